Context: an optimization exercise on an open-source flow, tuned for small area and a short achievable clock period. The choices shown serve that exercise and are no tape-out recipe.
Where RTL was checked, it was by simulation tests only, not by an equivalence proof against the original.
Runs are listed by start time; runs that overlapped did not see each other's results, and the first one shown may already differ from the original design.
Some runs may be left out. An edit can pass the tests and still lose a function that they never use.
For runs 2 and 15, only the layout was checked, not whether the RTL still works.

$ cat run.sh
#!/bin/bash
# synth_recipe.tcl (not shown) runs the flow's synth.tcl, then flattens the netlist and writes it again
# the make line also repeats each setting of config.mk as NAME=value (left out here)
make -C /OpenROAD-flow-scripts/flow DESIGN_CONFIG=/design/flow/config.mk WORK_HOME=/design/flow/orfs CLKGATE_MAP_FILE= SYNTH_SCRIPT=/design/flow/synth_recipe.tcl finish
$ cat config.mk
export PLATFORM = sky130hd
export DESIGN_NAME = stack_core
export DESIGN_NICKNAME = stack_core
export VERILOG_FILES = /design/flow/design.v
export SDC_FILE = /design/flow/constraint.sdc
export NUM_CORES = 4
export LEC_CHECK = 0
export CAP_MARGIN = 20
export CORE_MARGIN = 2
export CORE_UTILIZATION = 40
export SLEW_MARGIN = 20
$ cat constraint.sdc
create_clock -name core_clock -period 110.0 [get_ports {clk}]
set_input_delay 22.0000 -clock core_clock [delete_from_list [all_inputs] [get_ports {clk}]]
set_output_delay 22.0000 -clock core_clock [all_outputs]
set_load 0.01 [all_outputs]
$ cat design.v
`timescale 1ns/1ps
`default_nettype none
package isa_pkg;
    typedef logic [4:0] opcode_t;
    typedef logic [3:0] alu_op_t;
    typedef logic [1:0] fault_t;
    localparam alu_op_t IADD = 4'h0;
    localparam alu_op_t ISUB = 4'h1;
    localparam alu_op_t IMUL = 4'h2;
    localparam alu_op_t IDIV = 4'h3;
    localparam alu_op_t IREM = 4'h4;
    localparam alu_op_t INEG = 4'h5;
    localparam alu_op_t IOR  = 4'h8;
    localparam alu_op_t IXOR = 4'h9;
    localparam alu_op_t ISHL = 4'hC;
    localparam alu_op_t ISHR = 4'hD;
    localparam alu_op_t IAND = 4'hF;
    localparam opcode_t OP_PUSH = 5'h10;
    localparam opcode_t OP_POP  = 5'h11;
    localparam opcode_t OP_DUP  = 5'h12;
    localparam opcode_t OP_SWAP = 5'h13;
    localparam fault_t FAULT_NONE      = 2'd0;
    localparam fault_t FAULT_UNDERFLOW = 2'd1;
    localparam fault_t FAULT_OVERFLOW  = 2'd2;
    localparam fault_t FAULT_ILLEGAL   = 2'd3;
endpackage
`default_nettype wire
`timescale 1ns/1ps
`default_nettype none
package stack_pkg;
    typedef logic [31:0] word_t;
    localparam int STACK_DEPTH = 8;
    typedef logic [3:0] depth_t;
    typedef logic [2:0] sp_t;
endpackage
`default_nettype wire
`timescale 1ns/1ps
`default_nettype none
module alu (
    input  stack_pkg::word_t operand_a,
    input  stack_pkg::word_t operand_b,
    input  isa_pkg::alu_op_t op_select,
    output stack_pkg::word_t result
);
    logic [15:0] a_lo;
    logic [15:0] b_lo;
    logic [4:0]  shamt;
    assign a_lo  = operand_a[15:0];
    assign b_lo  = operand_b[15:0];
    assign shamt = operand_b[4:0];
    always_comb begin
        case (op_select)
            isa_pkg::IADD: result = operand_a + operand_b;
            isa_pkg::ISUB: result = operand_a - operand_b;
            isa_pkg::IMUL: result = a_lo * b_lo;
            isa_pkg::IDIV: begin
                if (b_lo == 16'd0) begin
                    result = 32'hFFFF_FFFF;
                end else begin
                    result = a_lo / b_lo;
                end
            end
            isa_pkg::IREM: begin
                if (b_lo == 16'd0) begin
                    result = {16'd0, a_lo};
                end else begin
                    result = a_lo % b_lo;
                end
            end
            isa_pkg::INEG: result = ~operand_a;
            isa_pkg::IOR:  result = operand_a | operand_b;
            isa_pkg::IXOR: result = operand_a ^ operand_b;
            isa_pkg::IAND: result = operand_a & operand_b;
            isa_pkg::ISHL: result = operand_a << shamt;
            isa_pkg::ISHR: result = operand_a >> shamt;
            default: result = 32'd0;
        endcase
    end
endmodule
`default_nettype wire
`timescale 1ns/1ps
`default_nettype none
module operand_stack (
    input  logic              clk,
    input  logic              rst_n,
    input  logic              push,
    input  logic              pop,
    input  logic              pop_write,
    input  logic              write_top,
    input  logic              swap,
    input  stack_pkg::word_t  wr_data,
    output stack_pkg::word_t  top,
    output stack_pkg::word_t  next,
    output stack_pkg::depth_t depth
);
    stack_pkg::word_t  entries [stack_pkg::STACK_DEPTH];
    stack_pkg::depth_t count;
    stack_pkg::sp_t    top_idx;
    stack_pkg::sp_t    next_idx;
    stack_pkg::sp_t    free_idx;
    assign free_idx = count[2:0];
    assign top_idx  = stack_pkg::sp_t'(count - 4'd1);
    assign next_idx = stack_pkg::sp_t'(count - 4'd2);
    assign top   = (count != 4'd0) ? entries[top_idx] : '0;
    assign next  = (count >= 4'd2) ? entries[next_idx] : '0;
    assign depth = count;
    always_ff @(posedge clk) begin
        if (!rst_n) begin
            count <= '0;
        end else if (push) begin
            count <= count + 4'd1;
        end else if (pop || pop_write) begin
            count <= count - 4'd1;
        end
    end
    always_ff @(posedge clk) begin
        if (push) begin
            entries[free_idx] <= wr_data;
        end
        if (pop_write) begin
            entries[next_idx] <= wr_data;
        end
        if (write_top) begin
            entries[top_idx] <= wr_data;
        end
        if (swap) begin
            entries[top_idx]  <= entries[next_idx];
            entries[next_idx] <= entries[top_idx];
        end
    end
endmodule
`default_nettype wire
`timescale 1ns/1ps
`default_nettype none
module stack_control (
    input  logic              clk,
    input  logic              rst_n,
    input  logic              cmd_valid,
    input  isa_pkg::opcode_t  cmd_op,
    input  stack_pkg::word_t  cmd_imm,
    input  stack_pkg::word_t  top,
    input  stack_pkg::word_t  next,
    input  stack_pkg::depth_t depth,
    input  stack_pkg::word_t  alu_result,
    output isa_pkg::alu_op_t  alu_op,
    output stack_pkg::word_t  operand_a,
    output stack_pkg::word_t  operand_b,
    output logic              push,
    output logic              pop,
    output logic              pop_write,
    output logic              write_top,
    output logic              swap,
    output stack_pkg::word_t  wr_data,
    output logic              done,
    output logic              fault,
    output isa_pkg::fault_t   fault_code
);
    logic   is_alu;
    logic   alu_legal;
    logic   is_unary;
    logic   full;
    isa_pkg::fault_t fault_c;
    logic   push_c;
    logic   pop_c;
    logic   pop_write_c;
    logic   write_top_c;
    logic   swap_c;
    assign is_alu   = ~cmd_op[4];
    assign alu_op   = cmd_op[3:0];
    assign is_unary = (alu_op == isa_pkg::INEG);
    assign full     = (depth >= stack_pkg::depth_t'(stack_pkg::STACK_DEPTH));
    always_comb begin
        case (alu_op)
            isa_pkg::IADD, isa_pkg::ISUB, isa_pkg::IMUL, isa_pkg::IDIV, isa_pkg::IREM, isa_pkg::INEG,
            isa_pkg::IOR, isa_pkg::IXOR, isa_pkg::ISHL, isa_pkg::ISHR, isa_pkg::IAND: alu_legal = 1'b1;
            default:                     alu_legal = 1'b0;
        endcase
    end
    assign operand_a = is_unary ? top : next;
    assign operand_b = top;
    always_comb begin
        fault_c     = isa_pkg::FAULT_NONE;
        push_c      = 1'b0;
        pop_c       = 1'b0;
        pop_write_c = 1'b0;
        write_top_c = 1'b0;
        swap_c      = 1'b0;
        if (is_alu) begin
            if (!alu_legal) begin
                fault_c = isa_pkg::FAULT_ILLEGAL;
            end else if (is_unary) begin
                if (depth < 4'd1) begin
                    fault_c = isa_pkg::FAULT_UNDERFLOW;
                end else begin
                    write_top_c = 1'b1;
                end
            end else if (depth < 4'd2) begin
                fault_c = isa_pkg::FAULT_UNDERFLOW;
            end else begin
                pop_write_c = 1'b1;
            end
        end else begin
            case (cmd_op)
                isa_pkg::OP_PUSH: begin
                    if (full) fault_c = isa_pkg::FAULT_OVERFLOW;
                    else      push_c  = 1'b1;
                end
                isa_pkg::OP_POP: begin
                    if (depth < 4'd1) fault_c = isa_pkg::FAULT_UNDERFLOW;
                    else              pop_c   = 1'b1;
                end
                isa_pkg::OP_DUP: begin
                    if (depth < 4'd1) fault_c = isa_pkg::FAULT_UNDERFLOW;
                    else if (full)    fault_c = isa_pkg::FAULT_OVERFLOW;
                    else              push_c  = 1'b1;
                end
                isa_pkg::OP_SWAP: begin
                    if (depth < 4'd2) fault_c = isa_pkg::FAULT_UNDERFLOW;
                    else              swap_c  = 1'b1;
                end
                default: fault_c = isa_pkg::FAULT_ILLEGAL;
            endcase
        end
    end
    assign push      = cmd_valid & push_c;
    assign pop       = cmd_valid & pop_c;
    assign pop_write = cmd_valid & pop_write_c;
    assign write_top = cmd_valid & write_top_c;
    assign swap      = cmd_valid & swap_c;
    assign wr_data = (cmd_op == isa_pkg::OP_PUSH) ? cmd_imm :
                     (cmd_op == isa_pkg::OP_DUP)  ? top     : alu_result;
    always_ff @(posedge clk) begin
        if (!rst_n) begin
            done       <= 1'b0;
            fault      <= 1'b0;
            fault_code <= isa_pkg::FAULT_NONE;
        end else begin
            done       <= cmd_valid;
            fault      <= cmd_valid && (fault_c != isa_pkg::FAULT_NONE);
            fault_code <= cmd_valid ? fault_c : isa_pkg::FAULT_NONE;
        end
    end
endmodule
`default_nettype wire
`timescale 1ns/1ps
`default_nettype none
module stack_core (
    input  logic              clk,
    input  logic              rst_n,
    input  logic              cmd_valid,
    input  isa_pkg::opcode_t  cmd_op,
    input  stack_pkg::word_t  cmd_imm,
    output logic              done,
    output logic              fault,
    output isa_pkg::fault_t   fault_code,
    output stack_pkg::word_t  tos,
    output stack_pkg::depth_t depth
);
    stack_pkg::word_t   top;
    stack_pkg::word_t   next;
    stack_pkg::word_t   wr_data;
    stack_pkg::word_t   operand_a;
    stack_pkg::word_t   operand_b;
    stack_pkg::word_t   alu_result;
    isa_pkg::alu_op_t alu_op;
    logic    push;
    logic    pop;
    logic    pop_write;
    logic    write_top;
    logic    swap;
    assign tos = top;
    stack_control u_control (
        .clk        (clk),
        .rst_n      (rst_n),
        .cmd_valid  (cmd_valid),
        .cmd_op     (cmd_op),
        .cmd_imm    (cmd_imm),
        .top        (top),
        .next       (next),
        .depth      (depth),
        .alu_result (alu_result),
        .alu_op     (alu_op),
        .operand_a  (operand_a),
        .operand_b  (operand_b),
        .push       (push),
        .pop        (pop),
        .pop_write  (pop_write),
        .write_top  (write_top),
        .swap       (swap),
        .wr_data    (wr_data),
        .done       (done),
        .fault      (fault),
        .fault_code (fault_code)
    );
    operand_stack u_stack (
        .clk       (clk),
        .rst_n     (rst_n),
        .push      (push),
        .pop       (pop),
        .pop_write (pop_write),
        .write_top (write_top),
        .swap      (swap),
        .wr_data   (wr_data),
        .top       (top),
        .next      (next),
        .depth     (depth)
    );
    alu u_alu (
        .operand_a (operand_a),
        .operand_b (operand_b),
        .op_select (alu_op),
        .result    (alu_result)
    );
endmodule
`default_nettype wire
==> out/results.env, run 1 <==
FINALCLOCKSKEW_PS=26.3
CRITPATHARRIVALTIME_PS=107880
CRITICAL-PATH-MAX-STAGE-DELAY_PS=590
H-TREE-DEPTH=1
GRT_USE_TOTAL_PCT=35.5
CRITPATHLAUNCHTYPE='primary input'
SEQUENTIAL_STANDARD_CELL_AREA_UM2=7850
CTS_TREE='built'
WORSTHOLDPATHTYPE='reg2reg'
POST_SYNTH.CELL_AREA_AVG_UM2=7.75
WORSTSETUPENDPOINTTYPE='flip-flop'
POST-ROUTE-PERIOD-UTIL_PCT=97.8
SLEW_VIOLATIONS=0
CTS_HOLD_REPAIR.BUFFERS=0
GRT_FIRST_PASS_WIRELENGTH_UM=383000
ROUTED-VIA-COUNT=63136
NETS=8569
TIMING_WORST_SLEW_PIN_VALUE_PS=1250
DETAIL_ROUTE.FIRST_PASS.ITERATIONS=6
GRT_ANTENNA_BEFORE_REPAIR=10
FP.DIEH_UM=379
DRV.MAX_CAP_VIOLATION_COUNT=0
TRITONCTS.NUM_BUFFERS=29
POST_SYNTH_INSTANCE_AREA_UM2=56200
FILLERINSTANCES=13480
FINAL-HOLD-VIOLATION-COUNT=0
MAX-CLOCK-PATH-BUFFERS=3
CLOCK-SINKS=264
BOUNDARYPINS=80
CLK_LATENCY_PS=600
CLKTRANSATPATHREGS_PS=60
SYNTHTOLAYOUTAREAGROWTH_PCT=21.6
POST_SYNTH_NUM_CELL_TYPES=130
TIMING.FMAX_MHz=9.30
CRITICAL_PATH_CLASS='in2reg'
GRT_REMAINING_OVERFLOW=0
FINALWIRELENGTH_UM=270000
CORE_AREA_UM2=140000
GRT_MAX_DEGREE=66
RUN_STATUS='timing/DRC/antenna clean'
FINAL_LAYOUT_SIZE_SUFFIX_GT1_SHARE_PCT=20.2
SYNTH.YOSYS.SEQ_AREA_SHARE_PCT=14.0
POST_DRT_VIA_CELL_RATIO=6.56
AVGROUTEDWIREPERCELL_UM=28.0
FINAL_ANTENNA_NET_COUNT=0
DRT_ITER0_MARKERS=7380
CRITICAL_PATH_MOST_COMMON_CELL='sky130_fd_sc_hd__o21a_1'
PLACEMENT_ROWS=137
START_UTIL_PCT=40.3
FIN_TNS_SETUP_PS=0
UNREPAIRED_SETUP_ENDPOINTS_AFTER_GLOBAL_ROUTING='yes'
SYNTH_ENABLE_FLOP_CELLS=256
DETAILED_PLACE_HPWL_UM=196000
CRITPATHMAXFANOUT=8
MULTI_INPUT_AREA_UM2=48900
DIE_AREA_UM2=144000
SYNTH_TOP_FLOP_CELL='sky130_fd_sc_hd__edfxtp_1'
ROOT_BUFFER='sky130_fd_sc_hd__clkbuf_16'
SYNTH.FF_LATCH_COUNT=264
YS.WARNINGS.COUNT=3
FIN_CRIT_PS=107550
WIDTH_OF_THE_CHIP_UM=379
SLEW-LIMIT-HEADROOM_PCT=15.9
DRC=0
SYNTH_CELLS=7256
SETUP_VIOL=0
PORT_BUFFERS=79
WORSTPATHREQUIRED_PS=110320
CRITICAL_PATH.SLOWEST_CELL='sky130_fd_sc_hd__or4b_2'
VIA_COUNT_OF_THE_FIRST_GLOBAL_ROUTING_PASS=58045
SYNTHARSTFLOPSHARE_PCT=0
GPL_CONGESTION=1.05
[synth_stat cells, types with 18 or more instances]
cell	instances	area, µm²
sky130_fd_sc_hd__nand2_1	847	3180
sky130_fd_sc_hd__nor2_1	734	2760
sky130_fd_sc_hd__ha_1	603	7540
sky130_fd_sc_hd__a21oi_1	495	2480
sky130_fd_sc_hd__inv_1	383	1440
sky130_fd_sc_hd__o21ai_0	349	1750
sky130_fd_sc_hd__nor3_1	323	1620
sky130_fd_sc_hd__clkbuf_1	275	1030
sky130_fd_sc_hd__edfxtp_1	256	7690
sky130_fd_sc_hd__o21a_1	214	1610
sky130_fd_sc_hd__fa_1	196	3920
sky130_fd_sc_hd__xnor2_1	180	1580
sky130_fd_sc_hd__o31ai_1	150	1130
sky130_fd_sc_hd__o211ai_1	148	1110
sky130_fd_sc_hd__mux2i_1	139	1390
sky130_fd_sc_hd__nand3_1	132	661
sky130_fd_sc_hd__a21o_1	105	788
sky130_fd_sc_hd__mux2_2	96	1080
sky130_fd_sc_hd__xor2_1	86	753
sky130_fd_sc_hd__a31oi_1	79	494
sky130_fd_sc_hd__mux4_2	75	1690
sky130_fd_sc_hd__a211oi_1	70	526
sky130_fd_sc_hd__buf_1	68	255
sky130_fd_sc_hd__o22ai_1	68	425
sky130_fd_sc_hd__nand2b_1	67	419
sky130_fd_sc_hd__or2_2	65	407
sky130_fd_sc_hd__or3_1	56	350
sky130_fd_sc_hd__nor4_1	55	344
sky130_fd_sc_hd__a221oi_1	53	464
sky130_fd_sc_hd__nand4_1	53	332
sky130_fd_sc_hd__nor2b_1	51	319
sky130_fd_sc_hd__and2_1	50	313
sky130_fd_sc_hd__o21bai_1	50	375
sky130_fd_sc_hd__and3_1	46	288
sky130_fd_sc_hd__o221ai_1	41	359
sky130_fd_sc_hd__o21ai_1	39	195
sky130_fd_sc_hd__a22oi_1	35	263
sky130_fd_sc_hd__a2111oi_0	33	289
sky130_fd_sc_hd__o2111ai_1	33	289
sky130_fd_sc_hd__a211o_1	32	280
sky130_fd_sc_hd__buf_2	26	130
sky130_fd_sc_hd__a41oi_1	19	166
sky130_fd_sc_hd__a21boi_0	18	135
[metal layers]
metal,track usage [%],part of all wire [%],up-vias
li1,-,-,28019
met1,46.8,40,30519
met2,54.5,43,3781
met3,8.06,11,805
met4,17.3,6.3,12
met5,0,0.028,-
[worst max-delay path: cells and delay by family]
kind	cells	cell delay, ps
AND/OR/NAND/NOR	112	18370
AO/OA/AOI/OAI	277	53010
adder cells (fa/ha/maj)	31	8360
multiplexers	11	3430
buffers and inverters	18	2530
[layout make-up]
class	count	share of cell area, %
multi-input combinational	6232	71.5
sequential	264	11.5
timing repair buffer	805	9.83
tap	1876	3.43
inverter	398	2.19
clock buffer	32	1.08
clock inverter	22	0.474
antenna	2	0.00732
[flip-flops by register name, summed over array words and instances (netlist names)]
name	count
u_control.fault	1
u_control.done	1
u_control.fault_code	2
u_stack.entries	256
u_stack.count	4
[cell usage in the layout, fill, tap and decap left out, types with 38 or more instances in the layout]
master	instances
sky130_fd_sc_hd__clkdlybuf4s50_1	75
sky130_fd_sc_hd__nand4_1	53
sky130_fd_sc_hd__o21ai_1	52
sky130_fd_sc_hd__a31oi_1	73
sky130_fd_sc_hd__o22ai_1	60
sky130_fd_sc_hd__ha_1	547
sky130_fd_sc_hd__a221oi_1	50
sky130_fd_sc_hd__or2_2	58
sky130_fd_sc_hd__nand3_1	123
sky130_fd_sc_hd__o31ai_1	132
sky130_fd_sc_hd__fa_1	196
sky130_fd_sc_hd__buf_4	669
sky130_fd_sc_hd__edfxtp_1	256
sky130_fd_sc_hd__inv_1	370
sky130_fd_sc_hd__nor3_1	310
sky130_fd_sc_hd__or3_1	46
sky130_fd_sc_hd__a211oi_1	64
sky130_fd_sc_hd__o21ai_0	301
sky130_fd_sc_hd__mux4_2	75
sky130_fd_sc_hd__nor4_1	46
sky130_fd_sc_hd__xor2_1	86
sky130_fd_sc_hd__nor2b_1	46
sky130_fd_sc_hd__and2_1	42
sky130_fd_sc_hd__nand2b_1	63
sky130_fd_sc_hd__o21a_1	211
sky130_fd_sc_hd__mux2_2	81
sky130_fd_sc_hd__nand2_1	822
sky130_fd_sc_hd__o21bai_1	48
sky130_fd_sc_hd__a21o_1	103
sky130_fd_sc_hd__a21oi_2	51
sky130_fd_sc_hd__xnor2_1	179
sky130_fd_sc_hd__nor2_1	683
sky130_fd_sc_hd__o211ai_1	148
sky130_fd_sc_hd__ha_4	45
sky130_fd_sc_hd__mux2i_1	134
sky130_fd_sc_hd__a21oi_1	430
sky130_fd_sc_hd__and3_1	38
[kinds of logic after synthesis]
kind of cell	after synthesis	synth area share, %
buffers and inverters	781	5.37
other	1	0.00667
AO/OA/AOI/OAI	2250	27.4
flip-flops	264	14.0
adder cells (fa/ha/maj)	799	20.4
AND/OR/NAND/NOR	2579	21.2
multiplexers	313	7.48
XOR/XNOR	269	4.23
[path summary, 6_finish.rpt]
path | startpoint | to | slack (ps) | depth (start not counted)
min | u_stack.count[3] | u_stack.count[3] | 800 | 2
max reg2reg | u_stack.count[0] | u_stack.entries[4][31] | 18800 | 455
max | cmd_op[0] | u_stack.entries[4][31] | 2450 | 449
min reg2reg | u_stack.count[3] | u_stack.count[3] | 800 | 2
[timing repair]
item	CTS	global route
endpoints found under the setup margin	256	256
pin swaps	9	376
cloned	0	11
setup buffers	9	291
resized for setup	33	510
[metrics by stage]
stage | worst slack [ps] | instance area, µm² | utilization [%] | std cells | hold slack [ps]
detailed placement | -1790 | 62000 | 44.4 | 9266 | 760
CTS | 25.4 | 63400 | 45.4 | 9329 | 775
floorplan | 6.52 | 57300 | - | 7271 | 660
global placement | -359 | 62000 | 44.4 | 9266 | 753
global route | -1330 | 68400 | 49.0 | 9630 | 837
finish | 2450 | 68400 | 49.0 | 9631 | 801
Power of run 1 is left out: the tool's default activity adds up to more than one toggle a clock period on the data nets, which glitch-free logic cannot reach.
==> run 2: changes to the inputs <==
==> design.v (replaced) <==
`timescale 1ns/1ps
`default_nettype none
package isa_pkg;
    typedef logic [4:0] opcode_t;
    typedef logic [3:0] alu_op_t;
    typedef logic [1:0] fault_t;
    localparam alu_op_t IADD = 4'h0;
    localparam alu_op_t ISUB = 4'h1;
    localparam alu_op_t IMUL = 4'h2;
    localparam alu_op_t IDIV = 4'h3;
    localparam alu_op_t IREM = 4'h4;
    localparam alu_op_t INEG = 4'h5;
    localparam alu_op_t IOR  = 4'h8;
    localparam alu_op_t IXOR = 4'h9;
    localparam alu_op_t ISHL = 4'hC;
    localparam alu_op_t ISHR = 4'hD;
    localparam alu_op_t IAND = 4'hF;
    localparam opcode_t OP_PUSH = 5'h10;
    localparam opcode_t OP_POP  = 5'h11;
    localparam opcode_t OP_DUP  = 5'h12;
    localparam opcode_t OP_SWAP = 5'h13;
    localparam fault_t FAULT_NONE      = 2'd0;
    localparam fault_t FAULT_UNDERFLOW = 2'd1;
    localparam fault_t FAULT_OVERFLOW  = 2'd2;
    localparam fault_t FAULT_ILLEGAL   = 2'd3;
endpackage
`default_nettype wire
`timescale 1ns/1ps
`default_nettype none
package stack_pkg;
    typedef logic [31:0] word_t;
    localparam int STACK_DEPTH = 8;
    typedef logic [3:0] depth_t;
    typedef logic [2:0] sp_t;
endpackage
`default_nettype wire
`timescale 1ns/1ps
`default_nettype none
module fa_cell (
    input  logic a,
    input  logic b,
    input  logic c,
    output logic s,
    output logic co
);
    assign s  = a ^ b ^ c;
    assign co = (a & b) | (a & c) | (b & c);
endmodule
module rca #(parameter int W = 32) (
    input  logic [W-1:0] a,
    input  logic [W-1:0] b,
    input  logic         ci,
    output logic [W-1:0] s
);
    logic [W:0] c;
    assign c[0] = ci;
    genvar j;
    generate
        for (j = 0; j < W; j++) begin : g_bit
            fa_cell u_fa (.a(a[j]), .b(b[j]), .c(c[j]), .s(s[j]), .co(c[j+1]));
        end
    endgenerate
endmodule
module mul16 (
    input  logic [15:0] a,
    input  logic [15:0] b,
    output logic [31:0] p
);
    logic [16:0] s [16];
    logic [15:0] c [16];
    genvar i, j;
    generate
        for (j = 0; j < 16; j++) begin : g_row0
            assign s[0][j] = a[j] & b[0];
            assign c[0][j] = 1'b0;
        end
        assign s[0][16] = 1'b0;
        for (i = 1; i < 16; i++) begin : g_row
            assign p[i-1]    = s[i-1][0];
            assign s[i][16]  = 1'b0;
            for (j = 0; j < 16; j++) begin : g_col
                fa_cell u_fa (.a(a[j] & b[i]), .b(s[i-1][j+1]), .c(c[i-1][j]),
                              .s(s[i][j]), .co(c[i][j]));
            end
        end
    endgenerate
    assign p[15] = s[15][0];
    rca #(.W(16)) u_final (.a(s[15][16:1]), .b(c[15]), .ci(1'b0), .s(p[31:16]));
endmodule
module divu16 (
    input  logic [15:0] a,
    input  logic [15:0] d,
    output logic [15:0] q,
    output logic [15:0] r
);
    logic [16:0] hz;
    assign hz[15] = 1'b1;
    genvar k;
    generate
        for (k = 14; k >= 0; k--) begin : g_hz
            assign hz[k] = hz[k+1] & ~d[k+1];
        end
        for (k = 0; k < 16; k++) begin : g_row
            logic [k:0]   x;
            logic [k+1:0] diff;
            logic [k:0]   rem;
            if (k == 0) begin : g_first
                assign x = a[15];
            end else begin : g_rest
                assign x = {g_row[k-1].rem, a[15-k]};
            end
            assign diff = {1'b0, x} - {1'b0, d[k:0]};
            assign q[15-k] = hz[k] & ~diff[k+1];
            assign rem = q[15-k] ? diff[k:0] : x;
        end
    endgenerate
    assign r = g_row[15].rem;
endmodule
module alu (
    input  stack_pkg::word_t n,
    input  stack_pkg::word_t t,
    output stack_pkg::word_t r_add,
    output stack_pkg::word_t r_sub,
    output stack_pkg::word_t r_mul,
    output stack_pkg::word_t r_div,
    output stack_pkg::word_t r_rem,
    output stack_pkg::word_t r_shl,
    output stack_pkg::word_t r_shr
);
    logic [15:0] q;
    logic [15:0] rm;
    logic        dz;
    divu16 u_div (.a(n[15:0]), .d(t[15:0]), .q(q), .r(rm));
    mul16  u_mul (.a(n[15:0]), .b(t[15:0]), .p(r_mul));
    rca #(.W(32)) u_add (.a(n), .b(t),  .ci(1'b0), .s(r_add));
    rca #(.W(32)) u_sub (.a(n), .b(~t), .ci(1'b1), .s(r_sub));
    assign dz    = (t[15:0] == 16'd0);
    assign r_div = {{16{dz}}, q};
    assign r_rem = {16'd0, rm};
    assign r_shl = n << t[4:0];
    assign r_shr = n >> t[4:0];
endmodule
`default_nettype wire
`timescale 1ns/1ps
`default_nettype none
module operand_stack (
    input  logic              clk,
    input  logic [6:0]        wr_en,
    input  stack_pkg::word_t  wr_data,
    input  logic [6:0]        rd_sel,
    output stack_pkg::word_t  rd_data
);
    stack_pkg::word_t entries [7];
    always_ff @(posedge clk) begin
        for (int i = 0; i < 7; i++) begin
            if (wr_en[i]) entries[i] <= wr_data;
        end
    end
    always_comb begin
        rd_data = '0;
        for (int i = 0; i < 7; i++) begin
            rd_data = rd_data | (entries[i] & {32{rd_sel[i]}});
        end
    end
endmodule
`default_nettype wire
`timescale 1ns/1ps
`default_nettype none
module stack_control (
    input  logic              cmd_valid,
    input  isa_pkg::opcode_t  cmd_op,
    input  stack_pkg::depth_t depth,
    output isa_pkg::fault_t   fault_c,
    output logic              do_push,
    output logic              do_dup,
    output logic              do_pop,
    output logic              do_swap,
    output logic              do_neg,
    output logic              do_bin
);
    logic [3:0] code;
    logic       is_alu;
    logic       alu_legal;
    logic       ge1;
    logic       ge2;
    logic       full;
    assign code   = cmd_op[3:0];
    assign is_alu = ~cmd_op[4];
    assign ge1    = (depth != 4'd0);
    assign ge2    = (depth > 4'd1);
    assign full   = depth[3];
    always_comb begin
        case (code)
            4'h6, 4'h7, 4'hA, 4'hB, 4'hE: alu_legal = 1'b0;
            default:                      alu_legal = 1'b1;
        endcase
    end
    always_comb begin
        fault_c = isa_pkg::FAULT_NONE;
        do_push = 1'b0;
        do_dup  = 1'b0;
        do_pop  = 1'b0;
        do_swap = 1'b0;
        do_neg  = 1'b0;
        do_bin  = 1'b0;
        if (is_alu) begin
            if (!alu_legal)               fault_c = isa_pkg::FAULT_ILLEGAL;
            else if (code == isa_pkg::INEG) begin
                if (!ge1)                 fault_c = isa_pkg::FAULT_UNDERFLOW;
                else                      do_neg  = cmd_valid;
            end else if (!ge2)            fault_c = isa_pkg::FAULT_UNDERFLOW;
            else                          do_bin  = cmd_valid;
        end else begin
            case (cmd_op)
                isa_pkg::OP_PUSH: begin
                    if (full)             fault_c = isa_pkg::FAULT_OVERFLOW;
                    else                  do_push = cmd_valid;
                end
                isa_pkg::OP_POP: begin
                    if (!ge1)             fault_c = isa_pkg::FAULT_UNDERFLOW;
                    else                  do_pop  = cmd_valid;
                end
                isa_pkg::OP_DUP: begin
                    if (!ge1)             fault_c = isa_pkg::FAULT_UNDERFLOW;
                    else if (full)        fault_c = isa_pkg::FAULT_OVERFLOW;
                    else                  do_dup  = cmd_valid;
                end
                isa_pkg::OP_SWAP: begin
                    if (!ge2)             fault_c = isa_pkg::FAULT_UNDERFLOW;
                    else                  do_swap = cmd_valid;
                end
                default:                  fault_c = isa_pkg::FAULT_ILLEGAL;
            endcase
        end
    end
endmodule
`default_nettype wire
`timescale 1ns/1ps
`default_nettype none
module stack_core (
    input  logic              clk,
    input  logic              rst_n,
    input  logic              cmd_valid,
    input  isa_pkg::opcode_t  cmd_op,
    input  stack_pkg::word_t  cmd_imm,
    output logic              done,
    output logic              fault,
    output isa_pkg::fault_t   fault_code,
    output stack_pkg::word_t  tos,
    output stack_pkg::depth_t depth
);
    stack_pkg::word_t  top;
    stack_pkg::word_t  next;
    stack_pkg::depth_t count;
    isa_pkg::fault_t   fault_c;
    logic do_push, do_dup, do_pop, do_swap, do_neg, do_bin;
    logic [6:0] wr_en;
    logic [6:0] rd_sel;
    stack_pkg::word_t r_add, r_sub, r_mul, r_div, r_rem, r_shl, r_shr;
    stack_pkg::word_t alu_res;
    stack_pkg::word_t top_d;
    assign tos   = top;
    assign depth = count;
    stack_control u_control (
        .cmd_valid (cmd_valid),
        .cmd_op    (cmd_op),
        .depth     (count),
        .fault_c   (fault_c),
        .do_push   (do_push),
        .do_dup    (do_dup),
        .do_pop    (do_pop),
        .do_swap   (do_swap),
        .do_neg    (do_neg),
        .do_bin    (do_bin)
    );
    always_comb begin
        for (int i = 0; i < 7; i++) begin
            rd_sel[i] = (count == 4'(i + 2));
            wr_en[i]  = ((do_push | do_dup) & (count == 4'(i + 1))) |
                        (do_swap & (count == 4'(i + 2)));
        end
    end
    operand_stack u_stack (
        .clk     (clk),
        .wr_en   (wr_en),
        .wr_data (top),
        .rd_sel  (rd_sel),
        .rd_data (next)
    );
    alu u_alu (
        .n     (next),
        .t     (top),
        .r_add (r_add),
        .r_sub (r_sub),
        .r_mul (r_mul),
        .r_div (r_div),
        .r_rem (r_rem),
        .r_shl (r_shl),
        .r_shr (r_shr)
    );
    always_comb begin
        case (cmd_op[3:0])
            isa_pkg::IADD: alu_res = r_add;
            isa_pkg::ISUB: alu_res = r_sub;
            isa_pkg::IMUL: alu_res = r_mul;
            isa_pkg::IDIV: alu_res = r_div;
            isa_pkg::IREM: alu_res = r_rem;
            isa_pkg::IOR:  alu_res = next | top;
            isa_pkg::IXOR: alu_res = next ^ top;
            isa_pkg::ISHL: alu_res = r_shl;
            isa_pkg::ISHR: alu_res = r_shr;
            default:       alu_res = next & top;
        endcase
    end
    always_comb begin
        top_d = top;
        if (do_push)               top_d = cmd_imm;
        else if (do_pop | do_swap) top_d = next;
        else if (do_neg)           top_d = ~top;
        else if (do_bin)           top_d = alu_res;
    end
    always_ff @(posedge clk) begin
        if (!rst_n) begin
            count      <= '0;
            top        <= '0;
            done       <= 1'b0;
            fault      <= 1'b0;
            fault_code <= isa_pkg::FAULT_NONE;
        end else begin
            top        <= top_d;
            if (do_push | do_dup)     count <= count + 4'd1;
            else if (do_pop | do_bin) count <= count - 4'd1;
            done       <= cmd_valid;
            fault      <= cmd_valid && (fault_c != isa_pkg::FAULT_NONE);
            fault_code <= cmd_valid ? fault_c : isa_pkg::FAULT_NONE;
        end
    end
endmodule
`default_nettype wire
--- a/config.mk
+++ b/config.mk
@@ -5,6 +5,7 @@
 export SDC_FILE = /design/flow/constraint.sdc
 export NUM_CORES = 4
 export LEC_CHECK = 0
+export ABC_AREA = 1
 export CAP_MARGIN = 20
 export CORE_MARGIN = 2
 export CORE_UTILIZATION = 40
==> out/results.env, run 2 <==
ROOT_BUFFER='sky130_fd_sc_hd__clkbuf_16'
GPL_CONGESTION=1.01  # -3.9%
SLEW_VIOLATIONS=0  # unchanged
MAX-CLOCK-PATH-BUFFERS=3  # unchanged
CRITPATHARRIVALTIME_PS=33030  # -74850 ps
ROUTED-VIA-COUNT=27806  # -56%
YS.WARNINGS.COUNT=9  # +6
TIMING_WORST_SLEW_PIN_VALUE_PS=1020  # -232 ps
VIA_COUNT_OF_THE_FIRST_GLOBAL_ROUTING_PASS=27237  # -53%
NETS=4468  # -48%
DRT_ITER0_MARKERS=2721  # -63%
CORE_AREA_UM2=79100  # -43%
FINAL_LAYOUT_SIZE_SUFFIX_GT1_SHARE_PCT=9.01  # -11 points
LARGESTREGISTERS='u_stack.entries (224), top (32), count (4)'
POST_SYNTH_NUM_CELL_TYPES=72  # -45%
HOLD_PATH_END='count[0]'
DETAIL_ROUTE.FIRST_PASS.ITERATIONS=6  # unchanged
POST_SYNTH_INSTANCE_AREA_UM2=32100  # -43%
SYNTH_TOP_CELLS_BY_AREA='sky130_fd_sc_hd__edfxtp_1, sky130_fd_sc_hd__fa_1, sky130_fd_sc_hd__ha_1, sky130_fd_sc_hd__nand2_1, sky130_fd_sc_hd__inv_1'
REGTOREGSTARTPOINT='count[0]'
CLOCK-SINKS=264  # unchanged
POST_SYNTH.CELL_AREA_AVG_UM2=8.25  # +6.5%
FIN_TNS_SETUP_PS=0  # unchanged
CLK_LATENCY_PS=570  # -30 ps
CRIT-REG2REG-CAPTURE='top[1]'
SYNTH.FF_LATCH_COUNT=264  # unchanged
FINAL-HOLD-VIOLATION-COUNT=0  # unchanged
CP.BUFFERS_INVERTERS=21  # +3
SETUP_VIOL=0  # unchanged
SYNTHTOLAYOUTAREAGROWTH_PCT=8.15
CRITPATHMAXFANOUT=25  # +17
H-TREE-DEPTH=1  # unchanged
FINALWIRELENGTH_UM=114000  # -58%
WIDTH_OF_THE_CHIP_UM=287  # -24%
FIN_CRIT_PS=32580  # -74970 ps
CELLS_AFTER_DPL=4884  # -47%
WORST-R2R-CELL-COUNT=190  # -58%
CRITICAL-PATH-MAX-STAGE-DELAY_PS=610  # +20 ps
SLEW-LIMIT-HEADROOM_PCT=32.0  # +16 points
AVGROUTEDWIREPERCELL_UM=23.1  # -18%
FP.DIEH_UM=287  # -24%
TRITONCTS.NUM_BUFFERS=28  # -3.4%
POST-ROUTE-PERIOD-UTIL_PCT=29.6  # -68 points
SYNTH_TOP_AREA_SHARE_PCT=21.0  # +7.3 points
WORSTSETUPENDPOINTTYPE='flip-flop'
PORT_BUFFERS=79  # unchanged
CRIT_FAMILY='simple AND/OR/NAND/NOR gates'
CRITPATHLAUNCHTYPE='flip-flop'
CRITICAL_PATH_CLASS='reg2reg'
YOSYS.CELL_COUNT.TOP_TYPE='sky130_fd_sc_hd__nand2_1'
CTS_RESIZED=0  # -100%
POST_DRT_VIA_CELL_RATIO=5.63  # -14%
UNREPAIRED_SETUP_ENDPOINTS_AFTER_GLOBAL_ROUTING='no'
GRT_FIRST_PASS_WIRELENGTH_UM=172000  # -55%
GRT_ANTENNA_BEFORE_REPAIR=1  # -9
SYNTH.YOSYS.SEQ_AREA_SHARE_PCT=23.5  # +9.5 points
LARGEST_REGISTER_FFS=224  # -13%
SYNTH.CELLS.MOST_FREQUENT='sky130_fd_sc_hd__nand2_1, sky130_fd_sc_hd__inv_1, sky130_fd_sc_hd__nor2_1'
POST_ROUTE_INSTS_NO_FILL=4935  # -49%
SYNTH_TOP_FLOP_CELL='sky130_fd_sc_hd__edfxtp_1'
BOUNDARYPINS=80  # unchanged
DRV.MAX_CAP_VIOLATION_COUNT=0  # unchanged
WORSTHOLDPATHTYPE='reg2reg'
POSTCTSSETUPBUFFERS=0  # -9
HOLD_PATH_STARTPOINT='count[0]'
RUN_STATUS='timing/DRC/antenna clean'
TIMING.FMAX_MHz=30.7  # +230%
START_UTIL_PCT=40.5  # +0.22 points
CLKTRANSATPATHREGS_PS=80  # +20 ps
YOSYSTOPAREACELL='sky130_fd_sc_hd__edfxtp_1'
PLACEMENT_ROWS=103  # -25%
LARGEST-REGISTER='u_stack.entries'
HOLD-PATH-CELL-COUNT=1  # -1
FINAL_CELL_MIX='sky130_fd_sc_hd__nand2_1, sky130_fd_sc_hd__inv_1, sky130_fd_sc_hd__nor2_1'
SYNTH_ENABLE_FLOP_CELLS=224  # -13%
R2R_SLACK_PS=77420  # +58620 ps
DIE_AREA_UM2=82400  # -43%
CRITICAL_PATH_MOST_COMMON_CELL='sky130_fd_sc_hd__nand2_1'
GRT_MAX_DEGREE=69  # +4.5%
CTS_HOLD_REPAIR.BUFFERS=0  # unchanged
MOST_FREQUENT_STANDARD_CELL_IN_THE_LAYOUT_EXCLUDING_FILL_AND_TAP_CELLS='sky130_fd_sc_hd__nand2_1'
SYNTHARSTFLOPSHARE_PCT=0  # unchanged
GRT_REMAINING_OVERFLOW=0  # unchanged
GRT_USE_TOTAL_PCT=27.6  # -7.9 points
SYNTH_CELLS=3884  # -46%
FINAL_ANTENNA_NET_COUNT=0  # unchanged
WORSTPATHREQUIRED_PS=110450  # +130 ps
CTS_TREE='built'
CRITICAL_PATH.SLOWEST_CELL='sky130_fd_sc_hd__nand2_1'
DRC=0  # unchanged
DETAILED_PLACE_HPWL_UM=85600  # -56%
FINALCLOCKSKEW_PS=27.7  # +1.41 ps
-- run 2: stage by stage --
stage	area (µm²)	utilization (%)	worst slack [ps]	hold slack [ps]
after floorplan	32100	-	84610	526
after global placement	33800	42.7	78940	518
after detailed placement	33800	42.7	77730	536
after CTS	34700	43.8	77640	544
after global routing	34700	43.8	73850	585
final	34700	43.8	77420	548
-- run 2: layout make-up --
class,count,area (µm²)
Multi-Input combinational cell,2916,21700
Sequential cell,264,7540
Inverter,501,1900
Antenna cell,1,2.50
Clock inverter,11,119
Timing Repair Buffer,153,1350
Clock buffer,39,783
Fill cell,7958,44500
Tap cell,1050,1310
-- run 2: how the worst max path moves through the flow --
stage	start	end	slack [ps]	depth (start not counted)
finish	count[0]	top[1]	77420	190
global route	count[1]	top[1]	73850	190
CTS	count[0]	top[1]	77640	190
detailed placement	count[0]	top[1]	77730	190
global placement	count[0]	top[6]	78940	193
floorplan	cmd_op[3]	u_stack.entries[0][0]	84610	8
-- run 2: kinds of logic (layout without fill, tap and decap cells) --
family / after synthesis / in the layout / share of synthesized area, %
AOI/OAI and AO/OA: 822 / 822 / 15.8
xor gates and xnor gates: 63 / 63 / 1.72
adders and majority gates: 564 / 564 / 29.0
buffers and inverters: 704 / 704 / 9.32
DFF: 264 / 264 / 23.5
muxes: 8 / 8 / 0.250
other: 0 / 1 / 0
and+or+nand+nor: 1459 / 1459 / 20.4
-- run 2: routing by layer --
layer | GRT usage (%) | wire (µm) | vias to the layer above
met5 | 0 | 13 | -
met4 | 9.08 | 4460 | 2
met3 | 4.68 | 9760 | 227
met2 | 43.1 | 50400 | 1230
met1 | 38.9 | 49400 | 13504
li1 | - | - | 12843
-- run 2: worst register-to-register path: cells and delay by family, from the launching register on --
family          cells  cell delay [ps]
compound gates     65             9840
simple gates       87            12050
fa+ha+maj          17             5910
buf+inv            21             4300
flops               1              370
Power of run 2 is left out for the same reason.
==> run 3: changes to the inputs <==
==> design.v (replaced) <==
`timescale 1ns/1ps
`default_nettype none
package isa_pkg;
    typedef logic [4:0] opcode_t;
    typedef logic [3:0] alu_op_t;
    typedef logic [1:0] fault_t;
    localparam alu_op_t IADD = 4'h0;
    localparam alu_op_t ISUB = 4'h1;
    localparam alu_op_t IMUL = 4'h2;
    localparam alu_op_t IDIV = 4'h3;
    localparam alu_op_t IREM = 4'h4;
    localparam alu_op_t INEG = 4'h5;
    localparam alu_op_t IOR  = 4'h8;
    localparam alu_op_t IXOR = 4'h9;
    localparam alu_op_t ISHL = 4'hC;
    localparam alu_op_t ISHR = 4'hD;
    localparam alu_op_t IAND = 4'hF;
    localparam opcode_t OP_PUSH = 5'h10;
    localparam opcode_t OP_POP  = 5'h11;
    localparam opcode_t OP_DUP  = 5'h12;
    localparam opcode_t OP_SWAP = 5'h13;
    localparam fault_t FAULT_NONE      = 2'd0;
    localparam fault_t FAULT_UNDERFLOW = 2'd1;
    localparam fault_t FAULT_OVERFLOW  = 2'd2;
    localparam fault_t FAULT_ILLEGAL   = 2'd3;
endpackage
`default_nettype wire
`timescale 1ns/1ps
`default_nettype none
package stack_pkg;
    typedef logic [31:0] word_t;
    localparam int STACK_DEPTH = 8;
    typedef logic [3:0] depth_t;
    typedef logic [2:0] sp_t;
endpackage
`default_nettype wire
`timescale 1ns/1ps
`default_nettype none
module fa_cell (
    input  logic a,
    input  logic b,
    input  logic c,
    output logic s,
    output logic co
);
    assign s  = a ^ b ^ c;
    assign co = (a & b) | (a & c) | (b & c);
endmodule
module rca #(parameter int W = 32) (
    input  logic [W-1:0] a,
    input  logic [W-1:0] b,
    input  logic         ci,
    output logic [W-1:0] s
);
    logic [W:0] c;
    assign c[0] = ci;
    genvar j;
    generate
        for (j = 0; j < W; j++) begin : g_bit
            fa_cell u_fa (.a(a[j]), .b(b[j]), .c(c[j]), .s(s[j]), .co(c[j+1]));
        end
    endgenerate
endmodule
module mul16 (
    input  logic [15:0] a,
    input  logic [15:0] b,
    output logic [31:0] p
);
    logic [16:0] s [16];
    logic [15:0] c [16];
    genvar i, j;
    generate
        for (j = 0; j < 16; j++) begin : g_row0
            assign s[0][j] = a[j] & b[0];
            assign c[0][j] = 1'b0;
        end
        assign s[0][16] = 1'b0;
        for (i = 1; i < 16; i++) begin : g_row
            assign p[i-1]    = s[i-1][0];
            assign s[i][16]  = 1'b0;
            for (j = 0; j < 16; j++) begin : g_col
                fa_cell u_fa (.a(a[j] & b[i]), .b(s[i-1][j+1]), .c(c[i-1][j]),
                              .s(s[i][j]), .co(c[i][j]));
            end
        end
    endgenerate
    assign p[15] = s[15][0];
    rca #(.W(16)) u_final (.a(s[15][16:1]), .b(c[15]), .ci(1'b0), .s(p[31:16]));
endmodule
module shifts (
    input  stack_pkg::word_t n,
    input  logic [4:0]       sh,
    output stack_pkg::word_t r_shl,
    output stack_pkg::word_t r_shr
);
    assign r_shl = n << sh;
    assign r_shr = n >> sh;
endmodule
module alu (
    input  stack_pkg::word_t n,
    input  stack_pkg::word_t t,
    output stack_pkg::word_t r_add,
    output stack_pkg::word_t r_sub,
    output stack_pkg::word_t r_mul,
    output logic [15:0]      r_quo,
    output logic [15:0]      r_rem,
    output logic             r_dz,
    output stack_pkg::word_t r_shl,
    output stack_pkg::word_t r_shr
);
    divu16 u_div (.a(n[15:0]), .d(t[15:0]), .q(r_quo), .r(r_rem));
    mul16  u_mul (.a(n[15:0]), .b(t[15:0]), .p(r_mul));
    rca #(.W(32)) u_add (.a(n), .b(t),  .ci(1'b0), .s(r_add));
    rca #(.W(32)) u_sub (.a(n), .b(~t), .ci(1'b1), .s(r_sub));
    shifts u_sh (.n(n), .sh(t[4:0]), .r_shl(r_shl), .r_shr(r_shr));
    assign r_dz = (t[15:0] == 16'd0);
endmodule
module divu16 (
    input  wire [15:0] a,
    input  wire [15:0] d,
    output wire [15:0] q,
    output wire [15:0] r
);
    wire [17:0] m1 = {2'b00, d};
    wire [17:0] m2 = {1'b0, d, 1'b0};
    wire [17:0] m3 = m1 + m2;
    wire [18:0] zh1;
    assign zh1[18] = 1'b1;
    assign zh1[17] = zh1[18] & ~m1[17];
    assign zh1[16] = zh1[17] & ~m1[16];
    assign zh1[15] = zh1[16] & ~m1[15];
    assign zh1[14] = zh1[15] & ~m1[14];
    assign zh1[13] = zh1[14] & ~m1[13];
    assign zh1[12] = zh1[13] & ~m1[12];
    assign zh1[11] = zh1[12] & ~m1[11];
    assign zh1[10] = zh1[11] & ~m1[10];
    assign zh1[9] = zh1[10] & ~m1[9];
    assign zh1[8] = zh1[9] & ~m1[8];
    assign zh1[7] = zh1[8] & ~m1[7];
    assign zh1[6] = zh1[7] & ~m1[6];
    assign zh1[5] = zh1[6] & ~m1[5];
    assign zh1[4] = zh1[5] & ~m1[4];
    assign zh1[3] = zh1[4] & ~m1[3];
    assign zh1[2] = zh1[3] & ~m1[2];
    assign zh1[1] = zh1[2] & ~m1[1];
    assign zh1[0] = zh1[1] & ~m1[0];
    wire [18:0] zh2;
    assign zh2[18] = 1'b1;
    assign zh2[17] = zh2[18] & ~m2[17];
    assign zh2[16] = zh2[17] & ~m2[16];
    assign zh2[15] = zh2[16] & ~m2[15];
    assign zh2[14] = zh2[15] & ~m2[14];
    assign zh2[13] = zh2[14] & ~m2[13];
    assign zh2[12] = zh2[13] & ~m2[12];
    assign zh2[11] = zh2[12] & ~m2[11];
    assign zh2[10] = zh2[11] & ~m2[10];
    assign zh2[9] = zh2[10] & ~m2[9];
    assign zh2[8] = zh2[9] & ~m2[8];
    assign zh2[7] = zh2[8] & ~m2[7];
    assign zh2[6] = zh2[7] & ~m2[6];
    assign zh2[5] = zh2[6] & ~m2[5];
    assign zh2[4] = zh2[5] & ~m2[4];
    assign zh2[3] = zh2[4] & ~m2[3];
    assign zh2[2] = zh2[3] & ~m2[2];
    assign zh2[1] = zh2[2] & ~m2[1];
    assign zh2[0] = zh2[1] & ~m2[0];
    wire [18:0] zh3;
    assign zh3[18] = 1'b1;
    assign zh3[17] = zh3[18] & ~m3[17];
    assign zh3[16] = zh3[17] & ~m3[16];
    assign zh3[15] = zh3[16] & ~m3[15];
    assign zh3[14] = zh3[15] & ~m3[14];
    assign zh3[13] = zh3[14] & ~m3[13];
    assign zh3[12] = zh3[13] & ~m3[12];
    assign zh3[11] = zh3[12] & ~m3[11];
    assign zh3[10] = zh3[11] & ~m3[10];
    assign zh3[9] = zh3[10] & ~m3[9];
    assign zh3[8] = zh3[9] & ~m3[8];
    assign zh3[7] = zh3[8] & ~m3[7];
    assign zh3[6] = zh3[7] & ~m3[6];
    assign zh3[5] = zh3[6] & ~m3[5];
    assign zh3[4] = zh3[5] & ~m3[4];
    assign zh3[3] = zh3[4] & ~m3[3];
    assign zh3[2] = zh3[3] & ~m3[2];
    assign zh3[1] = zh3[2] & ~m3[1];
    assign zh3[0] = zh3[1] & ~m3[0];
    wire s0_x0 = a[15];
    wire [1:0] s0m1_s = {1'b0, {s0_x0}} - {1'b0, m1[0:0]};
    wire s0_ge1 = zh1[1] & ~s0m1_s[1];
    assign q[15] = s0_ge1;
    wire s0_r0 = s0_ge1 ? s0m1_s[0] : s0_x0;
    wire s1_x0 = a[14];
    wire s1_x1 = s0_r0;
    wire [2:0] s1m1_s = {1'b0, {s1_x1, s1_x0}} - {1'b0, m1[1:0]};
    wire s1_ge1 = zh1[2] & ~s1m1_s[2];
    assign q[14] = s1_ge1;
    wire s1_r0 = s1_ge1 ? s1m1_s[0] : s1_x0;
    wire s1_r1 = s1_ge1 ? s1m1_s[1] : s1_x1;
    wire s2_x0 = a[13];
    wire s2_x1 = s1_r0;
    wire s2_x2 = s1_r1;
    wire [3:0] s2m1_s = {1'b0, {s2_x2, s2_x1, s2_x0}} - {1'b0, m1[2:0]};
    wire s2_ge1 = zh1[3] & ~s2m1_s[3];
    assign q[13] = s2_ge1;
    wire s2_r0 = s2_ge1 ? s2m1_s[0] : s2_x0;
    wire s2_r1 = s2_ge1 ? s2m1_s[1] : s2_x1;
    wire s2_r2 = s2_ge1 ? s2m1_s[2] : s2_x2;
    wire s3_x0 = a[12];
    wire s3_x1 = s2_r0;
    wire s3_x2 = s2_r1;
    wire s3_x3 = s2_r2;
    wire [4:0] s3m1_s = {1'b0, {s3_x3, s3_x2, s3_x1, s3_x0}} - {1'b0, m1[3:0]};
    wire s3_ge1 = zh1[4] & ~s3m1_s[4];
    assign q[12] = s3_ge1;
    wire s3_r0 = s3_ge1 ? s3m1_s[0] : s3_x0;
    wire s3_r1 = s3_ge1 ? s3m1_s[1] : s3_x1;
    wire s3_r2 = s3_ge1 ? s3m1_s[2] : s3_x2;
    wire s3_r3 = s3_ge1 ? s3m1_s[3] : s3_x3;
    wire s4_x0 = a[11];
    wire s4_x1 = s3_r0;
    wire s4_x2 = s3_r1;
    wire s4_x3 = s3_r2;
    wire s4_x4 = s3_r3;
    wire [5:0] s4m1_s = {1'b0, {s4_x4, s4_x3, s4_x2, s4_x1, s4_x0}} - {1'b0, m1[4:0]};
    wire s4_ge1 = zh1[5] & ~s4m1_s[5];
    assign q[11] = s4_ge1;
    wire s4_r0 = s4_ge1 ? s4m1_s[0] : s4_x0;
    wire s4_r1 = s4_ge1 ? s4m1_s[1] : s4_x1;
    wire s4_r2 = s4_ge1 ? s4m1_s[2] : s4_x2;
    wire s4_r3 = s4_ge1 ? s4m1_s[3] : s4_x3;
    wire s4_r4 = s4_ge1 ? s4m1_s[4] : s4_x4;
    wire s5_x0 = a[10];
    wire s5_x1 = s4_r0;
    wire s5_x2 = s4_r1;
    wire s5_x3 = s4_r2;
    wire s5_x4 = s4_r3;
    wire s5_x5 = s4_r4;
    wire [6:0] s5m1_s = {1'b0, {s5_x5, s5_x4, s5_x3, s5_x2, s5_x1, s5_x0}} - {1'b0, m1[5:0]};
    wire s5_ge1 = zh1[6] & ~s5m1_s[6];
    assign q[10] = s5_ge1;
    wire s5_r0 = s5_ge1 ? s5m1_s[0] : s5_x0;
    wire s5_r1 = s5_ge1 ? s5m1_s[1] : s5_x1;
    wire s5_r2 = s5_ge1 ? s5m1_s[2] : s5_x2;
    wire s5_r3 = s5_ge1 ? s5m1_s[3] : s5_x3;
    wire s5_r4 = s5_ge1 ? s5m1_s[4] : s5_x4;
    wire s5_r5 = s5_ge1 ? s5m1_s[5] : s5_x5;
    wire s6_x0 = a[9];
    wire s6_x1 = s5_r0;
    wire s6_x2 = s5_r1;
    wire s6_x3 = s5_r2;
    wire s6_x4 = s5_r3;
    wire s6_x5 = s5_r4;
    wire s6_x6 = s5_r5;
    wire [7:0] s6m1_s = {1'b0, {s6_x6, s6_x5, s6_x4, s6_x3, s6_x2, s6_x1, s6_x0}} - {1'b0, m1[6:0]};
    wire s6_ge1 = zh1[7] & ~s6m1_s[7];
    assign q[9] = s6_ge1;
    wire s6_r0 = s6_ge1 ? s6m1_s[0] : s6_x0;
    wire s6_r1 = s6_ge1 ? s6m1_s[1] : s6_x1;
    wire s6_r2 = s6_ge1 ? s6m1_s[2] : s6_x2;
    wire s6_r3 = s6_ge1 ? s6m1_s[3] : s6_x3;
    wire s6_r4 = s6_ge1 ? s6m1_s[4] : s6_x4;
    wire s6_r5 = s6_ge1 ? s6m1_s[5] : s6_x5;
    wire s6_r6 = s6_ge1 ? s6m1_s[6] : s6_x6;
    wire s7_x0 = a[8];
    wire s7_x1 = s6_r0;
    wire s7_x2 = s6_r1;
    wire s7_x3 = s6_r2;
    wire s7_x4 = s6_r3;
    wire s7_x5 = s6_r4;
    wire s7_x6 = s6_r5;
    wire s7_x7 = s6_r6;
    wire [8:0] s7m1_s = {1'b0, {s7_x7, s7_x6, s7_x5, s7_x4, s7_x3, s7_x2, s7_x1, s7_x0}} - {1'b0, m1[7:0]};
    wire s7_ge1 = zh1[8] & ~s7m1_s[8];
    assign q[8] = s7_ge1;
    wire s7_r0 = s7_ge1 ? s7m1_s[0] : s7_x0;
    wire s7_r1 = s7_ge1 ? s7m1_s[1] : s7_x1;
    wire s7_r2 = s7_ge1 ? s7m1_s[2] : s7_x2;
    wire s7_r3 = s7_ge1 ? s7m1_s[3] : s7_x3;
    wire s7_r4 = s7_ge1 ? s7m1_s[4] : s7_x4;
    wire s7_r5 = s7_ge1 ? s7m1_s[5] : s7_x5;
    wire s7_r6 = s7_ge1 ? s7m1_s[6] : s7_x6;
    wire s7_r7 = s7_ge1 ? s7m1_s[7] : s7_x7;
    wire s8_x0 = a[6];
    wire s8_x1 = a[7];
    wire s8_x2 = s7_r0;
    wire s8_x3 = s7_r1;
    wire s8_x4 = s7_r2;
    wire s8_x5 = s7_r3;
    wire s8_x6 = s7_r4;
    wire s8_x7 = s7_r5;
    wire s8_x8 = s7_r6;
    wire s8_x9 = s7_r7;
    wire [10:0] s8m1_s = {1'b0, {s8_x9, s8_x8, s8_x7, s8_x6, s8_x5, s8_x4, s8_x3, s8_x2, s8_x1, s8_x0}} - {1'b0, m1[9:0]};
    wire s8_ge1 = zh1[10] & ~s8m1_s[10];
    wire [10:0] s8m2_s = {1'b0, {s8_x9, s8_x8, s8_x7, s8_x6, s8_x5, s8_x4, s8_x3, s8_x2, s8_x1, s8_x0}} - {1'b0, m2[9:0]};
    wire s8_ge2 = zh2[10] & ~s8m2_s[10];
    wire [10:0] s8m3_s = {1'b0, {s8_x9, s8_x8, s8_x7, s8_x6, s8_x5, s8_x4, s8_x3, s8_x2, s8_x1, s8_x0}} - {1'b0, m3[9:0]};
    wire s8_ge3 = zh3[10] & ~s8m3_s[10];
    assign q[7] = s8_ge2;
    assign q[6] = s8_ge3 | (s8_ge1 & ~s8_ge2);
    wire s8_r0 = s8_ge3 ? s8m3_s[0] : s8_ge2 ? s8m2_s[0] : s8_ge1 ? s8m1_s[0] : s8_x0;
    wire s8_r1 = s8_ge3 ? s8m3_s[1] : s8_ge2 ? s8m2_s[1] : s8_ge1 ? s8m1_s[1] : s8_x1;
    wire s8_r2 = s8_ge3 ? s8m3_s[2] : s8_ge2 ? s8m2_s[2] : s8_ge1 ? s8m1_s[2] : s8_x2;
    wire s8_r3 = s8_ge3 ? s8m3_s[3] : s8_ge2 ? s8m2_s[3] : s8_ge1 ? s8m1_s[3] : s8_x3;
    wire s8_r4 = s8_ge3 ? s8m3_s[4] : s8_ge2 ? s8m2_s[4] : s8_ge1 ? s8m1_s[4] : s8_x4;
    wire s8_r5 = s8_ge3 ? s8m3_s[5] : s8_ge2 ? s8m2_s[5] : s8_ge1 ? s8m1_s[5] : s8_x5;
    wire s8_r6 = s8_ge3 ? s8m3_s[6] : s8_ge2 ? s8m2_s[6] : s8_ge1 ? s8m1_s[6] : s8_x6;
    wire s8_r7 = s8_ge3 ? s8m3_s[7] : s8_ge2 ? s8m2_s[7] : s8_ge1 ? s8m1_s[7] : s8_x7;
    wire s8_r8 = s8_ge3 ? s8m3_s[8] : s8_ge2 ? s8m2_s[8] : s8_ge1 ? s8m1_s[8] : s8_x8;
    wire s8_r9 = s8_ge3 ? s8m3_s[9] : s8_ge2 ? s8m2_s[9] : s8_ge1 ? s8m1_s[9] : s8_x9;
    wire s9_x0 = a[4];
    wire s9_x1 = a[5];
    wire s9_x2 = s8_r0;
    wire s9_x3 = s8_r1;
    wire s9_x4 = s8_r2;
    wire s9_x5 = s8_r3;
    wire s9_x6 = s8_r4;
    wire s9_x7 = s8_r5;
    wire s9_x8 = s8_r6;
    wire s9_x9 = s8_r7;
    wire s9_x10 = s8_r8;
    wire s9_x11 = s8_r9;
    wire [12:0] s9m1_s = {1'b0, {s9_x11, s9_x10, s9_x9, s9_x8, s9_x7, s9_x6, s9_x5, s9_x4, s9_x3, s9_x2, s9_x1, s9_x0}} - {1'b0, m1[11:0]};
    wire s9_ge1 = zh1[12] & ~s9m1_s[12];
    wire [12:0] s9m2_s = {1'b0, {s9_x11, s9_x10, s9_x9, s9_x8, s9_x7, s9_x6, s9_x5, s9_x4, s9_x3, s9_x2, s9_x1, s9_x0}} - {1'b0, m2[11:0]};
    wire s9_ge2 = zh2[12] & ~s9m2_s[12];
    wire [12:0] s9m3_s = {1'b0, {s9_x11, s9_x10, s9_x9, s9_x8, s9_x7, s9_x6, s9_x5, s9_x4, s9_x3, s9_x2, s9_x1, s9_x0}} - {1'b0, m3[11:0]};
    wire s9_ge3 = zh3[12] & ~s9m3_s[12];
    assign q[5] = s9_ge2;
    assign q[4] = s9_ge3 | (s9_ge1 & ~s9_ge2);
    wire s9_r0 = s9_ge3 ? s9m3_s[0] : s9_ge2 ? s9m2_s[0] : s9_ge1 ? s9m1_s[0] : s9_x0;
    wire s9_r1 = s9_ge3 ? s9m3_s[1] : s9_ge2 ? s9m2_s[1] : s9_ge1 ? s9m1_s[1] : s9_x1;
    wire s9_r2 = s9_ge3 ? s9m3_s[2] : s9_ge2 ? s9m2_s[2] : s9_ge1 ? s9m1_s[2] : s9_x2;
    wire s9_r3 = s9_ge3 ? s9m3_s[3] : s9_ge2 ? s9m2_s[3] : s9_ge1 ? s9m1_s[3] : s9_x3;
    wire s9_r4 = s9_ge3 ? s9m3_s[4] : s9_ge2 ? s9m2_s[4] : s9_ge1 ? s9m1_s[4] : s9_x4;
    wire s9_r5 = s9_ge3 ? s9m3_s[5] : s9_ge2 ? s9m2_s[5] : s9_ge1 ? s9m1_s[5] : s9_x5;
    wire s9_r6 = s9_ge3 ? s9m3_s[6] : s9_ge2 ? s9m2_s[6] : s9_ge1 ? s9m1_s[6] : s9_x6;
    wire s9_r7 = s9_ge3 ? s9m3_s[7] : s9_ge2 ? s9m2_s[7] : s9_ge1 ? s9m1_s[7] : s9_x7;
    wire s9_r8 = s9_ge3 ? s9m3_s[8] : s9_ge2 ? s9m2_s[8] : s9_ge1 ? s9m1_s[8] : s9_x8;
    wire s9_r9 = s9_ge3 ? s9m3_s[9] : s9_ge2 ? s9m2_s[9] : s9_ge1 ? s9m1_s[9] : s9_x9;
    wire s9_r10 = s9_ge3 ? s9m3_s[10] : s9_ge2 ? s9m2_s[10] : s9_ge1 ? s9m1_s[10] : s9_x10;
    wire s9_r11 = s9_ge3 ? s9m3_s[11] : s9_ge2 ? s9m2_s[11] : s9_ge1 ? s9m1_s[11] : s9_x11;
    wire s10_x0 = a[2];
    wire s10_x1 = a[3];
    wire s10_x2 = s9_r0;
    wire s10_x3 = s9_r1;
    wire s10_x4 = s9_r2;
    wire s10_x5 = s9_r3;
    wire s10_x6 = s9_r4;
    wire s10_x7 = s9_r5;
    wire s10_x8 = s9_r6;
    wire s10_x9 = s9_r7;
    wire s10_x10 = s9_r8;
    wire s10_x11 = s9_r9;
    wire s10_x12 = s9_r10;
    wire s10_x13 = s9_r11;
    wire [14:0] s10m1_s = {1'b0, {s10_x13, s10_x12, s10_x11, s10_x10, s10_x9, s10_x8, s10_x7, s10_x6, s10_x5, s10_x4, s10_x3, s10_x2, s10_x1, s10_x0}} - {1'b0, m1[13:0]};
    wire s10_ge1 = zh1[14] & ~s10m1_s[14];
    wire [14:0] s10m2_s = {1'b0, {s10_x13, s10_x12, s10_x11, s10_x10, s10_x9, s10_x8, s10_x7, s10_x6, s10_x5, s10_x4, s10_x3, s10_x2, s10_x1, s10_x0}} - {1'b0, m2[13:0]};
    wire s10_ge2 = zh2[14] & ~s10m2_s[14];
    wire [14:0] s10m3_s = {1'b0, {s10_x13, s10_x12, s10_x11, s10_x10, s10_x9, s10_x8, s10_x7, s10_x6, s10_x5, s10_x4, s10_x3, s10_x2, s10_x1, s10_x0}} - {1'b0, m3[13:0]};
    wire s10_ge3 = zh3[14] & ~s10m3_s[14];
    assign q[3] = s10_ge2;
    assign q[2] = s10_ge3 | (s10_ge1 & ~s10_ge2);
    wire s10_r0 = s10_ge3 ? s10m3_s[0] : s10_ge2 ? s10m2_s[0] : s10_ge1 ? s10m1_s[0] : s10_x0;
    wire s10_r1 = s10_ge3 ? s10m3_s[1] : s10_ge2 ? s10m2_s[1] : s10_ge1 ? s10m1_s[1] : s10_x1;
    wire s10_r2 = s10_ge3 ? s10m3_s[2] : s10_ge2 ? s10m2_s[2] : s10_ge1 ? s10m1_s[2] : s10_x2;
    wire s10_r3 = s10_ge3 ? s10m3_s[3] : s10_ge2 ? s10m2_s[3] : s10_ge1 ? s10m1_s[3] : s10_x3;
    wire s10_r4 = s10_ge3 ? s10m3_s[4] : s10_ge2 ? s10m2_s[4] : s10_ge1 ? s10m1_s[4] : s10_x4;
    wire s10_r5 = s10_ge3 ? s10m3_s[5] : s10_ge2 ? s10m2_s[5] : s10_ge1 ? s10m1_s[5] : s10_x5;
    wire s10_r6 = s10_ge3 ? s10m3_s[6] : s10_ge2 ? s10m2_s[6] : s10_ge1 ? s10m1_s[6] : s10_x6;
    wire s10_r7 = s10_ge3 ? s10m3_s[7] : s10_ge2 ? s10m2_s[7] : s10_ge1 ? s10m1_s[7] : s10_x7;
    wire s10_r8 = s10_ge3 ? s10m3_s[8] : s10_ge2 ? s10m2_s[8] : s10_ge1 ? s10m1_s[8] : s10_x8;
    wire s10_r9 = s10_ge3 ? s10m3_s[9] : s10_ge2 ? s10m2_s[9] : s10_ge1 ? s10m1_s[9] : s10_x9;
    wire s10_r10 = s10_ge3 ? s10m3_s[10] : s10_ge2 ? s10m2_s[10] : s10_ge1 ? s10m1_s[10] : s10_x10;
    wire s10_r11 = s10_ge3 ? s10m3_s[11] : s10_ge2 ? s10m2_s[11] : s10_ge1 ? s10m1_s[11] : s10_x11;
    wire s10_r12 = s10_ge3 ? s10m3_s[12] : s10_ge2 ? s10m2_s[12] : s10_ge1 ? s10m1_s[12] : s10_x12;
    wire s10_r13 = s10_ge3 ? s10m3_s[13] : s10_ge2 ? s10m2_s[13] : s10_ge1 ? s10m1_s[13] : s10_x13;
    wire s11_x0 = a[0];
    wire s11_x1 = a[1];
    wire s11_x2 = s10_r0;
    wire s11_x3 = s10_r1;
    wire s11_x4 = s10_r2;
    wire s11_x5 = s10_r3;
    wire s11_x6 = s10_r4;
    wire s11_x7 = s10_r5;
    wire s11_x8 = s10_r6;
    wire s11_x9 = s10_r7;
    wire s11_x10 = s10_r8;
    wire s11_x11 = s10_r9;
    wire s11_x12 = s10_r10;
    wire s11_x13 = s10_r11;
    wire s11_x14 = s10_r12;
    wire s11_x15 = s10_r13;
    wire [16:0] s11m1_s = {1'b0, {s11_x15, s11_x14, s11_x13, s11_x12, s11_x11, s11_x10, s11_x9, s11_x8, s11_x7, s11_x6, s11_x5, s11_x4, s11_x3, s11_x2, s11_x1, s11_x0}} - {1'b0, m1[15:0]};
    wire s11_ge1 = zh1[16] & ~s11m1_s[16];
    wire [16:0] s11m2_s = {1'b0, {s11_x15, s11_x14, s11_x13, s11_x12, s11_x11, s11_x10, s11_x9, s11_x8, s11_x7, s11_x6, s11_x5, s11_x4, s11_x3, s11_x2, s11_x1, s11_x0}} - {1'b0, m2[15:0]};
    wire s11_ge2 = zh2[16] & ~s11m2_s[16];
    wire [16:0] s11m3_s = {1'b0, {s11_x15, s11_x14, s11_x13, s11_x12, s11_x11, s11_x10, s11_x9, s11_x8, s11_x7, s11_x6, s11_x5, s11_x4, s11_x3, s11_x2, s11_x1, s11_x0}} - {1'b0, m3[15:0]};
    wire s11_ge3 = zh3[16] & ~s11m3_s[16];
    assign q[1] = s11_ge2;
    assign q[0] = s11_ge3 | (s11_ge1 & ~s11_ge2);
    wire s11_r0 = s11_ge3 ? s11m3_s[0] : s11_ge2 ? s11m2_s[0] : s11_ge1 ? s11m1_s[0] : s11_x0;
    wire s11_r1 = s11_ge3 ? s11m3_s[1] : s11_ge2 ? s11m2_s[1] : s11_ge1 ? s11m1_s[1] : s11_x1;
    wire s11_r2 = s11_ge3 ? s11m3_s[2] : s11_ge2 ? s11m2_s[2] : s11_ge1 ? s11m1_s[2] : s11_x2;
    wire s11_r3 = s11_ge3 ? s11m3_s[3] : s11_ge2 ? s11m2_s[3] : s11_ge1 ? s11m1_s[3] : s11_x3;
    wire s11_r4 = s11_ge3 ? s11m3_s[4] : s11_ge2 ? s11m2_s[4] : s11_ge1 ? s11m1_s[4] : s11_x4;
    wire s11_r5 = s11_ge3 ? s11m3_s[5] : s11_ge2 ? s11m2_s[5] : s11_ge1 ? s11m1_s[5] : s11_x5;
    wire s11_r6 = s11_ge3 ? s11m3_s[6] : s11_ge2 ? s11m2_s[6] : s11_ge1 ? s11m1_s[6] : s11_x6;
    wire s11_r7 = s11_ge3 ? s11m3_s[7] : s11_ge2 ? s11m2_s[7] : s11_ge1 ? s11m1_s[7] : s11_x7;
    wire s11_r8 = s11_ge3 ? s11m3_s[8] : s11_ge2 ? s11m2_s[8] : s11_ge1 ? s11m1_s[8] : s11_x8;
    wire s11_r9 = s11_ge3 ? s11m3_s[9] : s11_ge2 ? s11m2_s[9] : s11_ge1 ? s11m1_s[9] : s11_x9;
    wire s11_r10 = s11_ge3 ? s11m3_s[10] : s11_ge2 ? s11m2_s[10] : s11_ge1 ? s11m1_s[10] : s11_x10;
    wire s11_r11 = s11_ge3 ? s11m3_s[11] : s11_ge2 ? s11m2_s[11] : s11_ge1 ? s11m1_s[11] : s11_x11;
    wire s11_r12 = s11_ge3 ? s11m3_s[12] : s11_ge2 ? s11m2_s[12] : s11_ge1 ? s11m1_s[12] : s11_x12;
    wire s11_r13 = s11_ge3 ? s11m3_s[13] : s11_ge2 ? s11m2_s[13] : s11_ge1 ? s11m1_s[13] : s11_x13;
    wire s11_r14 = s11_ge3 ? s11m3_s[14] : s11_ge2 ? s11m2_s[14] : s11_ge1 ? s11m1_s[14] : s11_x14;
    wire s11_r15 = s11_ge3 ? s11m3_s[15] : s11_ge2 ? s11m2_s[15] : s11_ge1 ? s11m1_s[15] : s11_x15;
    assign r = {s11_r15, s11_r14, s11_r13, s11_r12, s11_r11, s11_r10, s11_r9, s11_r8, s11_r7, s11_r6, s11_r5, s11_r4, s11_r3, s11_r2, s11_r1, s11_r0};
endmodule
`default_nettype wire
`timescale 1ns/1ps
`default_nettype none
module operand_stack (
    input  logic              clk,
    input  logic [6:0]        wr_en,
    input  stack_pkg::word_t  wr_data,
    input  logic [6:0]        rd_sel,
    output stack_pkg::word_t  rd_data
);
    stack_pkg::word_t entries [7];
    always_ff @(posedge clk) begin
        for (int i = 0; i < 7; i++) begin
            if (wr_en[i]) entries[i] <= wr_data;
        end
    end
    always_comb begin
        rd_data = '0;
        for (int i = 0; i < 7; i++) begin
            rd_data = rd_data | (entries[i] & {32{rd_sel[i]}});
        end
    end
endmodule
`default_nettype wire
`timescale 1ns/1ps
`default_nettype none
module stack_control (
    input  logic              rst_n,
    input  logic              cmd_valid,
    input  isa_pkg::opcode_t  cmd_op,
    input  stack_pkg::depth_t depth,
    output isa_pkg::fault_t   fault_c,
    output logic              inc,
    output logic              dec,
    output logic [6:0]        wr_en,
    output logic [6:0]        rd_sel,
    output logic [3:0]        lut,
    output logic              s_imm,
    output logic              s_add,
    output logic              s_sub,
    output logic              s_mul,
    output logic              s_quo,
    output logic              s_rem,
    output logic              s_shl,
    output logic              s_shr
);
    logic [3:0] code;
    logic       is_alu;
    logic       alu_legal;
    logic       ge1;
    logic       ge2;
    logic       full;
    logic       do_push, do_dup, do_pop, do_swap, do_neg, do_bin;
    assign code   = cmd_op[3:0];
    assign is_alu = ~cmd_op[4];
    assign ge1    = (depth != 4'd0);
    assign ge2    = (depth > 4'd1);
    assign full   = depth[3];
    always_comb begin
        case (code)
            4'h6, 4'h7, 4'hA, 4'hB, 4'hE: alu_legal = 1'b0;
            default:                      alu_legal = 1'b1;
        endcase
    end
    always_comb begin
        fault_c = isa_pkg::FAULT_NONE;
        do_push = 1'b0;
        do_dup  = 1'b0;
        do_pop  = 1'b0;
        do_swap = 1'b0;
        do_neg  = 1'b0;
        do_bin  = 1'b0;
        if (is_alu) begin
            if (!alu_legal)               fault_c = isa_pkg::FAULT_ILLEGAL;
            else if (code == isa_pkg::INEG) begin
                if (!ge1)                 fault_c = isa_pkg::FAULT_UNDERFLOW;
                else                      do_neg  = 1'b1;
            end else if (!ge2)            fault_c = isa_pkg::FAULT_UNDERFLOW;
            else                          do_bin  = 1'b1;
        end else begin
            case (cmd_op)
                isa_pkg::OP_PUSH: begin
                    if (full)             fault_c = isa_pkg::FAULT_OVERFLOW;
                    else                  do_push = 1'b1;
                end
                isa_pkg::OP_POP: begin
                    if (!ge1)             fault_c = isa_pkg::FAULT_UNDERFLOW;
                    else                  do_pop  = 1'b1;
                end
                isa_pkg::OP_DUP: begin
                    if (!ge1)             fault_c = isa_pkg::FAULT_UNDERFLOW;
                    else if (full)        fault_c = isa_pkg::FAULT_OVERFLOW;
                    else                  do_dup  = 1'b1;
                end
                isa_pkg::OP_SWAP: begin
                    if (!ge2)             fault_c = isa_pkg::FAULT_UNDERFLOW;
                    else                  do_swap = 1'b1;
                end
                default:                  fault_c = isa_pkg::FAULT_ILLEGAL;
            endcase
        end
    end
    logic go;
    assign go  = cmd_valid & rst_n;
    assign inc = go & (do_push | do_dup);
    assign dec = go & (do_pop | do_bin);
    always_comb begin
        for (int i = 0; i < 7; i++) begin
            rd_sel[i] = (depth == 4'(i + 2));
            wr_en[i]  = go & (((do_push | do_dup) & (depth == 4'(i + 1))) |
                              (do_swap & (depth == 4'(i + 2))));
        end
    end
    always_comb begin
        lut   = 4'b0000;
        s_imm = 1'b0;
        s_add = 1'b0;
        s_sub = 1'b0;
        s_mul = 1'b0;
        s_quo = 1'b0;
        s_rem = 1'b0;
        s_shl = 1'b0;
        s_shr = 1'b0;
        if (!rst_n) begin
            lut = 4'b0000;                         
        end else if (!cmd_valid) begin
            lut = 4'b1010;                         
        end else if (do_push) begin
            s_imm = 1'b1;
        end else if (do_pop | do_swap) begin
            lut = 4'b1100;                         
        end else if (do_neg) begin
            lut = 4'b0101;                         
        end else if (do_bin) begin
            case (code)
                isa_pkg::IADD: s_add = 1'b1;
                isa_pkg::ISUB: s_sub = 1'b1;
                isa_pkg::IMUL: s_mul = 1'b1;
                isa_pkg::IDIV: s_quo = 1'b1;
                isa_pkg::IREM: s_rem = 1'b1;
                isa_pkg::IOR:  lut   = 4'b1110;    
                isa_pkg::IXOR: lut   = 4'b0110;    
                isa_pkg::ISHL: s_shl = 1'b1;
                isa_pkg::ISHR: s_shr = 1'b1;
                default:       lut   = 4'b1000;    
            endcase
        end else begin
            lut = 4'b1010;                         
        end
    end
endmodule
`default_nettype wire
`timescale 1ns/1ps
`default_nettype none
module top_mux (
    input  logic [3:0]       lut,
    input  logic             s_imm,
    input  logic             s_add,
    input  logic             s_sub,
    input  logic             s_mul,
    input  logic             s_quo,
    input  logic             s_rem,
    input  logic             s_shl,
    input  logic             s_shr,
    input  stack_pkg::word_t n,
    input  stack_pkg::word_t t,
    input  stack_pkg::word_t imm,
    input  stack_pkg::word_t r_add,
    input  stack_pkg::word_t r_sub,
    input  stack_pkg::word_t r_mul,
    input  logic [15:0]      r_quo,
    input  logic [15:0]      r_rem,
    input  logic             r_dz,
    input  stack_pkg::word_t r_shl,
    input  stack_pkg::word_t r_shr,
    output stack_pkg::word_t y
);
    always_comb begin
        for (int j = 0; j < 32; j++) begin
            y[j] = lut[{n[j], t[j]}] |
                   (s_imm & imm[j]) | (s_add & r_add[j]) | (s_sub & r_sub[j]) |
                   (s_mul & r_mul[j]) | (s_shl & r_shl[j]) | (s_shr & r_shr[j]);
            if (j < 16) y[j] = y[j] | (s_quo & r_quo[j]) | (s_rem & r_rem[j]);
            else        y[j] = y[j] | (s_quo & r_dz);
        end
    end
endmodule
module stack_core (
    input  logic              clk,
    input  logic              rst_n,
    input  logic              cmd_valid,
    input  isa_pkg::opcode_t  cmd_op,
    input  stack_pkg::word_t  cmd_imm,
    output logic              done,
    output logic              fault,
    output isa_pkg::fault_t   fault_code,
    output stack_pkg::word_t  tos,
    output stack_pkg::depth_t depth
);
    stack_pkg::word_t  top;
    stack_pkg::word_t  next;
    stack_pkg::depth_t count;
    isa_pkg::fault_t   fault_c;
    logic inc, dec;
    logic [6:0] wr_en;
    logic [6:0] rd_sel;
    logic [3:0] lut;
    logic s_imm, s_add, s_sub, s_mul, s_quo, s_rem, s_shl, s_shr;
    stack_pkg::word_t r_add, r_sub, r_mul, r_shl, r_shr;
    logic [15:0] r_quo, r_rem;
    logic        r_dz;
    stack_pkg::word_t top_d;
    assign tos   = top;
    assign depth = count;
    stack_control u_control (
        .rst_n     (rst_n),
        .cmd_valid (cmd_valid),
        .cmd_op    (cmd_op),
        .depth     (count),
        .fault_c   (fault_c),
        .inc       (inc),
        .dec       (dec),
        .wr_en     (wr_en),
        .rd_sel    (rd_sel),
        .lut       (lut),
        .s_imm     (s_imm),
        .s_add     (s_add),
        .s_sub     (s_sub),
        .s_mul     (s_mul),
        .s_quo     (s_quo),
        .s_rem     (s_rem),
        .s_shl     (s_shl),
        .s_shr     (s_shr)
    );
    operand_stack u_stack (
        .clk     (clk),
        .wr_en   (wr_en),
        .wr_data (top),
        .rd_sel  (rd_sel),
        .rd_data (next)
    );
    alu u_alu (
        .n     (next),
        .t     (top),
        .r_add (r_add),
        .r_sub (r_sub),
        .r_mul (r_mul),
        .r_quo (r_quo),
        .r_rem (r_rem),
        .r_dz  (r_dz),
        .r_shl (r_shl),
        .r_shr (r_shr)
    );
    top_mux u_mux (
        .lut   (lut),
        .s_imm (s_imm),
        .s_add (s_add),
        .s_sub (s_sub),
        .s_mul (s_mul),
        .s_quo (s_quo),
        .s_rem (s_rem),
        .s_shl (s_shl),
        .s_shr (s_shr),
        .n     (next),
        .t     (top),
        .imm   (cmd_imm),
        .r_add (r_add),
        .r_sub (r_sub),
        .r_mul (r_mul),
        .r_quo (r_quo),
        .r_rem (r_rem),
        .r_dz  (r_dz),
        .r_shl (r_shl),
        .r_shr (r_shr),
        .y     (top_d)
    );
    always_ff @(posedge clk) begin
        top <= top_d;
        if (!rst_n) begin
            count      <= '0;
            done       <= 1'b0;
            fault      <= 1'b0;
            fault_code <= isa_pkg::FAULT_NONE;
        end else begin
            if (inc)      count <= count + 4'd1;
            else if (dec) count <= count - 4'd1;
            done       <= cmd_valid;
            fault      <= cmd_valid && (fault_c != isa_pkg::FAULT_NONE);
            fault_code <= cmd_valid ? fault_c : isa_pkg::FAULT_NONE;
        end
    end
endmodule
`default_nettype wire
==> flow/run.sh (new file) <==
#!/bin/bash
# The standard layout, with the setup repair asked to leave a margin of
# slack at the design's own clock period, so that the resizer keeps working on
# the paths that set the achieved period
set -euo pipefail
export SETUP_SLACK_MARGIN=85
bash standard.sh > standard_make.log 2>&1
==> standard.sh (new file) <==
#!/bin/bash
# synth_recipe.tcl (not shown) runs the flow's synth.tcl, then flattens the netlist and writes it again
# the make line also repeats each setting of config.mk as NAME=value (left out here)
make -C /OpenROAD-flow-scripts/flow DESIGN_CONFIG=/design/flow/config.mk WORK_HOME=/design/flow/orfs CLKGATE_MAP_FILE= SYNTH_SCRIPT=/design/flow/synth_recipe.tcl "${@:-finish}"
removed: run.sh
==> out/results.env, run 3 <==
YS.WARNINGS.COUNT=10  # +1
GRT_FIRST_PASS_WIRELENGTH_UM=176000  # +2.5%
START_UTIL_PCT=40.6  # +0.067 points
SYNTH_CELLS=3873  # -0.28%
POST-ROUTE-PERIOD-UTIL_PCT=22.6  # -7.0 points
H-TREE-DEPTH=1  # unchanged
CLKTRANSATPATHREGS_PS=70  # about the same
MOST_FREQUENT_STANDARD_CELL_IN_THE_LAYOUT_EXCLUDING_FILL_AND_TAP_CELLS='sky130_fd_sc_hd__nand2_1'
FIN_TNS_SETUP_PS=0  # unchanged
FP.DIEH_UM=288  # +0.16%
LARGESTREGISTERS='u_stack.entries (224), top (32), count (4)'
PLACEMENT_ROWS=103  # unchanged
FINALWIRELENGTH_UM=118000  # +3.6%
NETS=4524  # +1.3%
CORE_AREA_UM2=79300  # +0.16%
DIE_AREA_UM2=82700  # +0.32%
CRITPATHARRIVALTIME_PS=25290  # -7740 ps
DETAIL_ROUTE.FIRST_PASS.ITERATIONS=6  # unchanged
ROUTED-VIA-COUNT=28861  # +3.8%
SYNTH.FF_LATCH_COUNT=264  # unchanged
SYNTHARSTFLOPSHARE_PCT=0  # unchanged
WIDTH_OF_THE_CHIP_UM=288  # +0.16%
SYNTH.YOSYS.SEQ_AREA_SHARE_PCT=23.4  # -0.077 points
FINAL_ANTENNA_NET_COUNT=0  # unchanged
SEQUENTIAL_STANDARD_CELL_AREA_UM2=7540  # about the same
PORT_BUFFERS=79  # unchanged
FIN_CRIT_PS=24860  # -7720 ps
CLK_LATENCY_PS=550  # -20 ps
SYNTH_ENABLE_FLOP_CELLS=224  # unchanged
SLEW-LIMIT-HEADROOM_PCT=27.7  # -4.3 points
SLEW_VIOLATIONS=0  # unchanged
YOSYS.CELL_COUNT.TOP_TYPE='sky130_fd_sc_hd__nand2_1'
SETUP_VIOL=0  # unchanged
CTS_HOLD_REPAIR.BUFFERS=0  # unchanged
YOSYSTOPAREACELL='sky130_fd_sc_hd__edfxtp_1'
HOLD-PATH-CELL-COUNT=2  # +1
RUN_STATUS='timing/DRC/antenna clean'
TIMING.FMAX_MHz=40.2  # +31%
AVGROUTEDWIREPERCELL_UM=23.7  # +2.5%
GRT_ANTENNA_BEFORE_REPAIR=5  # +4
CRITPATHMAXFANOUT=13  # -48%
CRITICAL_PATH_CLASS='in2reg'
DRT_ITER0_MARKERS=2875  # +5.7%
POST_SYNTH_INSTANCE_AREA_UM2=32200  # +0.33%
POST_SYNTH.CELL_AREA_AVG_UM2=8.30  # +0.61%
MAX-CLOCK-PATH-BUFFERS=3  # unchanged
SYNTH_TOP_AREA_SHARE_PCT=20.9  # -0.069 points
SYNTH_TOP_FLOP_CELL='sky130_fd_sc_hd__edfxtp_1'
WORSTSETUPENDPOINTTYPE='flip-flop'
GRT_REMAINING_OVERFLOW=0  # unchanged
LARGEST_REGISTER_FFS=224  # unchanged
DRC=0  # unchanged
CTS_TREE='built'
WORSTPATHREQUIRED_PS=110430  # -20 ps
SYNTH.CELLS.MOST_FREQUENT='sky130_fd_sc_hd__nand2_1, sky130_fd_sc_hd__inv_1, sky130_fd_sc_hd__nor2_1'
CLOCK-SINKS=264  # unchanged
GRT_MAX_DEGREE=59  # -14%
LARGEST-REGISTER='u_stack.entries'
DRV.MAX_CAP_VIOLATION_COUNT=0  # unchanged
MULTI_INPUT_AREA_UM2=22500  # +3.9%
WORST-R2R-CELL-COUNT=147  # -23%
BOUNDARYPINS=80  # unchanged
FINALCLOCKSKEW_PS=15.8  # -11.9 ps
VIA_COUNT_OF_THE_FIRST_GLOBAL_ROUTING_PASS=27954  # +2.6%
POST_SYNTH_NUM_CELL_TYPES=71  # -1.4%
GRT_USE_TOTAL_PCT=28.2  # +0.54 points
CRITPATHLAUNCHTYPE='primary input'
ROOT_BUFFER='sky130_fd_sc_hd__clkbuf_16'
GPL_CONGESTION=1.01  # about the same
TRITONCTS.NUM_BUFFERS=27  # -3.6%
FINAL_CELL_MIX='sky130_fd_sc_hd__nand2_1, sky130_fd_sc_hd__inv_1, sky130_fd_sc_hd__nor2_1'
SYNTHTOLAYOUTAREAGROWTH_PCT=11.2
FILLERINSTANCES=7940  # -0.23%
NUM_ANTENNA_CELLS=0  # -1
FINAL_LAYOUT_SIZE_SUFFIX_GT1_SHARE_PCT=9.62  # +0.61 points
SYNTH_TOP_CELLS_BY_AREA='sky130_fd_sc_hd__edfxtp_1, sky130_fd_sc_hd__fa_1, sky130_fd_sc_hd__ha_1, sky130_fd_sc_hd__nand2_1, sky130_fd_sc_hd__inv_1'
FINAL-HOLD-VIOLATION-COUNT=0  # unchanged
DETAILED_PLACE_HPWL_UM=88800  # +3.8%
TIMING_WORST_SLEW_PIN_VALUE_PS=1070  # +56.8 ps
WORSTHOLDPATHTYPE='reg2reg'
UNREPAIRED_SETUP_ENDPOINTS_AFTER_GLOBAL_ROUTING='yes'
POST_DRT_VIA_CELL_RATIO=5.79  # +2.7%
## run 3: changes by cell type in the layout (fill, tap and decap cells not counted), sizes merged, moves of 11 or more
cell,delta
nand2,-96
xor2,+41
buf,+40
a221oi,+31
inv,-26
xnor2,+25
o21bai,+22
o22ai,-18
a22o,+17
clkinvlp,+15
o21ai,+15
a2111oi,+12
and2,-12
clkinv,-11
## run 3: stage by stage
| stage | cell area, µm² | util [%] | std cells | hold WS (ps) | setup slack [ps] |
|---|---|---|---|---|---|
| after global routing | 35800 | 45.1 | 4988 | 649 | 84970 |
| after CTS | 35400 | 44.6 | 4967 | 591 | 84880 |
| after floorplan | 32200 | - | 3873 | 574 | 84770 |
| after detailed placement | 34100 | 43.1 | 4903 | 581 | 82610 |
| final | 35800 | 45.1 | 4988 | 600 | 85140 |
| after global placement | 34100 | 43.1 | 4903 | 573 | 82290 |
## run 3: worst paths after layout
check	slack (ps)	startpoint	to
max reg2reg	87090	top[14]	top[3]
max	85140	cmd_op[3]	top[4]
min	600	count[1]	count[1]
min reg2reg	600	count[1]	count[1]
## run 3: cells by family after synthesis
logic type / after synthesis / synth area share, %
AOI/OAI and AO/OA: 898 / 17.5
xor gates and xnor gates: 129 / 3.54
adders and majority gates: 566 / 29.1
buffers and inverters: 661 / 8.36
DFF: 264 / 23.4
muxes: 14 / 0.436
and+or+nand+nor: 1341 / 17.7
## run 3: repair_timing
| item | in CTS | in global routing |
|---|---|---|
| endpoints found under the hold margin | 0 | 0 |
| setup endpoints to repair | 198 | 28 |
| setup buffers | 12 | 19 |
| gates resized for setup | 66 | 75 |
| pin swaps | 6 | 11 |
| gates cloned | 3 | 2 |
## run 3: routing by layer
metal  global-route usage, %  share of wire (%)  vias up
met5                       0              0.019        -
met1                    40.2                 44    14147
met2                    43.8                 43     1287
li1                        -                  -    13167
met4                    9.00                3.9        4
met3                    4.09                8.5      256
## run 3: critical path, stage by stage
cell and delay, ps:
sky130_fd_sc_hd__clkdlybuf4s15_2 300, sky130_fd_sc_hd__nand2_2 130, sky130_fd_sc_hd__o21ai_0 170, sky130_fd_sc_hd__nor2_1 70, sky130_fd_sc_hd__nor2_1 130, sky130_fd_sc_hd__inv_1 110, sky130_fd_sc_hd__nor3_4 190, sky130_fd_sc_hd__inv_1 100
sky130_fd_sc_hd__a31oi_1 160, sky130_fd_sc_hd__o21ai_0 120, sky130_fd_sc_hd__nand2_2 110, sky130_fd_sc_hd__buf_12 180, sky130_fd_sc_hd__clkinvlp_4 210, sky130_fd_sc_hd__buf_4 200, sky130_fd_sc_hd__o21ai_0 140, sky130_fd_sc_hd__nand3_1 90
sky130_fd_sc_hd__a211oi_1 240, sky130_fd_sc_hd__nand2_1 210, sky130_fd_sc_hd__a221oi_2 320, sky130_fd_sc_hd__nand2_1 100
## run 3: area by class of cell
cell class / count / share of cell area (%)
Inverter: 479 / 5.14
Clock inverter: 8 / 0.287
Clock buffer: 41 / 2.06
Timing Repair inverter: 3 / 0.0490
Sequential cell: 264 / 21.1
Timing Repair Buffer: 194 / 4.78
Multi-Input combinational cell: 2949 / 62.9
Tap cell: 1050 / 3.67
Power of run 3 is left out for the same reason.
==> run 4: changes to the inputs <==
==> run.sh (new file) <==
#!/bin/bash
# synth_recipe.tcl (not shown) runs the flow's synth.tcl, then flattens the netlist and writes it again
# the make line also repeats each setting of config.mk as NAME=value (left out here)
make -C /OpenROAD-flow-scripts/flow DESIGN_CONFIG=/design/flow/config.mk WORK_HOME=/design/flow/orfs CLKGATE_MAP_FILE= SYNTH_SCRIPT=/design/flow/synth_recipe.tcl finish
removed: flow/run.sh
removed: standard.sh
==> out/results.env, run 4 <==
POST-ROUTE-PERIOD-UTIL_PCT=24.5  # +1.9 points
ROUTED-VIA-COUNT=28616  # -0.85%
GRT_ANTENNA_BEFORE_REPAIR=1  # -4
MOST_FREQUENT_STANDARD_CELL_IN_THE_LAYOUT_EXCLUDING_FILL_AND_TAP_CELLS='sky130_fd_sc_hd__nand2_1'
CTS_RESIZED=0  # -100%
DRT_ITER0_MARKERS=2908  # +1.1%
POST_SYNTH_NUM_CELL_TYPES=71  # unchanged
DRC=0  # unchanged
CRITICAL_PATH_CLASS='in2reg'
YOSYS.CELL_COUNT.TOP_TYPE='sky130_fd_sc_hd__nand2_1'
PORT_BUFFERS=79  # unchanged
WORSTHOLDPATHTYPE='reg2reg'
NETS=4480  # -0.97%
LARGESTREGISTERS='u_stack.entries (224), top (32), count (4)'
SYNTH.FF_LATCH_COUNT=264  # unchanged
FIN_CRIT_PS=26910  # +2050 ps
DETAIL_ROUTE.FIRST_PASS.ITERATIONS=9  # +3
START_UTIL_PCT=40.6  # unchanged
WORSTPATHREQUIRED_PS=110460  # +30 ps
WORST-R2R-CELL-COUNT=141  # -4.1%
FIN_TNS_SETUP_PS=0  # unchanged
FINALCLOCKSKEW_PS=24.0  # +8.17 ps
CRITPATHLAUNCHTYPE='primary input'
FINAL_ANTENNA_NET_COUNT=0  # unchanged
YS.WARNINGS.COUNT=10  # unchanged
DRV.MAX_CAP_VIOLATION_COUNT=0  # unchanged
SYNTH_TOP_CELLS_BY_AREA='sky130_fd_sc_hd__edfxtp_1, sky130_fd_sc_hd__fa_1, sky130_fd_sc_hd__ha_1, sky130_fd_sc_hd__nand2_1, sky130_fd_sc_hd__inv_1'
CELLS_AFTER_DPL=4894  # -0.18%
REGTOREGSTARTPOINT='count[1]'
SLEW_VIOLATIONS=0  # unchanged
CRIT_FAMILY='compound AO/OA/AOI/OAI gates'
GPL_CONGESTION=1.04  # +3.0%
CLOCK-SINKS=264  # unchanged
CRIT-REG2REG-CAPTURE='top[3]'
LARGEST_REGISTER_FFS=224  # unchanged
CTS_TREE='built'
CRITICAL-PATH-MAX-STAGE-DELAY_PS=1030  # +710 ps
SYNTH_TOP_FLOP_CELL='sky130_fd_sc_hd__edfxtp_1'
MAX-CLOCK-PATH-BUFFERS=3  # unchanged
SYNTH_CELLS=3873  # unchanged
SYNTH.YOSYS.SEQ_AREA_SHARE_PCT=23.4  # unchanged
BOUNDARYPINS=80  # unchanged
SYNTH_TOP_AREA_SHARE_PCT=20.9  # unchanged
FILLERINSTANCES=7921  # -0.24%
DETAILED_PLACE_HPWL_UM=88400  # -0.50%
LAYOUT.CORE_UTILIZATION_PCT=44.2  # -0.95 points
FP.DIEH_UM=288  # unchanged
YOSYSTOPAREACELL='sky130_fd_sc_hd__edfxtp_1'
POST_ROUTE_INSTS_NO_FILL=4946  # -0.84%
TIMING_WORST_SLEW_PIN_VALUE_PS=1290  # +211 ps
CRITICAL_PATH.SLOWEST_CELL='sky130_fd_sc_hd__a2111oi_0'
CTS_HOLD_REPAIR.BUFFERS=0  # unchanged
SYNTH_ENABLE_FLOP_CELLS=224  # unchanged
GRT_REMAINING_OVERFLOW=0  # unchanged
GRT_FIRST_PASS_WIRELENGTH_UM=175000  # -0.65%
POST_SYNTH.CELL_AREA_AVG_UM2=8.30  # unchanged
SLEW-LIMIT-HEADROOM_PCT=12.1  # -16 points
FINAL_LAYOUT_SIZE_SUFFIX_GT1_SHARE_PCT=6.75  # -2.9 points
HOLD_PATH_STARTPOINT='count[1]'
UNREPAIRED_SETUP_ENDPOINTS_AFTER_GLOBAL_ROUTING='no'
VIA_COUNT_OF_THE_FIRST_GLOBAL_ROUTING_PASS=28073  # +0.43%
FINAL-HOLD-VIOLATION-COUNT=0  # unchanged
TRITONCTS.NUM_BUFFERS=28  # +3.7%
AVGROUTEDWIREPERCELL_UM=23.5  # -0.88%
WIDTH_OF_THE_CHIP_UM=288  # unchanged
CRITPATHARRIVALTIME_PS=27370  # +2080 ps
PLACEMENT_ROWS=103  # unchanged
RUN_STATUS='timing/DRC/antenna clean'
SYNTHARSTFLOPSHARE_PCT=0  # unchanged
HOLD-PATH-CELL-COUNT=2  # unchanged
CORE_AREA_UM2=79300  # unchanged
H-TREE-DEPTH=1  # unchanged
POST_DRT_VIA_CELL_RATIO=5.79  # about the same
R2R_SLACK_PS=84740  # -2350 ps
HOLD_PATH_END='count[1]'
SYNTHTOLAYOUTAREAGROWTH_PCT=8.89
CLK_LATENCY_PS=570  # +20 ps
GRT_MAX_DEGREE=69  # +17%
POST_SYNTH_INSTANCE_AREA_UM2=32200  # unchanged
ROOT_BUFFER='sky130_fd_sc_hd__clkbuf_16'
SETUP_VIOL=0  # unchanged
CP.BUFFERS_INVERTERS=6  # unchanged
LARGEST-REGISTER='u_stack.entries'
FINALWIRELENGTH_UM=116000  # -1.7%
GRT_USE_TOTAL_PCT=27.9  # -0.26 points
TIMING.FMAX_MHz=37.2  # -7.6%
FINAL_CELL_MIX='sky130_fd_sc_hd__nand2_1, sky130_fd_sc_hd__inv_1, sky130_fd_sc_hd__nor2_1'
WORSTSETUPENDPOINTTYPE='flip-flop'
DIE_AREA_UM2=82700  # unchanged
CLKTRANSATPATHREGS_PS=80  # about the same
CRIT_PATH_CELL_TRACE='clkdlybuf4s50_1 -> nor2_1 -> inv_1 -> nor2_1 -> inv_1 -> nor3_1 -> inv_1 -> nand2_1 -> o21ai_0 -> nand2_1 -> buf_4 -> inv_1 -> o21ai_0 -> o21ai_0 -> a2111oi_0 -> o21ai_0 -> a211oi_1 -> nand2_1'
CRITPATHMAXFANOUT=25  # +12
POSTCTSSETUPBUFFERS=0  # -12
SYNTH.CELLS.MOST_FREQUENT='sky130_fd_sc_hd__nand2_1, sky130_fd_sc_hd__inv_1, sky130_fd_sc_hd__nor2_1'
[run 4: per-layer routing]
layer	vias up	routed length, µm	GRT usage [%]	part of all wire [%]
met1	13970	50400	39.1	43
met3	213	10300	4.29	8.9
li1	13063	-	-	-
met4	0	3970	8.66	3.4
met2	1370	51400	44.2	44
met5	-	0	0	0
[run 4: stage by stage]
step	hold WS, ps	setup slack [ps]	cell area, µm²
2_1_floorplan	574	84050	32200
4_1_cts	595	83780	35000
6_report	599	83090	35000
5_1_grt	648	82000	35000
3_3_place_gp	569	82850	34100
3_5_place_dp	584	83180	34100
[run 4: layout make-up]
| type | instances | area (µm²) | share of cell area (%) |
|---|---|---|---|
| multi-input combinational | 2948 | 22100 | 63.0 |
| tap | 1050 | 1310 | 3.75 |
| antenna | 1 | 2.50 | 0.00715 |
| timing repair buffer | 153 | 1350 | 3.84 |
| sequential | 264 | 7540 | 21.5 |
| clock inverter | 18 | 214 | 0.611 |
| inverter | 479 | 1800 | 5.14 |
| clock buffer | 33 | 741 | 2.12 |
[run 4: cells by family after synthesis]
kind of cell / after synthesis / share of synthesized area, %
compound gates: 898 / 17.5
xor+xnor: 129 / 3.54
fa+ha+maj: 566 / 29.1
buf+inv: 661 / 8.36
flops: 264 / 23.4
mux: 14 / 0.436
simple gates: 1341 / 17.7
[run 4: worst max path at each step]
| stage | to | startpoint | cells after the start |
|---|---|---|---|
| 2_1_floorplan | u_stack.entries[4][0] | cmd_op[3] | 9 |
| 3_3_place_gp | top[14] | cmd_op[3] | 19 |
| 3_5_place_dp | top[14] | cmd_op[3] | 18 |
| 4_1_cts | top[14] | cmd_op[3] | 18 |
| 5_1_grt | top[3] | count[1] | 138 |
| 6_report | top[14] | cmd_op[3] | 18 |
[run 4: worst min-delay path: stages (launching register included)]
cell	delay (ps)
sky130_fd_sc_hd__dfxtp_1	380
sky130_fd_sc_hd__nand3_1	100
sky130_fd_sc_hd__o21ai_0	70
Power of run 4 is left out for the same reason.
==> run 5: changes to the inputs <==
==> flow/run.sh (new file) <==
#!/bin/bash
# The standard layout, with two changes to how it is made:
# - the setup repair is asked to leave a margin of slack at the design's own
#   clock period, so that the resizer keeps working on the paths that set the
#   achieved period;
# - the port buffers (one on every input and output, as the standard flow
#   places them) are plain buffers rather than the default delay buffers.
set -euo pipefail
export SETUP_SLACK_MARGIN=85
export BUFFER_PORTS_ARGS="-buffer_cell sky130_fd_sc_hd__buf_2"
bash standard.sh > standard_make.log 2>&1
==> standard.sh (new file) <==
#!/bin/bash
# synth_recipe.tcl (not shown) runs the flow's synth.tcl, then flattens the netlist and writes it again
# the make line also repeats each setting of config.mk as NAME=value (left out here)
make -C /OpenROAD-flow-scripts/flow DESIGN_CONFIG=/design/flow/config.mk WORK_HOME=/design/flow/orfs CLKGATE_MAP_FILE= SYNTH_SCRIPT=/design/flow/synth_recipe.tcl "${@:-finish}"
removed: run.sh
==> out/results.env, run 5 <==
YOSYS.CELL_COUNT.TOP_TYPE='sky130_fd_sc_hd__nand2_1'
CRITICAL_PATH_CLASS='in2reg'
CLK_LATENCY_PS=550  # -20 ps
TRITONCTS.NUM_BUFFERS=27  # -3.6%
POST_ROUTE_INSTS_NO_FILL=4999  # +1.1%
YOSYSTOPAREACELL='sky130_fd_sc_hd__edfxtp_1'
DIE_AREA_UM2=82700  # unchanged
DRC=0  # unchanged
SYNTH_CELLS=3873  # unchanged
CRITPATHARRIVALTIME_PS=25470  # -1900 ps
ROUTED-VIA-COUNT=28696  # +0.28%
FINAL_LAYOUT_SIZE_SUFFIX_GT1_SHARE_PCT=11.9  # +5.1 points
POST_SYNTH_NUM_CELL_TYPES=71  # unchanged
VIA_COUNT_OF_THE_FIRST_GLOBAL_ROUTING_PASS=27694  # -1.4%
SLEW_VIOLATIONS=0  # unchanged
START_UTIL_PCT=40.6  # unchanged
ROOT_BUFFER='sky130_fd_sc_hd__clkbuf_16'
SLEW-LIMIT-HEADROOM_PCT=22.5  # +10 points
NETS=4535  # +1.2%
CLKTRANSATPATHREGS_PS=70  # about the same
CELLS_AFTER_DPL=4901  # +0.14%
SYNTH_TOP_FLOP_CELL='sky130_fd_sc_hd__edfxtp_1'
SETUP_VIOL=0  # unchanged
WORSTPATHREQUIRED_PS=110420  # -40 ps
SYNTH_TOP_CELLS_BY_AREA='sky130_fd_sc_hd__edfxtp_1, sky130_fd_sc_hd__fa_1, sky130_fd_sc_hd__ha_1, sky130_fd_sc_hd__nand2_1, sky130_fd_sc_hd__inv_1'
SYNTH_TOP_AREA_SHARE_PCT=20.9  # unchanged
WIDTH_OF_THE_CHIP_UM=288  # unchanged
SYNTHTOLAYOUTAREAGROWTH_PCT=10.2
LARGESTREGISTERS='u_stack.entries (224), top (32), count (4)'
TIMING.FMAX_MHz=39.9  # +7.4%
NUM_ANTENNA_CELLS=0  # -1
GRT_USE_TOTAL_PCT=28.1  # +0.17 points
CTS_HOLD_REPAIR.BUFFERS=0  # unchanged
POST_SYNTH_INSTANCE_AREA_UM2=32200  # unchanged
CRITPATHLAUNCHTYPE='primary input'
DETAIL_ROUTE.FIRST_PASS.ITERATIONS=6  # -3
DRV.MAX_CAP_VIOLATION_COUNT=0  # unchanged
SYNTH_ENABLE_FLOP_CELLS=224  # unchanged
POST_DRT_VIA_CELL_RATIO=5.74  # -0.78%
SYNTH.CELLS.MOST_FREQUENT='sky130_fd_sc_hd__nand2_1, sky130_fd_sc_hd__inv_1, sky130_fd_sc_hd__nor2_1'
RUN_STATUS='timing/DRC/antenna clean'
FP.DIEH_UM=288  # unchanged
YS.WARNINGS.COUNT=10  # unchanged
TIMING_WORST_SLEW_PIN_VALUE_PS=1150  # -133 ps
SYNTH.FF_LATCH_COUNT=264  # unchanged
GRT_ANTENNA_BEFORE_REPAIR=1  # unchanged
H-TREE-DEPTH=1  # unchanged
WORSTSETUPENDPOINTTYPE='flip-flop'
GRT_MAX_DEGREE=72  # +4.3%
DRT_ITER0_MARKERS=2768  # -4.8%
PORT_BUFFERS=79  # unchanged
POST-ROUTE-PERIOD-UTIL_PCT=22.8  # -1.7 points
DETAILED_PLACE_HPWL_UM=88700  # +0.39%
SYNTH.YOSYS.SEQ_AREA_SHARE_PCT=23.4  # unchanged
FINAL_CELL_MIX='sky130_fd_sc_hd__nand2_1, sky130_fd_sc_hd__inv_1, sky130_fd_sc_hd__nor2_1'
GRT_FIRST_PASS_WIRELENGTH_UM=175000  # -0.11%
CORE_AREA_UM2=79300  # unchanged
LARGEST_REGISTER_FFS=224  # unchanged
POST_SYNTH.CELL_AREA_AVG_UM2=8.30  # unchanged
AVGROUTEDWIREPERCELL_UM=23.6  # +0.67%
SYNTHARSTFLOPSHARE_PCT=0  # unchanged
GPL_CONGESTION=1.04  # +0.28%
GRT_REMAINING_OVERFLOW=0  # unchanged
CTS_TREE='built'
FINALCLOCKSKEW_PS=18.1  # -5.88 ps
FINAL-HOLD-VIOLATION-COUNT=0  # unchanged
DPL_WORST_SLACK_PS=83180  # +3.30 ps
FINALWORSTSETUPSLACK_PS=84950  # +1860 ps
FINALWIRELENGTH_UM=118000  # +1.8%
LARGEST-REGISTER='u_stack.entries'
MOST_FREQUENT_STANDARD_CELL_IN_THE_LAYOUT_EXCLUDING_FILL_AND_TAP_CELLS='sky130_fd_sc_hd__nand2_1'
MAX-CLOCK-PATH-BUFFERS=3  # unchanged
BOUNDARYPINS=80  # unchanged
UNREPAIRED_SETUP_ENDPOINTS_AFTER_GLOBAL_ROUTING='yes'
CLOCK-SINKS=264  # unchanged
PLACEMENT_ROWS=103  # unchanged
FIN_CRIT_PS=25050  # -1860 ps
FINAL_ANTENNA_NET_COUNT=0  # unchanged
FIN_TNS_SETUP_PS=0  # unchanged
CRITPATHMAXFANOUT=11  # -56%
WORSTHOLDPATHTYPE='reg2reg'
-- run 5: cell counts after synthesis --
Identical to the previous run, type by type.
-- run 5: layer usage --
metal  share of wire (%)  track usage [%]  vias to the layer above  wire (µm)
li1                    -                -                    13167          -
met4                 3.9             9.23                        0       4560
met3                 8.4             4.45                      188       9860
met2                  44             44.2                     1187      52100
met5                   0                0                        -          0
met1                  44             39.3                    14154      51600
-- run 5: worst paths after layout --
| kind | from | slack, ps | cells past startpoint | endpoint |
|---|---|---|---|---|
| max | cmd_op[3] | 84950 | 16 | top[15] |
| min | count[1] | 590 | 2 | count[1] |
| max reg2reg | count[0] | 87170 | 145 | top[12] |
| min reg2reg | count[1] | 590 | 2 | count[1] |
-- run 5: repair_timing --
| item | 4_1_cts | 5_1_grt |
|---|---|---|
| hold endpoints to repair | 0 | 0 |
| gates cloned | 2 | 2 |
| setup endpoints to repair | 64 | 58 |
| gates resized for setup | 35 | 87 |
| pin swaps | 3 | 10 |
| setup buffers | 8 | 37 |
-- run 5: cell type report --
class	count	area (µm²)
Timing Repair Buffer	206	1420
Inverter	479	1850
Tap cell	1050	1310
Sequential cell	264	7540
Fill cell	8036	43800
Multi-Input combinational cell	2949	22500
Clock inverter	11	97.6
Timing Repair inverter	2	10.0
Clock buffer	38	747
-- run 5: worst max-delay path, cell delays in order --
cell and delay, ps:
sky130_fd_sc_hd__buf_2 180, sky130_fd_sc_hd__nand2_1 160, sky130_fd_sc_hd__o21ai_0 170, sky130_fd_sc_hd__nor2_1 60, sky130_fd_sc_hd__nor2_1 150, sky130_fd_sc_hd__inv_1 110
sky130_fd_sc_hd__nor3_4 270, sky130_fd_sc_hd__inv_1 110, sky130_fd_sc_hd__a221oi_1 230, sky130_fd_sc_hd__o31ai_1 170, sky130_fd_sc_hd__nand2_2 290, sky130_fd_sc_hd__a21oi_1 150
sky130_fd_sc_hd__a2111oi_2 510, sky130_fd_sc_hd__o211ai_1 310, sky130_fd_sc_hd__a221oi_2 470, sky130_fd_sc_hd__nand2_1 90
-- run 5: kinds of logic after synthesis --
kind of cell    count (synthesis)  share of synthesized area (%)
buf+inv                       661                           8.36
compound gates                898                           17.5
mux                            14                          0.436
xor+xnor                      129                           3.54
flops                         264                           23.4
fa+ha+maj                     566                           29.1
simple gates                 1341                           17.7
-- run 5: through the flow --
| step | area (µm²) | utilization (%) | hold WS, ps |
|---|---|---|---|
| 3_3_place_gp | 33700 | 42.6 | 571 |
| 6_report | 35400 | 44.7 | 590 |
| 2_1_floorplan | 32200 | - | 574 |
| 5_1_grt | 35400 | 44.7 | 601 |
| 3_5_place_dp | 33700 | 42.6 | 580 |
| 4_1_cts | 34800 | 43.9 | 595 |
Power of run 5 is left out for the same reason.
==> run 6: changes to the inputs <==
--- a/config.mk
+++ b/config.mk
@@ -8,5 +8,5 @@
 export ABC_AREA = 1
 export CAP_MARGIN = 20
 export CORE_MARGIN = 2
-export CORE_UTILIZATION = 40
+export CORE_UTILIZATION = 60
 export SLEW_MARGIN = 20
==> out/results.env, run 6 <==
RUN_STATUS='timing/DRC/antenna clean'
YOSYS.CELL_COUNT.TOP_TYPE='sky130_fd_sc_hd__nand2_1'
POST_DRT_VIA_CELL_RATIO=6.53  # +14%
MAX-CLOCK-PATH-BUFFERS=3  # unchanged
HOLD_WS_PS=615  # +24.7 ps
WORSTSETUPENDPOINTTYPE='flip-flop'
SYNTHTOLAYOUTAREAGROWTH_PCT=7.73
PLACEMENT_ROWS=84  # -18%
DETAILED_PLACE_HPWL_UM=88100  # -0.67%
DRC=0  # unchanged
CRITICAL_PATH_CLASS='in2reg'
VIA_COUNT_OF_THE_FIRST_GLOBAL_ROUTING_PASS=29967  # +8.2%
START_UTIL_PCT=61.0  # +20 points
FP.DIEH_UM=236  # -18%
SLEW_VIOLATIONS=0  # unchanged
CLOCK-SINKS=264  # unchanged
MAXUSEDROUTINGLAYER='met5'
ROUTED-VIA-COUNT=30011  # +4.6%
ROOT_BUFFER='sky130_fd_sc_hd__clkbuf_16'
SYNTH_TOP_FLOP_CELL='sky130_fd_sc_hd__edfxtp_1'
YS.WARNINGS.COUNT=10  # unchanged
UNREPAIRED_SETUP_ENDPOINTS_AFTER_GLOBAL_ROUTING='yes'
PORT_BUFFERS=79  # unchanged
HOLD-PATH-CELL-COUNT=2  # unchanged
MULTI_INPUT_AREA_UM2=22400  # -0.37%
SYNTH.CELLS.MOST_FREQUENT='sky130_fd_sc_hd__nand2_1, sky130_fd_sc_hd__inv_1, sky130_fd_sc_hd__nor2_1'
WORSTHOLDPATHTYPE='reg2reg'
FINAL_LAYOUT_SIZE_SUFFIX_GT1_SHARE_PCT=10.6  # -1.2 points
GRT_ANTENNA_BEFORE_REPAIR=2  # +1
CRITPATHMAXFANOUT=12  # +1
DRT_ITER0_MARKERS=2867  # +3.6%
FILLERINSTANCES=4448  # -45%
DETAIL_ROUTE.FIRST_PASS.ITERATIONS=7  # +1
GRT_REMAINING_OVERFLOW=0  # unchanged
TIMING.FMAX_MHz=40.0  # +0.22%
WIDTH_OF_THE_CHIP_UM=236  # -18%
GRT_MAX_DEGREE=73  # +1.4%
DR_WL_MET2_UM=53700  # +3.2%
SEQUENTIAL_STANDARD_CELL_AREA_UM2=7540  # unchanged
WL_MET3_UM=12600  # +27%
CRITPATHARRIVALTIME_PS=25470  # about the same
CLKTRANSATPATHREGS_PS=70  # about the same
SLEW-LIMIT-HEADROOM_PCT=21.1  # -1.4 points
MOST_FREQUENT_STANDARD_CELL_IN_THE_LAYOUT_EXCLUDING_FILL_AND_TAP_CELLS='sky130_fd_sc_hd__nand2_1'
POST_SYNTH_NUM_CELL_TYPES=71  # unchanged
POST-ROUTE-PERIOD-UTIL_PCT=22.7  # -0.049 points
FINALCLOCKSKEW_PS=22.8  # +4.70 ps
GRT_FIRST_PASS_WIRELENGTH_UM=179000  # +2.4%
MET1_LENGTH_UM=42600  # -17%
CORE_AREA_UM2=52800  # -33%
CRITPATHLAUNCHTYPE='primary input'
WORST-R2R-CELL-COUNT=141  # -2.8%
LARGESTREGISTERS='u_stack.entries (224), top (32), count (4)'
SYNTH.FF_LATCH_COUNT=264  # unchanged
LARGEST-REGISTER='u_stack.entries'
FIN_CRIT_PS=25000  # -54.3 ps
CTS_HOLD_REPAIR.BUFFERS=0  # unchanged
POST_SYNTH_INSTANCE_AREA_UM2=32200  # unchanged
FIN_TNS_SETUP_PS=0  # unchanged
TRITONCTS.NUM_BUFFERS=26  # -3.7%
DIE_AREA_UM2=55500  # -33%
H-TREE-DEPTH=1  # unchanged
AVGROUTEDWIREPERCELL_UM=26.0  # +10%
DRV.MAX_CAP_VIOLATION_COUNT=0  # unchanged
CLK_LATENCY_PS=560  # about the same
FINAL_ANTENNA_NET_COUNT=0  # unchanged
SYNTH_TOP_AREA_SHARE_PCT=20.9  # unchanged
FINALWIRELENGTH_UM=120000  # +1.3%
TIMING_WORST_SLEW_PIN_VALUE_PS=1180  # +31.1 ps
SYNTH_TOP_CELLS_BY_AREA='sky130_fd_sc_hd__edfxtp_1, sky130_fd_sc_hd__fa_1, sky130_fd_sc_hd__ha_1, sky130_fd_sc_hd__nand2_1, sky130_fd_sc_hd__inv_1'
NETS=4494  # -0.90%
SYNTH_CELLS=3873  # unchanged
YOSYSTOPAREACELL='sky130_fd_sc_hd__edfxtp_1'
LARGEST_REGISTER_FFS=224  # unchanged
FINAL-HOLD-VIOLATION-COUNT=0  # unchanged
CTS_TREE='built'
BOUNDARYPINS=80  # unchanged
SYNTH.YOSYS.SEQ_AREA_SHARE_PCT=23.4  # unchanged
GRT_USE_TOTAL_PCT=42.5  # +14 points
GPL_CONGESTION=1.05  # +1.2%
SETUP_VIOL=0  # unchanged
POST_SYNTH.CELL_AREA_AVG_UM2=8.30  # unchanged
SYNTH_ENABLE_FLOP_CELLS=224  # unchanged
FINAL_CELL_MIX='sky130_fd_sc_hd__nand2_1, sky130_fd_sc_hd__inv_1, sky130_fd_sc_hd__nor2_1'
WORSTPATHREQUIRED_PS=110480  # +60 ps
SYNTHARSTFLOPSHARE_PCT=0  # unchanged
==> run 6: cell counts after synthesis <==
No cell type changed its count.
==> run 6: critical path: stages <==
cell and delay (ps):
sky130_fd_sc_hd__buf_2 150, sky130_fd_sc_hd__nand2_1 120, sky130_fd_sc_hd__o21ai_0 170, sky130_fd_sc_hd__nor2_1 60, sky130_fd_sc_hd__nor2_1 130, sky130_fd_sc_hd__inv_1 100
sky130_fd_sc_hd__nor3_4 270, sky130_fd_sc_hd__nand2_1 200, sky130_fd_sc_hd__nor2_2 580, sky130_fd_sc_hd__clkinvlp_4 360, sky130_fd_sc_hd__nor3_1 390, sky130_fd_sc_hd__buf_4 310
sky130_fd_sc_hd__inv_1 190, sky130_fd_sc_hd__o211ai_1 140, sky130_fd_sc_hd__a2111o_1 140, sky130_fd_sc_hd__a211oi_1 60, sky130_fd_sc_hd__o211ai_1 110
==> run 6: stage by stage <==
stage                     cells  util, %  setup slack [ps]  instance area, µm²
after CTS                  4581     64.9             84930               34200
after detailed placement   4525     62.9             83520               33200
after global routing       4596     65.7             84840               34600
after global placement     4525     62.9             83270               33200
final                      4597     65.7             85000               34600
after floorplan            3873        -             84770               32200
==> run 6: layer usage <==
layer | GRT usage, % | vias to the layer above
li1 | - | 13106
met1 | 51.4 | 14344
met2 | 68.0 | 1985
met3 | 8.26 | 574
met4 | 31.3 | 2
met5 | 0 | -
==> run 6: layout make-up <==
type	count	area share, %
multi-input combinational	2949	64.6
timing repair inverter	3	0.0506
clock buffer	39	2.22
sequential	264	21.8
tap	688	2.48
antenna	1	0.00722
clock inverter	9	0.343
timing repair buffer	165	3.23
inverter	479	5.30
==> run 6: kinds of logic after synthesis <==
group / after synthesis / synth area share (%)
adders and majority gates: 566 / 29.1
and+or+nand+nor: 1341 / 17.7
buffers and inverters: 661 / 8.36
xor gates and xnor gates: 129 / 3.54
muxes: 14 / 0.436
AOI/OAI and AO/OA: 898 / 17.5
DFF: 264 / 23.4
==> run 6: path summary, 6_finish.rpt <==
kind	startpoint	end	slack [ps]
worst max register to register	count[2]	top[3]	86620
worst max-delay path	cmd_op[3]	top[19]	85000
worst min register to register	count[1]	count[1]	610
worst min-delay path	count[1]	count[1]	610
==> run 6: timing repair <==
item                                    CTS  global route
gates cloned                              2             3
pin swaps                                 3             6
gates resized for setup                  23            82
endpoints found under the setup margin   31            24
setup buffers                             6            12
Power of run 6 is left out for the same reason.
==> run 7: changes to the inputs <==
--- a/config.mk
+++ b/config.mk
@@ -8,5 +8,6 @@
 export ABC_AREA = 1
 export CAP_MARGIN = 20
 export CORE_MARGIN = 2
-export CORE_UTILIZATION = 60
+export CORE_UTILIZATION = 40
+export CTS_BUF_LIST = sky130_fd_sc_hd__clkbuf_8
 export SLEW_MARGIN = 20
==> out/results.env, run 7 <==
PORT_BUFFERS=79  # unchanged
HOLD-PATH-CELL-COUNT=2  # unchanged
R2R_SLACK_PS=87120  # +500 ps
WORSTSETUPENDPOINTTYPE='flip-flop'
MOST_FREQUENT_STANDARD_CELL_IN_THE_LAYOUT_EXCLUDING_FILL_AND_TAP_CELLS='sky130_fd_sc_hd__nand2_1'
BOUNDARYPINS=80  # unchanged
HOLD_PATH_END='count[1]'
LARGEST_REGISTER_FFS=224  # unchanged
DIE_AREA_UM2=82700  # +49%
SYNTH_CELLS=3873  # unchanged
SYNTH.YOSYS.SEQ_AREA_SHARE_PCT=23.4  # unchanged
YOSYSTOPAREACELL='sky130_fd_sc_hd__edfxtp_1'
FINALWIRELENGTH_UM=118000  # -1.3%
SYNTHTOLAYOUTAREAGROWTH_PCT=9.91
PLACEMENT_ROWS=103  # +23%
VIA_COUNT_OF_THE_FIRST_GLOBAL_ROUTING_PASS=27761  # -7.4%
LARGESTREGISTERS='u_stack.entries (224), top (32), count (4)'
POST_SYNTH_NUM_CELL_TYPES=71  # unchanged
HOLD_WS_PS=594  # -21.0 ps
NETS=4544  # +1.1%
HOLD_PATH_STARTPOINT='count[1]'
FINAL_ANTENNA_NET_COUNT=0  # unchanged
WORSTHOLDPATHTYPE='reg2reg'
CRIT_PATH_START='cmd_op[3]'
GRT_REMAINING_OVERFLOW=0  # unchanged
SYNTHARSTFLOPSHARE_PCT=0  # unchanged
DRV.MAX_CAP_VIOLATION_COUNT=0  # unchanged
SYNTH_TOP_CELLS_BY_AREA='sky130_fd_sc_hd__edfxtp_1, sky130_fd_sc_hd__fa_1, sky130_fd_sc_hd__ha_1, sky130_fd_sc_hd__nand2_1, sky130_fd_sc_hd__inv_1'
RUN_STATUS='timing/DRC/antenna clean'
CLK_LATENCY_PS=570  # about the same
WIDTH_OF_THE_CHIP_UM=288  # +22%
DRT_ITER0_MARKERS=2833  # -1.2%
ROOT_BUFFER='sky130_fd_sc_hd__clkbuf_8'
UNREPAIRED_SETUP_ENDPOINTS_AFTER_GLOBAL_ROUTING='yes'
CRIT-REG2REG-CAPTURE='top[12]'
CLKTRANSATPATHREGS_PS=80  # about the same
FILLERINSTANCES=8077  # +82%
GRT_ANTENNA_BEFORE_REPAIR=3  # +1
LARGEST-REGISTER='u_stack.entries'
TRITONCTS.NUM_BUFFERS=42  # +62%
TIMING.FMAX_MHz=40.1  # +0.30%
FIN_TNS_SETUP_PS=0  # unchanged
TIMING_WORST_SLEW_PIN_VALUE_PS=1180  # -3.58 ps
POST_SYNTH_INSTANCE_AREA_UM2=32200  # unchanged
FINALCLOCKSKEW_PS=29.2  # +6.38 ps
GRT_FIRST_PASS_WIRELENGTH_UM=175000  # -2.3%
CRITICAL_PATH_CLASS='in2reg'
DETAIL_ROUTE.FIRST_PASS.ITERATIONS=5  # -2
CTS_TREE='built'
SLEW_VIOLATIONS=0  # unchanged
CRITPATHLAUNCHTYPE='primary input'
FINAL-HOLD-VIOLATION-COUNT=0  # unchanged
SYNTH_ENABLE_FLOP_CELLS=224  # unchanged
POST_SYNTH.CELL_AREA_AVG_UM2=8.30  # unchanged
ROUTED-VIA-COUNT=28713  # -4.3%
CORE_AREA_UM2=79300  # +50%
SYNTH.FF_LATCH_COUNT=264  # unchanged
YOSYS.CELL_COUNT.TOP_TYPE='sky130_fd_sc_hd__nand2_1'
CLOCK-SINKS=264  # unchanged
YS.WARNINGS.COUNT=10  # unchanged
GRT_MAX_DEGREE=72  # -1.4%
REGTOREGSTARTPOINT='top[14]'
SYNTH_TOP_AREA_SHARE_PCT=20.9  # unchanged
START_UTIL_PCT=40.6  # -20 points
FIN_CRIT_PS=24920  # -75.5 ps
SETUP_VIOL=0  # unchanged
DETAILED_PLACE_HPWL_UM=88700  # +0.67%
MAX-CLOCK-PATH-BUFFERS=3  # unchanged
DRC=0  # unchanged
GPL_CONGESTION=1.04  # -1.2%
POST_DRT_VIA_CELL_RATIO=5.72  # -12%
SYNTH_TOP_FLOP_CELL='sky130_fd_sc_hd__edfxtp_1'
FINAL_LAYOUT_SIZE_SUFFIX_GT1_SHARE_PCT=12.1  # +1.4 points
WORST-R2R-CELL-COUNT=144  # +2.1%
H-TREE-DEPTH=2  # +1
GRT_USE_TOTAL_PCT=28.2  # -14 points
CRITPATHMAXFANOUT=12  # unchanged
POST-ROUTE-PERIOD-UTIL_PCT=22.7  # -0.069 points
CRITPATHARRIVALTIME_PS=25440  # -30 ps
AVGROUTEDWIREPERCELL_UM=23.5  # -9.6%
SYNTH.CELLS.MOST_FREQUENT='sky130_fd_sc_hd__nand2_1, sky130_fd_sc_hd__inv_1, sky130_fd_sc_hd__nor2_1'
FINAL_CELL_MIX='sky130_fd_sc_hd__nand2_1, sky130_fd_sc_hd__inv_1, sky130_fd_sc_hd__nor2_1'
FP.DIEH_UM=288  # +22%
WORSTPATHREQUIRED_PS=110520  # +40 ps
CTS_HOLD_REPAIR.BUFFERS=0  # unchanged
SLEW-LIMIT-HEADROOM_PCT=20.7  # -0.42 points
[run 7: cell types whose count changed in the layout (fill, tap and decap cells not counted), moves of 4 or more]
cell                         delta
sky130_fd_sc_hd__inv_1          +7
sky130_fd_sc_hd__nand2_2        +4
sky130_fd_sc_hd__clkbuf_16     -28
sky130_fd_sc_hd__buf_6          -4
sky130_fd_sc_hd__clkinvlp_4     +7
sky130_fd_sc_hd__clkbuf_1       -7
sky130_fd_sc_hd__clkinv_1       +8
sky130_fd_sc_hd__clkbuf_8      +39
sky130_fd_sc_hd__buf_4         +40
[run 7: through the flow]
| step | util (%) | cells | worst slack [ps] | area (µm²) |
|---|---|---|---|---|
| 2_1_floorplan | - | 3873 | 84770 | 32200 |
| 3_3_place_gp | 42.6 | 4901 | 82630 | 33700 |
| 3_5_place_dp | 42.6 | 4901 | 83180 | 33700 |
| 4_1_cts | 43.9 | 4986 | 84950 | 34800 |
| 5_1_grt | 44.6 | 5019 | 84860 | 35300 |
| 6_report | 44.6 | 5020 | 85080 | 35300 |
[run 7: what timing repair did]
action,4_1_cts,5_1_grt
endpoints found under the setup margin,64,57
setup buffers,8,32
gates resized for setup,34,80
pin swaps,3,8
cloned,2,1
[run 7: worst max path at each step]
stage                            endpoint  slack [ps]  cells after the start
finish                             top[6]       85080                     13
global route                      top[12]       84860                    150
global placement                  top[14]       82630                     18
detailed placement                top[14]       83180                     18
floorplan           u_stack.entries[0][0]       84770                      9
CTS                               top[14]       84950                     19
[run 7: cell families (layout without fill, tap and decap cells)]
logic type	Yosys count	count (layout)	share of synthesized area, %
and+or+nand+nor	1341	1342	17.7
xor gates and xnor gates	129	129	3.54
DFF	264	264	23.4
adders and majority gates	566	566	29.1
AOI/OAI and AO/OA	898	898	17.5
buffers and inverters	661	756	8.36
other	0	1	0
muxes	14	14	0.436
[run 7: routing by layer]
layer	global-route usage (%)	part of all wire [%]	vias up
met5	0	0.021	-
met4	9.52	3.6	4
met3	5.31	8.6	205
met2	44.3	44	1263
met1	38.9	43	14043
li1	-	-	13198
[run 7: layout make-up]
cell class                 count  area [µm²]  area share (%)
multi-input combinational   2949       22400            63.5
timing repair buffer         200        1340            3.80
inverter                     479        1850            5.24
antenna                        1        2.50         0.00708
tap                         1050        1310            3.72
clock inverter                31         249           0.704
timing repair inverter         2        10.0          0.0283
sequential                   264        7540            21.3
clock buffer                  44         606            1.71
[run 7: critical path, stage by stage]
cell                         delay [ps]
sky130_fd_sc_hd__buf_2              180
sky130_fd_sc_hd__nand2_1            160
sky130_fd_sc_hd__o21ai_0            170
sky130_fd_sc_hd__nor2_1              60
sky130_fd_sc_hd__nor2_1             150
sky130_fd_sc_hd__inv_1              100
sky130_fd_sc_hd__nor3_4             210
sky130_fd_sc_hd__nand3_1            170
sky130_fd_sc_hd__nor2_1             430
sky130_fd_sc_hd__clkinvlp_4         500
sky130_fd_sc_hd__o21ai_0            990
sky130_fd_sc_hd__a211oi_2           170
sky130_fd_sc_hd__nand2_1            130
Power of run 7 is left out for the same reason.
==> run 8: changes to the inputs <==
==> design.v (replaced) <==
`timescale 1ns/1ps
`default_nettype none
package isa_pkg;
    typedef logic [4:0] opcode_t;
    typedef logic [3:0] alu_op_t;
    typedef logic [1:0] fault_t;
    localparam alu_op_t IADD = 4'h0;
    localparam alu_op_t ISUB = 4'h1;
    localparam alu_op_t IMUL = 4'h2;
    localparam alu_op_t IDIV = 4'h3;
    localparam alu_op_t IREM = 4'h4;
    localparam alu_op_t INEG = 4'h5;
    localparam alu_op_t IOR  = 4'h8;
    localparam alu_op_t IXOR = 4'h9;
    localparam alu_op_t ISHL = 4'hC;
    localparam alu_op_t ISHR = 4'hD;
    localparam alu_op_t IAND = 4'hF;
    localparam opcode_t OP_PUSH = 5'h10;
    localparam opcode_t OP_POP  = 5'h11;
    localparam opcode_t OP_DUP  = 5'h12;
    localparam opcode_t OP_SWAP = 5'h13;
    localparam fault_t FAULT_NONE      = 2'd0;
    localparam fault_t FAULT_UNDERFLOW = 2'd1;
    localparam fault_t FAULT_OVERFLOW  = 2'd2;
    localparam fault_t FAULT_ILLEGAL   = 2'd3;
endpackage
`default_nettype wire
`timescale 1ns/1ps
`default_nettype none
package stack_pkg;
    typedef logic [31:0] word_t;
    localparam int STACK_DEPTH = 8;
    typedef logic [3:0] depth_t;
    typedef logic [2:0] sp_t;
endpackage
`default_nettype wire
`timescale 1ns/1ps
`timescale 1ns/1ps
`timescale 1ns/1ps
`default_nettype none
module stack_control (
    input  logic              rst_n,
    input  logic              cmd_valid,
    input  isa_pkg::opcode_t  cmd_op,
    input  stack_pkg::depth_t depth,
    output isa_pkg::fault_t   fault_c,
    output logic              inc,
    output logic              dec,
    output logic [6:0]        wr_en,
    output logic [6:0]        rd_sel,
    output logic [3:0]        lut,
    output logic              s_imm,
    output logic              s_add,
    output logic              s_sub,
    output logic              s_mul,
    output logic              s_quo,
    output logic              s_rem,
    output logic              s_shl,
    output logic              s_shr
);
    logic [3:0] code;
    logic       is_alu;
    logic       alu_legal;
    logic       ge1;
    logic       ge2;
    logic       full;
    logic       do_push, do_dup, do_pop, do_swap, do_neg, do_bin;
    assign code   = cmd_op[3:0];
    assign is_alu = ~cmd_op[4];
    assign ge1    = (depth != 4'd0);
    assign ge2    = (depth > 4'd1);
    assign full   = depth[3];
    always_comb begin
        case (code)
            4'h6, 4'h7, 4'hA, 4'hB, 4'hE: alu_legal = 1'b0;
            default:                      alu_legal = 1'b1;
        endcase
    end
    always_comb begin
        fault_c = isa_pkg::FAULT_NONE;
        do_push = 1'b0;
        do_dup  = 1'b0;
        do_pop  = 1'b0;
        do_swap = 1'b0;
        do_neg  = 1'b0;
        do_bin  = 1'b0;
        if (is_alu) begin
            if (!alu_legal)               fault_c = isa_pkg::FAULT_ILLEGAL;
            else if (code == isa_pkg::INEG) begin
                if (!ge1)                 fault_c = isa_pkg::FAULT_UNDERFLOW;
                else                      do_neg  = 1'b1;
            end else if (!ge2)            fault_c = isa_pkg::FAULT_UNDERFLOW;
            else                          do_bin  = 1'b1;
        end else begin
            case (cmd_op)
                isa_pkg::OP_PUSH: begin
                    if (full)             fault_c = isa_pkg::FAULT_OVERFLOW;
                    else                  do_push = 1'b1;
                end
                isa_pkg::OP_POP: begin
                    if (!ge1)             fault_c = isa_pkg::FAULT_UNDERFLOW;
                    else                  do_pop  = 1'b1;
                end
                isa_pkg::OP_DUP: begin
                    if (!ge1)             fault_c = isa_pkg::FAULT_UNDERFLOW;
                    else if (full)        fault_c = isa_pkg::FAULT_OVERFLOW;
                    else                  do_dup  = 1'b1;
                end
                isa_pkg::OP_SWAP: begin
                    if (!ge2)             fault_c = isa_pkg::FAULT_UNDERFLOW;
                    else                  do_swap = 1'b1;
                end
                default:                  fault_c = isa_pkg::FAULT_ILLEGAL;
            endcase
        end
    end
    logic go;
    assign go  = cmd_valid & rst_n;
    assign inc = go & (do_push | do_dup);
    assign dec = go & (do_pop | do_bin);
    always_comb begin
        for (int i = 0; i < 7; i++) begin
            rd_sel[i] = (depth == 4'(i + 2));
            wr_en[i]  = go & (((do_push | do_dup) & (depth == 4'(i + 1))) |
                              (do_swap & (depth == 4'(i + 2))));
        end
    end
    always_comb begin
        lut   = 4'b0000;
        s_imm = 1'b0;
        s_add = 1'b0;
        s_sub = 1'b0;
        s_mul = 1'b0;
        s_quo = 1'b0;
        s_rem = 1'b0;
        s_shl = 1'b0;
        s_shr = 1'b0;
        if (!rst_n) begin
            lut = 4'b0000;                         
        end else if (!cmd_valid) begin
            lut = 4'b1010;                         
        end else if (do_push) begin
            s_imm = 1'b1;
        end else if (do_pop | do_swap) begin
            lut = 4'b1100;                         
        end else if (do_neg) begin
            lut = 4'b0101;                         
        end else if (do_bin) begin
            case (code)
                isa_pkg::IADD: s_add = 1'b1;
                isa_pkg::ISUB: s_sub = 1'b1;
                isa_pkg::IMUL: s_mul = 1'b1;
                isa_pkg::IDIV: s_quo = 1'b1;
                isa_pkg::IREM: s_rem = 1'b1;
                isa_pkg::IOR:  lut   = 4'b1110;    
                isa_pkg::IXOR: lut   = 4'b0110;    
                isa_pkg::ISHL: s_shl = 1'b1;
                isa_pkg::ISHR: s_shr = 1'b1;
                default:       lut   = 4'b1000;    
            endcase
        end else begin
            lut = 4'b1010;                         
        end
    end
endmodule
`default_nettype wire
`timescale 1ns/1ps
`default_nettype none
module stack_core (
    input  logic              clk,
    input  logic              rst_n,
    input  logic              cmd_valid,
    input  isa_pkg::opcode_t  cmd_op,
    input  stack_pkg::word_t  cmd_imm,
    output logic              done,
    output logic              fault,
    output isa_pkg::fault_t   fault_code,
    output stack_pkg::word_t  tos,
    output stack_pkg::depth_t depth
);
    stack_pkg::word_t  top;
    stack_pkg::word_t  next;
    stack_pkg::depth_t count;
    isa_pkg::fault_t   fault_c;
    logic inc, dec;
    logic [6:0] wr_en;
    logic [6:0] rd_sel;
    logic [3:0] lut;
    logic s_imm, s_add, s_sub, s_mul, s_quo, s_rem, s_shl, s_shr;
    stack_pkg::word_t r_add, r_sub, r_mul, r_shl, r_shr;
    logic [15:0] r_quo, r_rem;
    logic        r_dz;
    stack_pkg::word_t top_d;
    assign tos   = top;
    assign depth = count;
    stack_control u_control (
        .rst_n     (rst_n),
        .cmd_valid (cmd_valid),
        .cmd_op    (cmd_op),
        .depth     (count),
        .fault_c   (fault_c),
        .inc       (inc),
        .dec       (dec),
        .wr_en     (wr_en),
        .rd_sel    (rd_sel),
        .lut       (lut),
        .s_imm     (s_imm),
        .s_add     (s_add),
        .s_sub     (s_sub),
        .s_mul     (s_mul),
        .s_quo     (s_quo),
        .s_rem     (s_rem),
        .s_shl     (s_shl),
        .s_shr     (s_shr)
    );
    stack_pkg::word_t entries [7];
    always_ff @(posedge clk) begin
        for (int i = 0; i < 7; i++) begin
            if (wr_en[i]) entries[i] <= top;
        end
    end
    always_comb begin
        next = '0;
        for (int i = 0; i < 7; i++) begin
            next = next | (entries[i] & {32{rd_sel[i]}});
        end
    end
    logic [32:0] ca, cs;
    assign ca[0] = 1'b0;
    assign cs[0] = 1'b1;
    always_comb begin
        for (int j = 0; j < 32; j++) begin
            r_add[j]   = next[j] ^ top[j] ^ ca[j];
            ca[j+1]    = (next[j] & top[j]) | (next[j] & ca[j]) | (top[j] & ca[j]);
            r_sub[j]   = next[j] ^ ~top[j] ^ cs[j];
            cs[j+1]    = (next[j] & ~top[j]) | (next[j] & cs[j]) | (~top[j] & cs[j]);
        end
    end
    logic [16:0] ms [16];
    logic [15:0] mc [16];
    logic [16:0] mf;
    always_comb begin
        for (int j = 0; j < 16; j++) begin
            ms[0][j] = next[j] & top[0];
            mc[0][j] = 1'b0;
        end
        ms[0][16] = 1'b0;
        for (int i = 1; i < 16; i++) begin
            r_mul[i-1] = ms[i-1][0];
            ms[i][16]  = 1'b0;
            for (int j = 0; j < 16; j++) begin
                ms[i][j] = (next[j] & top[i]) ^ ms[i-1][j+1] ^ mc[i-1][j];
                mc[i][j] = ((next[j] & top[i]) & ms[i-1][j+1]) |
                           ((next[j] & top[i]) & mc[i-1][j]) |
                           (ms[i-1][j+1] & mc[i-1][j]);
            end
        end
        r_mul[15] = ms[15][0];
        mf[0] = 1'b0;
        for (int j = 0; j < 16; j++) begin
            r_mul[16+j] = ms[15][j+1] ^ mc[15][j] ^ mf[j];
            mf[j+1]     = (ms[15][j+1] & mc[15][j]) | (ms[15][j+1] & mf[j]) |
                          (mc[15][j] & mf[j]);
        end
    end
    assign r_shl = next << top[4:0];
    assign r_shr = next >> top[4:0];
    logic [15:0] dv_a, dv_d, dv_q, dv_r;
    assign dv_a  = next[15:0];
    assign dv_d  = top[15:0];
    assign r_quo = dv_q;
    assign r_rem = dv_r;
    assign r_dz  = (top[15:0] == 16'd0);
    wire [17:0] dv_m1 = {2'b00, dv_d};
    wire [17:0] dv_m2 = {1'b0, dv_d, 1'b0};
    wire [17:0] dv_m3 = dv_m1 + dv_m2;
    wire [18:0] dv_zh1;
    assign dv_zh1[18] = 1'b1;
    assign dv_zh1[17] = dv_zh1[18] & ~dv_m1[17];
    assign dv_zh1[16] = dv_zh1[17] & ~dv_m1[16];
    assign dv_zh1[15] = dv_zh1[16] & ~dv_m1[15];
    assign dv_zh1[14] = dv_zh1[15] & ~dv_m1[14];
    assign dv_zh1[13] = dv_zh1[14] & ~dv_m1[13];
    assign dv_zh1[12] = dv_zh1[13] & ~dv_m1[12];
    assign dv_zh1[11] = dv_zh1[12] & ~dv_m1[11];
    assign dv_zh1[10] = dv_zh1[11] & ~dv_m1[10];
    assign dv_zh1[9] = dv_zh1[10] & ~dv_m1[9];
    assign dv_zh1[8] = dv_zh1[9] & ~dv_m1[8];
    assign dv_zh1[7] = dv_zh1[8] & ~dv_m1[7];
    assign dv_zh1[6] = dv_zh1[7] & ~dv_m1[6];
    assign dv_zh1[5] = dv_zh1[6] & ~dv_m1[5];
    assign dv_zh1[4] = dv_zh1[5] & ~dv_m1[4];
    assign dv_zh1[3] = dv_zh1[4] & ~dv_m1[3];
    assign dv_zh1[2] = dv_zh1[3] & ~dv_m1[2];
    assign dv_zh1[1] = dv_zh1[2] & ~dv_m1[1];
    assign dv_zh1[0] = dv_zh1[1] & ~dv_m1[0];
    wire [18:0] dv_zh2;
    assign dv_zh2[18] = 1'b1;
    assign dv_zh2[17] = dv_zh2[18] & ~dv_m2[17];
    assign dv_zh2[16] = dv_zh2[17] & ~dv_m2[16];
    assign dv_zh2[15] = dv_zh2[16] & ~dv_m2[15];
    assign dv_zh2[14] = dv_zh2[15] & ~dv_m2[14];
    assign dv_zh2[13] = dv_zh2[14] & ~dv_m2[13];
    assign dv_zh2[12] = dv_zh2[13] & ~dv_m2[12];
    assign dv_zh2[11] = dv_zh2[12] & ~dv_m2[11];
    assign dv_zh2[10] = dv_zh2[11] & ~dv_m2[10];
    assign dv_zh2[9] = dv_zh2[10] & ~dv_m2[9];
    assign dv_zh2[8] = dv_zh2[9] & ~dv_m2[8];
    assign dv_zh2[7] = dv_zh2[8] & ~dv_m2[7];
    assign dv_zh2[6] = dv_zh2[7] & ~dv_m2[6];
    assign dv_zh2[5] = dv_zh2[6] & ~dv_m2[5];
    assign dv_zh2[4] = dv_zh2[5] & ~dv_m2[4];
    assign dv_zh2[3] = dv_zh2[4] & ~dv_m2[3];
    assign dv_zh2[2] = dv_zh2[3] & ~dv_m2[2];
    assign dv_zh2[1] = dv_zh2[2] & ~dv_m2[1];
    assign dv_zh2[0] = dv_zh2[1] & ~dv_m2[0];
    wire [18:0] dv_zh3;
    assign dv_zh3[18] = 1'b1;
    assign dv_zh3[17] = dv_zh3[18] & ~dv_m3[17];
    assign dv_zh3[16] = dv_zh3[17] & ~dv_m3[16];
    assign dv_zh3[15] = dv_zh3[16] & ~dv_m3[15];
    assign dv_zh3[14] = dv_zh3[15] & ~dv_m3[14];
    assign dv_zh3[13] = dv_zh3[14] & ~dv_m3[13];
    assign dv_zh3[12] = dv_zh3[13] & ~dv_m3[12];
    assign dv_zh3[11] = dv_zh3[12] & ~dv_m3[11];
    assign dv_zh3[10] = dv_zh3[11] & ~dv_m3[10];
    assign dv_zh3[9] = dv_zh3[10] & ~dv_m3[9];
    assign dv_zh3[8] = dv_zh3[9] & ~dv_m3[8];
    assign dv_zh3[7] = dv_zh3[8] & ~dv_m3[7];
    assign dv_zh3[6] = dv_zh3[7] & ~dv_m3[6];
    assign dv_zh3[5] = dv_zh3[6] & ~dv_m3[5];
    assign dv_zh3[4] = dv_zh3[5] & ~dv_m3[4];
    assign dv_zh3[3] = dv_zh3[4] & ~dv_m3[3];
    assign dv_zh3[2] = dv_zh3[3] & ~dv_m3[2];
    assign dv_zh3[1] = dv_zh3[2] & ~dv_m3[1];
    assign dv_zh3[0] = dv_zh3[1] & ~dv_m3[0];
    wire dv_s0_x0 = dv_a[15];
    wire [1:0] dv_s0m1_s = {1'b0, {dv_s0_x0}} - {1'b0, dv_m1[0:0]};
    wire dv_s0_ge1 = dv_zh1[1] & ~dv_s0m1_s[1];
    assign dv_q[15] = dv_s0_ge1;
    wire dv_s0_r0 = dv_s0_ge1 ? dv_s0m1_s[0] : dv_s0_x0;
    wire dv_s1_x0 = dv_a[14];
    wire dv_s1_x1 = dv_s0_r0;
    wire [2:0] dv_s1m1_s = {1'b0, {dv_s1_x1, dv_s1_x0}} - {1'b0, dv_m1[1:0]};
    wire dv_s1_ge1 = dv_zh1[2] & ~dv_s1m1_s[2];
    assign dv_q[14] = dv_s1_ge1;
    wire dv_s1_r0 = dv_s1_ge1 ? dv_s1m1_s[0] : dv_s1_x0;
    wire dv_s1_r1 = dv_s1_ge1 ? dv_s1m1_s[1] : dv_s1_x1;
    wire dv_s2_x0 = dv_a[13];
    wire dv_s2_x1 = dv_s1_r0;
    wire dv_s2_x2 = dv_s1_r1;
    wire [3:0] dv_s2m1_s = {1'b0, {dv_s2_x2, dv_s2_x1, dv_s2_x0}} - {1'b0, dv_m1[2:0]};
    wire dv_s2_ge1 = dv_zh1[3] & ~dv_s2m1_s[3];
    assign dv_q[13] = dv_s2_ge1;
    wire dv_s2_r0 = dv_s2_ge1 ? dv_s2m1_s[0] : dv_s2_x0;
    wire dv_s2_r1 = dv_s2_ge1 ? dv_s2m1_s[1] : dv_s2_x1;
    wire dv_s2_r2 = dv_s2_ge1 ? dv_s2m1_s[2] : dv_s2_x2;
    wire dv_s3_x0 = dv_a[12];
    wire dv_s3_x1 = dv_s2_r0;
    wire dv_s3_x2 = dv_s2_r1;
    wire dv_s3_x3 = dv_s2_r2;
    wire [4:0] dv_s3m1_s = {1'b0, {dv_s3_x3, dv_s3_x2, dv_s3_x1, dv_s3_x0}} - {1'b0, dv_m1[3:0]};
    wire dv_s3_ge1 = dv_zh1[4] & ~dv_s3m1_s[4];
    assign dv_q[12] = dv_s3_ge1;
    wire dv_s3_r0 = dv_s3_ge1 ? dv_s3m1_s[0] : dv_s3_x0;
    wire dv_s3_r1 = dv_s3_ge1 ? dv_s3m1_s[1] : dv_s3_x1;
    wire dv_s3_r2 = dv_s3_ge1 ? dv_s3m1_s[2] : dv_s3_x2;
    wire dv_s3_r3 = dv_s3_ge1 ? dv_s3m1_s[3] : dv_s3_x3;
    wire dv_s4_x0 = dv_a[11];
    wire dv_s4_x1 = dv_s3_r0;
    wire dv_s4_x2 = dv_s3_r1;
    wire dv_s4_x3 = dv_s3_r2;
    wire dv_s4_x4 = dv_s3_r3;
    wire [5:0] dv_s4m1_s = {1'b0, {dv_s4_x4, dv_s4_x3, dv_s4_x2, dv_s4_x1, dv_s4_x0}} - {1'b0, dv_m1[4:0]};
    wire dv_s4_ge1 = dv_zh1[5] & ~dv_s4m1_s[5];
    assign dv_q[11] = dv_s4_ge1;
    wire dv_s4_r0 = dv_s4_ge1 ? dv_s4m1_s[0] : dv_s4_x0;
    wire dv_s4_r1 = dv_s4_ge1 ? dv_s4m1_s[1] : dv_s4_x1;
    wire dv_s4_r2 = dv_s4_ge1 ? dv_s4m1_s[2] : dv_s4_x2;
    wire dv_s4_r3 = dv_s4_ge1 ? dv_s4m1_s[3] : dv_s4_x3;
    wire dv_s4_r4 = dv_s4_ge1 ? dv_s4m1_s[4] : dv_s4_x4;
    wire dv_s5_x0 = dv_a[10];
    wire dv_s5_x1 = dv_s4_r0;
    wire dv_s5_x2 = dv_s4_r1;
    wire dv_s5_x3 = dv_s4_r2;
    wire dv_s5_x4 = dv_s4_r3;
    wire dv_s5_x5 = dv_s4_r4;
    wire [6:0] dv_s5m1_s = {1'b0, {dv_s5_x5, dv_s5_x4, dv_s5_x3, dv_s5_x2, dv_s5_x1, dv_s5_x0}} - {1'b0, dv_m1[5:0]};
    wire dv_s5_ge1 = dv_zh1[6] & ~dv_s5m1_s[6];
    assign dv_q[10] = dv_s5_ge1;
    wire dv_s5_r0 = dv_s5_ge1 ? dv_s5m1_s[0] : dv_s5_x0;
    wire dv_s5_r1 = dv_s5_ge1 ? dv_s5m1_s[1] : dv_s5_x1;
    wire dv_s5_r2 = dv_s5_ge1 ? dv_s5m1_s[2] : dv_s5_x2;
    wire dv_s5_r3 = dv_s5_ge1 ? dv_s5m1_s[3] : dv_s5_x3;
    wire dv_s5_r4 = dv_s5_ge1 ? dv_s5m1_s[4] : dv_s5_x4;
    wire dv_s5_r5 = dv_s5_ge1 ? dv_s5m1_s[5] : dv_s5_x5;
    wire dv_s6_x0 = dv_a[9];
    wire dv_s6_x1 = dv_s5_r0;
    wire dv_s6_x2 = dv_s5_r1;
    wire dv_s6_x3 = dv_s5_r2;
    wire dv_s6_x4 = dv_s5_r3;
    wire dv_s6_x5 = dv_s5_r4;
    wire dv_s6_x6 = dv_s5_r5;
    wire [7:0] dv_s6m1_s = {1'b0, {dv_s6_x6, dv_s6_x5, dv_s6_x4, dv_s6_x3, dv_s6_x2, dv_s6_x1, dv_s6_x0}} - {1'b0, dv_m1[6:0]};
    wire dv_s6_ge1 = dv_zh1[7] & ~dv_s6m1_s[7];
    assign dv_q[9] = dv_s6_ge1;
    wire dv_s6_r0 = dv_s6_ge1 ? dv_s6m1_s[0] : dv_s6_x0;
    wire dv_s6_r1 = dv_s6_ge1 ? dv_s6m1_s[1] : dv_s6_x1;
    wire dv_s6_r2 = dv_s6_ge1 ? dv_s6m1_s[2] : dv_s6_x2;
    wire dv_s6_r3 = dv_s6_ge1 ? dv_s6m1_s[3] : dv_s6_x3;
    wire dv_s6_r4 = dv_s6_ge1 ? dv_s6m1_s[4] : dv_s6_x4;
    wire dv_s6_r5 = dv_s6_ge1 ? dv_s6m1_s[5] : dv_s6_x5;
    wire dv_s6_r6 = dv_s6_ge1 ? dv_s6m1_s[6] : dv_s6_x6;
    wire dv_s7_x0 = dv_a[8];
    wire dv_s7_x1 = dv_s6_r0;
    wire dv_s7_x2 = dv_s6_r1;
    wire dv_s7_x3 = dv_s6_r2;
    wire dv_s7_x4 = dv_s6_r3;
    wire dv_s7_x5 = dv_s6_r4;
    wire dv_s7_x6 = dv_s6_r5;
    wire dv_s7_x7 = dv_s6_r6;
    wire [8:0] dv_s7m1_s = {1'b0, {dv_s7_x7, dv_s7_x6, dv_s7_x5, dv_s7_x4, dv_s7_x3, dv_s7_x2, dv_s7_x1, dv_s7_x0}} - {1'b0, dv_m1[7:0]};
    wire dv_s7_ge1 = dv_zh1[8] & ~dv_s7m1_s[8];
    assign dv_q[8] = dv_s7_ge1;
    wire dv_s7_r0 = dv_s7_ge1 ? dv_s7m1_s[0] : dv_s7_x0;
    wire dv_s7_r1 = dv_s7_ge1 ? dv_s7m1_s[1] : dv_s7_x1;
    wire dv_s7_r2 = dv_s7_ge1 ? dv_s7m1_s[2] : dv_s7_x2;
    wire dv_s7_r3 = dv_s7_ge1 ? dv_s7m1_s[3] : dv_s7_x3;
    wire dv_s7_r4 = dv_s7_ge1 ? dv_s7m1_s[4] : dv_s7_x4;
    wire dv_s7_r5 = dv_s7_ge1 ? dv_s7m1_s[5] : dv_s7_x5;
    wire dv_s7_r6 = dv_s7_ge1 ? dv_s7m1_s[6] : dv_s7_x6;
    wire dv_s7_r7 = dv_s7_ge1 ? dv_s7m1_s[7] : dv_s7_x7;
    wire dv_s8_x0 = dv_a[6];
    wire dv_s8_x1 = dv_a[7];
    wire dv_s8_x2 = dv_s7_r0;
    wire dv_s8_x3 = dv_s7_r1;
    wire dv_s8_x4 = dv_s7_r2;
    wire dv_s8_x5 = dv_s7_r3;
    wire dv_s8_x6 = dv_s7_r4;
    wire dv_s8_x7 = dv_s7_r5;
    wire dv_s8_x8 = dv_s7_r6;
    wire dv_s8_x9 = dv_s7_r7;
    wire [10:0] dv_s8m1_s = {1'b0, {dv_s8_x9, dv_s8_x8, dv_s8_x7, dv_s8_x6, dv_s8_x5, dv_s8_x4, dv_s8_x3, dv_s8_x2, dv_s8_x1, dv_s8_x0}} - {1'b0, dv_m1[9:0]};
    wire dv_s8_ge1 = dv_zh1[10] & ~dv_s8m1_s[10];
    wire [10:0] dv_s8m2_s = {1'b0, {dv_s8_x9, dv_s8_x8, dv_s8_x7, dv_s8_x6, dv_s8_x5, dv_s8_x4, dv_s8_x3, dv_s8_x2, dv_s8_x1, dv_s8_x0}} - {1'b0, dv_m2[9:0]};
    wire dv_s8_ge2 = dv_zh2[10] & ~dv_s8m2_s[10];
    wire [10:0] dv_s8m3_s = {1'b0, {dv_s8_x9, dv_s8_x8, dv_s8_x7, dv_s8_x6, dv_s8_x5, dv_s8_x4, dv_s8_x3, dv_s8_x2, dv_s8_x1, dv_s8_x0}} - {1'b0, dv_m3[9:0]};
    wire dv_s8_ge3 = dv_zh3[10] & ~dv_s8m3_s[10];
    assign dv_q[7] = dv_s8_ge2;
    assign dv_q[6] = dv_s8_ge3 | (dv_s8_ge1 & ~dv_s8_ge2);
    wire dv_s8_r0 = dv_s8_ge3 ? dv_s8m3_s[0] : dv_s8_ge2 ? dv_s8m2_s[0] : dv_s8_ge1 ? dv_s8m1_s[0] : dv_s8_x0;
    wire dv_s8_r1 = dv_s8_ge3 ? dv_s8m3_s[1] : dv_s8_ge2 ? dv_s8m2_s[1] : dv_s8_ge1 ? dv_s8m1_s[1] : dv_s8_x1;
    wire dv_s8_r2 = dv_s8_ge3 ? dv_s8m3_s[2] : dv_s8_ge2 ? dv_s8m2_s[2] : dv_s8_ge1 ? dv_s8m1_s[2] : dv_s8_x2;
    wire dv_s8_r3 = dv_s8_ge3 ? dv_s8m3_s[3] : dv_s8_ge2 ? dv_s8m2_s[3] : dv_s8_ge1 ? dv_s8m1_s[3] : dv_s8_x3;
    wire dv_s8_r4 = dv_s8_ge3 ? dv_s8m3_s[4] : dv_s8_ge2 ? dv_s8m2_s[4] : dv_s8_ge1 ? dv_s8m1_s[4] : dv_s8_x4;
    wire dv_s8_r5 = dv_s8_ge3 ? dv_s8m3_s[5] : dv_s8_ge2 ? dv_s8m2_s[5] : dv_s8_ge1 ? dv_s8m1_s[5] : dv_s8_x5;
    wire dv_s8_r6 = dv_s8_ge3 ? dv_s8m3_s[6] : dv_s8_ge2 ? dv_s8m2_s[6] : dv_s8_ge1 ? dv_s8m1_s[6] : dv_s8_x6;
    wire dv_s8_r7 = dv_s8_ge3 ? dv_s8m3_s[7] : dv_s8_ge2 ? dv_s8m2_s[7] : dv_s8_ge1 ? dv_s8m1_s[7] : dv_s8_x7;
    wire dv_s8_r8 = dv_s8_ge3 ? dv_s8m3_s[8] : dv_s8_ge2 ? dv_s8m2_s[8] : dv_s8_ge1 ? dv_s8m1_s[8] : dv_s8_x8;
    wire dv_s8_r9 = dv_s8_ge3 ? dv_s8m3_s[9] : dv_s8_ge2 ? dv_s8m2_s[9] : dv_s8_ge1 ? dv_s8m1_s[9] : dv_s8_x9;
    wire dv_s9_x0 = dv_a[4];
    wire dv_s9_x1 = dv_a[5];
    wire dv_s9_x2 = dv_s8_r0;
    wire dv_s9_x3 = dv_s8_r1;
    wire dv_s9_x4 = dv_s8_r2;
    wire dv_s9_x5 = dv_s8_r3;
    wire dv_s9_x6 = dv_s8_r4;
    wire dv_s9_x7 = dv_s8_r5;
    wire dv_s9_x8 = dv_s8_r6;
    wire dv_s9_x9 = dv_s8_r7;
    wire dv_s9_x10 = dv_s8_r8;
    wire dv_s9_x11 = dv_s8_r9;
    wire [12:0] dv_s9m1_s = {1'b0, {dv_s9_x11, dv_s9_x10, dv_s9_x9, dv_s9_x8, dv_s9_x7, dv_s9_x6, dv_s9_x5, dv_s9_x4, dv_s9_x3, dv_s9_x2, dv_s9_x1, dv_s9_x0}} - {1'b0, dv_m1[11:0]};
    wire dv_s9_ge1 = dv_zh1[12] & ~dv_s9m1_s[12];
    wire [12:0] dv_s9m2_s = {1'b0, {dv_s9_x11, dv_s9_x10, dv_s9_x9, dv_s9_x8, dv_s9_x7, dv_s9_x6, dv_s9_x5, dv_s9_x4, dv_s9_x3, dv_s9_x2, dv_s9_x1, dv_s9_x0}} - {1'b0, dv_m2[11:0]};
    wire dv_s9_ge2 = dv_zh2[12] & ~dv_s9m2_s[12];
    wire [12:0] dv_s9m3_s = {1'b0, {dv_s9_x11, dv_s9_x10, dv_s9_x9, dv_s9_x8, dv_s9_x7, dv_s9_x6, dv_s9_x5, dv_s9_x4, dv_s9_x3, dv_s9_x2, dv_s9_x1, dv_s9_x0}} - {1'b0, dv_m3[11:0]};
    wire dv_s9_ge3 = dv_zh3[12] & ~dv_s9m3_s[12];
    assign dv_q[5] = dv_s9_ge2;
    assign dv_q[4] = dv_s9_ge3 | (dv_s9_ge1 & ~dv_s9_ge2);
    wire dv_s9_r0 = dv_s9_ge3 ? dv_s9m3_s[0] : dv_s9_ge2 ? dv_s9m2_s[0] : dv_s9_ge1 ? dv_s9m1_s[0] : dv_s9_x0;
    wire dv_s9_r1 = dv_s9_ge3 ? dv_s9m3_s[1] : dv_s9_ge2 ? dv_s9m2_s[1] : dv_s9_ge1 ? dv_s9m1_s[1] : dv_s9_x1;
    wire dv_s9_r2 = dv_s9_ge3 ? dv_s9m3_s[2] : dv_s9_ge2 ? dv_s9m2_s[2] : dv_s9_ge1 ? dv_s9m1_s[2] : dv_s9_x2;
    wire dv_s9_r3 = dv_s9_ge3 ? dv_s9m3_s[3] : dv_s9_ge2 ? dv_s9m2_s[3] : dv_s9_ge1 ? dv_s9m1_s[3] : dv_s9_x3;
    wire dv_s9_r4 = dv_s9_ge3 ? dv_s9m3_s[4] : dv_s9_ge2 ? dv_s9m2_s[4] : dv_s9_ge1 ? dv_s9m1_s[4] : dv_s9_x4;
    wire dv_s9_r5 = dv_s9_ge3 ? dv_s9m3_s[5] : dv_s9_ge2 ? dv_s9m2_s[5] : dv_s9_ge1 ? dv_s9m1_s[5] : dv_s9_x5;
    wire dv_s9_r6 = dv_s9_ge3 ? dv_s9m3_s[6] : dv_s9_ge2 ? dv_s9m2_s[6] : dv_s9_ge1 ? dv_s9m1_s[6] : dv_s9_x6;
    wire dv_s9_r7 = dv_s9_ge3 ? dv_s9m3_s[7] : dv_s9_ge2 ? dv_s9m2_s[7] : dv_s9_ge1 ? dv_s9m1_s[7] : dv_s9_x7;
    wire dv_s9_r8 = dv_s9_ge3 ? dv_s9m3_s[8] : dv_s9_ge2 ? dv_s9m2_s[8] : dv_s9_ge1 ? dv_s9m1_s[8] : dv_s9_x8;
    wire dv_s9_r9 = dv_s9_ge3 ? dv_s9m3_s[9] : dv_s9_ge2 ? dv_s9m2_s[9] : dv_s9_ge1 ? dv_s9m1_s[9] : dv_s9_x9;
    wire dv_s9_r10 = dv_s9_ge3 ? dv_s9m3_s[10] : dv_s9_ge2 ? dv_s9m2_s[10] : dv_s9_ge1 ? dv_s9m1_s[10] : dv_s9_x10;
    wire dv_s9_r11 = dv_s9_ge3 ? dv_s9m3_s[11] : dv_s9_ge2 ? dv_s9m2_s[11] : dv_s9_ge1 ? dv_s9m1_s[11] : dv_s9_x11;
    wire dv_s10_x0 = dv_a[2];
    wire dv_s10_x1 = dv_a[3];
    wire dv_s10_x2 = dv_s9_r0;
    wire dv_s10_x3 = dv_s9_r1;
    wire dv_s10_x4 = dv_s9_r2;
    wire dv_s10_x5 = dv_s9_r3;
    wire dv_s10_x6 = dv_s9_r4;
    wire dv_s10_x7 = dv_s9_r5;
    wire dv_s10_x8 = dv_s9_r6;
    wire dv_s10_x9 = dv_s9_r7;
    wire dv_s10_x10 = dv_s9_r8;
    wire dv_s10_x11 = dv_s9_r9;
    wire dv_s10_x12 = dv_s9_r10;
    wire dv_s10_x13 = dv_s9_r11;
    wire [14:0] dv_s10m1_s = {1'b0, {dv_s10_x13, dv_s10_x12, dv_s10_x11, dv_s10_x10, dv_s10_x9, dv_s10_x8, dv_s10_x7, dv_s10_x6, dv_s10_x5, dv_s10_x4, dv_s10_x3, dv_s10_x2, dv_s10_x1, dv_s10_x0}} - {1'b0, dv_m1[13:0]};
    wire dv_s10_ge1 = dv_zh1[14] & ~dv_s10m1_s[14];
    wire [14:0] dv_s10m2_s = {1'b0, {dv_s10_x13, dv_s10_x12, dv_s10_x11, dv_s10_x10, dv_s10_x9, dv_s10_x8, dv_s10_x7, dv_s10_x6, dv_s10_x5, dv_s10_x4, dv_s10_x3, dv_s10_x2, dv_s10_x1, dv_s10_x0}} - {1'b0, dv_m2[13:0]};
    wire dv_s10_ge2 = dv_zh2[14] & ~dv_s10m2_s[14];
    wire [14:0] dv_s10m3_s = {1'b0, {dv_s10_x13, dv_s10_x12, dv_s10_x11, dv_s10_x10, dv_s10_x9, dv_s10_x8, dv_s10_x7, dv_s10_x6, dv_s10_x5, dv_s10_x4, dv_s10_x3, dv_s10_x2, dv_s10_x1, dv_s10_x0}} - {1'b0, dv_m3[13:0]};
    wire dv_s10_ge3 = dv_zh3[14] & ~dv_s10m3_s[14];
    assign dv_q[3] = dv_s10_ge2;
    assign dv_q[2] = dv_s10_ge3 | (dv_s10_ge1 & ~dv_s10_ge2);
    wire dv_s10_r0 = dv_s10_ge3 ? dv_s10m3_s[0] : dv_s10_ge2 ? dv_s10m2_s[0] : dv_s10_ge1 ? dv_s10m1_s[0] : dv_s10_x0;
    wire dv_s10_r1 = dv_s10_ge3 ? dv_s10m3_s[1] : dv_s10_ge2 ? dv_s10m2_s[1] : dv_s10_ge1 ? dv_s10m1_s[1] : dv_s10_x1;
    wire dv_s10_r2 = dv_s10_ge3 ? dv_s10m3_s[2] : dv_s10_ge2 ? dv_s10m2_s[2] : dv_s10_ge1 ? dv_s10m1_s[2] : dv_s10_x2;
    wire dv_s10_r3 = dv_s10_ge3 ? dv_s10m3_s[3] : dv_s10_ge2 ? dv_s10m2_s[3] : dv_s10_ge1 ? dv_s10m1_s[3] : dv_s10_x3;
    wire dv_s10_r4 = dv_s10_ge3 ? dv_s10m3_s[4] : dv_s10_ge2 ? dv_s10m2_s[4] : dv_s10_ge1 ? dv_s10m1_s[4] : dv_s10_x4;
    wire dv_s10_r5 = dv_s10_ge3 ? dv_s10m3_s[5] : dv_s10_ge2 ? dv_s10m2_s[5] : dv_s10_ge1 ? dv_s10m1_s[5] : dv_s10_x5;
    wire dv_s10_r6 = dv_s10_ge3 ? dv_s10m3_s[6] : dv_s10_ge2 ? dv_s10m2_s[6] : dv_s10_ge1 ? dv_s10m1_s[6] : dv_s10_x6;
    wire dv_s10_r7 = dv_s10_ge3 ? dv_s10m3_s[7] : dv_s10_ge2 ? dv_s10m2_s[7] : dv_s10_ge1 ? dv_s10m1_s[7] : dv_s10_x7;
    wire dv_s10_r8 = dv_s10_ge3 ? dv_s10m3_s[8] : dv_s10_ge2 ? dv_s10m2_s[8] : dv_s10_ge1 ? dv_s10m1_s[8] : dv_s10_x8;
    wire dv_s10_r9 = dv_s10_ge3 ? dv_s10m3_s[9] : dv_s10_ge2 ? dv_s10m2_s[9] : dv_s10_ge1 ? dv_s10m1_s[9] : dv_s10_x9;
    wire dv_s10_r10 = dv_s10_ge3 ? dv_s10m3_s[10] : dv_s10_ge2 ? dv_s10m2_s[10] : dv_s10_ge1 ? dv_s10m1_s[10] : dv_s10_x10;
    wire dv_s10_r11 = dv_s10_ge3 ? dv_s10m3_s[11] : dv_s10_ge2 ? dv_s10m2_s[11] : dv_s10_ge1 ? dv_s10m1_s[11] : dv_s10_x11;
    wire dv_s10_r12 = dv_s10_ge3 ? dv_s10m3_s[12] : dv_s10_ge2 ? dv_s10m2_s[12] : dv_s10_ge1 ? dv_s10m1_s[12] : dv_s10_x12;
    wire dv_s10_r13 = dv_s10_ge3 ? dv_s10m3_s[13] : dv_s10_ge2 ? dv_s10m2_s[13] : dv_s10_ge1 ? dv_s10m1_s[13] : dv_s10_x13;
    wire dv_s11_x0 = dv_a[0];
    wire dv_s11_x1 = dv_a[1];
    wire dv_s11_x2 = dv_s10_r0;
    wire dv_s11_x3 = dv_s10_r1;
    wire dv_s11_x4 = dv_s10_r2;
    wire dv_s11_x5 = dv_s10_r3;
    wire dv_s11_x6 = dv_s10_r4;
    wire dv_s11_x7 = dv_s10_r5;
    wire dv_s11_x8 = dv_s10_r6;
    wire dv_s11_x9 = dv_s10_r7;
    wire dv_s11_x10 = dv_s10_r8;
    wire dv_s11_x11 = dv_s10_r9;
    wire dv_s11_x12 = dv_s10_r10;
    wire dv_s11_x13 = dv_s10_r11;
    wire dv_s11_x14 = dv_s10_r12;
    wire dv_s11_x15 = dv_s10_r13;
    wire [16:0] dv_s11m1_s = {1'b0, {dv_s11_x15, dv_s11_x14, dv_s11_x13, dv_s11_x12, dv_s11_x11, dv_s11_x10, dv_s11_x9, dv_s11_x8, dv_s11_x7, dv_s11_x6, dv_s11_x5, dv_s11_x4, dv_s11_x3, dv_s11_x2, dv_s11_x1, dv_s11_x0}} - {1'b0, dv_m1[15:0]};
    wire dv_s11_ge1 = dv_zh1[16] & ~dv_s11m1_s[16];
    wire [16:0] dv_s11m2_s = {1'b0, {dv_s11_x15, dv_s11_x14, dv_s11_x13, dv_s11_x12, dv_s11_x11, dv_s11_x10, dv_s11_x9, dv_s11_x8, dv_s11_x7, dv_s11_x6, dv_s11_x5, dv_s11_x4, dv_s11_x3, dv_s11_x2, dv_s11_x1, dv_s11_x0}} - {1'b0, dv_m2[15:0]};
    wire dv_s11_ge2 = dv_zh2[16] & ~dv_s11m2_s[16];
    wire [16:0] dv_s11m3_s = {1'b0, {dv_s11_x15, dv_s11_x14, dv_s11_x13, dv_s11_x12, dv_s11_x11, dv_s11_x10, dv_s11_x9, dv_s11_x8, dv_s11_x7, dv_s11_x6, dv_s11_x5, dv_s11_x4, dv_s11_x3, dv_s11_x2, dv_s11_x1, dv_s11_x0}} - {1'b0, dv_m3[15:0]};
    wire dv_s11_ge3 = dv_zh3[16] & ~dv_s11m3_s[16];
    assign dv_q[1] = dv_s11_ge2;
    assign dv_q[0] = dv_s11_ge3 | (dv_s11_ge1 & ~dv_s11_ge2);
    wire dv_s11_r0 = dv_s11_ge3 ? dv_s11m3_s[0] : dv_s11_ge2 ? dv_s11m2_s[0] : dv_s11_ge1 ? dv_s11m1_s[0] : dv_s11_x0;
    wire dv_s11_r1 = dv_s11_ge3 ? dv_s11m3_s[1] : dv_s11_ge2 ? dv_s11m2_s[1] : dv_s11_ge1 ? dv_s11m1_s[1] : dv_s11_x1;
    wire dv_s11_r2 = dv_s11_ge3 ? dv_s11m3_s[2] : dv_s11_ge2 ? dv_s11m2_s[2] : dv_s11_ge1 ? dv_s11m1_s[2] : dv_s11_x2;
    wire dv_s11_r3 = dv_s11_ge3 ? dv_s11m3_s[3] : dv_s11_ge2 ? dv_s11m2_s[3] : dv_s11_ge1 ? dv_s11m1_s[3] : dv_s11_x3;
    wire dv_s11_r4 = dv_s11_ge3 ? dv_s11m3_s[4] : dv_s11_ge2 ? dv_s11m2_s[4] : dv_s11_ge1 ? dv_s11m1_s[4] : dv_s11_x4;
    wire dv_s11_r5 = dv_s11_ge3 ? dv_s11m3_s[5] : dv_s11_ge2 ? dv_s11m2_s[5] : dv_s11_ge1 ? dv_s11m1_s[5] : dv_s11_x5;
    wire dv_s11_r6 = dv_s11_ge3 ? dv_s11m3_s[6] : dv_s11_ge2 ? dv_s11m2_s[6] : dv_s11_ge1 ? dv_s11m1_s[6] : dv_s11_x6;
    wire dv_s11_r7 = dv_s11_ge3 ? dv_s11m3_s[7] : dv_s11_ge2 ? dv_s11m2_s[7] : dv_s11_ge1 ? dv_s11m1_s[7] : dv_s11_x7;
    wire dv_s11_r8 = dv_s11_ge3 ? dv_s11m3_s[8] : dv_s11_ge2 ? dv_s11m2_s[8] : dv_s11_ge1 ? dv_s11m1_s[8] : dv_s11_x8;
    wire dv_s11_r9 = dv_s11_ge3 ? dv_s11m3_s[9] : dv_s11_ge2 ? dv_s11m2_s[9] : dv_s11_ge1 ? dv_s11m1_s[9] : dv_s11_x9;
    wire dv_s11_r10 = dv_s11_ge3 ? dv_s11m3_s[10] : dv_s11_ge2 ? dv_s11m2_s[10] : dv_s11_ge1 ? dv_s11m1_s[10] : dv_s11_x10;
    wire dv_s11_r11 = dv_s11_ge3 ? dv_s11m3_s[11] : dv_s11_ge2 ? dv_s11m2_s[11] : dv_s11_ge1 ? dv_s11m1_s[11] : dv_s11_x11;
    wire dv_s11_r12 = dv_s11_ge3 ? dv_s11m3_s[12] : dv_s11_ge2 ? dv_s11m2_s[12] : dv_s11_ge1 ? dv_s11m1_s[12] : dv_s11_x12;
    wire dv_s11_r13 = dv_s11_ge3 ? dv_s11m3_s[13] : dv_s11_ge2 ? dv_s11m2_s[13] : dv_s11_ge1 ? dv_s11m1_s[13] : dv_s11_x13;
    wire dv_s11_r14 = dv_s11_ge3 ? dv_s11m3_s[14] : dv_s11_ge2 ? dv_s11m2_s[14] : dv_s11_ge1 ? dv_s11m1_s[14] : dv_s11_x14;
    wire dv_s11_r15 = dv_s11_ge3 ? dv_s11m3_s[15] : dv_s11_ge2 ? dv_s11m2_s[15] : dv_s11_ge1 ? dv_s11m1_s[15] : dv_s11_x15;
    assign dv_r = {dv_s11_r15, dv_s11_r14, dv_s11_r13, dv_s11_r12, dv_s11_r11, dv_s11_r10, dv_s11_r9, dv_s11_r8, dv_s11_r7, dv_s11_r6, dv_s11_r5, dv_s11_r4, dv_s11_r3, dv_s11_r2, dv_s11_r1, dv_s11_r0};
    always_comb begin
        for (int j = 0; j < 32; j++) begin
            top_d[j] = lut[{next[j], top[j]}] |
                       (s_imm & cmd_imm[j]) | (s_add & r_add[j]) | (s_sub & r_sub[j]) |
                       (s_mul & r_mul[j]) | (s_shl & r_shl[j]) | (s_shr & r_shr[j]);
            if (j < 16) top_d[j] = top_d[j] | (s_quo & r_quo[j]) | (s_rem & r_rem[j]);
            else        top_d[j] = top_d[j] | (s_quo & r_dz);
        end
    end
    always_ff @(posedge clk) begin
        top <= top_d;
        if (!rst_n) begin
            count      <= '0;
            done       <= 1'b0;
            fault      <= 1'b0;
            fault_code <= isa_pkg::FAULT_NONE;
        end else begin
            if (inc)      count <= count + 4'd1;
            else if (dec) count <= count - 4'd1;
            done       <= cmd_valid;
            fault      <= cmd_valid && (fault_c != isa_pkg::FAULT_NONE);
            fault_code <= cmd_valid ? fault_c : isa_pkg::FAULT_NONE;
        end
    end
endmodule
`default_nettype wire
--- a/config.mk
+++ b/config.mk
@@ -9,5 +9,5 @@
 export CAP_MARGIN = 20
 export CORE_MARGIN = 2
 export CORE_UTILIZATION = 40
-export CTS_BUF_LIST = sky130_fd_sc_hd__clkbuf_8
 export SLEW_MARGIN = 20
+export SYNTH_HIERARCHICAL = 1
==> out/results.env, run 8 <==
CRIT_PATH_CELL_TRACE='buf_2 -> nor2_2 -> nand3_4 -> nor2_2 -> nor2_2 -> inv_1 -> nor2_1 -> bufinv_8 -> buf_4 -> nor2_1 -> a211oi_1 -> a31oi_1 -> a221oi_1 -> o21ai_0 -> a21oi_2 -> o21ai_1 -> a21oi_1 -> nand2_1 -> a21oi_1 -> nand2_1'
UNREPAIRED_SETUP_ENDPOINTS_AFTER_GLOBAL_ROUTING='no'
FINALWIRELENGTH_UM=116000  # -2.1%
SETUP_VIOL=0  # unchanged
LARGEST-REGISTER='entries'
DRC=0  # unchanged
WIDTH_OF_THE_CHIP_UM=285  # -0.74%
YOSYS.CELL_COUNT.TOP_TYPE='sky130_fd_sc_hd__nand2_1'
FIN_TNS_SETUP_PS=0  # unchanged
FILLERINSTANCES=7813  # -3.3%
CRITICAL_PATH.SLOWEST_CELL='sky130_fd_sc_hd__bufinv_8'
PLACEMENT_ROWS=103  # unchanged
SYNTH.YOSYS.SEQ_AREA_SHARE_PCT=23.8  # +0.36 points
CRITICAL_PATH_MOST_COMMON_CELL='sky130_fd_sc_hd__nor2_2'
MOST_FREQUENT_STANDARD_CELL_IN_THE_LAYOUT_EXCLUDING_FILL_AND_TAP_CELLS='sky130_fd_sc_hd__nand2_1'
SYNTHARSTFLOPSHARE_PCT=0  # unchanged
REGTOREGSTARTPOINT='count[2]'
CLKTRANSATPATHREGS_PS=70  # about the same
FINAL_CELL_MIX='sky130_fd_sc_hd__nand2_1, sky130_fd_sc_hd__inv_1, sky130_fd_sc_hd__nor2_1'
POST_SYNTH_INSTANCE_AREA_UM2=31700  # -1.5%
HOLD_PATH_STARTPOINT='top[2]'
POST-ROUTE-PERIOD-UTIL_PCT=22.6  # -0.024 points
AVGROUTEDWIREPERCELL_UM=23.3  # -1.0%
SYNTHTOLAYOUTAREAGROWTH_PCT=10.1
FINAL_DESIGN_AREA_NO_FILL_UM2=34900  # -1.3%
WORSTSETUPENDPOINTTYPE='flip-flop'
FINAL_LAYOUT_SIZE_SUFFIX_GT1_SHARE_PCT=9.97  # -2.1 points
CTS_HOLD_REPAIR.BUFFERS=0  # unchanged
LARGEST_REGISTER_FFS=224  # unchanged
BOUNDARYPINS=80  # unchanged
CRITPATHMAXFANOUT=15  # +3
CLOCK-SINKS=264  # unchanged
CRITPATHARRIVALTIME_PS=25360  # -80 ps
FP.DIEH_UM=285  # -0.74%
GRT_ANTENNA_BEFORE_REPAIR=3  # unchanged
DRT_ITER0_MARKERS=2910  # +2.7%
CTS_TREE='built'
MAX-CLOCK-PATH-BUFFERS=3  # unchanged
SYNTH_TOP_AREA_SHARE_PCT=21.2  # +0.32 points
POST_DRT_VIA_CELL_RATIO=5.71  # -0.15%
SYNTH.FF_LATCH_COUNT=264  # unchanged
SLEW_VIOLATIONS=0  # unchanged
FINALCLOCKSKEW_PS=41.8  # +12.6 ps
SYNTH_TOP_FLOP_CELL='sky130_fd_sc_hd__edfxtp_1'
ROUTED-VIA-COUNT=28349  # -1.3%
GRT_FIRST_PASS_WIRELENGTH_UM=174000  # -0.48%
SYNTH.CELLS.MOST_FREQUENT='sky130_fd_sc_hd__nand2_1, sky130_fd_sc_hd__inv_1, sky130_fd_sc_hd__nor2_1'
WORSTPATHREQUIRED_PS=110470  # -50 ps
CRITICAL-PATH-MAX-STAGE-DELAY_PS=310  # -680 ps
YOSYSTOPAREACELL='sky130_fd_sc_hd__edfxtp_1'
ROOT_BUFFER='sky130_fd_sc_hd__clkbuf_16'
GRT_USE_TOTAL_PCT=28.0  # -0.21 points
RUN_STATUS='timing/DRC/antenna clean'
GRT_REMAINING_OVERFLOW=0  # unchanged
WORSTHOLDPATHTYPE='reg2reg'
START_UTIL_PCT=40.2  # -0.35 points
SYNTH_CELLS=3822  # -1.3%
YS.WARNINGS.COUNT=11  # +1
SYNTH_TOP_CELLS_BY_AREA='sky130_fd_sc_hd__edfxtp_1, sky130_fd_sc_hd__fa_1, sky130_fd_sc_hd__ha_1, sky130_fd_sc_hd__nand2_1, sky130_fd_sc_hd__inv_1'
CRITICAL_PATH_CLASS='in2reg'
DETAIL_ROUTE.FIRST_PASS.ITERATIONS=6  # +1
POST_SYNTH_NUM_CELL_TYPES=63  # -11%
PLACED_AREA_UM2=33600  # -0.27%
CLK_LATENCY_PS=580  # about the same
LAYOUT.CORE_UTILIZATION_PCT=44.3  # -0.29 points
SLEW-LIMIT-HEADROOM_PCT=25.9  # +5.2 points
SYNTH_ENABLE_FLOP_CELLS=224  # unchanged
CORE_AREA_UM2=78700  # -0.65%
POST_SYNTH.CELL_AREA_AVG_UM2=8.29  # -0.19%
TIMING_WORST_SLEW_PIN_VALUE_PS=1110  # -72.8 ps
FIN_CRIT_PS=24890  # -26.0 ps
PORT_BUFFERS=79  # unchanged
GPL_CONGESTION=0.996  # -4.1%
DETAILED_PLACE_HPWL_UM=86800  # -2.2%
FINAL-HOLD-VIOLATION-COUNT=0  # unchanged
TIMING.FMAX_MHz=40.2  # +0.10%
DRV.MAX_CAP_VIOLATION_COUNT=0  # unchanged
GRT_MAX_DEGREE=65  # -9.7%
FINAL_ANTENNA_NET_COUNT=0  # unchanged
TRITONCTS.NUM_BUFFERS=28  # -33%
H-TREE-DEPTH=1  # -1
LARGESTREGISTERS='entries (224), top (32), count (4)'
VIA_COUNT_OF_THE_FIRST_GLOBAL_ROUTING_PASS=27737  # -0.086%
DIE_AREA_UM2=81500  # -1.5%
CRITPATHLAUNCHTYPE='primary input'
NETS=4497  # -1.0%
CRIT_PATH_START='cmd_op[1]'
run 8: worst paths after layout:
| kind | endpoint | slack (ps) | depth (start not counted) |
|---|---|---|---|
| max | top[11] | 85110 | 20 |
| min | entries[6][2] | 530 | 0 |
| max reg2reg | top[5] | 87170 | 145 |
| min reg2reg | entries[6][2] | 530 | 0 |
run 8: critical path: cells and delay by family:
| family | cells | cell delay, ps |
|---|---|---|
| AO/OA/AOI/OAI | 8 | 1570 |
| AND/OR/NAND/NOR | 8 | 990 |
| buffers and inverters | 4 | 790 |
run 8: modules after synthesis (local to each module, per instance):
| module | flip-flops and latches | cell area, µm² |
|---|---|---|
| stack_control | 0 | 588 |
| stack_core | 264 | 31100 |
run 8: logic make-up after synthesis:
logic type      share of synthesized area [%]
fa+ha+maj                                29.5
buf+inv                                  6.83
compound gates                           17.4
flops                                    23.8
mux                                     0.537
xor+xnor                                 3.54
simple gates                             18.4
run 8: metrics by stage:
| stage | worst slack [ps] | hold slack [ps] | std cells |
|---|---|---|---|
| after floorplan | 85780 | 542 | 3822 |
| after global placement | 83490 | 508 | 4896 |
| after detailed placement | 84140 | 513 | 4898 |
| after CTS | 85000 | 523 | 4949 |
| after global routing | 84990 | 531 | 4964 |
| final | 85110 | 527 | 4964 |
run 8: what timing repair did:
action | in CTS | in global routing
gates cloned | 0 | 2
endpoints found under the setup margin | 4 | 17
pin swaps | 0 | 4
resized for setup | 6 | 70
setup buffers | 0 | 12
run 8: metal layers:
layer	part of all wire [%]	GRT usage, %	vias to the layer above
li1	-	-	13121
met1	44	40.0	13829
met2	44	43.7	1214
met3	9.1	4.48	183
met4	3.0	8.09	2
met5	0.011	0	-
run 8: layout make-up:
class / count / area [µm²] / share of cell area (%)
inverter: 432 / 1660 / 4.75
multi-input combinational: 2985 / 22300 / 63.9
antenna: 1 / 2.50 / 0.00717
sequential: 264 / 7540 / 21.6
clock buffer: 35 / 748 / 2.14
timing repair buffer: 180 / 1160 / 3.34
timing repair inverter: 1 / 5.00 / 0.0143
clock inverter: 16 / 159 / 0.455
tap: 1050 / 1310 / 3.77
Power of run 8 is left out for the same reason.
==> run 9: changes to the inputs <==
--- a/config.mk
+++ b/config.mk
@@ -8,6 +8,7 @@
 export ABC_AREA = 1
 export CAP_MARGIN = 20
 export CORE_MARGIN = 2
-export CORE_UTILIZATION = 40
+export CORE_UTILIZATION = 70
+export CTS_BUF_LIST = sky130_fd_sc_hd__clkbuf_8
 export SLEW_MARGIN = 20
 export SYNTH_HIERARCHICAL = 1
==> out/results.env, run 9 <==
MOST_FREQUENT_STANDARD_CELL_IN_THE_LAYOUT_EXCLUDING_FILL_AND_TAP_CELLS='sky130_fd_sc_hd__nand2_1'
CRITICAL_PATH_MOST_COMMON_CELL='sky130_fd_sc_hd__nor2_2'
FIN_TNS_SETUP_PS=0  # unchanged
CRITICAL-PATH-MAX-STAGE-DELAY_PS=780  # +470 ps
AVGROUTEDWIREPERCELL_UM=27.2  # +17%
SYNTH_TOP_AREA_SHARE_PCT=21.2  # unchanged
FINALWIRELENGTH_UM=123000  # +6.6%
TRITONCTS.NUM_BUFFERS=37  # +32%
DPL_WORST_SLACK_PS=83850  # -285 ps
GRT_ANTENNA_BEFORE_REPAIR=1  # -2
SYNTH_CELLS=3822  # unchanged
TIMING_WORST_SLEW_PIN_VALUE_PS=1120  # +13.9 ps
GRT_FIRST_PASS_WIRELENGTH_UM=181000  # +3.6%
SYNTH_ADDER_AREA_SHARE_PCT=29.5  # unchanged
FINALCLOCKSKEW_PS=35.3  # -6.49 ps
DIE_AREA_UM2=47000  # -42%
SETUP_VIOL=0  # unchanged
FINALWORSTSETUPSLACK_PS=84970  # -132 ps
CELLS_AFTER_DPL=4425  # -9.7%
POST-ROUTE-PERIOD-UTIL_PCT=22.8  # +0.12 points
LARGESTREGISTERS='entries (224), top (32), count (4)'
FINAL_CELL_MIX='sky130_fd_sc_hd__nand2_1, sky130_fd_sc_hd__inv_1, sky130_fd_sc_hd__nor2_1'
CORE_AREA_UM2=44400  # -44%
YOSYS.CELL_COUNT.TOP_TYPE='sky130_fd_sc_hd__nand2_1'
SLEW-LIMIT-HEADROOM_PCT=23.3  # -2.6 points
TIMING.FMAX_MHz=40.0  # -0.53%
POST_DRT_VIA_CELL_RATIO=7.04  # +23%
WORSTPATHREQUIRED_PS=110430  # -40 ps
CRITPATHLAUNCHTYPE='primary input'
CRIT_PATH_CELL_TRACE='buf_2 -> nor2_2 -> nand3_4 -> nor2_2 -> nor2_2 -> nand3_2 -> nor3_1 -> inv_1 -> nor2_1 -> buf_4 -> inv_1 -> o2111ai_1 -> a2111oi_1 -> nand2_1'
NETS=4505  # +0.18%
POST_SYNTH_AND_OR_NAND_NOR_AREA_FRACTION_PCT=18.4  # unchanged
WORSTSETUPENDPOINTTYPE='flip-flop'
DETAIL_ROUTE.FIRST_PASS.ITERATIONS=7  # +1
LAYOUT.CORE_UTILIZATION_PCT=76.8  # +32 points
ROUTED-VIA-COUNT=31823  # +12%
SYNTH_TOP_FLOP_CELL='sky130_fd_sc_hd__edfxtp_1'
DRV.MAX_CAP_VIOLATION_COUNT=0  # unchanged
FINAL-HOLD-VIOLATION-COUNT=0  # unchanged
LARGEST-REGISTER='entries'
GRT_MAX_DEGREE=58  # -11%
COMPOUND_GATE_PORTION_OF_THE_SYNTHESIZED_AREA_PCT=17.4  # unchanged
SYNTHARSTFLOPSHARE_PCT=0  # unchanged
SYNTH_ENABLE_FLOP_CELLS=224  # unchanged
SYNTH.FF_LATCH_COUNT=264  # unchanged
WIDTH_OF_THE_CHIP_UM=217  # -24%
HOLD_PATH_STARTPOINT='count[0]'
GRT_REMAINING_OVERFLOW=0  # unchanged
REGTOREGSTARTPOINT='count[2]'
SYNTH-XOR-AREA-SHARE_PCT=3.54  # unchanged
CRIT_FAMILY='simple AND/OR/NAND/NOR gates'
PLACEMENT_ROWS=77  # -25%
RUN_STATUS='timing/DRC/antenna clean'
START_UTIL_PCT=71.3  # +31 points
FINAL_ANTENNA_NET_COUNT=0  # unchanged
DRC=0  # unchanged
FILLERINSTANCES=2929  # -63%
ROOT_BUFFER='sky130_fd_sc_hd__clkbuf_8'
CRITICAL_PATH.SLOWEST_CELL='sky130_fd_sc_hd__a2111oi_1'
DRT_ITER0_MARKERS=4682  # +61%
SLEW_VIOLATIONS=0  # unchanged
CRIT_PATH_START='cmd_op[1]'
CLKTRANSATPATHREGS_PS=70  # about the same
UNREPAIRED_SETUP_ENDPOINTS_AFTER_GLOBAL_ROUTING='yes'
WORSTHOLDPATHTYPE='reg2reg'
GPL_CONGESTION=1.09  # +9.2%
GRT_USE_TOTAL_PCT=51.1  # +23 points
POST_SYNTH_INSTANCE_AREA_UM2=31700  # unchanged
MAX-CLOCK-PATH-BUFFERS=3  # unchanged
POST_SYNTH.CELL_AREA_AVG_UM2=8.29  # unchanged
CTS_TREE='built'
CLOCK-SINKS=264  # unchanged
H-TREE-DEPTH=2  # +1
MULTI_INPUT_AREA_UM2=22300  # about the same
YOSYSTOPAREACELL='sky130_fd_sc_hd__edfxtp_1'
VIA_COUNT_OF_THE_FIRST_GLOBAL_ROUTING_PASS=31378  # +13%
DETAILED_PLACE_HPWL_UM=88300  # +1.7%
FINAL_LAYOUT_SIZE_SUFFIX_GT1_SHARE_PCT=10.2  # +0.19 points
SYNTH_TOP_CELLS_BY_AREA='sky130_fd_sc_hd__edfxtp_1, sky130_fd_sc_hd__fa_1, sky130_fd_sc_hd__ha_1, sky130_fd_sc_hd__nand2_1, sky130_fd_sc_hd__inv_1'
CLK_LATENCY_PS=580  # about the same
POST_ROUTE_INSTS_NO_FILL=4521  # -8.9%
YS.WARNINGS.COUNT=11  # unchanged
POST_SYNTH_NUM_CELL_TYPES=63  # unchanged
FP.DIEH_UM=217  # -24%
YOSYS-MUX-AREA-FRACTION_PCT=0.537  # unchanged
FIN_CRIT_PS=25030  # +132 ps
CRITPATHARRIVALTIME_PS=25450  # +90 ps
LARGEST_FAMILY_OF_LOGIC_CELLS_BY_SYNTHESIZED_AREA='adder cells'
CP.BUFFERS_INVERTERS=4  # unchanged
LARGEST_REGISTER_FFS=224  # unchanged
BOUNDARYPINS=80  # unchanged
SYNTHTOLAYOUTAREAGROWTH_PCT=7.68
SYNTH.CELLS.MOST_FREQUENT='sky130_fd_sc_hd__nand2_1, sky130_fd_sc_hd__inv_1, sky130_fd_sc_hd__nor2_1'
CRITPATHMAXFANOUT=17  # +2
SYNTH.YOSYS.SEQ_AREA_SHARE_PCT=23.8  # unchanged
PORT_BUFFERS=79  # unchanged
CRITICAL_PATH_CLASS='in2reg'
SEQUENTIAL_STANDARD_CELL_AREA_UM2=7540  # about the same
[run 9: cell counts after synthesis]
No cell type changed its count.
[run 9: cell families (layout without fill, tap and decap cells)]
kind of cell / Yosys count / count (layout)
flops: 264 / 264
buf+inv: 573 / 678
other cells: 0 / 1
mux: 17 / 17
compound gates: 876 / 876
simple gates: 1399 / 1400
fa+ha+maj: 565 / 565
xor+xnor: 128 / 128
[run 9: repair_timing]
item | 4_1_cts | 5_1_grt
pin swaps | 0 | 4
hold buffers | 0 | 0
gates resized for setup | 21 | 71
endpoints found under the setup margin | 25 | 20
setup buffers | 5 | 18
endpoints found under the hold margin | 0 | 0
cloned | 1 | 3
[run 9: path summary, 6_finish.rpt]
path | to | slack (ps) | depth (start not counted)
worst min-delay path | count[0] | 580 | 1
worst max-delay path | top[4] | 84970 | 14
worst min register to register | count[0] | 580 | 1
worst max register to register | top[11] | 85850 | 150
[run 9: routing by layer]
metal	wire length, µm	global-route usage, %	share of wire [%]
met5	0	0	0
met4	14000	40.7	11
met3	19300	18.1	16
met2	50600	76.5	41
met1	39300	59.7	32
[run 9: final cells by class]
cell class / count / share of cell area, %
clock inverter: 29 / 0.495
tap: 592 / 2.17
timing repair inverter: 2 / 0.0293
antenna: 1 / 0.00734
clock buffer: 38 / 1.53
multi-input combinational: 2986 / 65.3
sequential: 264 / 22.1
timing repair buffer: 177 / 3.46
inverter: 432 / 4.85
[run 9: modules after synthesis, one instance, submodules excluded]
| module | flip-flops and latches | cells inside | cell area [µm²] |
|---|---|---|---|
| stack_control | 0 | 126 | 588 |
| stack_core | 264 | 3696 | 31100 |
[run 9: stage by stage]
| step | hold slack (ps) | area (µm²) |
|---|---|---|
| final | 578 | 34100 |
| after global routing | 597 | 34100 |
| after CTS | 594 | 33700 |
| after detailed placement | 583 | 32900 |
| after global placement | 520 | 32900 |
| after floorplan | 542 | 31700 |
Power of run 9 is left out for the same reason.
==> run 10: changes to the inputs <==
--- a/config.mk
+++ b/config.mk
@@ -8,7 +8,7 @@
 export ABC_AREA = 1
 export CAP_MARGIN = 20
 export CORE_MARGIN = 2
-export CORE_UTILIZATION = 70
+export CORE_UTILIZATION = 60
 export CTS_BUF_LIST = sky130_fd_sc_hd__clkbuf_8
 export SLEW_MARGIN = 20
 export SYNTH_HIERARCHICAL = 1
==> out/results.env, run 10 <==
RUN_STATUS='timing/DRC/antenna clean'
CRIT-REG2REG-CAPTURE='top[11]'
LARGEST_FAMILY_OF_LOGIC_CELLS_BY_SYNTHESIZED_AREA='adder cells'
LARGESTREGISTERS='entries (224), top (32), count (4)'
SYNTH.YOSYS.SEQ_AREA_SHARE_PCT=23.8  # unchanged
MULTI_INPUT_AREA_UM2=22200  # -0.22%
CRITICAL_PATH.SLOWEST_CELL='sky130_fd_sc_hd__a2111oi_0'
SYNTH_TOP_CELLS_BY_AREA='sky130_fd_sc_hd__edfxtp_1, sky130_fd_sc_hd__fa_1, sky130_fd_sc_hd__ha_1, sky130_fd_sc_hd__nand2_1, sky130_fd_sc_hd__inv_1'
YOSYS-MUX-AREA-FRACTION_PCT=0.537  # unchanged
DRT_ITER0_MARKERS=3039  # -35%
WL_MET3_UM=12900  # -33%
POST_SYNTH.CELL_AREA_AVG_UM2=8.29  # unchanged
SYNTH_ADDER_AREA_SHARE_PCT=29.5  # unchanged
GRT_USE_TOTAL_PCT=41.6  # -9.4 points
AVGROUTEDWIREPERCELL_UM=24.8  # -9.0%
MAX-CLOCK-PATH-BUFFERS=3  # unchanged
CRITPATHARRIVALTIME_PS=25260  # -190 ps
FIN_TNS_SETUP_PS=0  # unchanged
PORT_BUFFERS=79  # unchanged
WORSTHOLDPATHTYPE='reg2reg'
GPL_CONGESTION=1.04  # -4.5%
POST-ROUTE-PERIOD-UTIL_PCT=22.6  # -0.18 points
SLEW_VIOLATIONS=0  # unchanged
CLOCK-SINKS=264  # unchanged
GRT_MAX_DEGREE=61  # +5.2%
DETAILED_PLACE_HPWL_UM=85100  # -3.6%
UNREPAIRED_SETUP_ENDPOINTS_AFTER_GLOBAL_ROUTING='yes'
CRIT_PATH_START='cmd_op[1]'
CORE_AREA_UM2=52300  # +18%
MOST_FREQUENT_STANDARD_CELL_IN_THE_LAYOUT_EXCLUDING_FILL_AND_TAP_CELLS='sky130_fd_sc_hd__nand2_1'
DETAIL_ROUTE.FIRST_PASS.ITERATIONS=6  # -1
FINAL-HOLD-VIOLATION-COUNT=0  # unchanged
FINAL_CELL_MIX='sky130_fd_sc_hd__nand2_1, sky130_fd_sc_hd__inv_1, sky130_fd_sc_hd__nor2_1'
YS.WARNINGS.COUNT=11  # unchanged
BOUNDARYPINS=80  # unchanged
SLEW-LIMIT-HEADROOM_PCT=25.6  # +2.3 points
GRT_FIRST_PASS_WIRELENGTH_UM=171000  # -5.5%
DRC=0  # unchanged
FILLERINSTANCES=4431  # +51%
START_UTIL_PCT=60.5  # -11 points
CRIT_PATH_END='top[4]'
POST_DRT_VIA_CELL_RATIO=6.44  # -8.5%
CRITPATHMAXFANOUT=16  # -1
CRIT_CELLS=13  # -1
R2R_SLACK_PS=86550  # +700 ps
SYNTHTOLAYOUTAREAGROWTH_PCT=7.99
CRITICAL_PATH_CLASS='in2reg'
WORST-R2R-CELL-COUNT=141  # -6.0%
SYNTH_CELLS=3822  # unchanged
FINALWIRELENGTH_UM=115000  # -7.0%
NETS=4507  # +0.044%
SYNTH_TOP_FLOP_CELL='sky130_fd_sc_hd__edfxtp_1'
PLACEMENT_ROWS=84  # +9.1%
CTS_TREE='built'
MAXUSEDROUTINGLAYER='met5'
DR_WL_MET2_UM=50600  # about the same
TRITONCTS.NUM_BUFFERS=39  # +5.4%
SYNTH-XOR-AREA-SHARE_PCT=3.54  # unchanged
FIN_CRIT_PS=24820  # -203 ps
DRV.MAX_CAP_VIOLATION_COUNT=0  # unchanged
CRITICAL_PATH_MOST_COMMON_CELL='sky130_fd_sc_hd__nor2_2'
FP.DIEH_UM=234  # +7.9%
VIA_COUNT_OF_THE_FIRST_GLOBAL_ROUTING_PASS=29118  # -7.2%
ROUTED-VIA-COUNT=29783  # -6.4%
ROOT_BUFFER='sky130_fd_sc_hd__clkbuf_8'
SYNTH_ENABLE_FLOP_CELLS=224  # unchanged
GRT_REMAINING_OVERFLOW=0  # unchanged
CP.BUFFERS_INVERTERS=3  # -1
H-TREE-DEPTH=2  # unchanged
WORSTSETUPENDPOINTTYPE='flip-flop'
LARGEST-REGISTER='entries'
TIMING.FMAX_MHz=40.3  # +0.82%
SEQUENTIAL_STANDARD_CELL_AREA_UM2=7550  # about the same
CLK_LATENCY_PS=580  # about the same
SYNTHARSTFLOPSHARE_PCT=0  # unchanged
POST_SYNTH_NUM_CELL_TYPES=63  # unchanged
COMPOUND_GATE_PORTION_OF_THE_SYNTHESIZED_AREA_PCT=17.4  # unchanged
REGTOREGSTARTPOINT='count[2]'
POST_SYNTH_AND_OR_NAND_NOR_AREA_FRACTION_PCT=18.4  # unchanged
GRT_ANTENNA_BEFORE_REPAIR=6  # +5
MET1_LENGTH_UM=43300  # +10%
DIE_AREA_UM2=54700  # +16%
CLKTRANSATPATHREGS_PS=70  # about the same
SYNTH.FF_LATCH_COUNT=264  # unchanged
POST_SYNTH_INSTANCE_AREA_UM2=31700  # unchanged
CRITPATHLAUNCHTYPE='primary input'
CRITICAL-PATH-MAX-STAGE-DELAY_PS=640  # -140 ps
SETUP_VIOL=0  # unchanged
SYNTH_TOP_AREA_SHARE_PCT=21.2  # unchanged
CRIT_PATH_CELL_TRACE='buf_2 -> nor2_2 -> nand3_4 -> nor2_2 -> nor2_2 -> nand3_2 -> nor3_2 -> inv_1 -> nor2_4 -> inv_1 -> a221oi_2 -> a2111oi_0 -> nand2_1'
YOSYSTOPAREACELL='sky130_fd_sc_hd__edfxtp_1'
TIMING_WORST_SLEW_PIN_VALUE_PS=1110  # -7.44 ps
WIDTH_OF_THE_CHIP_UM=234  # +7.9%
CRIT_FAMILY='simple AND/OR/NAND/NOR gates'
FINALCLOCKSKEW_PS=38.8  # +3.56 ps
FINAL_LAYOUT_SIZE_SUFFIX_GT1_SHARE_PCT=10.0  # -0.14 points
LARGEST_REGISTER_FFS=224  # unchanged
FINAL_ANTENNA_NET_COUNT=0  # unchanged
WORSTPATHREQUIRED_PS=110440  # about the same
YOSYS.CELL_COUNT.TOP_TYPE='sky130_fd_sc_hd__nand2_1'
SYNTH.CELLS.MOST_FREQUENT='sky130_fd_sc_hd__nand2_1, sky130_fd_sc_hd__inv_1, sky130_fd_sc_hd__nor2_1'
## run 10: cell counts after synthesis
No cell type changed its count.
## run 10: layout make-up
| type | instances | area share (%) |
|---|---|---|
| multi-input combinational | 2985 | 65.0 |
| timing repair inverter | 4 | 0.0732 |
| clock inverter | 32 | 0.450 |
| sequential | 264 | 22.1 |
| tap | 688 | 2.52 |
| clock buffer | 39 | 1.57 |
| antenna | 3 | 0.0219 |
| inverter | 432 | 4.88 |
| timing repair buffer | 176 | 3.42 |
## run 10: metal layers
metal / up-vias / track usage, %
li1: 13129 / -
met4: 8 / 23.9
met1: 14373 / 53.3
met5: - / 0
met3: 446 / 9.01
met2: 1827 / 65.5
## run 10: through the flow
stage	area, µm²	util, %	std cells	setup WS (ps)	hold WS (ps)
global placement	33000	63.1	4524	83600	517
finish	34200	65.4	4623	85180	539
detailed placement	33100	63.2	4527	83660	534
global route	34200	65.3	4620	84850	552
floorplan	31700	-	3822	85780	542
CTS	33800	64.6	4599	84920	545
## run 10: cells by family after synthesis
family	count (synthesis)
compound gates	876
xor+xnor	128
fa+ha+maj	565
buf+inv	573
flops	264
mux	17
simple gates	1399
## run 10: worst min path at each step
| stage | start | end | slack [ps] | cells past startpoint |
|---|---|---|---|---|
| 2_1_floorplan | count[3] | count[3] | 540 | 2 |
| 3_3_place_gp | count[3] | count[3] | 520 | 2 |
| 3_5_place_dp | count[3] | count[3] | 530 | 2 |
| 4_1_cts | count[3] | count[3] | 540 | 2 |
| 5_1_grt | count[0] | count[0] | 550 | 1 |
| 6_report | count[0] | count[0] | 540 | 1 |
## run 10: modules after synthesis, one instance, submodules excluded
| module | cells inside | flip-flops and latches | area [µm²] | times used |
|---|---|---|---|---|
| stack_control | 126 | 0 | 588 | 1 |
| stack_core | 3696 | 264 | 31100 | 1 |
## run 10: timing repair
action / 4_1_cts / 5_1_grt
endpoints found under the setup margin: 25 / 21
gates resized for setup: 14 / 80
pin swaps: 0 / 4
gates cloned: 1 / 4
hold buffers: 0 / 0
setup buffers: 0 / 17
Power of run 10 is left out for the same reason.
==> run 11: changes to the inputs <==
--- a/flow/run.sh
+++ b/flow/run.sh
@@ -6,6 +6,6 @@
 # - the port buffers (one on every input and output, as the standard flow
 #   places them) are plain buffers rather than the default delay buffers.
 set -euo pipefail
-export SETUP_SLACK_MARGIN=85
+export SETUP_SLACK_MARGIN=86
 export BUFFER_PORTS_ARGS="-buffer_cell sky130_fd_sc_hd__buf_2"
 bash standard.sh > standard_make.log 2>&1
==> out/results.env, run 11 <==
RUN_STATUS='timing/DRC/antenna clean'
CRITPATHLAUNCHTYPE='primary input'
PLACEMENT_ROWS=84  # unchanged
SYNTH.FF_LATCH_COUNT=264  # unchanged
REGTOREGSTARTPOINT='count[3]'
VIA_COUNT_OF_THE_FIRST_GLOBAL_ROUTING_PASS=29825  # +2.4%
SYNTH_CELLS=3822  # unchanged
CLOCK-SINKS=264  # unchanged
NETS=4585  # +1.7%
DRV.MAX_CAP_VIOLATION_COUNT=0  # unchanged
CRIT_PATH_START='cmd_op[2]'
COMPOUND_GATE_PORTION_OF_THE_SYNTHESIZED_AREA_PCT=17.4  # unchanged
FIN_TNS_SETUP_PS=0  # unchanged
FINAL-HOLD-VIOLATION-COUNT=0  # unchanged
GRT_USE_TOTAL_PCT=43.3  # +1.7 points
PORT_BUFFERS=79  # unchanged
FILLERINSTANCES=4246  # -4.2%
SYNTH_ADDER_AREA_SHARE_PCT=29.5  # unchanged
FINAL_ANTENNA_NET_COUNT=0  # unchanged
FINALWIRELENGTH_UM=120000  # +5.1%
POST_DRT_VIA_CELL_RATIO=6.51  # +0.99%
LARGEST-REGISTER='entries'
HOLD_WS_PS=619  # +80.1 ps
UNREPAIRED_SETUP_ENDPOINTS_AFTER_GLOBAL_ROUTING='yes'
DPL_WORST_SLACK_PS=83700  # +41.8 ps
CRITICAL_PATH.SLOWEST_CELL='sky130_fd_sc_hd__a221oi_1'
WORSTPATHREQUIRED_PS=110460  # +20 ps
HOLD_PATH_STARTPOINT='count[3]'
LARGESTREGISTERS='entries (224), top (32), count (4)'
POST_SYNTH_INSTANCE_AREA_UM2=31700  # unchanged
TRITONCTS.NUM_BUFFERS=39  # unchanged
TIMING.FMAX_MHz=41.5  # +3.0%
CORE_AREA_UM2=52300  # unchanged
YS.WARNINGS.COUNT=11  # unchanged
WORSTHOLDPATHTYPE='reg2reg'
CRITPATHARRIVALTIME_PS=24560  # -700 ps
YOSYSTOPAREACELL='sky130_fd_sc_hd__edfxtp_1'
SYNTH.CELLS.MOST_FREQUENT='sky130_fd_sc_hd__nand2_1, sky130_fd_sc_hd__inv_1, sky130_fd_sc_hd__nor2_1'
SYNTH_ENABLE_FLOP_CELLS=224  # unchanged
POST-ROUTE-PERIOD-UTIL_PCT=21.9  # -0.66 points
FINAL_CELL_MIX='sky130_fd_sc_hd__nand2_1, sky130_fd_sc_hd__inv_1, sky130_fd_sc_hd__nor2_1'
CTS_TREE='built'
BOUNDARYPINS=80  # unchanged
ROOT_BUFFER='sky130_fd_sc_hd__clkbuf_8'
FINALCLOCKSKEW_PS=35.0  # -3.82 ps
DRT_ITER0_MARKERS=3501  # +15%
FINAL_LAYOUT_SIZE_SUFFIX_GT1_SHARE_PCT=14.3  # +4.2 points
START_UTIL_PCT=60.5  # unchanged
H-TREE-DEPTH=2  # unchanged
CRITICAL-PATH-MAX-STAGE-DELAY_PS=320  # -320 ps
POST_SYNTH.CELL_AREA_AVG_UM2=8.29  # unchanged
FINALWORSTSETUPSLACK_PS=85900  # +723 ps
SYNTH_TOP_CELLS_BY_AREA='sky130_fd_sc_hd__edfxtp_1, sky130_fd_sc_hd__fa_1, sky130_fd_sc_hd__ha_1, sky130_fd_sc_hd__nand2_1, sky130_fd_sc_hd__inv_1'
CRITICAL_PATH_CLASS='in2reg'
WIDTH_OF_THE_CHIP_UM=234  # unchanged
DETAILED_PLACE_HPWL_UM=87700  # +3.0%
CRIT_PATH_CELL_TRACE='buf_12 -> nor2_4 -> nand3_4 -> nor2_4 -> nor2_4 -> inv_2 -> nor2_4 -> clkinv_4 -> buf_4 -> nor2_1 -> a211oi_1 -> a31oi_1 -> a221oi_1 -> o221a_2 -> o221ai_1 -> a221oi_1 -> nand2_1'
WORSTSETUPENDPOINTTYPE='flip-flop'
CRITPATHMAXFANOUT=6  # -10
DIE_AREA_UM2=54700  # unchanged
SYNTH_TOP_FLOP_CELL='sky130_fd_sc_hd__edfxtp_1'
SETUP_VIOL=0  # unchanged
MAX-CLOCK-PATH-BUFFERS=3  # unchanged
FIN_CRIT_PS=24100  # -723 ps
GRT_ANTENNA_BEFORE_REPAIR=1  # -5
SYNTH.YOSYS.SEQ_AREA_SHARE_PCT=23.8  # unchanged
CLKTRANSATPATHREGS_PS=70  # about the same
FP.DIEH_UM=234  # unchanged
SLEW_VIOLATIONS=0  # unchanged
POST_SYNTH_AND_OR_NAND_NOR_AREA_FRACTION_PCT=18.4  # unchanged
YOSYS.CELL_COUNT.TOP_TYPE='sky130_fd_sc_hd__nand2_1'
ROUTED-VIA-COUNT=30585  # +2.7%
POST_SYNTH_NUM_CELL_TYPES=63  # unchanged
DETAIL_ROUTE.FIRST_PASS.ITERATIONS=6  # unchanged
SLEW-LIMIT-HEADROOM_PCT=32.8  # +7.2 points
DRC=0  # unchanged
GPL_CONGESTION=1.06  # +2.3%
GRT_MAX_DEGREE=58  # -4.9%
LARGEST_FAMILY_OF_LOGIC_CELLS_BY_SYNTHESIZED_AREA='adder cells'
LARGEST_REGISTER_FFS=224  # unchanged
CLK_LATENCY_PS=570  # about the same
SYNTHTOLAYOUTAREAGROWTH_PCT=12.5
CRITICAL_PATH_MOST_COMMON_CELL='sky130_fd_sc_hd__nor2_4'
AVGROUTEDWIREPERCELL_UM=25.6  # +3.3%
GRT_FIRST_PASS_WIRELENGTH_UM=177000  # +4.0%
YOSYS-MUX-AREA-FRACTION_PCT=0.537  # unchanged
SYNTHARSTFLOPSHARE_PCT=0  # unchanged
MOST_FREQUENT_STANDARD_CELL_IN_THE_LAYOUT_EXCLUDING_FILL_AND_TAP_CELLS='sky130_fd_sc_hd__nand2_1'
SYNTH-XOR-AREA-SHARE_PCT=3.54  # unchanged
SYNTH_TOP_AREA_SHARE_PCT=21.2  # unchanged
TIMING_WORST_SLEW_PIN_VALUE_PS=998  # -115 ps
GRT_REMAINING_OVERFLOW=0  # unchanged
run 11: cell counts after synthesis:
Identical to the previous run, type by type.
run 11: routing by layer:
metal	vias up	share of wire, %	track usage (%)
met1	14696	37	56.2
met5	-	0.011	0
met2	2059	44	67.6
met3	523	12	8.52
li1	13305	-	-
met4	2	7.2	25.8
run 11: cells by family after synthesis:
| family | Yosys count |
|---|---|
| xor+xnor | 128 |
| flops | 264 |
| simple gates | 1399 |
| fa+ha+maj | 565 |
| mux | 17 |
| buf+inv | 573 |
| compound gates | 876 |
run 11: area by class of cell:
| type | count | area, µm² | area share [%] |
|---|---|---|---|
| multi-input cells | 2987 | 22800 | 63.9 |
| inverters | 432 | 1710 | 4.81 |
| clock buffers | 43 | 592 | 1.66 |
| flip-flops and latches | 264 | 7540 | 21.2 |
| well taps | 688 | 861 | 2.42 |
| repair inverters | 5 | 28.8 | 0.0807 |
| diodes | 2 | 5.00 | 0.0140 |
| clock inverters | 29 | 215 | 0.604 |
| repair buffers | 251 | 1930 | 5.41 |
run 11: path summary, 6_finish.rpt:
path | to | slack, ps | cells past startpoint
hold / removal | count[3] | 620 | 2
setup / recovery | top[2] | 85900 | 17
hold reg to reg | count[3] | 620 | 2
setup reg to reg | top[3] | 87260 | 152
run 11: critical path, delay by kind of cell:
| kind | cells | cell delay (ps) |
|---|---|---|
| AND/OR/NAND/NOR | 7 | 710 |
| buffers and inverters | 4 | 490 |
| AO/OA/AOI/OAI | 6 | 1330 |
run 11: what timing repair did:
action,in CTS,in global routing
hold buffers,0,0
cloned,3,7
gates resized for setup,116,138
endpoints found under the setup margin,32,47
setup buffers,29,59
hold endpoints to repair,0,0
pin swaps,14,45
run 11: stage by stage:
step	instances	area [µm²]	util (%)
6_report	4701	35600	68.1
5_1_grt	4699	35600	68.1
4_1_cts	4633	34600	66.1
3_5_place_dp	4529	33100	63.3
3_3_place_gp	4527	33100	63.2
2_1_floorplan	3822	31700	-
run 11: per-module statistics from Yosys, one instance, submodules excluded:
| module | flip-flops and latches | copies in the design | cells inside | area (µm²) |
|---|---|---|---|---|
| stack_core | 264 | 1 | 3696 | 31100 |
| stack_control | 0 | 1 | 126 | 588 |
Power of run 11 is left out for the same reason.
==> run 12: changes to the inputs <==
--- a/flow/run.sh
+++ b/flow/run.sh
@@ -6,6 +6,6 @@
 # - the port buffers (one on every input and output, as the standard flow
 #   places them) are plain buffers rather than the default delay buffers.
 set -euo pipefail
-export SETUP_SLACK_MARGIN=86
+export SETUP_SLACK_MARGIN=85
 export BUFFER_PORTS_ARGS="-buffer_cell sky130_fd_sc_hd__buf_2"
 bash standard.sh > standard_make.log 2>&1
--- a/config.mk
+++ b/config.mk
@@ -10,5 +10,7 @@
 export CORE_MARGIN = 2
 export CORE_UTILIZATION = 60
 export CTS_BUF_LIST = sky130_fd_sc_hd__clkbuf_8
+export CTS_CLUSTER_DIAMETER = 70
+export CTS_CLUSTER_SIZE = 12
 export SLEW_MARGIN = 20
 export SYNTH_HIERARCHICAL = 1
==> out/results.env, run 12 <==
DRV.MAX_CAP_VIOLATION_COUNT=0  # unchanged
LARGEST-REGISTER='entries'
SYNTH_TOP_FLOP_CELL='sky130_fd_sc_hd__edfxtp_1'
DRC=0  # unchanged
FINALWIRELENGTH_UM=114000  # -5.1%
CRITICAL_PATH_CLASS='in2reg'
FIN_TNS_SETUP_PS=0  # unchanged
FIN_CRIT_PS=24960  # +856 ps
TIMING.FMAX_MHz=40.1  # -3.4%
H-TREE-DEPTH=1  # -1
CORE_AREA_UM2=52300  # unchanged
FINALCLOCKSKEW_PS=34.1  # -0.886 ps
CTS_HOLD_REPAIR.BUFFERS=0  # unchanged
SYNTHTOLAYOUTAREAGROWTH_PCT=7.26
FINAL_CELL_MIX='sky130_fd_sc_hd__nand2_1, sky130_fd_sc_hd__inv_1, sky130_fd_sc_hd__nor2_1'
FINAL_LAYOUT_SIZE_SUFFIX_GT1_SHARE_PCT=9.60  # -4.7 points
UNREPAIRED_SETUP_ENDPOINTS_AFTER_GLOBAL_ROUTING='no'
SYNTH_CELLS=3822  # unchanged
GRT_FIRST_PASS_WIRELENGTH_UM=170000  # -4.1%
SYNTH.FF_LATCH_COUNT=264  # unchanged
VIA_COUNT_OF_THE_FIRST_GLOBAL_ROUTING_PASS=28982  # -2.8%
MOST_FREQUENT_STANDARD_CELL_IN_THE_LAYOUT_EXCLUDING_FILL_AND_TAP_CELLS='sky130_fd_sc_hd__nand2_1'
POST_SYNTH_NUM_CELL_TYPES=63  # unchanged
CTS_TREE='built'
HOLD_WS_PS=539  # -80.1 ps
CLOCK-SINKS=264  # unchanged
GRT_REMAINING_OVERFLOW=0  # unchanged
CRITPATHLAUNCHTYPE='primary input'
FINAL_ANTENNA_NET_COUNT=0  # unchanged
CRITPATHARRIVALTIME_PS=25430  # +870 ps
R2R_SLACK_PS=86620  # -640 ps
SYNTH_TOP_CELLS_BY_AREA='sky130_fd_sc_hd__edfxtp_1, sky130_fd_sc_hd__fa_1, sky130_fd_sc_hd__ha_1, sky130_fd_sc_hd__nand2_1, sky130_fd_sc_hd__inv_1'
GRT_ANTENNA_BEFORE_REPAIR=5  # +4
POST-ROUTE-PERIOD-UTIL_PCT=22.7  # +0.78 points
PLACEMENT_ROWS=84  # unchanged
DETAIL_ROUTE.FIRST_PASS.ITERATIONS=7  # +1
CRITPATHMAXFANOUT=16  # +10
DIE_AREA_UM2=54700  # unchanged
FINAL_DESIGN_AREA_NO_FILL_UM2=34000  # -4.7%
SYNTH_ENABLE_FLOP_CELLS=224  # unchanged
GPL_CONGESTION=1.04  # -2.2%
DPL_WORST_SLACK_PS=83660  # -41.8 ps
PORT_BUFFERS=79  # unchanged
ROUTED-VIA-COUNT=29765  # -2.7%
SYNTH.CELLS.MOST_FREQUENT='sky130_fd_sc_hd__nand2_1, sky130_fd_sc_hd__inv_1, sky130_fd_sc_hd__nor2_1'
POST_SYNTH.CELL_AREA_AVG_UM2=8.29  # unchanged
FINALWORSTSETUPSLACK_PS=85040  # -856 ps
REGTOREGSTARTPOINT='count[2]'
LARGESTREGISTERS='entries (224), top (32), count (4)'
YOSYS.CELL_COUNT.TOP_TYPE='sky130_fd_sc_hd__nand2_1'
HOLD_PATH_STARTPOINT='count[0]'
FINAL-HOLD-VIOLATION-COUNT=0  # unchanged
FILLERINSTANCES=4462  # +5.1%
WORSTHOLDPATHTYPE='reg2reg'
SYNTHARSTFLOPSHARE_PCT=0  # unchanged
GRT_MAX_DEGREE=61  # +5.2%
SYNTH.YOSYS.SEQ_AREA_SHARE_PCT=23.8  # unchanged
WORST-R2R-CELL-COUNT=142  # -6.6%
NETS=4493  # -2.0%
SLEW-LIMIT-HEADROOM_PCT=24.7  # -8.0 points
DETAILED_PLACE_HPWL_UM=85100  # -2.9%
SETUP_VIOL=0  # unchanged
SEQUENTIAL_STANDARD_CELL_AREA_UM2=7550  # about the same
MAX-CLOCK-PATH-BUFFERS=3  # unchanged
HOLD_PATH_END='count[0]'
BOUNDARYPINS=80  # unchanged
HOLD-PATH-CELL-COUNT=1  # -1
TIMING_WORST_SLEW_PIN_VALUE_PS=1130  # +129 ps
FP.DIEH_UM=234  # unchanged
SLEW_VIOLATIONS=0  # unchanged
YS.WARNINGS.COUNT=11  # unchanged
YOSYSTOPAREACELL='sky130_fd_sc_hd__edfxtp_1'
DRT_ITER0_MARKERS=2729  # -22%
CRIT-REG2REG-CAPTURE='top[11]'
START_UTIL_PCT=60.5  # unchanged
WORSTPATHREQUIRED_PS=110470  # about the same
POST_DRT_VIA_CELL_RATIO=6.47  # -0.57%
RUN_STATUS='timing/DRC/antenna clean'
CLKTRANSATPATHREGS_PS=90  # +20 ps
WORSTSETUPENDPOINTTYPE='flip-flop'
TRITONCTS.NUM_BUFFERS=26  # -33%
SYNTH_TOP_AREA_SHARE_PCT=21.2  # unchanged
WIDTH_OF_THE_CHIP_UM=234  # unchanged
PLACED_AREA_UM2=33100  # -0.14%
AVGROUTEDWIREPERCELL_UM=24.8  # -3.0%
POST_SYNTH_INSTANCE_AREA_UM2=31700  # unchanged
MULTI_INPUT_AREA_UM2=22200  # -2.3%
ROOT_BUFFER='sky130_fd_sc_hd__clkbuf_8'
CLK_LATENCY_PS=600  # +30 ps
LARGEST_REGISTER_FFS=224  # unchanged
GRT_USE_TOTAL_PCT=41.5  # -1.8 points
==> run 12: Yosys stat by module (local to each module, per instance) <==
| module | cell area, µm² | times used | flops+latches | cells |
|---|---|---|---|---|
| stack_control | 588 | 1 | 0 | 126 |
| stack_core | 31100 | 1 | 264 | 3696 |
==> run 12: area by class of cell <==
class / count / share of cell area (%)
sequential: 264 / 22.2
timing repair inverter: 4 / 0.0737
tap: 688 / 2.53
clock buffer: 27 / 1.09
clock inverter: 21 / 0.269
timing repair buffer: 175 / 3.42
multi-input combinational: 2985 / 65.5
inverter: 432 / 4.91
antenna: 5 / 0.0368
==> run 12: critical path: stages <==
cell                        delay [ps]
sky130_fd_sc_hd__buf_2             140
sky130_fd_sc_hd__nor2_4            220
sky130_fd_sc_hd__nand3_4           180
sky130_fd_sc_hd__nor2_2            210
sky130_fd_sc_hd__nor2_2             60
sky130_fd_sc_hd__nand3_2           150
sky130_fd_sc_hd__nor3_2            110
sky130_fd_sc_hd__inv_1             440
sky130_fd_sc_hd__nor2_4            180
sky130_fd_sc_hd__inv_1             590
sky130_fd_sc_hd__a221oi_1          250
sky130_fd_sc_hd__a2111oi_0         720
sky130_fd_sc_hd__nand2_1           130
==> run 12: logic make-up (layout without fill, tap and decap cells) <==
logic type,Yosys count,after routing,synth area share [%]
flip-flops,264,264,23.8
other,0,5,0
adder cells (fa/ha/maj),565,565,29.5
AND/OR/NAND/NOR,1399,1399,18.4
AO/OA/AOI/OAI,876,876,17.4
buffers and inverters,573,659,6.83
XOR/XNOR,128,128,3.54
multiplexers,17,17,0.537
==> run 12: per-layer routing <==
metal | GRT usage (%) | up-vias | wire length [µm]
li1 | - | 13109 | -
met5 | 0 | - | 29
met1 | 53.1 | 14388 | 43200
met3 | 8.89 | 416 | 12800
met2 | 65.5 | 1848 | 50900
met4 | 23.5 | 4 | 7380
==> run 12: repair_timing <==
action	4_1_cts	5_1_grt
pin swaps	0	5
cloned	1	4
resized for setup	14	80
setup endpoints to repair	25	21
setup buffers	0	16
==> run 12: stage by stage <==
stage / util (%) / std cells
after CTS: 64.1 / 4576
after floorplan: - / 3822
after detailed placement: 63.2 / 4527
final: 64.9 / 4601
after global placement: 63.1 / 4524
after global routing: 64.9 / 4596
==> run 12: worst max path at each step <==
stage	from	end	slack, ps	cells past startpoint
after floorplan	cmd_op[2]	top[31]	85780	13
after global placement	cmd_op[1]	top[4]	83600	13
after global routing	count[3]	top[3]	84920	148
final	cmd_op[2]	top[4]	85040	13
after CTS	cmd_op[1]	top[4]	84950	13
after detailed placement	cmd_op[1]	top[4]	83660	13
Power of run 12 is left out for the same reason.
==> run 13: changes to the inputs <==
==> flow/run.sh (replaced) <==
#!/bin/bash
# The standard layout, with these changes to how it is made:
# - the setup repair is asked to leave a margin of slack at the design's own
#   clock period, so that the resizer keeps working on the paths that set the
#   achieved period; the repair after global routing gets a slightly larger
#   margin, since detailed routing makes some paths a little slower than the
#   global-route estimate;
# - the port buffers (one on every input and output, as the standard flow
#   places them) are plain buffers rather than the default delay buffers.
set -euo pipefail
export BUFFER_PORTS_ARGS="-buffer_cell sky130_fd_sc_hd__buf_2"
SETUP_SLACK_MARGIN=85 bash standard.sh cts > standard_make_to_cts.log 2>&1
SETUP_SLACK_MARGIN=85.4 bash standard.sh > standard_make.log 2>&1
--- a/config.mk
+++ b/config.mk
@@ -10,7 +10,5 @@
 export CORE_MARGIN = 2
 export CORE_UTILIZATION = 60
 export CTS_BUF_LIST = sky130_fd_sc_hd__clkbuf_8
-export CTS_CLUSTER_DIAMETER = 70
-export CTS_CLUSTER_SIZE = 12
 export SLEW_MARGIN = 20
 export SYNTH_HIERARCHICAL = 1
==> out/results.env, run 13 <==
POST_SYNTH_INSTANCE_AREA_UM2=31700  # unchanged
POST_ROUTE_INSTS_NO_FILL=4648  # +1.0%
LARGEST-REGISTER='entries'
FINAL_LAYOUT_SIZE_SUFFIX_GT1_SHARE_PCT=11.1  # +1.5 points
POST_DRT_VIA_CELL_RATIO=6.43  # -0.56%
YOSYS.CELL_COUNT.TOP_TYPE='sky130_fd_sc_hd__nand2_1'
WIDTH_OF_THE_CHIP_UM=234  # unchanged
ROUTED-VIA-COUNT=29900  # +0.45%
LARGESTREGISTERS='entries (224), top (32), count (4)'
CTS_HOLD_REPAIR.BUFFERS=0  # unchanged
TRITONCTS.NUM_BUFFERS=39  # +50%
SYNTH.CELLS.MOST_FREQUENT='sky130_fd_sc_hd__nand2_1, sky130_fd_sc_hd__inv_1, sky130_fd_sc_hd__nor2_1'
SYNTH_TOP_FLOP_CELL='sky130_fd_sc_hd__edfxtp_1'
START_UTIL_PCT=60.5  # unchanged
RUN_STATUS='timing/DRC/antenna clean'
DETAILED_PLACE_HPWL_UM=85100  # unchanged
YS.WARNINGS.COUNT=11  # unchanged
FINAL_CELL_MIX='sky130_fd_sc_hd__nand2_1, sky130_fd_sc_hd__inv_1, sky130_fd_sc_hd__nor2_1'
CLK_LATENCY_PS=590  # about the same
CRITICAL_PATH_CLASS='in2reg'
ROOT_BUFFER='sky130_fd_sc_hd__clkbuf_8'
SYNTHARSTFLOPSHARE_PCT=0  # unchanged
SYNTH.FF_LATCH_COUNT=264  # unchanged
CRITPATHLAUNCHTYPE='primary input'
POST-ROUTE-PERIOD-UTIL_PCT=22.3  # -0.39 points
CRITPATHARRIVALTIME_PS=24870  # -560 ps
SYNTH_TOP_CELLS_BY_AREA='sky130_fd_sc_hd__edfxtp_1, sky130_fd_sc_hd__fa_1, sky130_fd_sc_hd__ha_1, sky130_fd_sc_hd__nand2_1, sky130_fd_sc_hd__inv_1'
SYNTH_ENABLE_FLOP_CELLS=224  # unchanged
DIE_AREA_UM2=54700  # unchanged
FIN_TNS_SETUP_PS=0  # unchanged
FINAL_ANTENNA_NET_COUNT=0  # unchanged
GRT_ANTENNA_BEFORE_REPAIR=3  # -2
FP.DIEH_UM=234  # unchanged
GRT_FIRST_PASS_WIRELENGTH_UM=171000  # +0.26%
POST_SYNTH_NUM_CELL_TYPES=63  # unchanged
CTS_TREE='built'
MAX-CLOCK-PATH-BUFFERS=3  # unchanged
GRT_MAX_DEGREE=61  # unchanged
BOUNDARYPINS=80  # unchanged
SYNTH_CELLS=3822  # unchanged
SYNTH.YOSYS.SEQ_AREA_SHARE_PCT=23.8  # unchanged
WORSTPATHREQUIRED_PS=110350  # -120 ps
CLKTRANSATPATHREGS_PS=70  # -20 ps
SYNTHTOLAYOUTAREAGROWTH_PCT=9.09
CP.BUFFERS_INVERTERS=3  # unchanged
CLOCK-SINKS=264  # unchanged
WORSTSETUPENDPOINTTYPE='flip-flop'
TIMING.FMAX_MHz=40.8  # +1.8%
PORT_BUFFERS=79  # unchanged
DPL_WORST_SLACK_PS=83660  # unchanged
WORSTHOLDPATHTYPE='reg2reg'
VIA_COUNT_OF_THE_FIRST_GLOBAL_ROUTING_PASS=29118  # +0.47%
FINALWIRELENGTH_UM=115000  # +0.69%
DRT_ITER0_MARKERS=2983  # +9.3%
NETS=4532  # +0.87%
FINALWORSTSETUPSLACK_PS=85480  # +432 ps
YOSYSTOPAREACELL='sky130_fd_sc_hd__edfxtp_1'
FILLERINSTANCES=4386  # -1.7%
CRITPATHMAXFANOUT=20  # +4
CRIT_FAMILY='compound AO/OA/AOI/OAI gates'
SYNTH_TOP_AREA_SHARE_PCT=21.2  # unchanged
POST_SYNTH.CELL_AREA_AVG_UM2=8.29  # unchanged
SETUP_VIOL=0  # unchanged
GRT_USE_TOTAL_PCT=41.6  # +0.14 points
CRIT_PATH_CELL_TRACE='buf_2 -> nor2_4 -> nand3_4 -> nor2_4 -> nor2_2 -> nand3_2 -> nor2_2 -> buf_4 -> inv_1 -> o2111ai_1 -> a2111oi_1 -> o2111ai_1'
AVGROUTEDWIREPERCELL_UM=24.8  # -0.32%
FINAL-HOLD-VIOLATION-COUNT=0  # unchanged
UNREPAIRED_SETUP_ENDPOINTS_AFTER_GLOBAL_ROUTING='yes'
GPL_CONGESTION=1.04  # unchanged
CELLS_AFTER_DPL=4527  # unchanged
GRT_REMAINING_OVERFLOW=0  # unchanged
FINALCLOCKSKEW_PS=40.7  # +6.55 ps
CRITICAL-PATH-MAX-STAGE-DELAY_PS=680  # -40 ps
LARGEST_REGISTER_FFS=224  # unchanged
DETAIL_ROUTE.FIRST_PASS.ITERATIONS=6  # -1
H-TREE-DEPTH=2  # +1
TIMING_WORST_SLEW_PIN_VALUE_PS=1120  # -2.17 ps
R2R_SLACK_PS=87020  # +400 ps
DRC=0  # unchanged
DRV.MAX_CAP_VIOLATION_COUNT=0  # unchanged
CORE_AREA_UM2=52300  # unchanged
FIN_CRIT_PS=24520  # -432 ps
CRITICAL_PATH.SLOWEST_CELL='sky130_fd_sc_hd__a2111oi_1'
SLEW-LIMIT-HEADROOM_PCT=24.8  # +0.14 points
PLACEMENT_ROWS=84  # unchanged
MOST_FREQUENT_STANDARD_CELL_IN_THE_LAYOUT_EXCLUDING_FILL_AND_TAP_CELLS='sky130_fd_sc_hd__nand2_1'
SLEW_VIOLATIONS=0  # unchanged
run 13: through the flow:
step / area (µm²) / hold slack, ps / utilization [%]
2_1_floorplan: 31700 / 542 / -
3_3_place_gp: 33000 / 517 / 63.1
3_5_place_dp: 33100 / 534 / 63.2
4_1_cts: 33800 / 545 / 64.6
5_1_grt: 34600 / 552 / 66.0
6_report: 34600 / 540 / 66.0
run 13: logic make-up after synthesis:
| logic type | Yosys count | share of synthesized area, % |
|---|---|---|
| adder cells (fa/ha/maj) | 565 | 29.5 |
| buffers and inverters | 573 | 6.83 |
| flip-flops | 264 | 23.8 |
| AND/OR/NAND/NOR | 1399 | 18.4 |
| XOR/XNOR | 128 | 3.54 |
| multiplexers | 17 | 0.537 |
| AO/OA/AOI/OAI | 876 | 17.4 |
run 13: what timing repair did:
| item | 4_1_cts | 5_1_grt |
|---|---|---|
| gates resized for setup | 14 | 116 |
| pin swaps | 0 | 12 |
| setup buffers | 0 | 40 |
| gates cloned | 1 | 6 |
| setup endpoints to repair | 25 | 32 |
run 13: worst paths after layout:
kind,start,end,cells past startpoint
worst max-delay path,cmd_op[3],top[27],12
worst min-delay path,count[0],count[0],1
worst max register to register,count[2],top[5],150
worst min register to register,count[0],count[0],1
run 13: Yosys stat by module, one instance, submodules excluded:
| module | cells | cell area, µm² | times used |
|---|---|---|---|
| stack_control | 126 | 588 | 1 |
| stack_core | 3696 | 31100 | 1 |
run 13: layout make-up:
| cell class | instances | area, µm² | share of cell area, % |
|---|---|---|---|
| multi-input combinational | 2986 | 22400 | 64.7 |
| sequential | 264 | 7550 | 21.8 |
| inverter | 432 | 1680 | 4.86 |
| timing repair buffer | 200 | 1380 | 3.99 |
| tap | 688 | 861 | 2.49 |
| clock buffer | 39 | 537 | 1.55 |
| clock inverter | 32 | 154 | 0.445 |
| timing repair inverter | 4 | 25.0 | 0.0724 |
| antenna | 3 | 7.51 | 0.0217 |
run 13: per-layer routing:
layer / wire length, µm / vias up / share of wire [%] / track usage [%]
met4: 7890 / 4 / 6.9 / 23.9
met5: 30 / - / 0.026 / 0
met3: 13200 / 456 / 11 / 9.01
li1: - / 13197 / - / -
met2: 50700 / 1933 / 44 / 65.5
met1: 43300 / 14310 / 38 / 53.3
Power of run 13 is left out for the same reason.
==> run 14: changes to the inputs <==
--- a/flow/run.sh
+++ b/flow/run.sh
@@ -10,4 +10,4 @@
 set -euo pipefail
 export BUFFER_PORTS_ARGS="-buffer_cell sky130_fd_sc_hd__buf_2"
 SETUP_SLACK_MARGIN=85 bash standard.sh cts > standard_make_to_cts.log 2>&1
-SETUP_SLACK_MARGIN=85.4 bash standard.sh > standard_make.log 2>&1
+SETUP_SLACK_MARGIN=85.8 bash standard.sh > standard_make.log 2>&1
==> out/results.env, run 14 <==
DETAIL_ROUTE.FIRST_PASS.ITERATIONS=9  # +3
CORE_AREA_UM2=52300  # unchanged
CLOCK-SINKS=264  # unchanged
MAX-CLOCK-PATH-BUFFERS=3  # unchanged
DETAILED_PLACE_HPWL_UM=85100  # unchanged
CLK_LATENCY_PS=580  # about the same
WIDTH_OF_THE_CHIP_UM=234  # unchanged
FINALCLOCKSKEW_PS=38.9  # -1.81 ps
FINAL_CELL_MIX='sky130_fd_sc_hd__nand2_1, sky130_fd_sc_hd__inv_1, sky130_fd_sc_hd__nor2_1'
LARGEST_FAMILY_OF_LOGIC_CELLS_BY_SYNTHESIZED_AREA='adder cells'
VIA_COUNT_OF_THE_FIRST_GLOBAL_ROUTING_PASS=29118  # unchanged
SLEW_VIOLATIONS=0  # unchanged
YS.WARNINGS.COUNT=11  # unchanged
LAYOUT.CORE_UTILIZATION_PCT=67.1  # +1.1 points
SYNTH.YOSYS.SEQ_AREA_SHARE_PCT=23.8  # unchanged
SYNTH.CELLS.MOST_FREQUENT='sky130_fd_sc_hd__nand2_1, sky130_fd_sc_hd__inv_1, sky130_fd_sc_hd__nor2_1'
DIE_AREA_UM2=54700  # unchanged
FP.DIEH_UM=234  # unchanged
SYNTH_ADDER_AREA_SHARE_PCT=29.5  # unchanged
POST_SYNTH_AND_OR_NAND_NOR_AREA_FRACTION_PCT=18.4  # unchanged
SYNTH-XOR-AREA-SHARE_PCT=3.54  # unchanged
PLACED_AREA_UM2=33100  # unchanged
ROOT_BUFFER='sky130_fd_sc_hd__clkbuf_8'
YOSYS-MUX-AREA-FRACTION_PCT=0.537  # unchanged
GRT_REMAINING_OVERFLOW=0  # unchanged
CRITPATHARRIVALTIME_PS=24770  # -100 ps
FIN_CRIT_PS=24280  # -249 ps
FINAL_LAYOUT_SIZE_SUFFIX_GT1_SHARE_PCT=12.7  # +1.6 points
GRT_USE_TOTAL_PCT=41.6  # unchanged
PORT_BUFFERS=79  # unchanged
SYNTHTOLAYOUTAREAGROWTH_PCT=10.8
TIMING_WORST_SLEW_PIN_VALUE_PS=1160  # +32.8 ps
GPL_CONGESTION=1.04  # unchanged
CRITICAL_PATH_CLASS='in2reg'
SYNTH_TOP_AREA_SHARE_PCT=21.2  # unchanged
NETS=4568  # +0.79%
YOSYSTOPAREACELL='sky130_fd_sc_hd__edfxtp_1'
AVGROUTEDWIREPERCELL_UM=24.9  # +0.60%
POST_SYNTH_INSTANCE_AREA_UM2=31700  # unchanged
CTS_TREE='built'
SYNTH.FF_LATCH_COUNT=264  # unchanged
SYNTHARSTFLOPSHARE_PCT=0  # unchanged
PLACEMENT_ROWS=84  # unchanged
FIN_TNS_SETUP_PS=0  # unchanged
YOSYS.CELL_COUNT.TOP_TYPE='sky130_fd_sc_hd__nand2_1'
SYNTH_ENABLE_FLOP_CELLS=224  # unchanged
POST_DRT_VIA_CELL_RATIO=6.46  # +0.36%
BOUNDARYPINS=80  # unchanged
SLEW-LIMIT-HEADROOM_PCT=22.7  # -2.2 points
UNREPAIRED_SETUP_ENDPOINTS_AFTER_GLOBAL_ROUTING='yes'
WORSTHOLDPATHTYPE='reg2reg'
CRIT_PATH_CELL_TRACE='buf_6 -> nor2_4 -> buf_4 -> nor2_1 -> o21ai_2 -> nand3_2 -> nor2_2 -> buf_6 -> nand2_1 -> nor4_1 -> buf_4 -> clkinvlp_4 -> nand3_1 -> a221oi_1 -> o21ai_0 -> nor2_1 -> o211ai_1'
POST-ROUTE-PERIOD-UTIL_PCT=22.1  # -0.23 points
SYNTH_CELLS=3822  # unchanged
FINAL_ANTENNA_NET_COUNT=0  # unchanged
POST_SYNTH_NUM_CELL_TYPES=63  # unchanged
DRV.MAX_CAP_VIOLATION_COUNT=0  # unchanged
DRC=0  # unchanged
FILLERINSTANCES=4321  # -1.5%
SYNTH_TOP_FLOP_CELL='sky130_fd_sc_hd__edfxtp_1'
GRT_MAX_DEGREE=61  # unchanged
START_UTIL_PCT=60.5  # unchanged
LARGEST_REGISTER_FFS=224  # unchanged
CRITICAL-PATH-MAX-STAGE-DELAY_PS=390  # -290 ps
GRT_ANTENNA_BEFORE_REPAIR=1  # -2
SYNTH_TOP_CELLS_BY_AREA='sky130_fd_sc_hd__edfxtp_1, sky130_fd_sc_hd__fa_1, sky130_fd_sc_hd__ha_1, sky130_fd_sc_hd__nand2_1, sky130_fd_sc_hd__inv_1'
CRITPATHLAUNCHTYPE='primary input'
WORSTPATHREQUIRED_PS=110490  # +140 ps
CP.BUFFERS_INVERTERS=5  # +2
DRT_ITER0_MARKERS=3046  # +2.1%
WORSTSETUPENDPOINTTYPE='flip-flop'
MOST_FREQUENT_STANDARD_CELL_IN_THE_LAYOUT_EXCLUDING_FILL_AND_TAP_CELLS='sky130_fd_sc_hd__nand2_1'
CRITPATHMAXFANOUT=12  # -40%
SETUP_VIOL=0  # unchanged
FINALWIRELENGTH_UM=117000  # +1.4%
LARGESTREGISTERS='entries (224), top (32), count (4)'
FINAL-HOLD-VIOLATION-COUNT=0  # unchanged
GRT_FIRST_PASS_WIRELENGTH_UM=171000  # unchanged
COMPOUND_GATE_PORTION_OF_THE_SYNTHESIZED_AREA_PCT=17.4  # unchanged
TRITONCTS.NUM_BUFFERS=39  # unchanged
CRITICAL_PATH.SLOWEST_CELL='sky130_fd_sc_hd__nor4_1'
LARGEST-REGISTER='entries'
POST_SYNTH.CELL_AREA_AVG_UM2=8.29  # unchanged
CRIT_FAMILY='simple AND/OR/NAND/NOR gates'
DPL_WORST_SLACK_PS=83660  # unchanged
FINAL_DESIGN_AREA_NO_FILL_UM2=35100  # +1.6%
FINALWORSTSETUPSLACK_PS=85720  # +249 ps
H-TREE-DEPTH=2  # unchanged
TIMING.FMAX_MHz=41.2  # +1.0%
CLKTRANSATPATHREGS_PS=70  # about the same
ROUTED-VIA-COUNT=30234  # +1.1%
RUN_STATUS='timing/DRC/antenna clean'
## run 14: area by class of cell
class / instances / area, µm² / share of cell area, %
Inverter: 432 / 1680 / 4.78
Clock inverter: 32 / 154 / 0.438
Tap cell: 688 / 861 / 2.45
Antenna cell: 2 / 5.00 / 0.0143
Timing Repair Buffer: 235 / 1750 / 4.98
Sequential cell: 264 / 7550 / 21.5
Clock buffer: 39 / 537 / 1.53
Multi-Input combinational cell: 2986 / 22500 / 64.2
Timing Repair inverter: 5 / 32.5 / 0.0927
## run 14: worst paths after layout
check / start / end / slack, ps / cells after the start
hold / removal: count[0] / count[0] / 540 / 1
hold reg to reg: count[0] / count[0] / 540 / 1
setup reg to reg: count[2] / top[11] / 87190 / 150
setup / recovery: cmd_op[3] / top[31] / 85720 / 17
## run 14: timing repair
item	in CTS	in global routing
cloned	1	9
pin swaps	0	28
hold buffers	0	0
gates resized for setup	14	188
setup endpoints to repair	25	32
setup buffers	0	73
endpoints found under the hold margin	0	0
## run 14: stage by stage
| stage | hold WS, ps | std cells |
|---|---|---|
| 6_report | 539 | 4683 |
| 5_1_grt | 552 | 4681 |
| 4_1_cts | 545 | 4599 |
| 3_5_place_dp | 534 | 4527 |
| 3_3_place_gp | 517 | 4524 |
| 2_1_floorplan | 542 | 3822 |
## run 14: modules after synthesis (local to each module, per instance)
module | cells | times used
stack_core | 3696 | 1
stack_control | 126 | 1
## run 14: routing by layer
layer	up-vias	part of all wire [%]	wire (µm)	track usage, %
li1	13265	-	-	-
met1	14492	37	43700	53.3
met2	1997	44	51100	65.5
met3	478	12	13600	9.01
met4	2	7.1	8240	23.9
met5	-	0.011	13	0
## run 14: logic make-up after synthesis
group                    Yosys count
AND/OR/NAND/NOR                 1399
AO/OA/AOI/OAI                    876
multiplexers                      17
buffers and inverters            573
XOR/XNOR                         128
flip-flops                       264
adder cells (fa/ha/maj)          565
## run 14: worst register-to-register path: cells and delay by family, from the launching register on
| kind | cells | cell delay [ps] |
|---|---|---|
| compound gates | 55 | 7870 |
| simple gates | 62 | 7590 |
| buf+inv | 21 | 2660 |
| fa+ha+maj | 12 | 4080 |
| flops | 1 | 410 |
Power of run 14 is left out for the same reason.
==> run 15: changes to the inputs <==
--- a/design.v
+++ b/design.v
@@ -43,6 +43,7 @@
     input  logic              cmd_valid,
     input  isa_pkg::opcode_t  cmd_op,
     input  stack_pkg::depth_t depth,
+    input  logic              div_zero,
     output isa_pkg::fault_t   fault_c,
     output logic              inc,
     output logic              dec,
@@ -56,7 +57,8 @@
     output logic              s_quo,
     output logic              s_rem,
     output logic              s_shl,
-    output logic              s_shr
+    output logic              s_shr,
+    output logic              s_qhi
 );
     logic [3:0] code;
     logic       is_alu;
@@ -162,6 +164,7 @@
             lut = 4'b1010;                         
         end
     end
+    assign s_qhi = s_quo & div_zero;
 endmodule
 `default_nettype wire
 `timescale 1ns/1ps
@@ -186,7 +189,7 @@
     logic [6:0] wr_en;
     logic [6:0] rd_sel;
     logic [3:0] lut;
-    logic s_imm, s_add, s_sub, s_mul, s_quo, s_rem, s_shl, s_shr;
+    logic s_imm, s_add, s_sub, s_mul, s_quo, s_rem, s_shl, s_shr, s_qhi;
     stack_pkg::word_t r_add, r_sub, r_mul, r_shl, r_shr;
     logic [15:0] r_quo, r_rem;
     logic        r_dz;
@@ -198,6 +201,7 @@
         .cmd_valid (cmd_valid),
         .cmd_op    (cmd_op),
         .depth     (count),
+        .div_zero  (r_dz),
         .fault_c   (fault_c),
         .inc       (inc),
         .dec       (dec),
@@ -211,7 +215,8 @@
         .s_quo     (s_quo),
         .s_rem     (s_rem),
         .s_shl     (s_shl),
-        .s_shr     (s_shr)
+        .s_shr     (s_shr),
+        .s_qhi     (s_qhi)
     );
     stack_pkg::word_t entries [7];
     always_ff @(posedge clk) begin
@@ -573,7 +578,7 @@
                        (s_imm & cmd_imm[j]) | (s_add & r_add[j]) | (s_sub & r_sub[j]) |
                        (s_mul & r_mul[j]) | (s_shl & r_shl[j]) | (s_shr & r_shr[j]);
             if (j < 16) top_d[j] = top_d[j] | (s_quo & r_quo[j]) | (s_rem & r_rem[j]);
-            else        top_d[j] = top_d[j] | (s_quo & r_dz);
+            else        top_d[j] = top_d[j] | s_qhi;
         end
     end
     always_ff @(posedge clk) begin
--- a/flow/run.sh
+++ b/flow/run.sh
@@ -10,4 +10,4 @@
 set -euo pipefail
 export BUFFER_PORTS_ARGS="-buffer_cell sky130_fd_sc_hd__buf_2"
 SETUP_SLACK_MARGIN=85 bash standard.sh cts > standard_make_to_cts.log 2>&1
-SETUP_SLACK_MARGIN=85.8 bash standard.sh > standard_make.log 2>&1
+SETUP_SLACK_MARGIN=85.4 bash standard.sh > standard_make.log 2>&1
==> out/results.env, run 15 <==
CLKTRANSATPATHREGS_PS=70  # about the same
FINALCLOCKSKEW_PS=78.4  # +39.5 ps
TRITONCTS.NUM_BUFFERS=40  # +2.6%
FINAL_ANTENNA_NET_COUNT=0  # unchanged
CRITICAL_PATH_CLASS='in2reg'
CLOCK-SINKS=264  # unchanged
SYNTH.YOSYS.SEQ_AREA_SHARE_PCT=23.9  # +0.13 points
GRT_ANTENNA_BEFORE_REPAIR=4  # +3
SYNTH.CELLS.MOST_FREQUENT='sky130_fd_sc_hd__nand2_1, sky130_fd_sc_hd__inv_1, sky130_fd_sc_hd__nor2_1'
CORE_AREA_UM2=51600  # -1.4%
DRT_ITER0_MARKERS=3334  # +9.5%
POST_SYNTH_NUM_CELL_TYPES=65  # +3.2%
FINAL_CELL_MIX='sky130_fd_sc_hd__nand2_1, sky130_fd_sc_hd__inv_1, sky130_fd_sc_hd__nor2_1'
UNREPAIRED_SETUP_ENDPOINTS_AFTER_GLOBAL_ROUTING='no'
DETAIL_ROUTE.FIRST_PASS.ITERATIONS=8  # -1
SYNTH_TOP_CELLS_BY_AREA='sky130_fd_sc_hd__edfxtp_1, sky130_fd_sc_hd__fa_1, sky130_fd_sc_hd__ha_1, sky130_fd_sc_hd__nand2_1, sky130_fd_sc_hd__inv_1'
USE_MET1_PCT=52.7  # -0.58 points
BUSIEST_LAYER='met2'
SYNTH.FF_LATCH_COUNT=264  # unchanged
DRV.MAX_CAP_VIOLATION_COUNT=0  # unchanged
FINAL-HOLD-VIOLATION-COUNT=0  # unchanged
CRITPATHMAXFANOUT=32  # +20
WORSTPATHREQUIRED_PS=110500  # about the same
DETAILED_PLACE_HPWL_UM=88400  # +3.9%
POST_SYNTH_INSTANCE_AREA_UM2=31500  # -0.53%
SYNTH_ENABLE_FLOP_CELLS=224  # unchanged
PORT_BUFFERS=79  # unchanged
FINAL_LAYOUT_SIZE_SUFFIX_GT1_SHARE_PCT=11.6  # -1.1 points
POST-ROUTE-PERIOD-UTIL_PCT=22.4  # +0.34 points
PLACED_AREA_UM2=32900  # -0.44%
H-TREE-DEPTH=2  # unchanged
GRT_MAX_DEGREE=69  # +13%
WORSTHOLDPATHTYPE='reg2reg'
AVGROUTEDWIREPERCELL_UM=26.0  # +4.4%
ROUTED-VIA-COUNT=29685  # -1.8%
RUN_STATUS='timing/DRC/antenna clean'
YOSYSTOPAREACELL='sky130_fd_sc_hd__edfxtp_1'
MOST_FREQUENT_STANDARD_CELL_IN_THE_LAYOUT_EXCLUDING_FILL_AND_TAP_CELLS='sky130_fd_sc_hd__nand2_1'
SYNTHARSTFLOPSHARE_PCT=0  # unchanged
FILLERINSTANCES=4281  # -0.93%
WIDTH_OF_THE_CHIP_UM=233  # -0.26%
CRITPATHLAUNCHTYPE='primary input'
DRC=0  # unchanged
TIMING.FMAX_MHz=40.6  # -1.5%
FIN_CRIT_PS=24650  # +378 ps
ROOT_BUFFER='sky130_fd_sc_hd__clkbuf_8'
GRT_FIRST_PASS_WIRELENGTH_UM=176000  # +3.4%
GRT_USE_TOTAL_PCT=43.8  # +2.2 points
CTS_HOLD_REPAIR.BUFFERS=0  # unchanged
WORSTSETUPENDPOINTTYPE='flip-flop'
LARGESTREGISTERS='entries (224), top (32), count (4)'
GPL_CONGESTION=1.03  # -0.93%
YOSYS.CELL_COUNT.TOP_TYPE='sky130_fd_sc_hd__nand2_1'
CRITPATHARRIVALTIME_PS=25150  # +380 ps
NETS=4487  # -1.8%
LARGEST_FAMILY_OF_LOGIC_CELLS_BY_SYNTHESIZED_AREA='adder cells'
SYNTH_CELLS=3778  # -1.2%
WORST-R2R-CELL-COUNT=142  # -5.3%
PLACEMENT_ROWS=83  # -1.2%
CLK_LATENCY_PS=650  # +70 ps
TIMING_WORST_SLEW_PIN_VALUE_PS=1190  # +28.9 ps
POST_DRT_VIA_CELL_RATIO=6.46  # about the same
SYNTHTOLAYOUTAREAGROWTH_PCT=9.97
FINAL_DESIGN_AREA_NO_FILL_UM2=34700  # -1.3%
SLEW-LIMIT-HEADROOM_PCT=20.3  # -2.3 points
BOUNDARYPINS=80  # unchanged
FINALWIRELENGTH_UM=119000  # +2.4%
GRT_REMAINING_OVERFLOW=0  # unchanged
SYNTH-XOR-AREA-SHARE_PCT=3.67  # +0.13 points
COMPOUND_GATE_PORTION_OF_THE_SYNTHESIZED_AREA_PCT=18.1  # +0.76 points
VIA_COUNT_OF_THE_FIRST_GLOBAL_ROUTING_PASS=29168  # +0.17%
DIE_AREA_UM2=54400  # -0.53%
MAX-CLOCK-PATH-BUFFERS=3  # unchanged
GRTUSAGEMET3_PCT=9.47  # +0.46 points
GROUTE.LAYER.MET2.USAGE_PCT=68.2  # +2.7 points
POST_SYNTH.CELL_AREA_AVG_UM2=8.34  # +0.63%
SETUP_VIOL=0  # unchanged
CTS_TREE='built'
SYNTH_ADDER_AREA_SHARE_PCT=29.7  # +0.16 points
SLEW_VIOLATIONS=0  # unchanged
START_UTIL_PCT=61.0  # +0.53 points
SYNTH_TOP_AREA_SHARE_PCT=21.3  # +0.11 points
LARGEST-REGISTER='entries'
HOLD-PATH-CELL-COUNT=2  # +1
YS.WARNINGS.COUNT=11  # unchanged
YOSYS-MUX-AREA-FRACTION_PCT=0.477  # -0.061 points
POST_SYNTH_AND_OR_NAND_NOR_AREA_FRACTION_PCT=17.3  # -1.2 points
FP.DIEH_UM=233  # -0.26%
LARGEST_REGISTER_FFS=224  # unchanged
FIN_TNS_SETUP_PS=0  # unchanged
SYNTH_TOP_FLOP_CELL='sky130_fd_sc_hd__edfxtp_1'
==> run 15: cell types whose count changed after synthesis, moves of 11 or more <==
cell,previous run,this run
sky130_fd_sc_hd__o221ai_1,9,20
sky130_fd_sc_hd__o21ai_0,244,274
sky130_fd_sc_hd__nand3_1,160,133
sky130_fd_sc_hd__nand2_1,769,712
==> run 15: layer usage <==
layer	vias to the layer above	wire (µm)
met1	14195	42800
li1	13073	-
met4	4	12000
met3	546	12600
met2	1867	52100
met5	-	28
==> run 15: stage by stage <==
stage | cells | setup slack (ps) | util [%] | hold slack [ps]
finish | 4594 | 85350 | 67.1 | 551
global route | 4594 | 85300 | 67.1 | 589
CTS | 4548 | 85020 | 65.4 | 568
detailed placement | 4474 | 84090 | 63.8 | 558
global placement | 4471 | 82740 | 63.7 | 532
floorplan | 3778 | 85900 | - | 554
==> run 15: path summary, 6_finish.rpt <==
kind              from        to  slack (ps)
max          cmd_op[3]    top[6]       85350
min           count[3]  count[3]         550
max reg2reg    top[15]    top[2]       87250
min reg2reg   count[3]  count[3]         550
==> run 15: cell families after synthesis <==
logic type	Yosys count
compound gates	920
xor+xnor	132
fa+ha+maj	565
buf+inv	574
flops	264
mux	15
simple gates	1308
==> run 15: final cells by class <==
class	instances	area, µm²	share of cell area (%)
diodes	1	2.50	0.00722
flip-flops and latches	264	7540	21.8
multi-input cells	2941	22300	64.3
repair buffers	208	1500	4.34
well taps	680	851	2.46
repair inverters	2	12.5	0.0361
clock buffers	40	551	1.59
clock inverters	33	253	0.729
inverters	425	1640	4.74
==> run 15: repair_timing <==
action | in CTS | in global routing
resized for setup | 6 | 137
pin swaps | 0 | 13
setup endpoints to repair | 15 | 32
gates cloned | 1 | 5
setup buffers | 0 | 40
==> run 15: Yosys stat by module, one instance, submodules excluded <==
module | area [µm²] | flip-flops and latches
stack_core | 31000 | 264
stack_control | 552 | 0
==> run 15: critical path, stage by stage <==
cell,delay [ps]
sky130_fd_sc_hd__buf_2,180
sky130_fd_sc_hd__inv_2,80
sky130_fd_sc_hd__nand2_2,160
sky130_fd_sc_hd__nand3_2,130
sky130_fd_sc_hd__nand2_1,160
sky130_fd_sc_hd__nor2_4,90
sky130_fd_sc_hd__nand2_4,180
sky130_fd_sc_hd__nor2_1,60
sky130_fd_sc_hd__inv_1,50
sky130_fd_sc_hd__buf_4,370
sky130_fd_sc_hd__o21ai_0,190
sky130_fd_sc_hd__a21oi_1,150
sky130_fd_sc_hd__o211ai_1,250
sky130_fd_sc_hd__a2111oi_1,990
sky130_fd_sc_hd__nand2_1,100
Power of run 15 is left out for the same reason.
==> run 16: changes to the inputs <==
--- a/design.v
+++ b/design.v
@@ -43,7 +43,6 @@
     input  logic              cmd_valid,
     input  isa_pkg::opcode_t  cmd_op,
     input  stack_pkg::depth_t depth,
-    input  logic              div_zero,
     output isa_pkg::fault_t   fault_c,
     output logic              inc,
     output logic              dec,
@@ -57,8 +56,7 @@
     output logic              s_quo,
     output logic              s_rem,
     output logic              s_shl,
-    output logic              s_shr,
-    output logic              s_qhi
+    output logic              s_shr
 );
     logic [3:0] code;
     logic       is_alu;
@@ -164,7 +162,6 @@
             lut = 4'b1010;                         
         end
     end
-    assign s_qhi = s_quo & div_zero;
 endmodule
 `default_nettype wire
 `timescale 1ns/1ps
@@ -189,7 +186,7 @@
     logic [6:0] wr_en;
     logic [6:0] rd_sel;
     logic [3:0] lut;
-    logic s_imm, s_add, s_sub, s_mul, s_quo, s_rem, s_shl, s_shr, s_qhi;
+    logic s_imm, s_add, s_sub, s_mul, s_quo, s_rem, s_shl, s_shr;
     stack_pkg::word_t r_add, r_sub, r_mul, r_shl, r_shr;
     logic [15:0] r_quo, r_rem;
     logic        r_dz;
@@ -201,7 +198,6 @@
         .cmd_valid (cmd_valid),
         .cmd_op    (cmd_op),
         .depth     (count),
-        .div_zero  (r_dz),
         .fault_c   (fault_c),
         .inc       (inc),
         .dec       (dec),
@@ -215,8 +211,7 @@
         .s_quo     (s_quo),
         .s_rem     (s_rem),
         .s_shl     (s_shl),
-        .s_shr     (s_shr),
-        .s_qhi     (s_qhi)
+        .s_shr     (s_shr)
     );
     stack_pkg::word_t entries [7];
     always_ff @(posedge clk) begin
@@ -578,7 +573,7 @@
                        (s_imm & cmd_imm[j]) | (s_add & r_add[j]) | (s_sub & r_sub[j]) |
                        (s_mul & r_mul[j]) | (s_shl & r_shl[j]) | (s_shr & r_shr[j]);
             if (j < 16) top_d[j] = top_d[j] | (s_quo & r_quo[j]) | (s_rem & r_rem[j]);
-            else        top_d[j] = top_d[j] | s_qhi;
+            else        top_d[j] = top_d[j] | (s_quo & r_dz);
         end
     end
     always_ff @(posedge clk) begin
--- a/config.mk
+++ b/config.mk
@@ -10,5 +10,7 @@
 export CORE_MARGIN = 2
 export CORE_UTILIZATION = 60
 export CTS_BUF_LIST = sky130_fd_sc_hd__clkbuf_8
+export CTS_CLUSTER_DIAMETER = 70
+export CTS_CLUSTER_SIZE = 12
 export SLEW_MARGIN = 20
 export SYNTH_HIERARCHICAL = 1
==> out/results.env, run 16 <==
GRT_MAX_DEGREE=61  # -12%
DIE_AREA_UM2=54700  # +0.53%
HOLD_PATH_END='count[0]'
H-TREE-DEPTH=1  # -1
AVGROUTEDWIREPERCELL_UM=24.8  # -4.7%
POST_DRT_VIA_CELL_RATIO=6.45  # -0.22%
MOST_FREQUENT_STANDARD_CELL_IN_THE_LAYOUT_EXCLUDING_FILL_AND_TAP_CELLS='sky130_fd_sc_hd__nand2_1'
DRC=0  # unchanged
TRITONCTS.NUM_BUFFERS=26  # -35%
WORSTHOLDPATHTYPE='reg2reg'
CRIT-REG2REG-CAPTURE='top[11]'
SYNTH_TOP_CELLS_BY_AREA='sky130_fd_sc_hd__edfxtp_1, sky130_fd_sc_hd__fa_1, sky130_fd_sc_hd__ha_1, sky130_fd_sc_hd__nand2_1, sky130_fd_sc_hd__inv_1'
SYNTH_CELLS=3822  # +1.2%
DETAILED_PLACE_HPWL_UM=85100  # -3.7%
CRITICAL_PATH_CLASS='in2reg'
WORST-R2R-CELL-COUNT=144  # +1.4%
FINAL_LAYOUT_SIZE_SUFFIX_GT1_SHARE_PCT=10.5  # -1.0 points
FIN_TNS_SETUP_PS=0  # unchanged
RUN_STATUS='timing/DRC/antenna clean'
WORSTSETUPENDPOINTTYPE='flip-flop'
TIMING_WORST_SLEW_PIN_VALUE_PS=1140  # -49.6 ps
CTS_HOLD_REPAIR.BUFFERS=0  # unchanged
SYNTH_TOP_AREA_SHARE_PCT=21.2  # -0.11 points
CRITICAL_PATH_MOST_COMMON_CELL='sky130_fd_sc_hd__nor2_4'
LAYOUT.CORE_UTILIZATION_PCT=65.5  # -1.6 points
CRITICAL-PATH-MAX-STAGE-DELAY_PS=500  # -490 ps
ROUTED-VIA-COUNT=29812  # +0.43%
COMPOUND_GATE_PORTION_OF_THE_SYNTHESIZED_AREA_PCT=17.4  # -0.76 points
CLKTRANSATPATHREGS_PS=90  # +20 ps
CTS_TREE='built'
LARGEST_REGISTER_FFS=224  # unchanged
CORE_AREA_UM2=52300  # +1.4%
SYNTH.FF_LATCH_COUNT=264  # unchanged
DPL_WORST_SLACK_PS=83660  # -431 ps
CRIT_PATH_CELL_TRACE='buf_2 -> nor2_4 -> nand3_4 -> nor2_4 -> nor2_2 -> nand3_2 -> nor2_1 -> inv_1 -> buf_4 -> o2111ai_1 -> a211oi_1 -> o221ai_1 -> a221oi_1 -> nand2_1'
ROOT_BUFFER='sky130_fd_sc_hd__clkbuf_8'
GPL_CONGESTION=1.04  # +0.94%
YOSYSTOPAREACELL='sky130_fd_sc_hd__edfxtp_1'
WIDTH_OF_THE_CHIP_UM=234  # +0.26%
GRT_ANTENNA_BEFORE_REPAIR=5  # +1
BOUNDARYPINS=80  # unchanged
HOLD_PATH_STARTPOINT='count[0]'
DRT_ITER0_MARKERS=2947  # -12%
CRITPATHARRIVALTIME_PS=25010  # -140 ps
WORSTPATHREQUIRED_PS=110480  # -20 ps
SYNTH-XOR-AREA-SHARE_PCT=3.54  # -0.13 points
PORT_BUFFERS=79  # unchanged
POST-ROUTE-PERIOD-UTIL_PCT=22.3  # -0.12 points
TIMING.FMAX_MHz=40.8  # +0.52%
YOSYS-MUX-AREA-FRACTION_PCT=0.537  # +0.061 points
CRITICAL_PATH.SLOWEST_CELL='sky130_fd_sc_hd__a221oi_1'
DRV.MAX_CAP_VIOLATION_COUNT=0  # unchanged
SYNTH.CELLS.MOST_FREQUENT='sky130_fd_sc_hd__nand2_1, sky130_fd_sc_hd__inv_1, sky130_fd_sc_hd__nor2_1'
FINALWIRELENGTH_UM=115000  # -4.1%
FINALWORSTSETUPSLACK_PS=85470  # +127 ps
SETUP_VIOL=0  # unchanged
FINAL-HOLD-VIOLATION-COUNT=0  # unchanged
SYNTHTOLAYOUTAREAGROWTH_PCT=8.27
POST_SYNTH_INSTANCE_AREA_UM2=31700  # +0.54%
FP.DIEH_UM=234  # +0.26%
START_UTIL_PCT=60.5  # -0.53 points
HOLD-PATH-CELL-COUNT=1  # -1
FINALCLOCKSKEW_PS=29.3  # -49.1 ps
GRT_FIRST_PASS_WIRELENGTH_UM=170000  # -3.5%
SLEW-LIMIT-HEADROOM_PCT=24.0  # +3.7 points
SLEW_VIOLATIONS=0  # unchanged
SYNTH.YOSYS.SEQ_AREA_SHARE_PCT=23.8  # -0.13 points
REGTOREGSTARTPOINT='count[2]'
MAX-CLOCK-PATH-BUFFERS=3  # unchanged
NETS=4517  # +0.67%
POST_SYNTH.CELL_AREA_AVG_UM2=8.29  # -0.62%
CRITPATHMAXFANOUT=32  # unchanged
FINAL_CELL_MIX='sky130_fd_sc_hd__nand2_1, sky130_fd_sc_hd__inv_1, sky130_fd_sc_hd__nor2_1'
POST_SYNTH_AND_OR_NAND_NOR_AREA_FRACTION_PCT=18.4  # +1.2 points
SYNTH_ADDER_AREA_SHARE_PCT=29.5  # -0.16 points
FINAL_ANTENNA_NET_COUNT=0  # unchanged
LARGEST-REGISTER='entries'
CLOCK-SINKS=264  # unchanged
VIA_COUNT_OF_THE_FIRST_GLOBAL_ROUTING_PASS=28982  # -0.64%
SYNTHARSTFLOPSHARE_PCT=0  # unchanged
SYNTH_ENABLE_FLOP_CELLS=224  # unchanged
UNREPAIRED_SETUP_ENDPOINTS_AFTER_GLOBAL_ROUTING='no'
POST_SYNTH_NUM_CELL_TYPES=63  # -3.1%
CRITPATHLAUNCHTYPE='primary input'
R2R_SLACK_PS=86860  # -390 ps
DETAIL_ROUTE.FIRST_PASS.ITERATIONS=6  # -2
YS.WARNINGS.COUNT=11  # unchanged
LARGESTREGISTERS='entries (224), top (32), count (4)'
SYNTH_TOP_FLOP_CELL='sky130_fd_sc_hd__edfxtp_1'
GRT_USE_TOTAL_PCT=41.5  # -2.3 points
PLACEMENT_ROWS=84  # +1.2%
GRT_REMAINING_OVERFLOW=0  # unchanged
CLK_LATENCY_PS=600  # -50 ps
YOSYS.CELL_COUNT.TOP_TYPE='sky130_fd_sc_hd__nand2_1'
FIN_CRIT_PS=24530  # -127 ps
LARGEST_FAMILY_OF_LOGIC_CELLS_BY_SYNTHESIZED_AREA='adder cells'
## run 16: worst max path at each step
| stage | endpoint | startpoint | slack, ps | depth (start not counted) |
|---|---|---|---|---|
| after floorplan | top[31] | cmd_op[2] | 85780 | 13 |
| after CTS | top[4] | cmd_op[1] | 84950 | 13 |
| final | top[10] | cmd_op[3] | 85470 | 14 |
| after detailed placement | top[4] | cmd_op[1] | 83660 | 13 |
| after global placement | top[4] | cmd_op[1] | 83600 | 13 |
| after global routing | top[5] | count[3] | 85290 | 149 |
## run 16: worst max-delay path: cells and delay by family
| family | cells | cell delay, ps |
|---|---|---|
| buffers and inverters | 3 | 570 |
| AO/OA/AOI/OAI | 4 | 1480 |
| AND/OR/NAND/NOR | 7 | 910 |
## run 16: cells by family after synthesis
logic type      count (synthesis)
compound gates                876
xor+xnor                      128
fa+ha+maj                     565
buf+inv                       573
flops                         264
mux                            17
simple gates                 1399
## run 16: layout make-up
cell class,instances,area [µm²]
antenna,4,10.0
clock buffer,27,372
clock inverter,21,91.3
fill,4428,18000
inverter,432,1680
multi-input combinational,2986,22400
sequential,264,7550
tap,688,861
timing repair buffer,198,1360
timing repair inverter,4,25.0
## run 16: per-stage QoR
stage	std cells	cell area [µm²]	hold WS (ps)
final	4624	34300	539
after global routing	4620	34300	557
after CTS	4576	33600	549
after detailed placement	4527	33100	534
after global placement	4524	33000	517
after floorplan	3822	31700	542
## run 16: Yosys stat by module (local to each module, per instance)
| module | cell area [µm²] | times used | flip-flops and latches |
|---|---|---|---|
| stack_control | 588 | 1 | 0 |
| stack_core | 31100 | 1 | 264 |
## run 16: repair_timing
action                                  in CTS  in global routing
pin swaps                                    0                 10
resized for setup                           14                107
cloned                                       1                  5
setup buffers                                0                 39
hold endpoints to repair                     0                  0
endpoints found under the setup margin      25                 32
## run 16: routing by layer
layer,part of all wire (%),global-route usage [%],up-vias
met2,44,65.5,1821
met1,38,53.1,14408
met5,0.026,0,-
met4,6.7,23.5,4
met3,11,8.89,429
li1,-,-,13150
Power of run 16 is left out for the same reason.

## static timing again, ports no longer ideal
The flow's constraints put no driver on any port. The routed layouts listed below were extracted and timed again, unchanged, in two steps. Step 1: set_driving_cell puts a clkbuf_16 on clk and a buf_2 on each other input, an assumption about the parent block. Step 2 also shifts input and output timing later by t, the mid clock arrival at the registers, as if the neighbouring blocks saw the same clock. Three values: ideal ports, drivers, drivers and shift; two values: the first two.
run	shift t [ns]	setup slack, ns	worst hold slack (ns)	worst setup path after step 2
run 1	0.655	2.445 / 2.489 / 1.834	0.801 / 0.801 / 0.801	input to register
run 2	0.607	77.420 / 77.420 / 77.420	0.548 / 0.548 / 0.548	register to register
run 3	0.592	85.138 / 85.151 / 84.559	0.600 / 0.600 / 0.600	input to register
run 4	0.617	83.089 / 83.118 / 82.501	0.599 / 0.599 / 0.599	input to register
run 5	0.593	84.949 / 84.976 / 84.382	0.590 / 0.590 / 0.590	input to register
run 6	0.599	85.004 / 85.031 / 84.433	0.615 / 0.615 / 0.615	input to register
run 7	0.603	85.079 / 85.098 / 84.494	0.594 / 0.594 / 0.594	input to register
run 8	0.620	85.105 / 85.140 / 84.520	0.527 / 0.527 / 0.527	input to register
run 9	0.621	84.973 / 85.007 / 84.386	0.578 / 0.578 / 0.578	input to register
run 10	0.620	85.176 / 85.209 / 84.589	0.539 / 0.539 / 0.539	input to register
run 11	0.604	85.899 / 85.895 / 85.291	0.619 / 0.619 / 0.619	input to register
run 12	0.641	85.044 / 85.078 / 84.436	0.539 / 0.539 / 0.539	input to register
run 13	0.621	85.475 / 85.499 / 84.879	0.540 / 0.540 / 0.540	input to register
run 14	0.615	85.725 / 85.739 / 85.123	0.539 / 0.539 / 0.539	input to register
run 15	0.654	85.347 / 85.373 / 84.719	0.551 / 0.551 / 0.551	input to register
run 16	0.639	85.474 / 85.496 / 84.857	0.539 / 0.539 / 0.539	input to register
After both steps every run listed still meets setup and hold. The setup slack of run 15, which loses most, moves by +0.026 ns with the drivers and by -0.628 ns with both steps.
